From an optimization exercise on the open Yosys and OpenROAD flow, aimed at small area, a short achievable clock period and few clock cycles per item; shortcuts taken in it are not production practice. RTL that was checked went through simulation tests only; none was proved equivalent to the original. Runs are listed by start time; runs that overlapped did not see each other's results, and the first one shown may already differ from the original design. Not every run is shown, and edits may drop behaviour that the tests do not exercise. Only the layout flow was run in runs 3 to 5, 13, 14 and 16 to 20; the RTL was not checked for function there.

File: flow/config.mk
export PLATFORM = sky130hd
export DESIGN_NAME = image_header_size_parser
export DESIGN_NICKNAME = image_header_size_parser
export VERILOG_FILES = /design/flow/design.v
export SDC_FILE = /design/flow/constraint.sdc
export NUM_CORES = 4
export LEC_CHECK = 0
export CAP_MARGIN = 20
export CORE_MARGIN = 2
export CORE_UTILIZATION = 40
export SLEW_MARGIN = 20
File: flow/constraint.sdc
create_clock -name core_clock -period 5.5 [get_ports {clk}]
set_input_delay 1.1000 -clock core_clock [delete_from_list [all_inputs] [get_ports {clk}]]
set_output_delay 1.1000 -clock core_clock [all_outputs]
set_load 0.01 [all_outputs]
File: flow/design.v
package ihsp_pkg;
    typedef enum logic [1:0] {
        FMT_JPEG = 2'd0,
        FMT_GIF  = 2'd1,
        FMT_PNG  = 2'd2,
        FMT_NONE = 2'd3
    } format_t;
    localparam logic ST_FOUND = 1'b0;
    localparam logic ST_FAIL  = 1'b1;
    localparam logic [7:0] B_FF    = 8'hFF;
    localparam logic [7:0] B_SOI   = 8'hD8;
    localparam logic [7:0] B_APP0  = 8'hE0;
    localparam logic [7:0] B_SOF0  = 8'hC0;
    localparam logic [7:0] B_SOF3  = 8'hC3;
    localparam logic [7:0] B_SOF9  = 8'hC9;
    localparam logic [7:0] B_SOF11 = 8'hCB;
    localparam logic [7:0] B_PNG0  = 8'h89;
    localparam logic [7:0] B_SUB   = 8'h1A;
    localparam logic [7:0] B_CR    = 8'h0D;
    localparam logic [7:0] B_LF    = 8'h0A;
    localparam logic [7:0] C_J     = 8'h4A;
    localparam logic [7:0] C_F     = 8'h46;
    localparam logic [7:0] C_I     = 8'h49;
    localparam logic [7:0] C_G     = 8'h47;
    localparam logic [7:0] C_P     = 8'h50;
    localparam logic [7:0] C_N     = 8'h4E;
    localparam logic [7:0] C_H     = 8'h48;
    localparam logic [7:0] C_D     = 8'h44;
    localparam logic [7:0] C_R     = 8'h52;
    localparam int HEADER_LEN = 24;
    localparam int WINDOW_LEN = 12;
    localparam int FIRST_WINDOW_END = 13;
    typedef enum logic [2:0] {
        PH_IDLE = 3'b001,
        PH_WAIT = 3'b010,
        PH_DONE = 3'b100
    } scan_phase_t;
    typedef struct packed {
        logic        status;
        format_t     format;
        logic [31:0] width;
        logic [31:0] height;
    } result_t;
endpackage
module ihsp_track #(
    parameter int OFFSET_BITS = 20
) (
    input  logic              clk,
    input  logic              rst_n,
    input  logic              step,
    input  logic [7:0]        data_byte,
    input  logic              last,
    output logic [ihsp_pkg::HEADER_LEN-1:0][7:0] view_bytes,
    output logic              view_long_enough
);
    logic [OFFSET_BITS-1:0]   offset_reg, offset_next;
    logic [OFFSET_BITS-1:0]   win_end_reg, win_end_next;
    ihsp_pkg::scan_phase_t    phase_reg, phase_next;
    logic [ihsp_pkg::HEADER_LEN-1:0][7:0] hs_reg, hs_next;
    logic [ihsp_pkg::WINDOW_LEN-1:0][7:0] win_reg, win_next;
    logic [ihsp_pkg::WINDOW_LEN-1:0][7:0] hist_reg, hist_next;
    logic                     load_first;
    logic                     load_walk;
    logic                     jfif;
    logic                     win_bad;
    logic [16:0]              seg_step;
    logic [OFFSET_BITS:0]     end_sum;
    logic [ihsp_pkg::WINDOW_LEN-1:0][7:0] jw;
    always_comb
    begin
        for (int i = 0; i < ihsp_pkg::HEADER_LEN; i++)
        begin
            if (offset_reg < OFFSET_BITS'(ihsp_pkg::HEADER_LEN) && offset_reg[4:0] == 5'(i))
                hs_next[i] = data_byte;
            else
                hs_next[i] = hs_reg[i];
        end
        for (int i = 0; i < ihsp_pkg::WINDOW_LEN - 1; i++)
            hist_next[i] = hist_reg[i+1];
        hist_next[ihsp_pkg::WINDOW_LEN-1] = data_byte;
    end
    always_comb
    begin
        load_first = offset_reg == OFFSET_BITS'(ihsp_pkg::FIRST_WINDOW_END);
        load_walk  = (phase_reg == ihsp_pkg::PH_WAIT) && (offset_reg == win_end_reg);
        jw         = load_first ? hs_next[13:2] : hist_next;
        jfif = hs_next[0] == ihsp_pkg::B_FF && hs_next[1] == ihsp_pkg::B_SOI &&
               hs_next[2] == ihsp_pkg::B_FF && hs_next[3] == ihsp_pkg::B_APP0 &&
               hs_next[6] == ihsp_pkg::C_J  && hs_next[7] == ihsp_pkg::C_F &&
               hs_next[8] == ihsp_pkg::C_I  && hs_next[9] == ihsp_pkg::C_F;
        win_bad = jw[0] != ihsp_pkg::B_FF ||
                  (jw[1] >= ihsp_pkg::B_SOF0 && jw[1] <= ihsp_pkg::B_SOF3) ||
                  (jw[1] >= ihsp_pkg::B_SOF9 && jw[1] <= ihsp_pkg::B_SOF11);
        seg_step = {1'b0, jw[2], jw[3]} + 17'd2;
        end_sum  = {1'b0, win_end_reg} + (OFFSET_BITS+1)'(seg_step);
        win_next     = win_reg;
        win_end_next = win_end_reg;
        phase_next   = phase_reg;
        if (load_first || load_walk)
        begin
            win_next = jw;
            if (load_first && !jfif)
                phase_next = ihsp_pkg::PH_DONE;
            else if (win_bad || end_sum[OFFSET_BITS])
                phase_next = ihsp_pkg::PH_DONE;
            else
            begin
                win_end_next = end_sum[OFFSET_BITS-1:0];
                phase_next   = ihsp_pkg::PH_WAIT;
            end
        end
        if (&offset_reg)
            offset_next = offset_reg;
        else
            offset_next = offset_reg + OFFSET_BITS'(1);
    end
    always_comb
    begin
        view_bytes        = hs_next;
        view_bytes[13:2]  = win_next;
        view_long_enough  = offset_reg >= OFFSET_BITS'(ihsp_pkg::HEADER_LEN - 1);
    end
    always_ff @(posedge clk or negedge rst_n)
    begin
        if (!rst_n)
        begin
            offset_reg  <= '0;
            win_end_reg <= OFFSET_BITS'(ihsp_pkg::FIRST_WINDOW_END);
            phase_reg   <= ihsp_pkg::PH_IDLE;
        end
        else if (step)
        begin
            if (last)
            begin
                offset_reg  <= '0;
                win_end_reg <= OFFSET_BITS'(ihsp_pkg::FIRST_WINDOW_END);
                phase_reg   <= ihsp_pkg::PH_IDLE;
            end
            else
            begin
                offset_reg  <= offset_next;
                win_end_reg <= win_end_next;
                phase_reg   <= phase_next;
            end
        end
    end
    always_ff @(posedge clk)
    begin
        if (step)
        begin
            hs_reg   <= hs_next;
            win_reg  <= win_next;
            hist_reg <= hist_next;
        end
    end
endmodule
module ihsp_decode (
    input  logic [ihsp_pkg::HEADER_LEN-1:0][7:0] view_bytes,
    input  logic              view_long_enough,
    output ihsp_pkg::result_t result
);
    logic [ihsp_pkg::HEADER_LEN-1:0][7:0] v;
    logic              is_jpeg;
    logic              is_gif;
    logic              is_png;
    always_comb
    begin
        v       = view_bytes;
        is_jpeg = v[0] == ihsp_pkg::B_FF && v[1] == ihsp_pkg::B_SOI &&
                  v[2] == ihsp_pkg::B_FF;
        is_gif  = v[0] == ihsp_pkg::C_G && v[1] == ihsp_pkg::C_I && v[2] == ihsp_pkg::C_F;
        is_png  = v[0] == ihsp_pkg::B_PNG0 && v[1] == ihsp_pkg::C_P &&
                  v[2] == ihsp_pkg::C_N && v[3] == ihsp_pkg::C_G &&
                  v[4] == ihsp_pkg::B_CR && v[5] == ihsp_pkg::B_LF &&
                  v[6] == ihsp_pkg::B_SUB && v[7] == ihsp_pkg::B_LF &&
                  v[12] == ihsp_pkg::C_I && v[13] == ihsp_pkg::C_H &&
                  v[14] == ihsp_pkg::C_D && v[15] == ihsp_pkg::C_R;
    end
    always_comb
    begin
        result.status = ihsp_pkg::ST_FAIL;
        result.format = ihsp_pkg::FMT_NONE;
        result.width  = '0;
        result.height = '0;
        if (view_long_enough)
        begin
            if (is_jpeg)
            begin
                result.status = ihsp_pkg::ST_FOUND;
                result.format = ihsp_pkg::FMT_JPEG;
                result.height = {16'd0, v[7], v[8]};
                result.width  = {16'd0, v[9], v[10]};
            end
            else if (is_gif)
            begin
                result.status = ihsp_pkg::ST_FOUND;
                result.format = ihsp_pkg::FMT_GIF;
                result.width  = {16'd0, v[7], v[6]};
                result.height = {16'd0, v[9], v[8]};
            end
            else if (is_png)
            begin
                result.status = ihsp_pkg::ST_FOUND;
                result.format = ihsp_pkg::FMT_PNG;
                result.width  = {v[16], v[17], v[18], v[19]};
                result.height = {v[20], v[21], v[22], v[23]};
            end
        end
    end
endmodule
module image_header_size_parser #(
    parameter int OFFSET_BITS = 20
) (
    input  logic        clk,
    input  logic        rst_n,
    input  logic        in_valid,
    output logic        in_ready,
    input  logic [7:0]  in_data,
    input  logic        in_last,
    output logic        out_valid,
    input  logic        out_ready,
    output logic        out_status,
    output logic [1:0]  out_format,
    output logic [31:0] out_width,
    output logic [31:0] out_height
);
    logic              in_valid_reg;
    logic [7:0]        in_byte_reg;
    logic              in_last_reg;
    logic              out_valid_reg;
    ihsp_pkg::result_t out_reg;
    logic              advance;
    logic [ihsp_pkg::HEADER_LEN-1:0][7:0] view_bytes;
    logic              view_long_enough;
    ihsp_pkg::result_t result;
    assign advance = in_valid_reg && (!in_last_reg || !out_valid_reg || out_ready);
    assign in_ready = !in_valid_reg || advance;
    ihsp_track #(
        .OFFSET_BITS (OFFSET_BITS)
    ) u_track (
        .clk       (clk),
        .rst_n     (rst_n),
        .step      (advance),
        .data_byte (in_byte_reg),
        .last      (in_last_reg),
        .view_bytes       (view_bytes),
        .view_long_enough (view_long_enough)
    );
    ihsp_decode u_decode (
        .view_bytes       (view_bytes),
        .view_long_enough (view_long_enough),
        .result (result)
    );
    always_ff @(posedge clk or negedge rst_n)
    begin
        if (!rst_n)
        begin
            in_valid_reg  <= 1'b0;
            out_valid_reg <= 1'b0;
        end
        else
        begin
            if (in_valid && in_ready)
                in_valid_reg <= 1'b1;
            else if (advance)
                in_valid_reg <= 1'b0;
            if (advance && in_last_reg)
                out_valid_reg <= 1'b1;
            else if (out_ready)
                out_valid_reg <= 1'b0;
        end
    end
    always_ff @(posedge clk)
    begin
        if (in_valid && in_ready)
        begin
            in_byte_reg <= in_data;
            in_last_reg <= in_last;
        end
        if (advance && in_last_reg)
            out_reg <= result;
    end
    assign out_valid  = out_valid_reg;
    assign out_status = out_reg.status;
    assign out_format = out_reg.format;
    assign out_width  = out_reg.width;
    assign out_height = out_reg.height;
endmodule
File: flow/run.sh
#!/bin/bash
# synth_recipe.tcl (not shown) runs the flow's synth.tcl, then flattens the netlist and writes it again
# the make line also repeats each setting of config.mk as NAME=value (left out here)
make -C /OpenROAD-flow-scripts/flow DESIGN_CONFIG=/design/flow/config.mk WORK_HOME=/design/flow/orfs CLKGATE_MAP_FILE= SYNTH_SCRIPT=/design/flow/synth_recipe.tcl finish
==> results.yml, run 1 <==
outcome:
  status: "finished clean"
cts:
  cts_resized: 0
  root_buffer: "clkbuf_16"
  post-cts-setup-buffers: 0
  worstSkewPairLatency_ns: 0.61
  cts_buffer_depth: 3
  clock-sinks: 473
  cts_made_buffers: 51
  h-tree-depth: 2
  clk_pin_slew_ns: 0.06
  postCtsHoldBufs: 0
  cts_tree: "done"
sta:
  skew_ns: 0.03370
  setup_viol: 0
  relSlewSlack: 0.3386
  finalHoldViolations: 0
  grt_setup_unrepaired: "false"
  period_needed_ns: 5.104
  fmax_mhz: 195.9
  slew_viol_final: 0
  worst_pin_slew_ns: 0.9845
  fin_crit_sh: 0.9280
critical_path:
  crit_arrival_ns: 5.62
  cp.required_ns: 6.01
  critPathKind: "register to register"
  critPathCaptureType: "register"
  critPathLaunchType: "register"
  crit_fanout: 10
drt:
  dr.first_iter.drc_count: 1647
  detail-route-antenna-nets: 0
  routed-via-count: 15864
  first_pass_iters: 5
  drc_errors: 0
  wirelength_mm: 65.07
  vias_per_cell: 5.684
  wire_per_inst_um: 23.31
synthesis:
  async_flop_share: 0.09514
  synth_comb_area_leader: "simple AND/OR/NAND/NOR gates"
  synth_top_cell_by_area: "edfxtp_1"
  synthTopCellsByCount: "428 x edfxtp_1, 263 x nand2_1, 161 x o21ai_0, 102 x inv_1, 87 x nor2_1"
  postSynthCellCount: 1915
  synthXorXnorAreaFrac: 0.01836
  synth_compound_area_frac: 0.1039
  ys_warn_count: 3
  synth.area.top_cells: "edfxtp_1 56%, dfrtp_1 4.5%, nand2_1 4.3%"
  synthMuxAreaShare: 0.07048
  ys_seq_elements: 473
  synth_nets: 1966
  synth_area_per_cell_um2: 11.96
  synth_edf_count: 428
  synthFlopType: "edfxtp_1"
  synth.distinct_cells: 80
  synth-adder-area-share: 0.02109
  synth-seq-area-share: 0.6106
  synth.cell_area_um2: 22900
  yosys.cell_count.top_type: "edfxtp_1"
  synth_top_cell_area_share: 0.5612
  synthSimpleGateAreaFrac: 0.1368
final_layout:
  antenna_cells: 0
  largest_register_ffs: 176
  area.growth.synth_to_final_pct: 14.48
  instances_no_fill: 2791
  drive_above_1_share: 0.1322
  final_util: 0.4641
  fin_area_um2: 26220
  nets: 2047
hold_path:
  min_path_type: "register to register"
floorplan:
  die_height_um: 243.3
  row_count: 87
  die-area_um2: 59180
  die_width_um: 243.3
  core-area_um2: 56500
  start_util: 0.4054
  io_pins: 82
flow_run:
  maxCapViolCount: 0
global_route:
  track_usage: 0.2153
  antenna_found_initial: 1
  grt-ovfl-total: 0
  first_global_vias: 15396
  grt_pass1_wl_mm: 96.99
  grt_max_degree: 158
place:
  gp_congestion: 0.9081
  port_buffers: 81
  placed_cells: 2699
  dp_hpwl_mm: 44.56
  placed_cell_area_um2: 24670
## cells in the final DEF, fill, tap and decap left out, drive strengths merged, types with 6 or more instances in the layout
master,n
a211oi,7
a21o,8
a21oi,53
a22o,13
a22oi,6
a2bb2oi,13
a31oi,9
and2,11
and3,14
and4,7
buf,58
clkbuf,64
clkdlybuf4s50,80
clkinv,23
dfrtp,41
edfxtp,428
ha,37
inv,103
mux2,82
mux2i,69
nand2,263
nand2b,6
nand3,68
nand4,27
nand4b,7
nor2,89
nor2b,41
nor3,30
nor4,25
nor4b,10
o21ai,163
o22a,11
o22ai,34
or3,6
or4,13
xnor2,13
xor2,35
## path summary, 6_finish.rpt
path / depth (start not counted) / slack [ns] / startpoint / to
worst max register to register: 20 / 0.40 / u_track.offset_reg[14] / u_track.win_end_reg[19]
min in group asynchronous: 1 / 0.51 / rst_n / out_valid_reg
worst min register to register: 0 / 0.42 / u_track.hist_reg[82] / u_track.hist_reg[74]
worst max-delay path: 20 / 0.40 / u_track.offset_reg[14] / u_track.win_end_reg[19]
max in group asynchronous: 1 / 4.58 / rst_n / u_track.win_end_reg[15]
worst min-delay path: 0 / 0.42 / u_track.hist_reg[82] / u_track.hist_reg[74]
## per-layer routing
metal / vias to the layer above / routed length (um) / track usage
met2: 634 / 31050 / 0.3573
met5: - / 9 / 0
met1: 7898 / 27550 / 0.2894
met4: 2 / 1679 / 0.06135
li1: 7230 / - / -
met3: 100 / 4775 / 0.03878
## logic make-up (layout without fill, tap and decap cells)
kind of cell             after synthesis  in the layout
AO/OA/AOI/OAI                        359            359
XOR/XNOR                              48             48
adder cells (fa/ha/maj)               38             38
buffers and inverters                213            333
flip-flops                           473            473
multiplexers                         151            151
AND/OR/NAND/NOR                      633            633
## through the flow
stage | setup TNS, ns | hold WS (ns) | setup slack, ns
after detailed placement | 0 | 0.4059 | 0.4386
after CTS | 0 | 0.4246 | 0.4125
after global placement | 0 | 0.4028 | 0.5103
after global routing | 0 | 0.4368 | 0.01663
after floorplan | -822.75 | 0.4003 | -3.034
final | 0 | 0.4211 | 0.3959
## worst max-delay path, cell delays in order, from the launching register on
cell and delay, ns:
dfrtp_1 0.45, nor4_1 0.62, nand3_2 0.37, nor2_4 0.25, nand2_1 0.11, a21oi_1 0.25
ha_1 0.27, inv_1 0.06, ha_1 0.18, inv_1 0.06, fa_1 0.41, nor2b_1 0.12
o21ai_0 0.09, a21boi_0 0.33, o41ai_1 0.14, nand2_1 0.11, a221oi_1 0.09, a211o_1 0.31
o21a_1 0.25, or4_1 0.48, nand2_1 0.08
## final cells by class
type | instances | area, um2
timing repair buffer | 138 | 1265
inverter | 103 | 391.6
fill | 5169 | 30280
clock buffer | 64 | 1325
sequential | 473 | 13980
clock inverter | 28 | 220.2
multi-input combinational | 1229 | 8087
tap | 756 | 945.9
Testbench counts, summed over its fixed seeds: cycles 354,310, bytes 354,294.
Power of run 1 is not shown: the default activity estimate is doubtful for this run.
==> run 2, diff against run 1 <==
==> flow/design.v (replaced) <==
package ihsp_pkg;
    localparam logic [7:0] B_FF    = 8'hFF;
    localparam logic [7:0] B_SOI   = 8'hD8;
    localparam logic [7:0] B_APP0  = 8'hE0;
    localparam logic [7:0] B_PNG0  = 8'h89;
    localparam logic [7:0] B_SUB   = 8'h1A;
    localparam logic [7:0] B_CR    = 8'h0D;
    localparam logic [7:0] B_LF    = 8'h0A;
    localparam logic [7:0] C_J     = 8'h4A;
    localparam logic [7:0] C_F     = 8'h46;
    localparam logic [7:0] C_I     = 8'h49;
    localparam logic [7:0] C_G     = 8'h47;
    localparam logic [7:0] C_P     = 8'h50;
    localparam logic [7:0] C_N     = 8'h4E;
    localparam logic [7:0] C_H     = 8'h48;
    localparam logic [7:0] C_D     = 8'h44;
    localparam logic [7:0] C_R     = 8'h52;
    localparam int FIRST_WINDOW_END = 13;
    localparam int GIF_LAST_SIZE    = 9;
    localparam int PNG_LAST_SIZE    = 23;
    localparam int MIN_LEN_M1       = 23;
endpackage
module ihsp_track #(
    parameter int OFFSET_BITS = 20
) (
    input  logic                   clk,
    input  logic                   rst_n,
    input  logic                   take,       
    input  logic                   fin,        
    input  logic [7:0]             data_byte,
    input  logic                   jfif,       
    input  logic                   freeze_set,
    output logic [OFFSET_BITS-1:0] offset,     
    output logic [9:1][7:0]        hist,
    output logic [3:0][7:0]        win_size,   
    output logic                   wff_next    
);
    logic [OFFSET_BITS-1:0] offset_reg;
    logic                   frozen_reg;
    logic                   wait_reg;
    logic                   at_end_reg;
    logic [15:0]            cnt_reg;
    logic                   ff10_reg, sof10_reg, ff11_reg;
    logic                   wff_reg;
    logic pos_lt2, pos13, shift, load, win_bad, ovf;
    logic [15:0] seg_len;
    assign offset  = offset_reg;
    assign pos_lt2 = offset_reg[OFFSET_BITS-1:1] == '0;
    assign pos13   = offset_reg == OFFSET_BITS'(ihsp_pkg::FIRST_WINDOW_END);
    assign shift   = take && !frozen_reg && !pos_lt2;
    assign load    = take && (pos13 || (wait_reg && at_end_reg));
    assign seg_len = {hist[9], hist[8]};
    assign win_bad = !ff11_reg || sof10_reg;
    assign ovf     = {{(OFFSET_BITS-16){1'b0}}, seg_len} >= ~offset_reg;
    assign wff_next = load ? ff11_reg : wff_reg;
    always_ff @(posedge clk or negedge rst_n)
    begin
        if (!rst_n)
        begin
            offset_reg <= '0;
            frozen_reg <= 1'b0;
            wait_reg   <= 1'b0;
        end
        else if (take)
        begin
            if (fin)
            begin
                offset_reg <= '0;
                frozen_reg <= 1'b0;
                wait_reg   <= 1'b0;
            end
            else
            begin
                if (!(&offset_reg))
                    offset_reg <= offset_reg + OFFSET_BITS'(1);
                if (freeze_set)
                    frozen_reg <= 1'b1;
                if (load)
                    wait_reg <= (pos13 ? jfif : 1'b1) && !win_bad && !ovf;
            end
        end
    end
    always_ff @(posedge clk)
    begin
        if (take)
        begin
            if (load)
            begin
                cnt_reg    <= seg_len;
                at_end_reg <= 1'b0;
            end
            else if (cnt_reg == 16'd0)
                at_end_reg <= 1'b1;
            else
                cnt_reg <= cnt_reg - 16'd1;
        end
    end
    always_ff @(posedge clk)
    begin
        if (shift)
        begin
            hist[1]   <= data_byte;
            for (int i = 2; i <= 9; i++)
                hist[i] <= hist[i-1];
            ff10_reg  <= hist[9] == ihsp_pkg::B_FF;
            sof10_reg <= (hist[9][7:2] == 6'b110000) || (hist[9] == 8'hC9) ||
                         (hist[9] == 8'hCA) || (hist[9] == 8'hCB);
            ff11_reg  <= ff10_reg;
        end
        if (load)
        begin
            win_size <= hist[6:3];
            wff_reg  <= ff11_reg;
        end
    end
endmodule
module ihsp_decode #(
    parameter int OFFSET_BITS = 20
) (
    input  logic                   clk,
    input  logic                   take,
    input  logic [7:0]             data_byte,
    input  logic [OFFSET_BITS-1:0] offset,
    input  logic                   wff_next,    
    output logic                   jfif,
    output logic                   freeze_set,
    output logic                   res_jpeg,    
    output logic                   res_gif,
    output logic                   res_png
);
    logic       f_jpeg, f_jfif, f_gif, f_png;
    logic       hdr, long_enough;
    logic [4:0] pos;
    logic [7:0] d;
    assign d           = data_byte;
    assign pos         = offset[4:0];
    assign hdr         = offset[OFFSET_BITS-1:4] == '0;      
    assign long_enough = offset >= OFFSET_BITS'(ihsp_pkg::MIN_LEN_M1);
    always_ff @(posedge clk)
    begin
        if (take && hdr)
        begin
            case (pos[3:0])
                4'd0:
                begin
                    f_jpeg <= d == ihsp_pkg::B_FF;
                    f_jfif <= 1'b1;
                    f_gif  <= d == ihsp_pkg::C_G;
                    f_png  <= d == ihsp_pkg::B_PNG0;
                end
                4'd1:
                begin
                    f_jpeg <= f_jpeg && d == ihsp_pkg::B_SOI;
                    f_gif  <= f_gif  && d == ihsp_pkg::C_I;
                    f_png  <= f_png  && d == ihsp_pkg::C_P;
                end
                4'd2:
                begin
                    f_jfif <= f_jfif && d == ihsp_pkg::B_FF;
                    f_gif  <= f_gif  && d == ihsp_pkg::C_F;
                    f_png  <= f_png  && d == ihsp_pkg::C_N;
                end
                4'd3:
                begin
                    f_jfif <= f_jfif && d == ihsp_pkg::B_APP0;
                    f_png  <= f_png  && d == ihsp_pkg::C_G;
                end
                4'd4: f_png <= f_png && d == ihsp_pkg::B_CR;
                4'd5: f_png <= f_png && d == ihsp_pkg::B_LF;
                4'd6:
                begin
                    f_jfif <= f_jfif && d == ihsp_pkg::C_J;
                    f_png  <= f_png  && d == ihsp_pkg::B_SUB;
                end
                4'd7:
                begin
                    f_jfif <= f_jfif && d == ihsp_pkg::C_F;
                    f_png  <= f_png  && d == ihsp_pkg::B_LF;
                end
                4'd8:  f_jfif <= f_jfif && d == ihsp_pkg::C_I;
                4'd9:  f_jfif <= f_jfif && d == ihsp_pkg::C_F;
                4'd12: f_png  <= f_png && d == ihsp_pkg::C_I;
                4'd13: f_png  <= f_png && d == ihsp_pkg::C_H;
                4'd14: f_png  <= f_png && d == ihsp_pkg::C_D;
                4'd15: f_png  <= f_png && d == ihsp_pkg::C_R;
                default: ;
            endcase
        end
    end
    assign jfif = f_jpeg && f_jfif;
    assign freeze_set = (f_gif && offset == OFFSET_BITS'(ihsp_pkg::GIF_LAST_SIZE)) ||
                        (f_png && offset == OFFSET_BITS'(ihsp_pkg::PNG_LAST_SIZE));
    assign res_jpeg = long_enough && f_jpeg && wff_next;
    assign res_gif  = long_enough && f_gif;
    assign res_png  = long_enough && f_png;
endmodule
module image_header_size_parser #(
    parameter int OFFSET_BITS = 20
) (
    input  logic        clk,
    input  logic        rst_n,
    input  logic        in_valid,
    output logic        in_ready,
    input  logic [7:0]  in_data,
    input  logic        in_last,
    output logic        out_valid,
    input  logic        out_ready,
    output logic        out_status,
    output logic [1:0]  out_format,
    output logic [31:0] out_width,
    output logic [31:0] out_height
);
    logic              in_valid_reg;
    logic [7:0]        in_byte_reg;
    logic              in_last_reg;
    logic              out_valid_reg;
    logic              queued_reg;
    logic              sel_jpeg, sel_gif, sel_png;
    logic              take, fin, first;
    logic [OFFSET_BITS-1:0] offset;
    logic [9:1][7:0]   hist;
    logic [3:0][7:0]   win_size;
    logic              wff_next, jfif, freeze_set;
    logic              res_jpeg, res_gif, res_png;
    assign first    = offset == '0;
    assign take     = in_valid_reg && !queued_reg && (!out_valid_reg || first);
    assign fin      = take && in_last_reg;
    assign in_ready = !in_valid_reg || take;
    ihsp_track #(
        .OFFSET_BITS (OFFSET_BITS)
    ) u_track (
        .clk        (clk),
        .rst_n      (rst_n),
        .take       (take),
        .fin        (fin),
        .data_byte  (in_byte_reg),
        .jfif       (jfif),
        .freeze_set (freeze_set),
        .offset     (offset),
        .hist       (hist),
        .win_size   (win_size),
        .wff_next   (wff_next)
    );
    ihsp_decode #(
        .OFFSET_BITS (OFFSET_BITS)
    ) u_decode (
        .clk        (clk),
        .take       (take),
        .data_byte  (in_byte_reg),
        .offset     (offset),
        .wff_next   (wff_next),
        .jfif       (jfif),
        .freeze_set (freeze_set),
        .res_jpeg   (res_jpeg),
        .res_gif    (res_gif),
        .res_png    (res_png)
    );
    always_ff @(posedge clk or negedge rst_n)
    begin
        if (!rst_n)
        begin
            in_valid_reg  <= 1'b0;
            out_valid_reg <= 1'b0;
            queued_reg    <= 1'b0;
        end
        else
        begin
            if (in_ready)
                in_valid_reg <= in_valid;
            if (fin && out_valid_reg && !out_ready)
                queued_reg <= 1'b1;
            else if (out_ready)
                queued_reg <= 1'b0;
            if (fin)
                out_valid_reg <= 1'b1;
            else if (out_ready && !queued_reg)
                out_valid_reg <= 1'b0;
        end
    end
    always_ff @(posedge clk)
    begin
        if (in_ready)
        begin
            in_byte_reg <= in_data;
            in_last_reg <= in_last;
        end
        if (fin && !(out_valid_reg && !out_ready))
        begin
            sel_jpeg <= res_jpeg;
            sel_gif  <= res_gif;
            sel_png  <= res_png;
        end
        else if (out_ready && queued_reg)
        begin
            sel_jpeg <= 1'b0;
            sel_gif  <= 1'b0;
            sel_png  <= 1'b0;
        end
    end
    assign out_valid  = out_valid_reg;
    assign out_status = !(sel_jpeg || sel_gif || sel_png);
    assign out_format = {!(sel_jpeg || sel_gif), !(sel_jpeg || sel_png)};
    assign out_width  = ({32{sel_png}}  & {hist[8], hist[7], hist[6], hist[5]}) |
                        ({32{sel_gif}}  & {16'd0, hist[3], hist[4]}) |
                        ({32{sel_jpeg}} & {16'd0, win_size[1], win_size[0]});
    assign out_height = ({32{sel_png}}  & {hist[4], hist[3], hist[2], hist[1]}) |
                        ({32{sel_gif}}  & {16'd0, hist[1], hist[2]}) |
                        ({32{sel_jpeg}} & {16'd0, win_size[3], win_size[2]});
endmodule
==> run 2 against run 1 <==
  * Hold slack gained 0.0043 ns
  * Utilization grew 3.1 points
  * Via count shrank 65%
  * Non-clock buffer count shrank 49
  * Highest routed layer is now met4
  * Sequential cell count shrank 307
  * Sequential share of layout area shrank 2.8 points
  * Synthesized area shrank 66%
  * Routed wire length shrank 71%
  * Final area shrank 63%
  * Register-to-register slack gained 1.6 ns
  * Still clean on timing, DRC and antenna
  * Die area shrank 65%
==> results.yml, run 2 <==
synthesis:
  synthTopCellsByCount: "140 x edfxtp_1, 50 x nand2_1, 49 x inv_1, 46 x nor2_1, 35 x and2_1"
  ys_warn_count: 3
  synth_area_per_cell_um2: 11.85
  synth_edf_count: 140
  synth_nets: 700
  postSynthCellCount: 666
  yosys.cell_count.top_type: "edfxtp_1"
  synthFlopType: "edfxtp_1"
  synth.area.top_cells: "edfxtp_1 53%, dfrtp_1 7.9%, a222oi_1 4.1%"
  ys_seq_elements: 166
  synth.cell_area_um2: 7894
  synth_top_cell_area_share: 0.5326
  async_flop_share: 0.1506
  synth-seq-area-share: 0.6144
  synth.distinct_cells: 61
  synth_top_cell_by_area: "edfxtp_1"
final_layout:
  largest_register_ffs: 72
  drive_above_1_share: 0.07417
  final_util: 0.4948
  mostFrequentLayoutCells: "140 x edfxtp_1, 81 x clkdlybuf4s50_1, 50 x nand2_1"
  instances_no_fill: 1020
  mostFrequentLayoutCell: "edfxtp_1"
  area.growth.synth_to_final_pct: 21.60
  antenna_cells: 0
  nets: 776
  nFillCells: 1754
cts:
  cts_resized: 0
  clock-sinks: 166
  root_buffer: "clkbuf_16"
  worstSkewPairLatency_ns: 0.43
  clk_pin_slew_ns: 0.07
  cts_made_buffers: 17
  cts_buffer_depth: 2
  h-tree-depth: 4
  post-cts-setup-buffers: 0
  cts_tree: "done"
  postCtsHoldBufs: 0
drt:
  dr.first_iter.drc_count: 651
  routed-via-count: 5626
  drc_errors: 0
  detail-route-antenna-nets: 0
  first_pass_iters: 6
  wire_per_inst_um: 18.31
  vias_per_cell: 5.516
  wirelength_mm: 18.67
critical_path:
  worstPathBufferInverterCount: 2
  critPathLaunchType: "register"
  cpMaxStageDelayCell: "dfrtp_1"
  timing.critical_path.max_delay_family: "simple AND/OR/NAND/NOR gates"
  cp_slowest_stage_delay_ns: 0.65
  critPathKind: "register to output port"
  critPathCaptureType: "output port"
  crit_fanout: 24
  crit_arrival_ns: 2.89
  crit_chain: "nor2_1, and3_1, a31oi_1, nand2_1, buf_4, clkdlybuf4s50_1"
  cp.required_ns: 4.40
sta:
  finalHoldViolations: 0
  grt_setup_unrepaired: "false"
  fin_crit_sh: 0.7247
  slew_viol_final: 0
  skew_ns: 0.01451
  holdWs_ns: 0.4254
  setup_viol: 0
  period_needed_ns: 3.986
  relSlewSlack: 0.2942
  tns_ns: 0
  worst_pin_slew_ns: 1.056
  fmax_mhz: 250.9
global_route:
  first_global_vias: 5577
  antenna_found_initial: 0
  track_usage: 0.1855
  grt_pass1_wl_mm: 29.60
  grt_max_degree: 76
  grt-ovfl-total: 0
floorplan:
  row_count: 51
  io_pins: 82
  core-area_um2: 19400
  die-area_um2: 20870
  die_width_um: 144.5
  die_height_um: 144.5
  start_util: 0.4069
place:
  dp_hpwl_mm: 12.73
  gp_congestion: 0.8869
  placed_cells: 987
  port_buffers: 81
hold_path:
  min_path_type: "register to register"
outcome:
  status: "finished clean"
flow_run:
  maxCapViolCount: 0
-- run 2: kinds of logic after synthesis --
| group | count (synthesis) | synth area share |
|---|---|---|
| simple gates | 242 | 0.1615 |
| flops | 166 | 0.6144 |
| compound gates | 126 | 0.1173 |
| buf+inv | 81 | 0.03978 |
| xor+xnor | 28 | 0.03107 |
| fa+ha+maj | 21 | 0.03329 |
| mux | 2 | 0.002695 |
-- run 2: worst register-to-register path: cells and delay by family, from the launching register on --
family	cells	cell delay, ns
AO/OA/AOI/OAI	1	0.11
buffers and inverters	1	0.20
flip-flops	1	0.65
multiplexers	1	0.45
AND/OR/NAND/NOR	4	1.80
-- run 2: worst paths after layout --
kind / cells after the start / end / from / slack [ns]
worst max-delay path: 6 / in_ready / u_track.offset_reg[3] / 1.51
worst min-delay path: 0 / u_track.ff11_reg / u_track.ff10_reg / 0.43
worst max register to register: 7 / sel_jpeg / u_track.offset_reg[3] / 2.04
worst min register to register: 0 / u_track.ff11_reg / u_track.ff10_reg / 0.43
max in group asynchronous: 2 / u_track.wait_reg / rst_n / 4.20
min in group asynchronous: 2 / in_valid_reg / rst_n / 1.03
-- run 2: cell type report --
class	count	area, um2	area share
clock inverters	15	158.9	0.01655
flip-flops and latches	166	4850	0.5052
inverters	49	183.9	0.01916
multi-input cells	419	2751	0.2866
clock buffers	17	425.4	0.04432
well taps	265	331.6	0.03454
repair buffers	89	898.4	0.09359
-- run 2: through the flow --
stage / setup WS [ns] / instance area (um2)
finish: 1.514 / 9599
global route: 1.287 / 9599
CTS: 1.497 / 9572
detailed placement: 1.986 / 8987
global placement: 2.050 / 8972
floorplan: 0.3184 / 7900
-- run 2: layer usage --
metal | wire length (um) | track usage | share of wire | up-vias
li1 | - | - | - | 2659
met1 | 8319 | 0.2526 | 0.45 | 2784
met4 | 371 | 0.06949 | 0.020 | 0
met2 | 8997 | 0.2951 | 0.48 | 157
met3 | 983 | 0.03675 | 0.053 | 26
met5 | 0 | 0 | 0 | -
Testbench counts for the RTL of run 2, summed over its fixed seeds: cycles 354,310, bytes 354,294.
Power of run 2 is not shown: the default activity estimate is doubtful for this run.
==> run 3, diff against run 2 <==
--- a/flow/design.v
+++ b/flow/design.v
@@ -30,25 +30,29 @@
     input  logic [7:0]             data_byte,
     input  logic                   jfif,       
     input  logic                   freeze_set,
-    output logic [OFFSET_BITS-1:0] offset,     
+    output logic [4:0]             pos,        
+    output logic                   pos_small,      
     output logic [9:1][7:0]        hist,
     output logic [3:0][7:0]        win_size,   
     output logic                   wff_next    
 );
     logic [OFFSET_BITS-1:0] offset_reg;
+    logic                   small_reg;
     logic                   frozen_reg;
     logic                   wait_reg;
     logic                   at_end_reg;
     logic [15:0]            cnt_reg;
     logic                   ff10_reg, sof10_reg, ff11_reg;
     logic                   wff_reg;
-    logic pos_lt2, pos13, shift, load, win_bad, ovf;
+    logic pos_lt2, pos13, shift, load_at, load, win_bad, ovf;
     logic [15:0] seg_len;
-    assign offset  = offset_reg;
-    assign pos_lt2 = offset_reg[OFFSET_BITS-1:1] == '0;
-    assign pos13   = offset_reg == OFFSET_BITS'(ihsp_pkg::FIRST_WINDOW_END);
+    assign pos     = offset_reg[4:0];
+    assign pos_small   = small_reg;
+    assign pos_lt2 = small_reg && pos[4:1] == 4'd0;
+    assign pos13   = small_reg && pos == 5'(ihsp_pkg::FIRST_WINDOW_END);
     assign shift   = take && !frozen_reg && !pos_lt2;
-    assign load    = take && (pos13 || (wait_reg && at_end_reg));
+    assign load_at = pos13 || (wait_reg && at_end_reg);
+    assign load    = take && load_at;
     assign seg_len = {hist[9], hist[8]};
     assign win_bad = !ff11_reg || sof10_reg;
     assign ovf     = {{(OFFSET_BITS-16){1'b0}}, seg_len} >= ~offset_reg;
@@ -58,6 +62,7 @@
         if (!rst_n)
         begin
             offset_reg <= '0;
+            small_reg  <= 1'b1;
             frozen_reg <= 1'b0;
             wait_reg   <= 1'b0;
         end
@@ -66,6 +71,7 @@
             if (fin)
             begin
                 offset_reg <= '0;
+                small_reg  <= 1'b1;
                 frozen_reg <= 1'b0;
                 wait_reg   <= 1'b0;
             end
@@ -73,9 +79,11 @@
             begin
                 if (!(&offset_reg))
                     offset_reg <= offset_reg + OFFSET_BITS'(1);
+                if (&pos)
+                    small_reg <= 1'b0;
                 if (freeze_set)
                     frozen_reg <= 1'b1;
-                if (load)
+                if (load_at)
                     wait_reg <= (pos13 ? jfif : 1'b1) && !win_bad && !ovf;
             end
         end
@@ -84,7 +92,7 @@
     begin
         if (take)
         begin
-            if (load)
+            if (load_at)
             begin
                 cnt_reg    <= seg_len;
                 at_end_reg <= 1'b0;
@@ -114,13 +122,12 @@
         end
     end
 endmodule
-module ihsp_decode #(
-    parameter int OFFSET_BITS = 20
-) (
+module ihsp_decode (
     input  logic                   clk,
     input  logic                   take,
     input  logic [7:0]             data_byte,
-    input  logic [OFFSET_BITS-1:0] offset,
+    input  logic [4:0]             pos,         
+    input  logic                   pos_small,       
     input  logic                   wff_next,    
     output logic                   jfif,
     output logic                   freeze_set,
@@ -130,12 +137,10 @@
 );
     logic       f_jpeg, f_jfif, f_gif, f_png;
     logic       hdr, long_enough;
-    logic [4:0] pos;
     logic [7:0] d;
     assign d           = data_byte;
-    assign pos         = offset[4:0];
-    assign hdr         = offset[OFFSET_BITS-1:4] == '0;      
-    assign long_enough = offset >= OFFSET_BITS'(ihsp_pkg::MIN_LEN_M1);
+    assign hdr         = pos_small && !pos[4];                   
+    assign long_enough = !pos_small || pos >= 5'(ihsp_pkg::MIN_LEN_M1);
     always_ff @(posedge clk)
     begin
         if (take && hdr)
@@ -188,8 +193,8 @@
         end
     end
     assign jfif = f_jpeg && f_jfif;
-    assign freeze_set = (f_gif && offset == OFFSET_BITS'(ihsp_pkg::GIF_LAST_SIZE)) ||
-                        (f_png && offset == OFFSET_BITS'(ihsp_pkg::PNG_LAST_SIZE));
+    assign freeze_set = pos_small && ((f_gif && pos == 5'(ihsp_pkg::GIF_LAST_SIZE)) ||
+                                  (f_png && pos == 5'(ihsp_pkg::PNG_LAST_SIZE)));
     assign res_jpeg = long_enough && f_jpeg && wff_next;
     assign res_gif  = long_enough && f_gif;
     assign res_png  = long_enough && f_png;
@@ -210,22 +215,23 @@
     output logic [31:0] out_width,
     output logic [31:0] out_height
 );
-    logic              in_valid_reg;
-    logic [7:0]        in_byte_reg;
-    logic              in_last_reg;
+    logic              ready_reg;
+    logic              first_reg;
     logic              out_valid_reg;
     logic              queued_reg;
     logic              sel_jpeg, sel_gif, sel_png;
-    logic              take, fin, first;
-    logic [OFFSET_BITS-1:0] offset;
+    logic              take, fin, hold_out;
+    logic              first_next, out_valid_next, queued_next;
+    logic [4:0]        pos;
+    logic              pos_small;
     logic [9:1][7:0]   hist;
     logic [3:0][7:0]   win_size;
     logic              wff_next, jfif, freeze_set;
     logic              res_jpeg, res_gif, res_png;
-    assign first    = offset == '0;
-    assign take     = in_valid_reg && !queued_reg && (!out_valid_reg || first);
-    assign fin      = take && in_last_reg;
-    assign in_ready = !in_valid_reg || take;
+    assign take     = in_valid && ready_reg;
+    assign fin      = take && in_last;
+    assign in_ready = ready_reg;
+    assign hold_out = out_valid_reg && !out_ready;
     ihsp_track #(
         .OFFSET_BITS (OFFSET_BITS)
     ) u_track (
@@ -233,21 +239,21 @@
         .rst_n      (rst_n),
         .take       (take),
         .fin        (fin),
-        .data_byte  (in_byte_reg),
+        .data_byte  (in_data),
         .jfif       (jfif),
         .freeze_set (freeze_set),
-        .offset     (offset),
+        .pos        (pos),
+        .pos_small      (pos_small),
         .hist       (hist),
         .win_size   (win_size),
         .wff_next   (wff_next)
     );
-    ihsp_decode #(
-        .OFFSET_BITS (OFFSET_BITS)
-    ) u_decode (
+    ihsp_decode u_decode (
         .clk        (clk),
         .take       (take),
-        .data_byte  (in_byte_reg),
-        .offset     (offset),
+        .data_byte  (in_data),
+        .pos        (pos),
+        .pos_small      (pos_small),
         .wff_next   (wff_next),
         .jfif       (jfif),
         .freeze_set (freeze_set),
@@ -255,36 +261,32 @@
         .res_gif    (res_gif),
         .res_png    (res_png)
     );
+    always_comb
+    begin
+        first_next     = take ? fin : first_reg;
+        out_valid_next = fin || (out_valid_reg && (queued_reg || !out_ready));
+        queued_next    = (fin && hold_out) || (queued_reg && !out_ready);
+    end
     always_ff @(posedge clk or negedge rst_n)
     begin
         if (!rst_n)
         begin
-            in_valid_reg  <= 1'b0;
+            ready_reg     <= 1'b1;
+            first_reg     <= 1'b1;
             out_valid_reg <= 1'b0;
             queued_reg    <= 1'b0;
         end
         else
         begin
-            if (in_ready)
-                in_valid_reg <= in_valid;
-            if (fin && out_valid_reg && !out_ready)
-                queued_reg <= 1'b1;
-            else if (out_ready)
-                queued_reg <= 1'b0;
-            if (fin)
-                out_valid_reg <= 1'b1;
-            else if (out_ready && !queued_reg)
-                out_valid_reg <= 1'b0;
+            ready_reg     <= !queued_next && (!out_valid_next || first_next);
+            first_reg     <= first_next;
+            out_valid_reg <= out_valid_next;
+            queued_reg    <= queued_next;
         end
     end
     always_ff @(posedge clk)
     begin
-        if (in_ready)
-        begin
-            in_byte_reg <= in_data;
-            in_last_reg <= in_last;
-        end
-        if (fin && !(out_valid_reg && !out_ready))
+        if (fin && !hold_out)
         begin
             sel_jpeg <= res_jpeg;
             sel_gif  <= res_gif;
==> run 3 against run 2 <==
  * Still clean on timing, DRC and antenna
  * Setup slack improved by 0.50 ns
  * Largest cell class unchanged
  * Critical path type is now register to register
  * Register-to-register slack got worse by 0.03 ns
  * Utilization barely moved
  * Hold slack got worse by 0.0012 ns
==> results.yml, run 3 <==
outcome:
  status: "finished clean"
floorplan:
  die_width_um: 142.2
  row_count: 50
  start_util: 0.4083
  die-area_um2: 20220
  die_height_um: 142.2
  core-area_um2: 18710
  io_pins: 82
drt:
  dr.first_iter.drc_count: 554
  wirelength_mm: 17.89
  vias_per_cell: 5.714
  first_pass_iters: 6
  wire_per_inst_um: 18.56
  drc_errors: 0
  routed-via-count: 5508
  detail-route-antenna-nets: 0
sta:
  setup_viol: 0
  relSlewSlack: 0.3447
  tns_ns: 0
  finalHoldViolations: 0
  fmax_mhz: 286.8
  grt_setup_unrepaired: "false"
  worst_pin_slew_ns: 0.9829
  fin_crit_sh: 0.6340
  period_needed_ns: 3.487
  skew_ns: 0.009669
  slew_viol_final: 0
global_route:
  first_global_vias: 5344
  grt-ovfl-total: 0
  antenna_found_initial: 0
  track_usage: 0.1843
  grt_pass1_wl_mm: 29.10
  grt_max_degree: 76
synthesis:
  ys_seq_elements: 159
  synth_top_cell_by_area: "edfxtp_1"
  synthTopCellsByCount: "131 x edfxtp_1, 52 x nand2_1, 43 x inv_1, 41 x nor2_1, 36 x and2_1"
  synth.cell_area_um2: 7637
  synth_area_per_cell_um2: 11.82
  synth_top_cell_area_share: 0.5151
  synthFlopType: "edfxtp_1"
  async_flop_share: 0.1698
  yosys.cell_count.top_type: "edfxtp_1"
  ys_warn_count: 3
  synth.distinct_cells: 62
  synth.area.top_cells: "edfxtp_1 52%, dfrtp_1 7.9%, a222oi_1 4.2%"
  synth_edf_count: 131
  synth_nets: 682
  synth-seq-area-share: 0.6067
  postSynthCellCount: 646
place:
  port_buffers: 81
  dp_hpwl_mm: 11.99
  gp_congestion: 0.8415
final_layout:
  drive_above_1_share: 0.07808
  mostFrequentLayoutCells: "131 x edfxtp_1, 81 x clkdlybuf4s50_1, 52 x nand2_1"
  mostFrequentLayoutCell: "edfxtp_1"
  area.growth.synth_to_final_pct: 21.30
  nets: 753
  antenna_cells: 0
  largest_register_ffs: 72
cts:
  h-tree-depth: 4
  worstSkewPairLatency_ns: 0.42
  postCtsHoldBufs: 0
  cts_tree: "done"
  cts_made_buffers: 17
  clk_pin_slew_ns: 0.07
  cts_buffer_depth: 2
  root_buffer: "clkbuf_16"
  cts_resized: 0
  clock-sinks: 159
  post-cts-setup-buffers: 0
critical_path:
  critPathKind: "register to register"
  critPathLaunchType: "register"
  critPathCaptureType: "register"
  cp.required_ns: 5.84
  crit_fanout: 33
  crit_arrival_ns: 3.83
flow_run:
  maxCapViolCount: 0
hold_path:
  min_path_type: "register to register"
[run 3: layout make-up]
class,instances,area [um2]
clock inverters,14,137.6
well taps,234,292.8
inverters,43,161.4
flip-flops and latches,159,4633
multi-input cells,407,2719
repair buffers,89,890.9
fillers,1635,9442
clock buffers,18,429.2
[run 3: final timing paths]
path                                             from  depth (start not counted)  slack, ns                endpoint
worst max-delay path            u_track.offset_reg[1]                          9       2.01        u_track.wait_reg
worst min-delay path                 u_track.ff10_reg                          0       0.42        u_track.ff11_reg
worst max register to register  u_track.offset_reg[1]                          9       2.01        u_track.wait_reg
worst min register to register       u_track.ff10_reg                          0       0.42        u_track.ff11_reg
max in group asynchronous                       rst_n                          2       4.14       u_track.small_reg
min in group asynchronous                       rst_n                          2       1.06  u_track.offset_reg[17]
[run 3: per-layer routing]
layer	up-vias	GRT usage	part of all wire
met1	2731	0.2588	0.44
met4	0	0.05842	0.0085
met5	-	0	0
met2	191	0.2891	0.50
li1	2578	-	-
met3	8	0.03701	0.055
[run 3: worst max-delay path, cell delays in order, from the launching register on]
cell and delay (ns):
dfrtp_1 0.47, inv_1 0.19, ha_1 0.58, nand4_1 0.20, nand2_1 0.72, inv_1 0.30
nor2_2 0.21, buf_4 0.44, a22oi_1 0.17, a21oi_1 0.14
[run 3: through the flow]
step / hold WS, ns / util / worst slack (ns) / cells / instance area (um2)
floorplan: 0.4003 / - / 0.5410 / 646 / 7644
global placement: 0.4038 / 0.4635 / 2.152 / 931 / 8670
detailed placement: 0.4204 / 0.4650 / 2.037 / 932 / 8697
CTS: 0.4261 / 0.4953 / 2.013 / 964 / 9264
global route: 0.4381 / 0.4953 / 1.613 / 964 / 9264
finish: 0.4242 / 0.4953 / 2.013 / 964 / 9264
[run 3: cell families after synthesis]
family,share of synthesized area
and+or+nand+nor,0.1530
buffers and inverters,0.03997
AOI/OAI and AO/OA,0.1227
adders and majority gates,0.03768
xor gates and xnor gates,0.03440
DFF,0.6067
muxes,0.005570
Power of run 3 is not shown: the default activity estimate is doubtful for this run.
==> run 4, diff against run 3 <==
--- a/flow/config.mk
+++ b/flow/config.mk
@@ -8,4 +8,5 @@
 export CAP_MARGIN = 20
 export CORE_MARGIN = 2
 export CORE_UTILIZATION = 40
+export SETUP_SLACK_MARGIN = 2.8
 export SLEW_MARGIN = 20
==> run 4 against run 3 <==
  * Via count grew 2.7%
  * Fmax grew 21%
  * Critical path depth decreased by 3
  * Still clean on timing, DRC and antenna
  * Non-clock buffer count grew 17
  * Hold slack gained 0.0015 ns
  * Register-to-register slack improved by 0.99 ns
  * Global-route usage grew 1.5 points
  * Routed wire length increased by 9.9%
  * Synthesized cell count unchanged
==> results.yml, run 4 <==
synthesis:
  synth.area.top_cells: "edfxtp_1 52%, dfrtp_1 7.9%, a222oi_1 4.2%"
  ys_warn_count: 3
  synth_edf_count: 131
  yosys.cell_count.top_type: "edfxtp_1"
  synth_nets: 682
  ys_seq_elements: 159
  synth_top_cell_area_share: 0.5151
  async_flop_share: 0.1698
  synth.cell_area_um2: 7637
  synth.distinct_cells: 62
  synthFlopType: "edfxtp_1"
  synthTopCellsByCount: "131 x edfxtp_1, 52 x nand2_1, 43 x inv_1, 41 x nor2_1, 36 x and2_1"
  synth_area_per_cell_um2: 11.82
  synth-seq-area-share: 0.6067
  postSynthCellCount: 646
  synth_top_cell_by_area: "edfxtp_1"
cts:
  postCtsHoldBufs: 0
  cts_tree: "done"
  root_buffer: "clkbuf_16"
  clock-sinks: 159
  cts_made_buffers: 17
  worstSkewPairLatency_ns: 0.43
  clk_pin_slew_ns: 0.07
  h-tree-depth: 4
  cts_buffer_depth: 2
floorplan:
  die_width_um: 142.2
  start_util: 0.4083
  core-area_um2: 18710
  row_count: 50
  die-area_um2: 20220
  die_height_um: 142.2
  io_pins: 82
final_layout:
  nets: 771
  drive_above_1_share: 0.2233
  fin_area_um2: 9527
  largest_register_ffs: 72
  mostFrequentLayoutCells: "131 x edfxtp_1, 58 x buf_2, 50 x nand2_1"
  mostFrequentLayoutCell: "edfxtp_1"
  antenna_cells: 0
  area.growth.synth_to_final_pct: 24.74
global_route:
  grt_pass1_wl_mm: 30.91
  track_usage: 0.1995
  first_global_vias: 5541
  antenna_found_initial: 0
  grt-ovfl-total: 0
  grt_max_degree: 76
drt:
  wire_per_inst_um: 20.02
  dr.first_iter.drc_count: 536
  vias_per_cell: 5.761
  met2_length_mm: 9.784
  drc_errors: 0
  wirelength_mm: 19.66
  first_pass_iters: 7
  wl_met3_um: 944
  routed-via-count: 5657
  dr.max_layer_used: "met4"
  met1_length_mm: 8.660
  detail-route-antenna-nets: 0
sta:
  tns_ns: 0
  setup_viol: 0
  grt_setup_unrepaired: "true"
  relSlewSlack: 0.4911
  period_needed_ns: 2.891
  fmax_mhz: 345.9
  finalHoldViolations: 0
  fin_crit_sh: 0.5256
  skew_ns: 0.01760
  slew_viol_final: 0
  worst_pin_slew_ns: 0.7605
critical_path:
  critPathKind: "register to output port"
  critPathLaunchType: "register"
  crit_arrival_ns: 1.79
  crit_fanout: 5
  cp.required_ns: 4.40
  critPathCaptureType: "output port"
place:
  dp_hpwl_mm: 12.02
  placed_cell_area_um2: 8686
  gp_congestion: 0.8447
  port_buffers: 81
outcome:
  status: "finished clean"
flow_run:
  maxCapViolCount: 0
hold_path:
  min_path_type: "register to register"
[run 4: changes by cell type in the layout (fill, tap and decap cells not counted), sizes merged]
cell	change
nand2	+1
clkinv	+5
clkdlybuf4s50	-72
inv	-2
dlymetal6s2s	+4
buf	+82
clkinvlp	-2
dlygate4sd2	+2
[run 4: per-layer routing]
layer | global-route usage | up-vias
li1 | - | 2620
met1 | 0.2776 | 2823
met2 | 0.3160 | 193
met3 | 0.03129 | 21
met4 | 0.07632 | 0
met5 | 0 | -
[run 4: cell type report]
| class | count | area, um2 |
|---|---|---|
| clock inverters | 15 | 201.4 |
| flip-flops and latches | 159 | 4636 |
| inverters | 43 | 161.4 |
| repair buffers | 106 | 968.4 |
| fillers | 1623 | 9179 |
| clock buffers | 17 | 425.4 |
| multi-input cells | 408 | 2841 |
| well taps | 234 | 292.8 |
[run 4: worst paths after layout]
kind	from	cells after the start	end	slack, ns
min in group asynchronous	rst_n	2	u_track.offset_reg[14]	1.05
max in group asynchronous	rst_n	2	u_track.small_reg	4.13
setup reg to reg	u_track.offset_reg[1]	8	sel_jpeg	3.00
hold reg to reg	u_track.ff10_reg	0	u_track.ff11_reg	0.43
setup / recovery	sel_png	6	out_height[9]	2.61
hold / removal	u_track.ff10_reg	0	u_track.ff11_reg	0.43
[run 4: kinds of logic after synthesis]
family,count (synthesis),share of synthesized area
adder cells (fa/ha/maj),23,0.03768
buffers and inverters,80,0.03997
AND/OR/NAND/NOR,223,0.1530
flip-flops,159,0.6067
multiplexers,4,0.005570
XOR/XNOR,30,0.03440
AO/OA/AOI/OAI,127,0.1227
[run 4: what timing repair did]
| action | in CTS | in global routing |
|---|---|---|
| pin swaps | 31 | 21 |
| setup buffers | 6 | 4 |
| gates cloned | 8 | 1 |
| resized for setup | 297 | 38 |
| setup endpoints to repair | 209 | 114 |
[run 4: per-stage QoR]
stage	hold WS [ns]	setup WS [ns]	std cells	util
after floorplan	0.4003	1.848	646	-
after global placement	0.4034	2.011	931	0.4643
after global routing	0.4387	2.557	982	0.5093
after detailed placement	0.4054	1.965	931	0.4643
after CTS	0.4245	2.586	977	0.4999
final	0.4257	2.609	982	0.5093
[run 4: critical path, stage by stage, from the launching register on]
cell	delay, ns
edfxtp_1	0.38
buf_6	0.15
buf_12	0.12
buf_16	0.12
a222oi_1	0.33
inv_1	0.10
buf_2	0.15
Power of run 4 is not shown: the default activity estimate is doubtful for this run.
==> run 5, diff against run 4 <==
--- a/flow/design.v
+++ b/flow/design.v
@@ -38,21 +38,19 @@
 );
     logic [OFFSET_BITS-1:0] offset_reg;
     logic                   small_reg;
-    logic                   frozen_reg;
+    logic                   shift_en_reg;   
+    logic                   load_at_reg;    
     logic                   wait_reg;
-    logic                   at_end_reg;
     logic [15:0]            cnt_reg;
     logic                   ff10_reg, sof10_reg, ff11_reg;
     logic                   wff_reg;
-    logic pos_lt2, pos13, shift, load_at, load, win_bad, ovf;
+    logic pos13, shift, load, win_bad, ovf;
     logic [15:0] seg_len;
     assign pos     = offset_reg[4:0];
-    assign pos_small   = small_reg;
-    assign pos_lt2 = small_reg && pos[4:1] == 4'd0;
+    assign pos_small = small_reg;
     assign pos13   = small_reg && pos == 5'(ihsp_pkg::FIRST_WINDOW_END);
-    assign shift   = take && !frozen_reg && !pos_lt2;
-    assign load_at = pos13 || (wait_reg && at_end_reg);
-    assign load    = take && load_at;
+    assign shift   = take && shift_en_reg;
+    assign load    = take && load_at_reg;
     assign seg_len = {hist[9], hist[8]};
     assign win_bad = !ff11_reg || sof10_reg;
     assign ovf     = {{(OFFSET_BITS-16){1'b0}}, seg_len} >= ~offset_reg;
@@ -61,19 +59,21 @@
     begin
         if (!rst_n)
         begin
-            offset_reg <= '0;
-            small_reg  <= 1'b1;
-            frozen_reg <= 1'b0;
-            wait_reg   <= 1'b0;
+            offset_reg   <= '0;
+            small_reg    <= 1'b1;
+            shift_en_reg <= 1'b0;
+            load_at_reg  <= 1'b0;
+            wait_reg     <= 1'b0;
         end
         else if (take)
         begin
             if (fin)
             begin
-                offset_reg <= '0;
-                small_reg  <= 1'b1;
-                frozen_reg <= 1'b0;
-                wait_reg   <= 1'b0;
+                offset_reg   <= '0;
+                small_reg    <= 1'b1;
+                shift_en_reg <= 1'b0;
+                load_at_reg  <= 1'b0;
+                wait_reg     <= 1'b0;
             end
             else
             begin
@@ -81,9 +81,18 @@
                     offset_reg <= offset_reg + OFFSET_BITS'(1);
                 if (&pos)
                     small_reg <= 1'b0;
-                if (freeze_set)
-                    frozen_reg <= 1'b1;
-                if (load_at)
+                if (pos_small && pos == 5'd0)
+                    shift_en_reg <= 1'b0;
+                else if (pos_small && pos == 5'd1)
+                    shift_en_reg <= 1'b1;
+                else if (freeze_set)
+                    shift_en_reg <= 1'b0;
+                if (load_at_reg)
+                    load_at_reg <= 1'b0;
+                else
+                    load_at_reg <= (pos_small && pos == 5'(ihsp_pkg::FIRST_WINDOW_END - 1)) ||
+                                   (wait_reg && cnt_reg == 16'd0);
+                if (load_at_reg)
                     wait_reg <= (pos13 ? jfif : 1'b1) && !win_bad && !ovf;
             end
         end
@@ -92,14 +101,9 @@
     begin
         if (take)
         begin
-            if (load_at)
-            begin
-                cnt_reg    <= seg_len;
-                at_end_reg <= 1'b0;
-            end
-            else if (cnt_reg == 16'd0)
-                at_end_reg <= 1'b1;
-            else
+            if (load_at_reg)
+                cnt_reg <= seg_len;
+            else if (cnt_reg != 16'd0)
                 cnt_reg <= cnt_reg - 16'd1;
         end
     end
--- a/flow/config.mk
+++ b/flow/config.mk
@@ -8,5 +8,5 @@
 export CAP_MARGIN = 20
 export CORE_MARGIN = 2
 export CORE_UTILIZATION = 40
-export SETUP_SLACK_MARGIN = 2.8
+export SETUP_SLACK_MARGIN = 2.9
 export SLEW_MARGIN = 20
==> run 5 against run 4 <==
  * Non-clock buffer count grew 19
  * Utilization grew 2.9 points
  * Fmax shrank 2.7%
  * Die area grew 1.4%
  * Critical path type unchanged
==> results.yml, run 5 <==
global_route:
  grtUsageMet3: 0.03219
  met2_usage: 0.3160
  grt_util_met1: 0.2708
  grt-ovfl-total: 0
  antenna_found_initial: 0
  grt_pass1_wl_mm: 30.82
  grt_max_degree: 76
  globalRoute.busiestLayer: "met2"
  track_usage: 0.1979
  first_global_vias: 5541
floorplan:
  start_util: 0.4115
  row_count: 50
  die_height_um: 143.2
  core-area_um2: 18830
  die_width_um: 143.2
  die-area_um2: 20500
  io_pins: 82
synthesis:
  synthTopCellsByCount: "130 x edfxtp_1, 62 x nand2_1, 51 x inv_1, 44 x nor2_1, 38 x and2_1"
  synth_nets: 699
  synth_top_cell_by_area: "edfxtp_1"
  async_flop_share: 0.1761
  synth_top_cell_area_share: 0.5038
  yosys.cell_count.top_type: "edfxtp_1"
  synth.cell_area_um2: 7749
  synth-seq-area-share: 0.5973
  synth.area.top_cells: "edfxtp_1 50%, dfrtp_1 8.1%, a222oi_1 4.1%"
  synth.distinct_cells: 61
  synthFlopType: "edfxtp_1"
  synth_area_per_cell_um2: 11.72
  postSynthCellCount: 661
  synth_edf_count: 130
  ys_seq_elements: 159
  ys_warn_count: 3
critical_path:
  critPathCaptureType: "output port"
  critPathKind: "register to output port"
  crit_chain: "buf_6, buf_8, buf_6, a222oi_1, inv_1, buf_2"
  crit_fanout: 5
  crit_path_frequent_cell: "buf_6"
  timing.critical_path.max_delay_family: "buffers and inverters"
  cp_slowest_stage_delay_ns: 0.38
  r2r_slack_ns: 2.77
  critPathLaunchType: "register"
  cpMaxStageDelayCell: "edfxtp_1"
  reg2reg_from: "u_track.cnt_reg[1]"
  cp.required_ns: 4.40
  reg2reg_to: "u_track.load_at_reg"
  crit_arrival_ns: 1.87
  ff2ff_path_depth: 9
  worstPathBufferInverterCount: 5
place:
  gp_congestion: 0.8819
  dp_hpwl_mm: 12.19
  port_buffers: 81
cts:
  clk_pin_slew_ns: 0.07
  cts_tree: "done"
  root_buffer: "clkbuf_16"
  clock-sinks: 159
  worstSkewPairLatency_ns: 0.43
  postCtsHoldBufs: 0
  cts_buffer_depth: 2
  cts_made_buffers: 17
  h-tree-depth: 4
drt:
  dr.first_iter.drc_count: 620
  detail-route-antenna-nets: 0
  vias_per_cell: 5.508
  first_pass_iters: 9
  wire_per_inst_um: 19.21
  wirelength_mm: 20.05
  routed-via-count: 5750
  drc_errors: 0
hold_path:
  hp-start: "u_track.ff10_reg"
  min_path_type: "register to register"
  min_to: "u_track.ff11_reg"
  holdPathStages: 0
sta:
  skew_ns: 0.01402
  finalHoldViolations: 0
  period_needed_ns: 2.972
  relSlewSlack: 0.3021
  fmax_mhz: 336.4
  worst_pin_slew_ns: 1.047
  setup_viol: 0
  fin_crit_sh: 0.5404
  slew_viol_final: 0
  grt_setup_unrepaired: "true"
  tns_ns: 0
final_layout:
  mostFrequentLayoutCell: "edfxtp_1"
  drive_above_1_share: 0.2768
  area.growth.synth_to_final_pct: 30.74
  nets: 809
  largest_register_ffs: 72
  final_util: 0.5380
  antenna_cells: 0
  nFillCells: 1601
  mostFrequentLayoutCells: "130 x edfxtp_1, 61 x nand2_1, 51 x inv_1"
outcome:
  status: "finished clean"
flow_run:
  maxCapViolCount: 0
## run 5: routing by layer
layer | up-vias | wire length [um]
li1 | 2696 | -
met1 | 2795 | 8666
met2 | 219 | 9796
met3 | 40 | 1069
met4 | 0 | 519
met5 | - | 0
## run 5: layout make-up
cell class | instances | area [um2] | share of cell area
Sequential cell | 159 | 4633 | 0.4573
Multi-Input combinational cell | 417 | 3007 | 0.2968
Timing Repair Buffer | 125 | 1353 | 0.1335
Clock buffer | 17 | 425.4 | 0.04199
Tap cell | 260 | 325.3 | 0.03211
Clock inverter | 15 | 196.4 | 0.01939
Inverter | 51 | 191.4 | 0.01890
## run 5: how the worst max path moves through the flow
stage               cells after the start          startpoint  slack (ns)                    end
floorplan                               7  u_track.cnt_reg[0]        2.93     u_track.cnt_reg[0]
global placement                        6             in_last        1.94  u_track.offset_reg[9]
detailed placement                      6             in_last        1.85  u_track.offset_reg[9]
CTS                                     5             sel_png        2.54          out_height[5]
global route                            5             sel_png        2.46         out_height[11]
finish                                  6             sel_gif        2.53           out_width[9]
## run 5: per-stage QoR
| stage | setup slack [ns] | cells | hold WS [ns] | area, um2 |
|---|---|---|---|---|
| final | 2.528 | 1044 | 0.4422 | 10130 |
| after global routing | 2.464 | 1044 | 0.4640 | 10130 |
| after CTS | 2.544 | 1033 | 0.4495 | 9701 |
| after detailed placement | 1.849 | 972 | 0.4328 | 8766 |
| after global placement | 1.942 | 970 | 0.4091 | 8736 |
| after floorplan | 2.927 | 661 | 0.4003 | 7755 |
## run 5: timing repair
action                                  CTS  global route
cloned                                    8             1
resized for setup                       337            84
pin swaps                                34            15
endpoints found under the setup margin  126            97
setup buffers                            21            10
## run 5: cell families after synthesis
logic type | Yosys count | synth area share
compound gates | 125 | 0.1177
mux | 6 | 0.007912
xor+xnor | 28 | 0.03165
buf+inv | 86 | 0.04812
fa+ha+maj | 25 | 0.04037
flops | 159 | 0.5973
simple gates | 232 | 0.1570
## run 5: worst reg2reg max path, delay by kind of cell (launching register included)
family                     cells  cell delay (ns)
buffers and inverters          2             0.26
AOI/OAI and AO/OA              2             0.26
and+or+nand+nor                4             1.56
adders and majority gates      1             0.16
DFF                            1             0.40
Power of run 5 is not shown: the default activity estimate is doubtful for this run.
==> run 6, diff against run 5 <==
--- a/flow/design.v
+++ b/flow/design.v
@@ -29,39 +29,35 @@
     input  logic                   fin,        
     input  logic [7:0]             data_byte,
     input  logic                   jfif,       
-    input  logic                   freeze_set,
     output logic [4:0]             pos,        
     output logic                   pos_small,      
     output logic [9:1][7:0]        hist,
-    output logic [3:0][7:0]        win_size,   
+    output logic                   load,       
     output logic                   wff_next    
 );
     logic [OFFSET_BITS-1:0] offset_reg;
     logic                   small_reg;
-    logic                   shift_en_reg;   
     logic                   load_at_reg;    
     logic                   wait_reg;
     logic [15:0]            cnt_reg;
     logic                   ff10_reg, sof10_reg, ff11_reg;
     logic                   wff_reg;
-    logic pos13, shift, load, win_bad, ovf;
+    logic pos13, win_bad, ovf;
     logic [15:0] seg_len;
     assign pos     = offset_reg[4:0];
     assign pos_small = small_reg;
     assign pos13   = small_reg && pos == 5'(ihsp_pkg::FIRST_WINDOW_END);
-    assign shift   = take && shift_en_reg;
     assign load    = take && load_at_reg;
     assign seg_len = {hist[9], hist[8]};
     assign win_bad = !ff11_reg || sof10_reg;
     assign ovf     = {{(OFFSET_BITS-16){1'b0}}, seg_len} >= ~offset_reg;
-    assign wff_next = load ? ff11_reg : wff_reg;
+    assign wff_next = load_at_reg ? ff11_reg : wff_reg;
     always_ff @(posedge clk or negedge rst_n)
     begin
         if (!rst_n)
         begin
             offset_reg   <= '0;
             small_reg    <= 1'b1;
-            shift_en_reg <= 1'b0;
             load_at_reg  <= 1'b0;
             wait_reg     <= 1'b0;
         end
@@ -71,7 +67,6 @@
             begin
                 offset_reg   <= '0;
                 small_reg    <= 1'b1;
-                shift_en_reg <= 1'b0;
                 load_at_reg  <= 1'b0;
                 wait_reg     <= 1'b0;
             end
@@ -81,12 +76,6 @@
                     offset_reg <= offset_reg + OFFSET_BITS'(1);
                 if (&pos)
                     small_reg <= 1'b0;
-                if (pos_small && pos == 5'd0)
-                    shift_en_reg <= 1'b0;
-                else if (pos_small && pos == 5'd1)
-                    shift_en_reg <= 1'b1;
-                else if (freeze_set)
-                    shift_en_reg <= 1'b0;
                 if (load_at_reg)
                     load_at_reg <= 1'b0;
                 else
@@ -109,7 +98,7 @@
     end
     always_ff @(posedge clk)
     begin
-        if (shift)
+        if (take)
         begin
             hist[1]   <= data_byte;
             for (int i = 2; i <= 9; i++)
@@ -120,10 +109,7 @@
             ff11_reg  <= ff10_reg;
         end
         if (load)
-        begin
-            win_size <= hist[6:3];
-            wff_reg  <= ff11_reg;
-        end
+            wff_reg <= ff11_reg;
     end
 endmodule
 module ihsp_decode (
@@ -131,19 +117,21 @@
     input  logic                   take,
     input  logic [7:0]             data_byte,
     input  logic [4:0]             pos,         
-    input  logic                   pos_small,       
+    input  logic                   pos_small,   
     input  logic                   wff_next,    
     output logic                   jfif,
-    output logic                   freeze_set,
+    output logic                   f_jpeg,      
     output logic                   res_jpeg,    
     output logic                   res_gif,
-    output logic                   res_png
+    output logic                   res_png,
+    output logic                   f_gif,       
+    output logic                   f_png        
 );
-    logic       f_jpeg, f_jfif, f_gif, f_png;
+    logic       f_jfif;
     logic       hdr, long_enough;
     logic [7:0] d;
     assign d           = data_byte;
-    assign hdr         = pos_small && !pos[4];                   
+    assign hdr         = pos_small && !pos[4];               
     assign long_enough = !pos_small || pos >= 5'(ihsp_pkg::MIN_LEN_M1);
     always_ff @(posedge clk)
     begin
@@ -197,8 +185,6 @@
         end
     end
     assign jfif = f_jpeg && f_jfif;
-    assign freeze_set = pos_small && ((f_gif && pos == 5'(ihsp_pkg::GIF_LAST_SIZE)) ||
-                                  (f_png && pos == 5'(ihsp_pkg::PNG_LAST_SIZE)));
     assign res_jpeg = long_enough && f_jpeg && wff_next;
     assign res_gif  = long_enough && f_gif;
     assign res_png  = long_enough && f_png;
@@ -223,15 +209,19 @@
     logic              first_reg;
     logic              out_valid_reg;
     logic              queued_reg;
-    logic              sel_jpeg, sel_gif, sel_png;
-    logic              take, fin, hold_out;
+    logic              status_reg;
+    logic [1:0]        format_reg;
+    logic [3:0][7:0]   width_reg, height_reg;
+    logic              take, fin, hold_out, result_in, fail_in, clear_all, clear_high;
     logic              first_next, out_valid_next, queued_next;
     logic [4:0]        pos;
     logic              pos_small;
     logic [9:1][7:0]   hist;
-    logic [3:0][7:0]   win_size;
-    logic              wff_next, jfif, freeze_set;
+    logic              load, wff_next, jfif;
+    logic              f_jpeg, f_gif, f_png;
     logic              res_jpeg, res_gif, res_png;
+    logic [3:0]        wr_w, wr_h;
+    logic              at_jpeg;
     assign take     = in_valid && ready_reg;
     assign fin      = take && in_last;
     assign in_ready = ready_reg;
@@ -245,11 +235,10 @@
         .fin        (fin),
         .data_byte  (in_data),
         .jfif       (jfif),
-        .freeze_set (freeze_set),
         .pos        (pos),
-        .pos_small      (pos_small),
+        .pos_small  (pos_small),
         .hist       (hist),
-        .win_size   (win_size),
+        .load       (load),
         .wff_next   (wff_next)
     );
     ihsp_decode u_decode (
@@ -257,13 +246,15 @@
         .take       (take),
         .data_byte  (in_data),
         .pos        (pos),
-        .pos_small      (pos_small),
+        .pos_small  (pos_small),
         .wff_next   (wff_next),
         .jfif       (jfif),
-        .freeze_set (freeze_set),
+        .f_jpeg     (f_jpeg),
         .res_jpeg   (res_jpeg),
         .res_gif    (res_gif),
-        .res_png    (res_png)
+        .res_png    (res_png),
+        .f_gif      (f_gif),
+        .f_png      (f_png)
     );
     always_comb
     begin
@@ -288,28 +279,72 @@
             queued_reg    <= queued_next;
         end
     end
+    assign result_in  = fin && !hold_out;
+    assign fail_in    = !(res_jpeg || res_gif || res_png);
+    assign clear_all  = (result_in && fail_in) || (queued_reg && out_ready);
+    assign clear_high = clear_all || (result_in && !res_png);
     always_ff @(posedge clk)
     begin
-        if (fin && !hold_out)
+        if (result_in)
         begin
-            sel_jpeg <= res_jpeg;
-            sel_gif  <= res_gif;
-            sel_png  <= res_png;
+            status_reg <= fail_in;
+            format_reg <= res_jpeg ? 2'd0 : res_gif ? 2'd1 : res_png ? 2'd2 : 2'd3;
         end
-        else if (out_ready && queued_reg)
+        else if (queued_reg && out_ready)
+        begin
+            status_reg <= 1'b1;
+            format_reg <= 2'd3;
+        end
+    end
+    assign at_jpeg = load && f_jpeg;
+    always_comb
+    begin
+        for (int i = 0; i < 4; i++)
+        begin
+            wr_w[i] = take && pos_small && f_png && pos == 5'(19 - i);
+            wr_h[i] = take && pos_small && f_png && pos == 5'(23 - i);
+        end
+        wr_w[0] = wr_w[0] || at_jpeg || (take && pos_small && f_gif && pos == 5'd6);
+        wr_w[1] = wr_w[1] || at_jpeg || (take && pos_small && f_gif && pos == 5'd7);
+        wr_h[0] = wr_h[0] || at_jpeg || (take && pos_small && f_gif && pos == 5'd8);
+        wr_h[1] = wr_h[1] || at_jpeg || (take && pos_small && f_gif && pos == 5'd9);
+    end
+    always_ff @(posedge clk)
+    begin
+        for (int i = 0; i < 2; i++)
         begin
-            sel_jpeg <= 1'b0;
-            sel_gif  <= 1'b0;
-            sel_png  <= 1'b0;
+            if (clear_all)
+            begin
+                width_reg[i]  <= 8'd0;
+                height_reg[i] <= 8'd0;
+            end
+            else
+            begin
+                if (wr_w[i])
+                    width_reg[i]  <= at_jpeg ? hist[3+i] : in_data;
+                if (wr_h[i])
+                    height_reg[i] <= at_jpeg ? hist[5+i] : in_data;
+            end
+        end
+        for (int i = 2; i < 4; i++)
+        begin
+            if (clear_high)
+            begin
+                width_reg[i]  <= 8'd0;
+                height_reg[i] <= 8'd0;
+            end
+            else
+            begin
+                if (wr_w[i])
+                    width_reg[i]  <= in_data;
+                if (wr_h[i])
+                    height_reg[i] <= in_data;
+            end
         end
     end
     assign out_valid  = out_valid_reg;
-    assign out_status = !(sel_jpeg || sel_gif || sel_png);
-    assign out_format = {!(sel_jpeg || sel_gif), !(sel_jpeg || sel_png)};
-    assign out_width  = ({32{sel_png}}  & {hist[8], hist[7], hist[6], hist[5]}) |
-                        ({32{sel_gif}}  & {16'd0, hist[3], hist[4]}) |
-                        ({32{sel_jpeg}} & {16'd0, win_size[1], win_size[0]});
-    assign out_height = ({32{sel_png}}  & {hist[4], hist[3], hist[2], hist[1]}) |
-                        ({32{sel_gif}}  & {16'd0, hist[1], hist[2]}) |
-                        ({32{sel_jpeg}} & {16'd0, win_size[3], win_size[2]});
+    assign out_status = status_reg;
+    assign out_format = format_reg;
+    assign out_width  = width_reg;
+    assign out_height = height_reg;
 endmodule
--- a/flow/config.mk
+++ b/flow/config.mk
@@ -8,5 +8,5 @@
 export CAP_MARGIN = 20
 export CORE_MARGIN = 2
 export CORE_UTILIZATION = 40
-export SETUP_SLACK_MARGIN = 2.9
+export SETUP_SLACK_MARGIN = 3.6
 export SLEW_MARGIN = 20
==> run 6 against run 5 <==
  * Still clean
  * Fmax increased by 35%
  * Non-clock buffer count increased by 68
  * Final area increased by 22%
  * Sequential share of layout area decreased by 5.0 points
  * Sequential cell count increased by 31
  * Cell count increased by 20%
  * Clock skew increased by 0.0032 ns
  * Via count increased by 16%
  * Die area increased by 9.6%
  * Hold slack got worse by 0.020 ns
  * Highest routed layer unchanged
==> results.yml, run 6 <==
final_layout:
  mostFrequentLayoutCell: "nor2_1"
  largest_register_ffs: 72
  fin_area_um2: 12340
  nets: 1004
  antenna_cells: 0
  mostFrequentLayoutCells: "103 x nor2_1, 99 x edfxtp_1, 84 x buf_6"
  instances_no_fill: 1257
  area.growth.synth_to_final_pct: 44.88
  drive_above_1_share: 0.4318
sta:
  slew_viol_final: 0
  fmax_mhz: 455.7
  period_needed_ns: 2.195
  finalHoldViolations: 0
  grt_setup_unrepaired: "true"
  worst_pin_slew_ns: 0.5069
  skew_ns: 0.01722
  fin_crit_sh: 0.3990
  setup_ws_ns: 3.305
  setup_viol: 0
  tns_ns: 0
  relSlewSlack: 0.6617
synthesis:
  ys_seq_elements: 190
  yosys.cell_count.top_type: "nor2_1"
  synth.distinct_cells: 65
  synthTopCellsByCount: "111 x nor2_1, 99 x edfxtp_1, 93 x nand2_1, 64 x dfxtp_1, 42 x mux2i_1"
  synth.area.top_cells: "edfxtp_1 35%, dfxtp_1 15%, dfrtp_1 7.1%"
  synth_edf_count: 99
  ys_warn_count: 3
  synth_area_per_cell_um2: 10.74
  synth.cell_area_um2: 8517
  synthFlopType: "edfxtp_1"
  synth_nets: 828
  synth_top_cell_area_share: 0.3491
  synth_top_cell_by_area: "edfxtp_1"
  async_flop_share: 0.1421
  synth-seq-area-share: 0.5793
  postSynthCellCount: 793
drt:
  dr.first_iter.drc_count: 576
  wirelength_mm: 23.11
  wire_per_inst_um: 18.38
  first_pass_iters: 5
  vias_per_cell: 5.329
  detail-route-antenna-nets: 0
  drc_errors: 0
  routed-via-count: 6698
floorplan:
  row_count: 53
  core-area_um2: 20960
  start_util: 0.4064
  io_pins: 82
  die_height_um: 149.9
  die_width_um: 149.9
  die-area_um2: 22480
global_route:
  grt-ovfl-total: 0
  track_usage: 0.2075
  grt_pass1_wl_mm: 35.87
  grt_max_degree: 79
  antenna_found_initial: 0
  first_global_vias: 6519
critical_path:
  critPathKind: "register to register"
  crit_fanout: 3
  cp.required_ns: 5.78
  crit_arrival_ns: 2.48
  critPathCaptureType: "register"
  critPathLaunchType: "register"
cts:
  cts_buffer_depth: 2
  root_buffer: "clkbuf_16"
  clock-sinks: 190
  worstSkewPairLatency_ns: 0.45
  h-tree-depth: 4
  clk_pin_slew_ns: 0.08
  cts_made_buffers: 17
  cts_tree: "done"
place:
  gp_congestion: 0.8411
  port_buffers: 81
  placed_cell_area_um2: 9714
  pre_cts_ws_ns: 1.523
  placed_cells: 1121
  dp_hpwl_mm: 12.83
flow_run:
  maxCapViolCount: 0
outcome:
  status: "finished clean"
hold_path:
  min_path_type: "register to register"
[run 6: cell type report]
class | instances | area [um2]
tap | 275 | 344.1
clock buffer | 17 | 425.4
sequential | 190 | 5026
clock inverter | 15 | 225.2
multi-input combinational | 559 | 4230
fill | 1747 | 8616
timing repair buffer | 193 | 2049
inverter | 8 | 38.79
[run 6: logic make-up after synthesis]
kind of cell	Yosys count	share of synthesized area
adders and majority gates	22	0.03232
AOI/OAI and AO/OA	93	0.07169
DFF	190	0.5793
and+or+nand+nor	362	0.2061
xor gates and xnor gates	34	0.03496
buffers and inverters	48	0.02365
muxes	44	0.05200
[run 6: worst max-delay path, stage by stage, from the launching register on]
cell and delay [ns]:
dfrtp_2 0.47, inv_4 0.11, ha_4 0.15, nand3b_1 0.10
xnor2_1 0.14, or4_4 0.53, nor4_4 0.24, a31oi_2 0.13
o31ai_2 0.17
[run 6: worst paths after layout]
kind | cells past startpoint | slack, ns | to | start
max | 8 | 3.31 | u_decode.f_png | u_track.offset_reg[0]
min | 0 | 0.42 | u_track.hist[58] | u_track.hist[50]
max reg2reg | 8 | 3.31 | u_decode.f_png | u_track.offset_reg[0]
min reg2reg | 0 | 0.42 | u_track.hist[58] | u_track.hist[50]
max in group asynchronous | 2 | 4.14 | u_track.small_reg | rst_n
min in group asynchronous | 2 | 1.03 | u_track.wait_reg | rst_n
[run 6: repair_timing]
| item | CTS | global route |
|---|---|---|
| pin swaps | 45 | 41 |
| gates cloned | 9 | 2 |
| gates resized for setup | 606 | 74 |
| setup buffers | 62 | 31 |
| hold buffers | 0 | 0 |
| setup endpoints to repair | 271 | 185 |
[run 6: per-stage QoR]
step                utilization  hold slack (ns)
floorplan                     -           0.4003
global placement         0.4635           0.4013
detailed placement       0.4636           0.4052
CTS                      0.5612           0.4246
global route             0.5888           0.4323
finish                   0.5888           0.4219
[run 6: per-layer routing]
metal,part of all wire,global-route usage
met4,0.023,0.06226
met2,0.50,0.3470
met1,0.42,0.2699
met3,0.050,0.04573
met5,0,0
Testbench counts for the RTL of run 6, summed over its fixed seeds: cycles 354,302, bytes 354,294.
Power of run 6 is not shown: the default activity estimate is doubtful for this run.
==> run 7, diff against run 6 <==
--- a/flow/config.mk
+++ b/flow/config.mk
@@ -8,5 +8,7 @@
 export CAP_MARGIN = 20
 export CORE_MARGIN = 2
 export CORE_UTILIZATION = 40
-export SETUP_SLACK_MARGIN = 3.6
+export CTS_CLUSTER_DIAMETER = 100
+export CTS_CLUSTER_SIZE = 30
+export SETUP_SLACK_MARGIN = 3.3
 export SLEW_MARGIN = 20
==> run 7 against run 6 <==
  * Still clean
  * Via count down 5.9%
  * Die area did not move
  * Synthesized cell count stayed put
  * Setup slack improved by 0.026 ns
==> results.yml, run 7 <==
outcome:
  status: "finished clean"
cts:
  cts_made_buffers: 17
  cts_tree: "done"
  clk_pin_slew_ns: 0.08
  clock-sinks: 190
  worstSkewPairLatency_ns: 0.45
  h-tree-depth: 4
  root_buffer: "clkbuf_16"
  cts_buffer_depth: 2
drt:
  drc_errors: 0
  wirelength_mm: 20.49
  wire_per_inst_um: 17.22
  routed-via-count: 6304
  dr.first_iter.drc_count: 419
  first_pass_iters: 5
  vias_per_cell: 5.297
  detail-route-antenna-nets: 0
hold_path:
  min_path_type: "register to register"
critical_path:
  reg2reg_to: "u_decode.f_png"
  reg2reg_from: "u_track.offset_reg[0]"
  critPathKind: "input pin to register"
  ff2ff_path_depth: 8
  critPathLaunch: "in_data[0]"
  cp.required_ns: 5.80
  cp-endpoint: "u_decode.f_jfif"
  r2r_slack_ns: 3.35
  critPathCaptureType: "register"
  crit_fanout: 14
  crit_arrival_ns: 2.47
  critPathLaunchType: "input pin"
floorplan:
  io_pins: 82
  start_util: 0.4064
  die_width_um: 149.9
  die-area_um2: 22480
  core-area_um2: 20960
  die_height_um: 149.9
  row_count: 53
final_layout:
  largest_register_ffs: 72
  instances_no_fill: 1190
  drive_above_1_share: 0.1858
  mostFrequentLayoutCells: "107 x nor2_1, 99 x edfxtp_1, 86 x nand2_1"
  fin_area_um2: 10920
  antenna_cells: 0
  nets: 937
  mostFrequentLayoutCell: "nor2_1"
  area.growth.synth_to_final_pct: 28.21
  final_util: 0.5211
sta:
  skew_ns: 0.02455
  fmax_mhz: 461.1
  setup_viol: 0
  fin_crit_sh: 0.3943
  period_needed_ns: 2.169
  worst_pin_slew_ns: 0.5930
  grt_setup_unrepaired: "true"
  slew_viol_final: 0
  relSlewSlack: 0.6047
  finalHoldViolations: 0
  tns_ns: 0
synthesis:
  synthTopCellsByCount: "111 x nor2_1, 99 x edfxtp_1, 93 x nand2_1, 64 x dfxtp_1, 42 x mux2i_1"
  synth-seq-area-share: 0.5793
  synth_top_cell_by_area: "edfxtp_1"
  ys_seq_elements: 190
  synthFlopType: "edfxtp_1"
  postSynthCellCount: 793
  yosys.cell_count.top_type: "nor2_1"
  synth_top_cell_area_share: 0.3491
  synth.area.top_cells: "edfxtp_1 35%, dfxtp_1 15%, dfrtp_1 7.1%"
  synth_area_per_cell_um2: 10.74
  synth_nets: 828
  ys_warn_count: 3
  synth_edf_count: 99
  synth.distinct_cells: 65
  synth.cell_area_um2: 8517
  async_flop_share: 0.1421
place:
  placed_cell_area_um2: 9669
  dp_hpwl_mm: 12.57
  gp_congestion: 0.8304
  placed_cells: 1120
  port_buffers: 81
global_route:
  track_usage: 0.1823
  antenna_found_initial: 0
  grt-ovfl-total: 0
  first_global_vias: 6035
  grt_max_degree: 79
  grt_pass1_wl_mm: 32.00
flow_run:
  maxCapViolCount: 0
-- run 7: cell counts after synthesis --
Identical to the previous run, type by type.
-- run 7: cells by family after synthesis --
logic type | after synthesis | share of synthesized area
AOI/OAI and AO/OA | 93 | 0.07169
and+or+nand+nor | 362 | 0.2061
buffers and inverters | 48 | 0.02365
DFF | 190 | 0.5793
adders and majority gates | 22 | 0.03232
xor gates and xnor gates | 34 | 0.03496
muxes | 44 | 0.05200
-- run 7: per-stage QoR --
step,setup slack [ns],hold slack (ns)
CTS,3.300,0.4158
finish,3.331,0.4216
global route,3.273,0.4298
detailed placement,1.537,0.4045
floorplan,2.064,0.4003
global placement,1.580,0.4008
-- run 7: worst min path at each step --
stage | startpoint | to | slack (ns) | cells after the start
4_1_cts | u_track.hist[50] | u_track.hist[58] | 0.42 | 0
3_5_place_dp | u_track.hist[15] | u_track.hist[23] | 0.40 | 0
3_3_place_gp | u_track.hist[51] | u_track.hist[59] | 0.40 | 0
2_1_floorplan | u_track.ff10_reg | u_track.ff11_reg | 0.40 | 0
6_report | u_track.hist[50] | u_track.hist[58] | 0.42 | 0
5_1_grt | u_track.hist[15] | u_track.hist[23] | 0.43 | 0
-- run 7: critical path, cell delays in order --
cell       delay [ns]
buf_8            0.14
and4_1           0.21
nand2_1          0.06
or4b_1           0.47
mux2_4           0.28
o211ai_1         0.08
o2bb2ai_1        0.13
-- run 7: cell type report --
class	count	area [um2]
fillers	1885	10040
clock buffers	17	425.4
clock inverters	15	227.7
inverters	8	36.28
well taps	275	344.1
repair buffers	129	1262
flip-flops and latches	190	4949
multi-input cells	556	3675
-- run 7: timing repair --
action | CTS | global route
setup buffers | 20 | 14
pin swaps | 10 | 13
cloned | 0 | 4
hold buffers | 0 | 0
gates resized for setup | 182 | 88
endpoints found under the setup margin | 259 | 122
-- run 7: metal layers --
metal,routed length [um],vias to the layer above,GRT usage
li1,-,3064,-
met1,9288,3023,0.2419
met2,9852,181,0.2993
met3,1003,36,0.04451
met4,348,0,0.04764
met5,0,-,0
Power of run 7 is not shown: the default activity estimate is doubtful for this run.
==> run 8, diff against run 7 <==
--- a/flow/config.mk
+++ b/flow/config.mk
@@ -8,7 +8,5 @@
 export CAP_MARGIN = 20
 export CORE_MARGIN = 2
 export CORE_UTILIZATION = 40
-export CTS_CLUSTER_DIAMETER = 100
-export CTS_CLUSTER_SIZE = 30
 export SETUP_SLACK_MARGIN = 3.3
 export SLEW_MARGIN = 20
==> run 8 against run 7 <==
  * Setup slack unchanged
  * Critical path depth stayed put
  * Synthesized area unchanged
  * Global-route usage unchanged
  * Count of clock-buffer cells in the layout did not move
  * Sequential cell count unchanged
  * Sequential share of layout area unchanged
  * Final area unchanged
  * Via count did not move
  * Critical endpoint unchanged
  * Highest routed layer unchanged
==> results.yml, run 8 <==
outcome:
  status: "finished clean"
synthesis:
  ys_warn_count: 3
  synthTopCellsByCount: "111 x nor2_1, 99 x edfxtp_1, 93 x nand2_1, 64 x dfxtp_1, 42 x mux2i_1"
  synth_top_cell_by_area: "edfxtp_1"
  yosys.cell_count.top_type: "nor2_1"
  async_flop_share: 0.1421
  ys_seq_elements: 190
  synth_edf_count: 99
  synth_nets: 828
  synth.area.top_cells: "edfxtp_1 35%, dfxtp_1 15%, dfrtp_1 7.1%"
  synth.cell_area_um2: 8517
  synth.distinct_cells: 65
  synth_area_per_cell_um2: 10.74
  synth_top_cell_area_share: 0.3491
  postSynthCellCount: 793
  synth-seq-area-share: 0.5793
  synthFlopType: "edfxtp_1"
hold_path:
  hp-start: "u_track.hist[50]"
  min_path_type: "register to register"
  holdPathStages: 0
  min_to: "u_track.hist[58]"
drt:
  wirelength_mm: 20.49
  drc_errors: 0
  detail-route-antenna-nets: 0
  wire_per_inst_um: 17.22
  routed-via-count: 6304
  first_pass_iters: 5
  dr.first_iter.drc_count: 419
  vias_per_cell: 5.297
sta:
  relSlewSlack: 0.6047
  grt_setup_unrepaired: "true"
  tns_ns: 0
  slew_viol_final: 0
  fmax_mhz: 461.1
  setup_viol: 0
  period_needed_ns: 2.169
  holdWs_ns: 0.4216
  skew_ns: 0.02455
  finalHoldViolations: 0
  worst_pin_slew_ns: 0.5930
  fin_crit_sh: 0.3943
critical_path:
  critPathCaptureType: "register"
  r2r_slack_ns: 3.35
  crit_arrival_ns: 2.47
  reg2reg_to: "u_decode.f_png"
  reg2reg_from: "u_track.offset_reg[0]"
  crit_fanout: 14
  critPathLaunchType: "input pin"
  ff2ff_path_depth: 8
  cp.required_ns: 5.80
  critPathKind: "input pin to register"
floorplan:
  row_count: 53
  start_util: 0.4064
  die_height_um: 149.9
  die_width_um: 149.9
  die-area_um2: 22480
  io_pins: 82
  core-area_um2: 20960
cts:
  clock-sinks: 190
  h-tree-depth: 4
  cts_tree: "done"
  worstSkewPairLatency_ns: 0.45
  cts_buffer_depth: 2
  root_buffer: "clkbuf_16"
  clk_pin_slew_ns: 0.08
  cts_made_buffers: 17
flow_run:
  maxCapViolCount: 0
final_layout:
  mostFrequentLayoutCells: "107 x nor2_1, 99 x edfxtp_1, 86 x nand2_1"
  mostFrequentLayoutCell: "nor2_1"
  area.growth.synth_to_final_pct: 28.21
  nets: 937
  seq_area_um2: 4949
  multi_input_area_um2: 3675
  drive_above_1_share: 0.1858
  nFillCells: 1885
  antenna_cells: 0
  largest_register_ffs: 72
place:
  dp_hpwl_mm: 12.57
  port_buffers: 81
  gp_congestion: 0.8304
global_route:
  grt_pass1_wl_mm: 32.00
  grt_max_degree: 79
  track_usage: 0.1823
  grt-ovfl-total: 0
  first_global_vias: 6035
  antenna_found_initial: 0
-- run 8: worst max-delay path by stage --
stage / to / startpoint / cells past startpoint / slack (ns)
after floorplan: height_reg[2] / in_valid / 9 / 2.06
after global placement: width_reg[7] / in_valid / 6 / 1.58
after detailed placement: width_reg[7] / in_valid / 6 / 1.54
after CTS: out_height[3] / height_reg[3] / 1 / 3.30
after global routing: u_decode.f_png / u_track.offset_reg[0] / 8 / 3.27
final: u_decode.f_jfif / in_data[0] / 7 / 3.33
-- run 8: what timing repair did --
| action | CTS | global route |
|---|---|---|
| pin swaps | 10 | 13 |
| hold buffers | 0 | 0 |
| gates cloned | 0 | 4 |
| setup endpoints to repair | 259 | 122 |
| setup buffers | 20 | 14 |
| resized for setup | 182 | 88 |
-- run 8: layout make-up --
type / count / area share
flip-flops and latches: 190 / 0.4532
multi-input cells: 556 / 0.3365
repair buffers: 129 / 0.1156
clock buffers: 17 / 0.03896
well taps: 275 / 0.03151
clock inverters: 15 / 0.02085
inverters: 8 / 0.003323
-- run 8: cells by family after synthesis --
group | share of synthesized area
and+or+nand+nor | 0.2061
DFF | 0.5793
AOI/OAI and AO/OA | 0.07169
buffers and inverters | 0.02365
muxes | 0.05200
xor gates and xnor gates | 0.03496
adders and majority gates | 0.03232
-- run 8: routing by layer --
layer  routed length (um)  vias to the layer above  global-route usage
li1                     -                     3064                   -
met1                 9288                     3023              0.2419
met2                 9852                      181              0.2993
met3                 1003                       36             0.04451
met4                  348                        0             0.04764
met5                    0                        -                   0
-- run 8: through the flow --
step | std cells | utilization | instance area, um2 | setup WS [ns]
4_1_cts | 1172 | 0.5051 | 10590 | 3.300
6_report | 1190 | 0.5211 | 10920 | 3.331
3_5_place_dp | 1120 | 0.4614 | 9669 | 1.537
3_3_place_gp | 1120 | 0.4614 | 9668 | 1.580
5_1_grt | 1190 | 0.5211 | 10920 | 3.273
2_1_floorplan | 793 | - | 8701 | 2.064
-- run 8: worst max-delay path: stages --
cell	delay (ns)
buf_8	0.14
and4_1	0.21
nand2_1	0.06
or4b_1	0.47
mux2_4	0.28
o211ai_1	0.08
o2bb2ai_1	0.13
Power of run 8 is not shown: the default activity estimate is doubtful for this run.
==> run 9, diff against run 8 <==
==> flow/flow/run.sh (new file) <==
#!/bin/bash
# Standard layout (standard.sh, unchanged synthesis), with two changes:
# plain buf_1 cells as the port buffers instead of the default delay buffers, and no
# dummy loads in the clock tree.
set -euo pipefail
export BUFFER_PORTS_ARGS="-buffer_cell sky130_fd_sc_hd__buf_1"
export CTS_ARGS="-sink_clustering_enable -repair_clock_nets -dont_use_dummy_load"
bash standard.sh > standard.log 2>&1
==> flow/standard.sh (new file) <==
#!/bin/bash
# synth_recipe.tcl (not shown) runs the flow's synth.tcl, then flattens the netlist and writes it again
# the make line also repeats each setting of config.mk as NAME=value (left out here)
make -C /OpenROAD-flow-scripts/flow DESIGN_CONFIG=/design/flow/config.mk WORK_HOME=/design/flow/orfs CLKGATE_MAP_FILE= SYNTH_SCRIPT=/design/flow/synth_recipe.tcl "${@:-finish}"
removed: flow/run.sh
==> run 9 against run 8 <==
  * Still clean on timing, DRC and antenna
  * Setup slack worse by 0.069 ns
  * Clock skew up 0.013 ns
  * Die area unchanged
  * Sequential cell count unchanged
  * Critical path depth down 1
  * Utilization down 2.6 points
  * Routed wire length up 0.16%
  * Synthesized cell count unchanged
==> results.yml, run 9 <==
floorplan:
  start_util: 0.4064
  core-area_um2: 20960
  io_pins: 82
  die_width_um: 149.9
  row_count: 53
  die_height_um: 149.9
  die-area_um2: 22480
global_route:
  first_global_vias: 5802
  grt_pass1_wl_mm: 32.00
  grt-ovfl-total: 0
  grt_max_degree: 80
  track_usage: 0.1823
  antenna_found_initial: 0
cts:
  clock-sinks: 190
  cts_buffer_depth: 2
  postCtsHoldBufs: 0
  cts_made_buffers: 17
  h-tree-depth: 4
  worstSkewPairLatency_ns: 0.45
  cts_tree: "done"
  root_buffer: "clkbuf_16"
  clk_pin_slew_ns: 0.06
sta:
  relSlewSlack: 0.6494
  fin_crit_sh: 0.4069
  worst_pin_slew_ns: 0.5244
  setup_viol: 0
  finalHoldViolations: 0
  period_needed_ns: 2.238
  fmax_mhz: 446.8
  tns_ns: 0
  slew_viol_final: 0
  skew_ns: 0.03800
  grt_setup_unrepaired: "true"
critical_path:
  cp.required_ns: 5.75
  crit_arrival_ns: 2.49
  critPathCaptureType: "register"
  critPathLaunchType: "input pin"
  critPathKind: "input pin to register"
  crit_fanout: 7
synthesis:
  synth_area_per_cell_um2: 10.74
  synth-seq-area-share: 0.5793
  synth_nets: 828
  synth_edf_count: 99
  synth_compound_area_frac: 0.07169
  synthSimpleGateAreaFrac: 0.2061
  synth.cell_area_um2: 8517
  synthMuxAreaShare: 0.05201
  synth.distinct_cells: 65
  yosys.cell_count.top_type: "nor2_1"
  synth-adder-area-share: 0.03232
  synthFlopType: "edfxtp_1"
  ys_seq_elements: 190
  synth_comb_area_leader: "simple AND/OR/NAND/NOR gates"
  synthTopCellsByCount: "111 x nor2_1, 99 x edfxtp_1, 93 x nand2_1, 64 x dfxtp_1, 42 x mux2i_1"
  synthXorXnorAreaFrac: 0.03496
  synth.area.top_cells: "edfxtp_1 35%, dfxtp_1 15%, dfrtp_1 7.1%"
  synth_top_cell_area_share: 0.3491
  ys_warn_count: 3
  synth_top_cell_by_area: "edfxtp_1"
  async_flop_share: 0.1421
  postSynthCellCount: 793
drt:
  drc_errors: 0
  routed-via-count: 6226
  detail-route-antenna-nets: 0
  first_pass_iters: 5
  dr.first_iter.drc_count: 488
  wirelength_mm: 20.53
  vias_per_cell: 5.272
  wire_per_inst_um: 17.38
final_layout:
  mostFrequentLayoutCells: "106 x nor2_1, 99 x edfxtp_1, 84 x nand2_1"
  drive_above_1_share: 0.1611
  antenna_cells: 0
  nets: 943
  nFillCells: 1963
  area.growth.synth_to_final_pct: 21.88
  multi_input_area_um2: 3747
  seq_area_um2: 4937
  mostFrequentLayoutCell: "nor2_1"
  largest_register_ffs: 72
place:
  dp_hpwl_mm: 13.01
  port_buffers: 81
  gp_congestion: 0.8231
flow_run:
  maxCapViolCount: 0
hold_path:
  min_path_type: "register to register"
outcome:
  status: "finished clean"
==> run 9: worst max-delay path, stage by stage <==
cell and delay, ns:
clkbuf_2 0.10, buf_6 0.14, or4_4 0.54, nor4_4 0.24, a31oi_2 0.14, o31ai_2 0.22
==> run 9: repair_timing <==
| action | 4_1_cts | 5_1_grt |
|---|---|---|
| setup endpoints to repair | 182 | 92 |
| cloned | 0 | 3 |
| pin swaps | 14 | 16 |
| endpoints found under the hold margin | 0 | 0 |
| gates resized for setup | 66 | 40 |
| setup buffers | 18 | 20 |
==> run 9: per-stage QoR <==
stage | hold slack [ns] | utilization | cell area (um2) | cells | worst slack [ns]
floorplan | 0.4003 | - | 8701 | 793 | 2.064
global placement | 0.4008 | 0.4383 | 9184 | 1123 | 1.981
detailed placement | 0.4045 | 0.4386 | 9190 | 1123 | 1.848
CTS | 0.4131 | 0.4782 | 10020 | 1158 | 3.269
global route | 0.4245 | 0.4953 | 10380 | 1181 | 3.196
finish | 0.4145 | 0.4953 | 10380 | 1181 | 3.262
==> run 9: cell families after synthesis <==
kind of cell,count (synthesis)
buffers and inverters,48
adder cells (fa/ha/maj),22
multiplexers,44
AND/OR/NAND/NOR,362
AO/OA/AOI/OAI,93
flip-flops,190
XOR/XNOR,34
==> run 9: area by class of cell <==
class / instances / share of cell area
Multi-Input combinational cell: 556 / 0.3610
Inverter: 8 / 0.003978
Clock buffer: 17 / 0.04098
Timing Repair Buffer: 135 / 0.08522
Tap cell: 275 / 0.03315
Sequential cell: 190 / 0.4756
==> run 9: final timing paths <==
path,startpoint,endpoint,slack (ns),cells after the start
min in group asynchronous,rst_n,u_track.offset_reg[14],0.69,2
worst max register to register,u_track.offset_reg[1],u_decode.f_jfif,3.30,8
worst min register to register,u_track.hist[54],u_track.hist[62],0.41,0
worst max-delay path,in_data[7],u_decode.f_png,3.26,6
max in group asynchronous,rst_n,first_reg,4.49,2
worst min-delay path,u_track.hist[54],u_track.hist[62],0.41,0
==> run 9: per-layer routing <==
metal | vias to the layer above | track usage | part of all wire | routed length (um)
li1 | 3069 | - | - | -
met3 | 28 | 0.03750 | 0.044 | 895
met2 | 152 | 0.2911 | 0.49 | 10040
met1 | 2977 | 0.2527 | 0.45 | 9278
met5 | - | 0 | 0 | 0
met4 | 0 | 0.05000 | 0.015 | 308
Power of run 9 is not shown: the default activity estimate is doubtful for this run.
==> run 10, diff against run 9 <==
--- a/flow/config.mk
+++ b/flow/config.mk
@@ -8,5 +8,5 @@
 export CAP_MARGIN = 20
 export CORE_MARGIN = 2
 export CORE_UTILIZATION = 40
-export SETUP_SLACK_MARGIN = 3.3
+export SETUP_SLACK_MARGIN = 3.45
 export SLEW_MARGIN = 20
==> run 10 against run 9 <==
  * Still clean on timing, DRC and antenna
  * First-iteration DRC count fell by 17%
  * Hold slack better by 0.0029 ns
  * Die area did not move
  * Synthesized cell count stayed put
  * Synthesized area is the same
  * Utilization is 5.5 points higher
  * Critical path type unchanged
  * Critical endpoint is now u_decode.f_jfif
  * Largest cell class unchanged
==> results.yml, run 10 <==
outcome:
  status: "finished clean"
cts:
  worstSkewPairLatency_ns: 0.44
  cts_buffer_depth: 2
  cts_made_buffers: 17
  root_buffer: "clkbuf_16"
  postCtsHoldBufs: 0
  cts_tree: "done"
  clk_pin_slew_ns: 0.06
  h-tree-depth: 4
  clock-sinks: 190
global_route:
  grt_max_degree: 80
  antenna_found_initial: 0
  grt-ovfl-total: 0
  track_usage: 0.1900
  first_global_vias: 6080
  grt_pass1_wl_mm: 33.09
floorplan:
  row_count: 53
  core-area_um2: 20960
  start_util: 0.4064
  die_height_um: 149.9
  die_width_um: 149.9
  die-area_um2: 22480
  io_pins: 82
synthesis:
  synth-seq-area-share: 0.5793
  ys_seq_elements: 190
  synth_edf_count: 99
  synth.area.top_cells: "edfxtp_1 35%, dfxtp_1 15%, dfrtp_1 7.1%"
  synth_top_cell_area_share: 0.3491
  synth_nets: 828
  synth.distinct_cells: 65
  synthTopCellsByCount: "111 x nor2_1, 99 x edfxtp_1, 93 x nand2_1, 64 x dfxtp_1, 42 x mux2i_1"
  synth_area_per_cell_um2: 10.74
  postSynthCellCount: 793
  synthFlopType: "edfxtp_1"
  yosys.cell_count.top_type: "nor2_1"
  synth.cell_area_um2: 8517
  ys_warn_count: 3
  async_flop_share: 0.1421
  synth_top_cell_by_area: "edfxtp_1"
sta:
  fmax_mhz: 440.7
  worst_pin_slew_ns: 0.5423
  skew_ns: 0.03192
  period_needed_ns: 2.269
  setup_viol: 0
  setup_ws_ns: 3.231
  slew_viol_final: 0
  grt_setup_unrepaired: "true"
  fin_crit_sh: 0.4125
  tns_ns: 0
  finalHoldViolations: 0
  relSlewSlack: 0.6357
final_layout:
  drive_above_1_share: 0.3481
  largest_register_ffs: 72
  nets: 985
  mostFrequentLayoutCell: "nor2_1"
  area.growth.synth_to_final_pct: 35.35
  nFillCells: 1799
  mostFrequentLayoutCells: "103 x nor2_1, 99 x edfxtp_1, 82 x nand2_1"
  antenna_cells: 0
critical_path:
  crit_arrival_ns: 2.53
  cp.required_ns: 5.76
  critPathKind: "input pin to register"
  crit_fanout: 3
  crit_chain: "buf_12, buf_8, and4_1, nand2_1, or4b_1, mux2_4, o211ai_1, o2bb2ai_1"
  cp_slowest_stage_delay_ns: 0.46
  critPathCaptureType: "register"
  cpMaxStageDelayCell: "or4b_1"
  critPathLaunchType: "input pin"
place:
  port_buffers: 81
  gp_congestion: 0.8622
  dp_hpwl_mm: 13.05
  pre_cts_ws_ns: 1.958
flow_run:
  maxCapViolCount: 0
drt:
  routed-via-count: 6584
  wire_per_inst_um: 19.04
  vias_per_cell: 5.383
  first_pass_iters: 5
  drc_errors: 0
  detail-route-antenna-nets: 0
  wirelength_mm: 23.29
  dr.first_iter.drc_count: 404
hold_path:
  min_path_type: "register to register"
-- run 10: cell counts after synthesis --
No cell type changed its count.
-- run 10: final cells by class --
type / instances / area, um2 / share of cell area
Sequential cell: 190 / 4974 / 0.4315
Tap cell: 275 / 344.1 / 0.02985
Inverter: 8 / 36.28 / 0.003148
Timing Repair Buffer: 172 / 1499 / 0.1300
Clock buffer: 17 / 425.4 / 0.03690
Multi-Input combinational cell: 561 / 4249 / 0.3686
-- run 10: metal layers --
metal / global-route usage / part of all wire / wire, um / vias to the layer above
li1: - / - / - / 3151
met1: 0.2538 / 0.44 / 10140 / 3209
met2: 0.3112 / 0.49 / 11480 / 190
met3: 0.03841 / 0.053 / 1232 / 34
met4: 0.05991 / 0.019 / 444 / 0
met5: 0 / 0 / 0 / -
-- run 10: kinds of logic after synthesis --
group / Yosys count / synth area share
mux: 44 / 0.05200
buf+inv: 48 / 0.02365
xor+xnor: 34 / 0.03496
flops: 190 / 0.5793
compound gates: 93 / 0.07169
fa+ha+maj: 22 / 0.03232
simple gates: 362 / 0.2061
-- run 10: stage by stage --
stage / hold WS, ns / instances / instance area, um2 / utilization
2_1_floorplan: 0.4003 / 793 / 8740 / -
3_3_place_gp: 0.4011 / 1122 / 9206 / 0.4393
3_5_place_dp: 0.4045 / 1122 / 9206 / 0.4393
4_1_cts: 0.4189 / 1179 / 10430 / 0.4977
5_1_grt: 0.4224 / 1223 / 11530 / 0.5501
6_report: 0.4173 / 1223 / 11530 / 0.5501
-- run 10: path summary, 6_finish.rpt --
check	slack, ns	cells past startpoint	endpoint	from
max reg2reg	3.29	9	u_decode.f_jfif	u_track.offset_reg[1]
min in group asynchronous	0.68	2	u_track.load_at_reg	rst_n
max	3.23	8	u_decode.f_jfif	in_data[5]
min reg2reg	0.42	0	u_track.hist[9]	u_track.hist[1]
max in group asynchronous	4.49	2	first_reg	rst_n
min	0.42	0	u_track.hist[9]	u_track.hist[1]
-- run 10: worst max-delay path: cells and delay by family --
kind | cells | cell delay [ns]
AND/OR/NAND/NOR | 3 | 0.73
multiplexers | 1 | 0.28
AO/OA/AOI/OAI | 2 | 0.24
buffers and inverters | 2 | 0.17
-- run 10: what timing repair did --
| item | CTS | global route |
|---|---|---|
| resized for setup | 145 | 174 |
| setup endpoints to repair | 214 | 150 |
| setup buffers | 38 | 34 |
| pin swaps | 21 | 59 |
| cloned | 2 | 10 |
Power of run 10 is not shown: the default activity estimate is doubtful for this run.
==> run 11, diff against run 10 <==
--- a/flow/config.mk
+++ b/flow/config.mk
@@ -7,6 +7,6 @@
 export LEC_CHECK = 0
 export CAP_MARGIN = 20
 export CORE_MARGIN = 2
-export CORE_UTILIZATION = 40
-export SETUP_SLACK_MARGIN = 3.45
+export CORE_UTILIZATION = 65
+export SETUP_SLACK_MARGIN = 3.3
 export SLEW_MARGIN = 20
==> run 11 against run 10 <==
  * Synthesized area unchanged
  * Sequential share of layout area up 5.0 points
  * Final area down 11%
  * Fmax up 1.9%
  * Hold slack better by 0.00089 ns
  * Register-to-register slack about the same
  * Sequential cell count unchanged
==> results.yml, run 11 <==
final_layout:
  seq_area_um2: 4941
  multi_input_area_um2: 3747
  largest_register_ffs: 72
  area.growth.synth_to_final_pct: 20.61
  nFillCells: 802
  antenna_cells: 0
  drive_above_1_share: 0.1670
  nets: 947
  mostFrequentLayoutCell: "nor2_1"
  mostFrequentLayoutCells: "106 x nor2_1, 99 x edfxtp_1, 86 x nand2_1"
sta:
  skew_ns: 0.02479
  worst_pin_slew_ns: 0.5838
  finalHoldViolations: 0
  grt_setup_unrepaired: "true"
  slew_viol_final: 0
  setup_viol: 0
  holdWs_ns: 0.4182
  relSlewSlack: 0.6108
  fmax_mhz: 449.1
  tns_ns: 0
  period_needed_ns: 2.227
  fin_crit_sh: 0.4049
synthesis:
  synth_compound_area_frac: 0.07169
  async_flop_share: 0.1421
  synthTopCellsByCount: "111 x nor2_1, 99 x edfxtp_1, 93 x nand2_1, 64 x dfxtp_1, 42 x mux2i_1"
  ys_warn_count: 3
  synth-adder-area-share: 0.03232
  synthMuxAreaShare: 0.05201
  synth_edf_count: 99
  synth-seq-area-share: 0.5793
  postSynthCellCount: 793
  synth.cell_area_um2: 8517
  synth_top_cell_by_area: "edfxtp_1"
  synth_comb_area_leader: "simple AND/OR/NAND/NOR gates"
  synth.area.top_cells: "edfxtp_1 35%, dfxtp_1 15%, dfrtp_1 7.1%"
  synth_top_cell_area_share: 0.3491
  synthXorXnorAreaFrac: 0.03496
  synth_area_per_cell_um2: 10.74
  ys_seq_elements: 190
  synthSimpleGateAreaFrac: 0.2061
  synthFlopType: "edfxtp_1"
  synth.distinct_cells: 65
  synth_nets: 828
  yosys.cell_count.top_type: "nor2_1"
critical_path:
  cp.required_ns: 5.75
  worstPathBufferInverterCount: 1
  r2r_slack_ns: 3.29
  timing.critical_path.max_delay_family: "simple AND/OR/NAND/NOR gates"
  critPathCaptureType: "register"
  critPathLaunchType: "input pin"
  cpMaxStageDelayCell: "nor4bb_2"
  critPathKind: "input pin to register"
  cp_slowest_stage_delay_ns: 0.35
  reg2reg_from: "u_track.offset_reg[0]"
  crit_arrival_ns: 2.48
  crit_chain: "clkbuf_4, nor4bb_2, nand2_1, nand4_1, o311ai_1, o31ai_2"
  ff2ff_path_depth: 8
  crit_fanout: 14
  reg2reg_to: "u_decode.f_png"
drt:
  dr.first_iter.drc_count: 728
  detail-route-antenna-nets: 0
  drc_errors: 0
  vias_per_cell: 6.184
  first_pass_iters: 5
  routed-via-count: 6691
  wire_per_inst_um: 19.89
  wirelength_mm: 21.52
cts:
  cts_tree: "done"
  cts_made_buffers: 17
  cts_buffer_depth: 2
  root_buffer: "clkbuf_16"
  h-tree-depth: 4
  clk_pin_slew_ns: 0.06
  clock-sinks: 190
  postCtsHoldBufs: 0
  worstSkewPairLatency_ns: 0.44
place:
  dp_hpwl_mm: 12.86
  port_buffers: 81
  gp_congestion: 0.9326
global_route:
  grt-ovfl-total: 0
  track_usage: 0.2957
  first_global_vias: 6405
  grt_pass1_wl_mm: 32.41
  grt_max_degree: 80
  antenna_found_initial: 0
outcome:
  status: "finished clean"
floorplan:
  die_width_um: 118.5
  core-area_um2: 12720
  die_height_um: 118.5
  start_util: 0.6695
  row_count: 41
  die-area_um2: 14040
  io_pins: 82
hold_path:
  hp-start: "u_track.hist[50]"
  min_path_type: "register to register"
  min_to: "u_track.hist[58]"
  holdPathStages: 0
flow_run:
  maxCapViolCount: 0
[run 11: metal layers]
| metal | vias to the layer above | GRT usage | part of all wire |
|---|---|---|---|
| met2 | 309 | 0.5181 | 0.52 |
| met5 | - | 0 | 0 |
| li1 | 3071 | - | - |
| met1 | 3246 | 0.3585 | 0.39 |
| met3 | 65 | 0.05792 | 0.060 |
| met4 | 0 | 0.1205 | 0.032 |
[run 11: metrics by stage]
step,cells,setup slack (ns),area (um2),utilization
2_1_floorplan,793,2.064,8701,-
3_3_place_gp,1014,2.096,9010,0.7082
3_5_place_dp,1014,1.979,9012,0.7084
4_1_cts,1050,3.278,9864,0.7754
5_1_grt,1082,3.196,10270,0.8074
6_report,1082,3.273,10270,0.8074
[run 11: cells by family (layout without fill, tap and decap cells)]
| group | count (synthesis) | count (layout) |
|---|---|---|
| multiplexers | 44 | 44 |
| XOR/XNOR | 34 | 34 |
| buffers and inverters | 48 | 163 |
| flip-flops | 190 | 190 |
| adder cells (fa/ha/maj) | 22 | 22 |
| AND/OR/NAND/NOR | 362 | 364 |
| AO/OA/AOI/OAI | 93 | 93 |
[run 11: worst max-delay path by stage]
stage                     slack, ns  depth (start not counted)                   from                endpoint
after floorplan                2.06                          9               in_valid           height_reg[2]
after global placement         2.10                          6               in_valid            width_reg[7]
after detailed placement       1.98                          6               in_valid            width_reg[7]
after CTS                      3.28                          7               in_valid  u_track.offset_reg[15]
after global routing           3.20                          8  u_track.offset_reg[0]          u_decode.f_png
final                          3.27                          6             in_data[2]          u_decode.f_png
[run 11: what timing repair did]
item	CTS	global route
gates cloned	1	1
endpoints found under the setup margin	185	89
pin swaps	15	16
gates resized for setup	73	38
endpoints found under the hold margin	0	0
setup buffers	18	31
[run 11: final cells by class]
cell class              instances  area share
clock buffers                  17     0.04141
multi-input cells             557      0.3648
repair buffers                138     0.08831
inverters                       8    0.003532
well taps                     172     0.02095
flip-flops and latches        190      0.4810
Power of run 11 is not shown: the default activity estimate is doubtful for this run.
==> run 12, diff against run 11 <==
--- a/flow/config.mk
+++ b/flow/config.mk
@@ -7,6 +7,6 @@
 export LEC_CHECK = 0
 export CAP_MARGIN = 20
 export CORE_MARGIN = 2
-export CORE_UTILIZATION = 65
-export SETUP_SLACK_MARGIN = 3.3
+export CORE_UTILIZATION = 40
+export SETUP_SLACK_MARGIN = 3.15
 export SLEW_MARGIN = 20
==> run 12 against run 11 <==
  * Sequential cell count unchanged
  * Non-clock buffer count down 25
  * Via count down 7.3%
  * First-iteration DRC count down 18%
  * Fmax down 3.4%
  * Synthesized area unchanged
  * Sequential share of layout area up 0.83 points
  * Clock skew up 0.014 ns
  * Hold slack worse by 0.012 ns
  * Critical endpoint is now u_decode.f_jfif
==> results.yml, run 12 <==
outcome:
  status: "finished clean"
drt:
  wirelength_mm: 20.27
  dr.first_iter.drc_count: 596
  first_pass_iters: 8
  detail-route-antenna-nets: 0
  drc_errors: 0
  vias_per_cell: 5.354
  routed-via-count: 6205
  wire_per_inst_um: 17.49
sta:
  grt_setup_unrepaired: "true"
  setup_viol: 0
  skew_ns: 0.03894
  worst_pin_slew_ns: 0.6110
  fmax_mhz: 433.8
  relSlewSlack: 0.5927
  slew_viol_final: 0
  finalHoldViolations: 0
  fin_crit_sh: 0.4192
  tns_ns: 0
  period_needed_ns: 2.305
synthesis:
  postSynthCellCount: 793
  synth_edf_count: 99
  yosys.cell_count.top_type: "nor2_1"
  synthTopCellsByCount: "111 x nor2_1, 99 x edfxtp_1, 93 x nand2_1, 64 x dfxtp_1, 42 x mux2i_1"
  synth_nets: 828
  synth_top_cell_area_share: 0.3491
  synth.cell_area_um2: 8517
  synth_top_cell_by_area: "edfxtp_1"
  synth-seq-area-share: 0.5793
  synth.distinct_cells: 65
  ys_warn_count: 3
  synthFlopType: "edfxtp_1"
  ys_seq_elements: 190
  synth.area.top_cells: "edfxtp_1 35%, dfxtp_1 15%, dfrtp_1 7.1%"
  async_flop_share: 0.1421
  synth_area_per_cell_um2: 10.74
critical_path:
  reg2reg_from: "u_track.cnt_reg[4]"
  critPathLaunch: "in_data[5]"
  crit_fanout: 5
  cp.required_ns: 5.77
  cp-endpoint: "u_decode.f_jfif"
  ff2ff_path_depth: 7
  r2r_slack_ns: 3.22
  critPathKind: "input pin to register"
  critPathLaunchType: "input pin"
  crit_arrival_ns: 2.57
  reg2reg_to: "u_track.cnt_reg[15]"
  critPathCaptureType: "register"
global_route:
  first_global_vias: 5760
  grt_max_degree: 41
  grt_pass1_wl_mm: 32.02
  track_usage: 0.1844
  grt-ovfl-total: 0
  antenna_found_initial: 0
place:
  gp_congestion: 0.8253
  placed_cells: 1125
  port_buffers: 81
  dp_hpwl_mm: 12.91
final_layout:
  area.growth.synth_to_final_pct: 18.45
  largest_register_ffs: 72
  instances_no_fill: 1159
  antenna_cells: 0
  mostFrequentLayoutCell: "nor2_1"
  nets: 921
  mostFrequentLayoutCells: "110 x nor2_1, 99 x edfxtp_1, 87 x nand2_1"
  drive_above_1_share: 0.1210
hold_path:
  min_path_type: "register to register"
cts:
  worstSkewPairLatency_ns: 0.44
  cts_made_buffers: 17
  h-tree-depth: 4
  cts_buffer_depth: 2
  cts_tree: "done"
  clock-sinks: 190
  root_buffer: "clkbuf_16"
  clk_pin_slew_ns: 0.09
floorplan:
  die_height_um: 149.9
  core-area_um2: 20960
  io_pins: 82
  die-area_um2: 22480
  die_width_um: 149.9
  row_count: 53
  start_util: 0.4064
flow_run:
  maxCapViolCount: 0
## run 12: cell types whose count changed in the layout (fill, tap and decap cells not counted), moves of 4 or more
cell	delta
buf_1	+5
buf_4	-25
buf_6	-4
nor2_1	+4
nor2_2	-4
nor3_1	+4
nor3_2	-4
## run 12: critical path: stages
cell,delay (ns)
buf_8,0.10
buf_8,0.10
and4_4,0.24
nand2_1,0.05
or4b_4,0.48
mux2_4,0.28
o211ai_1,0.08
o2bb2ai_1,0.13
## run 12: cell families after synthesis
group	synth area share
mux	0.05200
buf+inv	0.02365
xor+xnor	0.03496
compound gates	0.07169
fa+ha+maj	0.03232
simple gates	0.2061
flops	0.5793
## run 12: per-stage QoR
step | hold WS [ns] | setup WS [ns] | instance area [um2] | utilization
2_1_floorplan | 0.4003 | 2.064 | 8667 | -
3_3_place_gp | 0.4011 | 1.975 | 9178 | 0.4380
3_5_place_dp | 0.4045 | 1.947 | 9178 | 0.4380
4_1_cts | 0.4081 | 3.071 | 9931 | 0.4739
5_1_grt | 0.4228 | 3.096 | 10090 | 0.4814
6_report | 0.4058 | 3.195 | 10090 | 0.4814
## run 12: how the worst min path moves through the flow
stage | startpoint | end | depth (start not counted)
after global routing | u_track.hist[8] | u_track.hist[16] | 0
after detailed placement | u_track.hist[54] | u_track.hist[62] | 0
after global placement | u_track.ff10_reg | u_track.ff11_reg | 0
after CTS | u_track.hist[8] | u_track.hist[16] | 0
final | u_track.hist[8] | u_track.hist[16] | 0
after floorplan | u_track.ff10_reg | u_track.ff11_reg | 0
## run 12: final cells by class
| type | count | area, um2 |
|---|---|---|
| fill | 1957 | 10870 |
| sequential | 190 | 4936 |
| multi-input combinational | 556 | 3681 |
| timing repair buffer | 113 | 665.6 |
| clock buffer | 17 | 425.4 |
| tap | 275 | 344.1 |
| inverter | 8 | 36.28 |
## run 12: timing repair
| action | 4_1_cts | 5_1_grt |
|---|---|---|
| gates cloned | 2 | 0 |
| setup buffers | 7 | 8 |
| gates resized for setup | 50 | 17 |
| hold buffers | 0 | 0 |
| endpoints found under the setup margin | 109 | 39 |
| pin swaps | 5 | 10 |
## run 12: layer usage
metal	up-vias	share of wire	global-route usage
met4	0	0.011	0.04575
met3	21	0.041	0.03720
met5	-	0	0
li1	3024	-	-
met2	150	0.48	0.2970
met1	3010	0.47	0.2560
Power of run 12 is not shown: the default activity estimate is doubtful for this run.
==> run 13, diff against run 12 <==
--- a/flow/design.v
+++ b/flow/design.v
@@ -32,6 +32,10 @@
     output logic [4:0]             pos,        
     output logic                   pos_small,      
     output logic [9:1][7:0]        hist,
+    input  logic [15:0]            cnt,        
+    output logic                   cnt_load,   
+    output logic                   cnt_dec,    
+    output logic [15:0]            seg_len,
     output logic                   load,       
     output logic                   wff_next    
 );
@@ -39,11 +43,9 @@
     logic                   small_reg;
     logic                   load_at_reg;    
     logic                   wait_reg;
-    logic [15:0]            cnt_reg;
     logic                   ff10_reg, sof10_reg, ff11_reg;
     logic                   wff_reg;
-    logic pos13, win_bad, ovf;
-    logic [15:0] seg_len;
+    logic pos13, win_bad, ovf, walk_next;
     assign pos     = offset_reg[4:0];
     assign pos_small = small_reg;
     assign pos13   = small_reg && pos == 5'(ihsp_pkg::FIRST_WINDOW_END);
@@ -52,6 +54,9 @@
     assign win_bad = !ff11_reg || sof10_reg;
     assign ovf     = {{(OFFSET_BITS-16){1'b0}}, seg_len} >= ~offset_reg;
     assign wff_next = load_at_reg ? ff11_reg : wff_reg;
+    assign walk_next = (pos13 ? jfif : 1'b1) && !win_bad && !ovf;
+    assign cnt_load  = take && !fin && load_at_reg && walk_next;
+    assign cnt_dec   = take && !fin && !load_at_reg && wait_reg && cnt != 16'd0;
     always_ff @(posedge clk or negedge rst_n)
     begin
         if (!rst_n)
@@ -80,9 +85,9 @@
                     load_at_reg <= 1'b0;
                 else
                     load_at_reg <= (pos_small && pos == 5'(ihsp_pkg::FIRST_WINDOW_END - 1)) ||
-                                   (wait_reg && cnt_reg == 16'd0);
+                                   (wait_reg && cnt == 16'd0);
                 if (load_at_reg)
-                    wait_reg <= (pos13 ? jfif : 1'b1) && !win_bad && !ovf;
+                    wait_reg <= walk_next;
             end
         end
     end
@@ -90,16 +95,6 @@
     begin
         if (take)
         begin
-            if (load_at_reg)
-                cnt_reg <= seg_len;
-            else if (cnt_reg != 16'd0)
-                cnt_reg <= cnt_reg - 16'd1;
-        end
-    end
-    always_ff @(posedge clk)
-    begin
-        if (take)
-        begin
             hist[1]   <= data_byte;
             for (int i = 2; i <= 9; i++)
                 hist[i] <= hist[i-1];
@@ -218,6 +213,8 @@
     logic              pos_small;
     logic [9:1][7:0]   hist;
     logic              load, wff_next, jfif;
+    logic              cnt_load, cnt_dec;
+    logic [15:0]       seg_len;
     logic              f_jpeg, f_gif, f_png;
     logic              res_jpeg, res_gif, res_png;
     logic [3:0]        wr_w, wr_h;
@@ -238,6 +235,10 @@
         .pos        (pos),
         .pos_small  (pos_small),
         .hist       (hist),
+        .cnt        ({width_reg[3], width_reg[2]}),
+        .cnt_load   (cnt_load),
+        .cnt_dec    (cnt_dec),
+        .seg_len    (seg_len),
         .load       (load),
         .wff_next   (wff_next)
     );
@@ -329,17 +330,22 @@
         for (int i = 2; i < 4; i++)
         begin
             if (clear_high)
-            begin
-                width_reg[i]  <= 8'd0;
                 height_reg[i] <= 8'd0;
-            end
-            else
-            begin
-                if (wr_w[i])
-                    width_reg[i]  <= in_data;
-                if (wr_h[i])
-                    height_reg[i] <= in_data;
-            end
+            else if (wr_h[i])
+                height_reg[i] <= in_data;
+        end
+        if (clear_high)
+            {width_reg[3], width_reg[2]} <= 16'd0;
+        else if (cnt_load)
+            {width_reg[3], width_reg[2]} <= seg_len;
+        else if (cnt_dec)
+            {width_reg[3], width_reg[2]} <= {width_reg[3], width_reg[2]} - 16'd1;
+        else
+        begin
+            if (wr_w[3])
+                width_reg[3] <= in_data;
+            if (wr_w[2])
+                width_reg[2] <= in_data;
         end
     end
     assign out_valid  = out_valid_reg;
--- a/flow/flow/run.sh
+++ b/flow/flow/run.sh
@@ -4,5 +4,5 @@
 # dummy loads in the clock tree.
 set -euo pipefail
 export BUFFER_PORTS_ARGS="-buffer_cell sky130_fd_sc_hd__buf_1"
-export CTS_ARGS="-sink_clustering_enable -repair_clock_nets -dont_use_dummy_load"
+export CTS_ARGS="-sink_clustering_enable -repair_clock_nets -dont_use_dummy_load -buf_list sky130_fd_sc_hd__clkbuf_8"
 bash standard.sh > standard.log 2>&1
--- a/flow/config.mk
+++ b/flow/config.mk
@@ -7,6 +7,6 @@
 export LEC_CHECK = 0
 export CAP_MARGIN = 20
 export CORE_MARGIN = 2
-export CORE_UTILIZATION = 40
-export SETUP_SLACK_MARGIN = 3.15
+export CORE_UTILIZATION = 65
+export SETUP_SLACK_MARGIN = 3.3
 export SLEW_MARGIN = 20
==> run 13 against run 12 <==
  * Fmax fell by 1.4%
  * First-iteration DRC count rose by 100%
  * Clock skew fell by 0.0071 ns
  * Count of clock-buffer cells in the layout did not move
  * Via count rose by 17%
  * Sequential cell count fell by 16
  * Non-clock buffer count rose by 30
  * Sequential share of layout area fell by 3.2 points
  * Synthesized area fell by 4.2%
  * Critical endpoint is now width_reg[27]
  * Largest cell class unchanged
==> results.yml, run 13 <==
outcome:
  status: "finished clean"
final_layout:
  drive_above_1_share: 0.2086
  area.growth.synth_to_final_pct: 20.00
  nets: 968
  nFillCells: 764
  multi_input_area_um2: 3909
  largest_register_ffs: 72
  mostFrequentLayoutCell: "nand2_1"
  mostFrequentLayoutCells: "88 x nand2_1, 87 x nor2_1, 83 x edfxtp_1"
  antenna_cells: 0
  seq_area_um2: 4481
synthesis:
  synthTopCellsByCount: "95 x nand2_1, 92 x nor2_1, 83 x edfxtp_1, 64 x dfxtp_1, 46 x nand3_1"
  yosys.cell_count.top_type: "nand2_1"
  ys_warn_count: 3
  synth.distinct_cells: 71
  async_flop_share: 0.1552
  postSynthCellCount: 807
  synth.area.top_cells: "edfxtp_1 31%, dfxtp_1 16%, dfrtp_1 7.4%"
  synth-seq-area-share: 0.5455
  synth_edf_count: 83
  synth_top_cell_area_share: 0.3053
  synth.cell_area_um2: 8163
  synth_area_per_cell_um2: 10.12
  synth_nets: 843
  synthFlopType: "edfxtp_1"
  synth_top_cell_by_area: "edfxtp_1"
  ys_seq_elements: 174
critical_path:
  ff2ff_path_depth: 9
  cp.required_ns: 5.88
  cp-endpoint: "width_reg[27]"
  critPathLaunchType: "register"
  crit_arrival_ns: 2.72
  reg2reg_from: "u_track.offset_reg[0]"
  critPathKind: "register to register"
  crit_fanout: 6
  critPathLaunch: "u_track.offset_reg[0]"
  r2r_slack_ns: 3.16
  reg2reg_to: "width_reg[27]"
  critPathCaptureType: "register"
cts:
  cts_tree: "done"
  root_buffer: "clkbuf_8"
  cts_made_buffers: 17
  postCtsHoldBufs: 0
  worstSkewPairLatency_ns: 0.47
  clk_pin_slew_ns: 0.10
  cts_buffer_depth: 2
  clock-sinks: 174
  h-tree-depth: 4
sta:
  tns_ns: 0
  relSlewSlack: 0.6372
  worst_pin_slew_ns: 0.5393
  grt_setup_unrepaired: "true"
  setup_ws_ns: 3.161
  skew_ns: 0.03181
  period_needed_ns: 2.339
  finalHoldViolations: 0
  setup_viol: 0
  fin_crit_sh: 0.4252
  slew_viol_final: 0
  fmax_mhz: 427.6
floorplan:
  core-area_um2: 12110
  die_width_um: 116.1
  die-area_um2: 13470
  die_height_um: 116.1
  row_count: 40
  io_pins: 82
  start_util: 0.6740
global_route:
  grt_max_degree: 43
  grt_pass1_wl_mm: 36.46
  track_usage: 0.3644
  antenna_found_initial: 0
  grt-ovfl-total: 0
  first_global_vias: 6862
drt:
  detail-route-antenna-nets: 0
  wire_per_inst_um: 21.88
  routed-via-count: 7281
  vias_per_cell: 6.631
  dr.first_iter.drc_count: 1200
  wirelength_mm: 24.03
  drc_errors: 0
  first_pass_iters: 7
hold_path:
  min_path_type: "register to register"
place:
  pre_cts_ws_ns: 1.811
  dp_hpwl_mm: 14.16
  port_buffers: 81
  gp_congestion: 0.9538
flow_run:
  maxCapViolCount: 0
## run 13: changes by cell type after synthesis, sizes merged, moves of 12 or more
cell	previous run	this run
mux2i	42	14
nand3	19	46
a21oi	19	39
nor2	112	94
edfxtp	99	83
xnor2	16	4
## run 13: kinds of logic after synthesis
family	Yosys count	share of synthesized area
compound gates	154	0.1309
mux	15	0.01855
buf+inv	62	0.03188
fa+ha+maj	23	0.03525
simple gates	361	0.2186
xor+xnor	18	0.01931
flops	174	0.5455
## run 13: area by class of cell
class / instances / area share
repair inverters: 2 / 0.001788
well taps: 168 / 0.02146
repair buffers: 143 / 0.08698
clock buffers: 17 / 0.02389
multi-input cells: 575 / 0.3990
flip-flops and latches: 174 / 0.4574
inverters: 19 / 0.009452
## run 13: timing repair
item	4_1_cts	5_1_grt
gates cloned	6	0
setup endpoints to repair	96	55
pin swaps	24	6
setup buffers	48	10
gates resized for setup	86	32
## run 13: worst min path at each step
stage / start / endpoint / slack, ns / cells after the start
6_report: u_track.hist[2] / u_track.hist[10] / 0.43 / 0
3_3_place_gp: u_track.hist[3] / u_track.hist[11] / 0.40 / 0
5_1_grt: u_track.hist[1] / u_track.hist[9] / 0.44 / 0
3_5_place_dp: u_track.hist[7] / u_track.hist[15] / 0.41 / 0
4_1_cts: u_track.hist[52] / u_track.hist[60] / 0.42 / 0
2_1_floorplan: u_track.ff10_reg / u_track.ff11_reg / 0.40 / 0
## run 13: critical path: stages (launching register included)
cell	delay, ns
dfrtp_2	0.48
inv_4	0.15
ha_1	0.25
nor2b_1	0.17
o21ai_1	0.11
a41oi_2	0.24
o221ai_4	0.22
buf_6	0.20
or2_2	0.30
a21oi_2	0.13
## run 13: per-stage QoR
stage	std cells	instance area (um2)	utilization	hold slack, ns
global route	1098	9796	0.8088	0.4393
detailed placement	1017	8676	0.7163	0.4055
finish	1098	9796	0.8088	0.4276
global placement	1017	8676	0.7163	0.4012
floorplan	807	8411	-	0.4003
CTS	1088	9597	0.7924	0.4236
## run 13: per-layer routing
layer	vias up	track usage	wire length (um)	share of wire
li1	3212	-	-	-
met1	3445	0.4635	8877	0.37
met2	507	0.5774	11430	0.48
met3	117	0.09571	2520	0.10
met4	0	0.1897	1200	0.050
met5	-	0	0	0
Power of run 13 is not shown: the default activity estimate is doubtful for this run.
==> run 14, diff against run 13 <==
--- a/flow/design.v
+++ b/flow/design.v
@@ -30,8 +30,11 @@
     input  logic [7:0]             data_byte,
     input  logic                   jfif,       
     output logic [4:0]             pos,        
-    output logic                   pos_small,      
+    output logic                   pos_small,  
     output logic [9:1][7:0]        hist,
+    input  logic [OFFSET_BITS-6:0] upper,      
+    output logic                   upper_one,  
+    output logic                   upper_inc,  
     input  logic [15:0]            cnt,        
     output logic                   cnt_load,   
     output logic                   cnt_dec,    
@@ -39,52 +42,58 @@
     output logic                   load,       
     output logic                   wff_next    
 );
-    logic [OFFSET_BITS-1:0] offset_reg;
+    logic [4:0]             pos_reg;
     logic                   small_reg;
     logic                   load_at_reg;    
     logic                   wait_reg;
     logic                   ff10_reg, sof10_reg, ff11_reg;
     logic                   wff_reg;
-    logic pos13, win_bad, ovf, walk_next;
-    assign pos     = offset_reg[4:0];
+    logic                   pos13, win_bad, ovf, walk_next, saturated, step;
+    logic [OFFSET_BITS-1:0] offset;
+    assign pos       = pos_reg;
     assign pos_small = small_reg;
-    assign pos13   = small_reg && pos == 5'(ihsp_pkg::FIRST_WINDOW_END);
-    assign load    = take && load_at_reg;
-    assign seg_len = {hist[9], hist[8]};
-    assign win_bad = !ff11_reg || sof10_reg;
-    assign ovf     = {{(OFFSET_BITS-16){1'b0}}, seg_len} >= ~offset_reg;
-    assign wff_next = load_at_reg ? ff11_reg : wff_reg;
+    assign pos13     = small_reg && pos_reg == 5'(ihsp_pkg::FIRST_WINDOW_END);
+    assign load      = take && load_at_reg;
+    assign offset    = {small_reg ? '0 : upper, pos_reg};
+    assign saturated = !small_reg && (&upper) && (&pos_reg);
+    assign step      = take && !fin;
+    assign seg_len   = {hist[9], hist[8]};
+    assign win_bad   = !ff11_reg || sof10_reg;
+    assign ovf       = {{(OFFSET_BITS-16){1'b0}}, seg_len} >= ~offset;
+    assign wff_next  = load_at_reg ? ff11_reg : wff_reg;
     assign walk_next = (pos13 ? jfif : 1'b1) && !win_bad && !ovf;
-    assign cnt_load  = take && !fin && load_at_reg && walk_next;
-    assign cnt_dec   = take && !fin && !load_at_reg && wait_reg && cnt != 16'd0;
+    assign cnt_load  = step && load_at_reg && walk_next;
+    assign cnt_dec   = step && !load_at_reg && wait_reg && cnt != 16'd0;
+    assign upper_one = step && small_reg && (&pos_reg);
+    assign upper_inc = step && !small_reg && (&pos_reg) && !saturated;
     always_ff @(posedge clk or negedge rst_n)
     begin
         if (!rst_n)
         begin
-            offset_reg   <= '0;
-            small_reg    <= 1'b1;
-            load_at_reg  <= 1'b0;
-            wait_reg     <= 1'b0;
+            pos_reg     <= '0;
+            small_reg   <= 1'b1;
+            load_at_reg <= 1'b0;
+            wait_reg    <= 1'b0;
         end
         else if (take)
         begin
             if (fin)
             begin
-                offset_reg   <= '0;
-                small_reg    <= 1'b1;
-                load_at_reg  <= 1'b0;
-                wait_reg     <= 1'b0;
+                pos_reg     <= '0;
+                small_reg   <= 1'b1;
+                load_at_reg <= 1'b0;
+                wait_reg    <= 1'b0;
             end
             else
             begin
-                if (!(&offset_reg))
-                    offset_reg <= offset_reg + OFFSET_BITS'(1);
-                if (&pos)
+                if (!saturated)
+                    pos_reg <= pos_reg + 5'd1;
+                if (&pos_reg)
                     small_reg <= 1'b0;
                 if (load_at_reg)
                     load_at_reg <= 1'b0;
                 else
-                    load_at_reg <= (pos_small && pos == 5'(ihsp_pkg::FIRST_WINDOW_END - 1)) ||
+                    load_at_reg <= (small_reg && pos_reg == 5'(ihsp_pkg::FIRST_WINDOW_END - 1)) ||
                                    (wait_reg && cnt == 16'd0);
                 if (load_at_reg)
                     wait_reg <= walk_next;
@@ -213,13 +222,15 @@
     logic              pos_small;
     logic [9:1][7:0]   hist;
     logic              load, wff_next, jfif;
-    logic              cnt_load, cnt_dec;
+    logic              cnt_load, cnt_dec, upper_one, upper_inc;
+    logic [15:0]       height_high;
     logic [15:0]       seg_len;
     logic              f_jpeg, f_gif, f_png;
     logic              res_jpeg, res_gif, res_png;
     logic [3:0]        wr_w, wr_h;
     logic              at_jpeg;
     assign take     = in_valid && ready_reg;
+    assign height_high = {height_reg[3], height_reg[2]};
     assign fin      = take && in_last;
     assign in_ready = ready_reg;
     assign hold_out = out_valid_reg && !out_ready;
@@ -235,6 +246,9 @@
         .pos        (pos),
         .pos_small  (pos_small),
         .hist       (hist),
+        .upper      (height_high[OFFSET_BITS-6:0]),
+        .upper_one  (upper_one),
+        .upper_inc  (upper_inc),
         .cnt        ({width_reg[3], width_reg[2]}),
         .cnt_load   (cnt_load),
         .cnt_dec    (cnt_dec),
@@ -327,13 +341,19 @@
                     height_reg[i] <= at_jpeg ? hist[5+i] : in_data;
             end
         end
-        for (int i = 2; i < 4; i++)
+        if (clear_high)
+            {height_reg[3], height_reg[2]} <= 16'd0;
+        else if (f_png)
         begin
-            if (clear_high)
-                height_reg[i] <= 8'd0;
-            else if (wr_h[i])
-                height_reg[i] <= in_data;
-        end
+            if (wr_h[3])
+                height_reg[3] <= in_data;
+            if (wr_h[2])
+                height_reg[2] <= in_data;
+        end
+        else if (upper_one)
+            {height_reg[3], height_reg[2]} <= 16'd1;
+        else if (upper_inc)
+            {height_reg[3], height_reg[2]} <= height_high + 16'd1;
         if (clear_high)
             {width_reg[3], width_reg[2]} <= 16'd0;
         else if (cnt_load)
==> run 14 against run 13 <==
  * Global-route usage rose by 1.5 points
  * Via count rose by 4.8%
  * Non-clock buffer count fell by 4
  * Sequential share of layout area fell by 4.0 points
  * Count of clock-buffer cells in the layout did not move
  * Fmax fell by 13%
  * Hold slack got worse by 0.0067 ns
  * Clock skew fell by 0.0020 ns
  * Critical path depth rose by 2
  * Setup slack got worse by 0.36 ns
  * Final area rose by 0.73%
  * Utilization rose by 1.3 points
==> results.yml, run 14 <==
synthesis:
  synth_top_cell_by_area: "edfxtp_1"
  synth_area_per_cell_um2: 9.791
  synthFlopType: "edfxtp_1"
  synth_edf_count: 83
  synth_top_cell_area_share: 0.3127
  async_flop_share: 0.07547
  ys_seq_elements: 159
  synth.cell_area_um2: 7970
  synth.area.top_cells: "edfxtp_1 31%, dfxtp_1 16%, nand2_1 5.0%"
  synth.distinct_cells: 73
  synth-seq-area-share: 0.5116
  synthTopCellsByCount: "106 x nand2_1, 83 x edfxtp_1, 80 x nor2_1, 64 x dfxtp_1, 49 x o21ai_0"
  ys_warn_count: 3
  postSynthCellCount: 814
  synth_nets: 851
  yosys.cell_count.top_type: "nand2_1"
cts:
  clock-sinks: 159
  h-tree-depth: 4
  worstSkewPairLatency_ns: 0.46
  cts_buffer_depth: 2
  cts_tree: "done"
  cts_made_buffers: 17
  clk_pin_slew_ns: 0.09
  root_buffer: "clkbuf_8"
floorplan:
  io_pins: 82
  start_util: 0.6635
  core-area_um2: 12010
  die-area_um2: 13160
  die_width_um: 114.7
  die_height_um: 114.7
  row_count: 40
critical_path:
  timing.critical_path.max_delay_family: "compound AO/OA/AOI/OAI gates"
  worstPathBufferInverterCount: 3
  r2r_slack_ns: 2.80
  crit_chain: "buf_6, nor2_1, ha_1, a21oi_2, o21ai_2, a41oi_4, buf_6, o31a_4, buf_4, nand3_1, a21oi_1"
  crit_fanout: 6
  reg2reg_from: "u_track.small_reg"
  critPathKind: "register to register"
  crit_cells: 11
  cp.required_ns: 5.88
  cpMaxStageDelayCell: "dfstp_4"
  crit_arrival_ns: 3.07
  critPathCaptureType: "register"
  ff2ff_path_depth: 11
  cp-endpoint: "width_reg[16]"
  cp_slowest_stage_delay_ns: 0.68
  critPathLaunchType: "register"
  reg2reg_to: "width_reg[16]"
  critPathLaunch: "u_track.small_reg"
  crit_path_frequent_cell: "buf_6"
final_layout:
  largest_register_ffs: 72
  area.growth.synth_to_final_pct: 23.80
  nets: 967
  antenna_cells: 0
  mostFrequentLayoutCells: "96 x nand2_1, 83 x edfxtp_1, 72 x buf_1"
  drive_above_1_share: 0.2554
  mostFrequentLayoutCell: "nand2_1"
  nFillCells: 706
drt:
  routed-via-count: 7633
  vias_per_cell: 7.100
  wire_per_inst_um: 24.27
  first_pass_iters: 9
  detail-route-antenna-nets: 0
  dr.first_iter.drc_count: 1251
  wirelength_mm: 26.09
  drc_errors: 0
global_route:
  grt_pass1_wl_mm: 37.71
  track_usage: 0.3791
  first_global_vias: 6994
  grt_max_degree: 43
  grt-ovfl-total: 0
  antenna_found_initial: 0
place:
  gp_congestion: 0.9296
  port_buffers: 81
  dp_hpwl_mm: 15.21
flow_run:
  maxCapViolCount: 0
sta:
  worst_pin_slew_ns: 0.7267
  grt_setup_unrepaired: "true"
  relSlewSlack: 0.5137
  slew_viol_final: 0
  tns_ns: 0
  setup_viol: 0
  fmax_mhz: 370.7
  finalHoldViolations: 0
  period_needed_ns: 2.697
  fin_crit_sh: 0.4904
  skew_ns: 0.02983
hold_path:
  min_path_type: "register to register"
  hp-start: "u_track.hist[4]"
outcome:
  status: "finished clean"
-- run 14: cell families after synthesis --
family | synth area share
adders and majority gates | 0.03768
AOI/OAI and AO/OA | 0.1958
buffers and inverters | 0.03940
DFF | 0.5116
xor gates and xnor gates | 0.008792
muxes | 0.01633
and+or+nand+nor | 0.1904
-- run 14: timing repair --
action | 4_1_cts | 5_1_grt
setup buffers | 36 | 16
hold buffers | 0 | 0
cloned | 7 | 1
setup endpoints to repair | 84 | 87
resized for setup | 106 | 85
pin swaps | 19 | 35
hold endpoints to repair | 0 | 0
-- run 14: layout make-up --
type                    instances  area, um2  share of cell area
clock buffers                  17      234.0             0.02371
inverters                      26      113.9             0.01154
multi-input cells             585       4330              0.4389
repair buffers                139      872.1             0.08838
repair inverters                2      17.52            0.001775
well taps                     147      183.9             0.01864
flip-flops and latches        159       4115              0.4171
-- run 14: worst min-delay path by stage --
stage	slack, ns	cells after the start	to
floorplan	0.40	0	u_track.ff11_reg
global placement	0.40	0	u_track.hist[58]
detailed placement	0.40	0	u_track.hist[57]
CTS	0.42	0	u_track.hist[58]
global route	0.43	0	u_track.hist[58]
finish	0.42	0	u_track.hist[12]
-- run 14: per-stage QoR --
step | instances | utilization | hold WS, ns | cell area (um2) | worst slack [ns]
2_1_floorplan | 814 | - | 0.4003 | 8309 | 3.000
3_3_place_gp | 998 | 0.7043 | 0.4019 | 8459 | 1.807
3_5_place_dp | 998 | 0.7043 | 0.4045 | 8459 | 1.675
4_1_cts | 1058 | 0.7848 | 0.4226 | 9427 | 2.990
5_1_grt | 1075 | 0.8215 | 0.4251 | 9867 | 2.795
6_report | 1075 | 0.8215 | 0.4209 | 9867 | 2.803
-- run 14: layer usage --
metal,global-route usage,vias up,routed length (um),share of wire
met5,0,-,0,0
met4,0.1976,0,1394,0.053
met3,0.1023,141,2826,0.11
met2,0.5925,598,12170,0.47
met1,0.4886,3616,9696,0.37
li1,-,3278,-,-
Power of run 14 is not shown: the default activity estimate is doubtful for this run.
==> run 15, diff against run 14 <==
==> flow/design.v: back to that of run 6 <==
==> run 15 against run 14 <==
  * Still clean
  * First-iteration DRC count decreased by 46%
  * Synthesized cell count decreased by 2.6%
  * Hold slack about the same
  * Critical path type unchanged
  * Critical endpoint is now u_decode.f_png
  * Largest cell class is now sequential cells
==> results.yml, run 15 <==
sta:
  fin_crit_sh: 0.4003
  finalHoldViolations: 0
  fmax_mhz: 454.2
  holdWs_ns: 0.4207
  tns_ns: 0
  slew_viol_final: 0
  skew_ns: 0.03415
  relSlewSlack: 0.6185
  setup_viol: 0
  period_needed_ns: 2.202
  grt_setup_unrepaired: "true"
  worst_pin_slew_ns: 0.5723
final_layout:
  final_util: 0.7879
  nets: 938
  multi_input_area_um2: 3739
  drive_above_1_share: 0.1576
  antenna_cells: 0
  mostFrequentLayoutCells: "106 x nor2_1, 99 x edfxtp_1, 84 x nand2_1"
  mostFrequentLayoutCell: "nor2_1"
  area.growth.synth_to_final_pct: 17.69
  seq_area_um2: 4941
  nFillCells: 824
  largest_register_ffs: 72
synthesis:
  ys_seq_elements: 190
  synth_nets: 828
  yosys.cell_count.top_type: "nor2_1"
  synthFlopType: "edfxtp_1"
  synth.cell_area_um2: 8517
  async_flop_share: 0.1421
  synth-seq-area-share: 0.5793
  synthSimpleGateAreaFrac: 0.2061
  synth.distinct_cells: 65
  synth_top_cell_area_share: 0.3491
  synth_top_cell_by_area: "edfxtp_1"
  synth-adder-area-share: 0.03232
  synth_compound_area_frac: 0.07169
  synth.area.top_cells: "edfxtp_1 35%, dfxtp_1 15%, dfrtp_1 7.1%"
  synth_comb_area_leader: "simple AND/OR/NAND/NOR gates"
  synthMuxAreaShare: 0.05201
  ys_warn_count: 3
  postSynthCellCount: 793
  synth_edf_count: 99
  synth_area_per_cell_um2: 10.74
  synthTopCellsByCount: "111 x nor2_1, 99 x edfxtp_1, 93 x nand2_1, 64 x dfxtp_1, 42 x mux2i_1"
  synthXorXnorAreaFrac: 0.03496
critical_path:
  critPathCaptureType: "register"
  cp_slowest_stage_delay_ns: 0.44
  crit_fanout: 13
  crit_arrival_ns: 2.40
  timing.critical_path.max_delay_family: "compound AO/OA/AOI/OAI gates"
  critPathKind: "register to register"
  crit_chain: "buf_4, ha_4, nor3_1, o21ai_0, o21ai_1, mux2_2, a31oi_2, o31ai_2"
  cp.required_ns: 5.70
  worstPathBufferInverterCount: 1
  critPathLaunchType: "register"
  cpMaxStageDelayCell: "dfrtp_2"
floorplan:
  row_count: 41
  die_height_um: 118.5
  die-area_um2: 14040
  start_util: 0.6695
  die_width_um: 118.5
  core-area_um2: 12720
  io_pins: 82
flow_run:
  maxCapViolCount: 0
drt:
  first_pass_iters: 5
  routed-via-count: 6570
  wirelength_mm: 20.67
  dr.first_iter.drc_count: 675
  wire_per_inst_um: 19.27
  drc_errors: 0
  detail-route-antenna-nets: 0
  vias_per_cell: 6.123
global_route:
  grt_max_degree: 41
  antenna_found_initial: 0
  grt_pass1_wl_mm: 31.95
  grt-ovfl-total: 0
  track_usage: 0.2918
  first_global_vias: 6303
outcome:
  status: "finished clean"
hold_path:
  min_path_type: "register to register"
place:
  port_buffers: 81
  gp_congestion: 0.9326
  dp_hpwl_mm: 12.86
cts:
  h-tree-depth: 4
  worstSkewPairLatency_ns: 0.47
  cts_made_buffers: 17
  clk_pin_slew_ns: 0.08
  clock-sinks: 190
  root_buffer: "clkbuf_8"
  cts_tree: "done"
  cts_buffer_depth: 2
run 15: timing repair:
item / 4_1_cts / 5_1_grt
hold buffers: 0 / 0
pin swaps: 13 / 11
setup buffers: 19 / 21
gates cloned: 2 / 0
resized for setup: 75 / 25
setup endpoints to repair: 185 / 93
run 15: metal layers:
metal	track usage	wire, um	up-vias
li1	-	-	3041
met1	0.3592	8105	3182
met2	0.5101	10810	293
met3	0.05743	1281	54
met4	0.1086	475	0
met5	0	0	-
run 15: cells by family (layout without fill, tap and decap cells):
| family | count (synthesis) | count (layout) |
|---|---|---|
| and+or+nand+nor | 362 | 363 |
| AOI/OAI and AO/OA | 93 | 93 |
| buffers and inverters | 48 | 155 |
| adders and majority gates | 22 | 22 |
| xor gates and xnor gates | 34 | 34 |
| muxes | 44 | 44 |
| DFF | 190 | 190 |
run 15: worst reg2reg max path, stage by stage, from the launching register on:
cell and delay (ns):
dfrtp_2 0.44, buf_4 0.16, ha_4 0.22, nor3_1 0.21, o21ai_0 0.12, o21ai_1 0.20
mux2_2 0.38, a31oi_2 0.18, o31ai_2 0.08
run 15: per-stage QoR:
step | setup slack [ns] | area [um2] | std cells
4_1_cts | 3.301 | 9734 | 1052
3_5_place_dp | 1.979 | 9012 | 1014
2_1_floorplan | 2.064 | 8701 | 793
6_report | 3.298 | 10020 | 1073
3_3_place_gp | 2.096 | 9010 | 1014
5_1_grt | 3.248 | 10020 | 1073
run 15: worst paths after layout:
| check | cells past startpoint | from | slack [ns] | to |
|---|---|---|---|---|
| worst max-delay path | 8 | u_track.offset_reg[1] | 3.30 | u_decode.f_png |
| worst min-delay path | 0 | u_track.hist[50] | 0.42 | u_track.hist[58] |
| worst max register to register | 8 | u_track.offset_reg[1] | 3.30 | u_decode.f_png |
| worst min register to register | 0 | u_track.hist[50] | 0.42 | u_track.hist[58] |
| max in group asynchronous | 2 | rst_n | 4.53 | first_reg |
| min in group asynchronous | 2 | rst_n | 0.66 | u_track.offset_reg[9] |
run 15: cell type report:
type | instances | share of cell area
timing repair buffer | 130 | 0.08588
multi-input combinational | 556 | 0.3730
clock buffer | 17 | 0.02334
inverter | 8 | 0.003370
sequential | 190 | 0.4929
tap | 172 | 0.02147
Testbench counts for the RTL of run 15, summed over its fixed seeds: cycles 354,302, bytes 354,294.
Power of run 15 is not shown: the default activity estimate is doubtful for this run.
==> run 16, diff against run 15 <==
--- a/flow/design.v
+++ b/flow/design.v
@@ -30,59 +30,83 @@
     input  logic [7:0]             data_byte,
     input  logic                   jfif,       
     output logic [4:0]             pos,        
-    output logic                   pos_small,      
+    output logic                   pos_small,  
     output logic [9:1][7:0]        hist,
+    input  logic [OFFSET_BITS-6:0] upper,      
+    output logic                   upper_one,  
+    output logic                   upper_inc,  
+    input  logic [15:0]            cnt,        
+    output logic                   cnt_load,   
+    output logic                   cnt_dec,    
+    output logic [15:0]            seg_len,
     output logic                   load,       
     output logic                   wff_next    
 );
-    logic [OFFSET_BITS-1:0] offset_reg;
+    logic [4:0]             pos_reg;
     logic                   small_reg;
     logic                   load_at_reg;    
     logic                   wait_reg;
-    logic [15:0]            cnt_reg;
     logic                   ff10_reg, sof10_reg, ff11_reg;
     logic                   wff_reg;
-    logic pos13, win_bad, ovf;
-    logic [15:0] seg_len;
-    assign pos     = offset_reg[4:0];
+    logic                   ovf_reg;        
+    logic                   pos13, win_bad, walk_next, saturated, step;
+    logic                   small_next, ovf_next;
+    logic [4:0]             pos_next;
+    logic [OFFSET_BITS-6:0] upper_next;
+    assign pos       = pos_reg;
     assign pos_small = small_reg;
-    assign pos13   = small_reg && pos == 5'(ihsp_pkg::FIRST_WINDOW_END);
-    assign load    = take && load_at_reg;
-    assign seg_len = {hist[9], hist[8]};
-    assign win_bad = !ff11_reg || sof10_reg;
-    assign ovf     = {{(OFFSET_BITS-16){1'b0}}, seg_len} >= ~offset_reg;
-    assign wff_next = load_at_reg ? ff11_reg : wff_reg;
+    assign pos13     = small_reg && pos_reg == 5'(ihsp_pkg::FIRST_WINDOW_END);
+    assign load      = take && load_at_reg;
+    assign saturated = !small_reg && (&upper) && (&pos_reg);
+    assign step      = take && !fin;
+    assign seg_len   = {hist[9], hist[8]};
+    assign win_bad   = !ff11_reg || sof10_reg;
+    assign wff_next  = load_at_reg ? ff11_reg : wff_reg;
+    assign walk_next = (pos13 ? jfif : 1'b1) && !win_bad && !ovf_reg;
+    assign cnt_load  = step && load_at_reg && walk_next;
+    assign cnt_dec   = step && !load_at_reg && wait_reg && cnt != 16'd0;
+    assign upper_one = step && small_reg && (&pos_reg);
+    assign upper_inc = step && !small_reg && (&pos_reg) && !saturated;
+    assign small_next = small_reg && !(&pos_reg);
+    assign pos_next   = saturated ? pos_reg : pos_reg + 5'd1;
+    assign upper_next = upper_one ? (OFFSET_BITS-5)'(1) :
+                        upper_inc ? upper + (OFFSET_BITS-5)'(1) : upper;
+    assign ovf_next   = !small_next && (&upper_next[OFFSET_BITS-6:11]) &&
+                        {hist[8], hist[7]} >= ~{upper_next[10:0], pos_next};
+    always_ff @(posedge clk)
+    begin
+        if (step)
+            ovf_reg <= ovf_next;
+    end
     always_ff @(posedge clk or negedge rst_n)
     begin
         if (!rst_n)
         begin
-            offset_reg   <= '0;
-            small_reg    <= 1'b1;
-            load_at_reg  <= 1'b0;
-            wait_reg     <= 1'b0;
+            pos_reg     <= '0;
+            small_reg   <= 1'b1;
+            load_at_reg <= 1'b0;
+            wait_reg    <= 1'b0;
         end
         else if (take)
         begin
             if (fin)
             begin
-                offset_reg   <= '0;
-                small_reg    <= 1'b1;
-                load_at_reg  <= 1'b0;
-                wait_reg     <= 1'b0;
+                pos_reg     <= '0;
+                small_reg   <= 1'b1;
+                load_at_reg <= 1'b0;
+                wait_reg    <= 1'b0;
             end
             else
             begin
-                if (!(&offset_reg))
-                    offset_reg <= offset_reg + OFFSET_BITS'(1);
-                if (&pos)
-                    small_reg <= 1'b0;
+                pos_reg   <= pos_next;
+                small_reg <= small_next;
                 if (load_at_reg)
                     load_at_reg <= 1'b0;
                 else
-                    load_at_reg <= (pos_small && pos == 5'(ihsp_pkg::FIRST_WINDOW_END - 1)) ||
-                                   (wait_reg && cnt_reg == 16'd0);
+                    load_at_reg <= (small_reg && pos_reg == 5'(ihsp_pkg::FIRST_WINDOW_END - 1)) ||
+                                   (wait_reg && cnt == 16'd0);
                 if (load_at_reg)
-                    wait_reg <= (pos13 ? jfif : 1'b1) && !win_bad && !ovf;
+                    wait_reg <= walk_next;
             end
         end
     end
@@ -90,16 +114,6 @@
     begin
         if (take)
         begin
-            if (load_at_reg)
-                cnt_reg <= seg_len;
-            else if (cnt_reg != 16'd0)
-                cnt_reg <= cnt_reg - 16'd1;
-        end
-    end
-    always_ff @(posedge clk)
-    begin
-        if (take)
-        begin
             hist[1]   <= data_byte;
             for (int i = 2; i <= 9; i++)
                 hist[i] <= hist[i-1];
@@ -218,11 +232,15 @@
     logic              pos_small;
     logic [9:1][7:0]   hist;
     logic              load, wff_next, jfif;
+    logic              cnt_load, cnt_dec, upper_one, upper_inc;
+    logic [15:0]       height_high;
+    logic [15:0]       seg_len;
     logic              f_jpeg, f_gif, f_png;
     logic              res_jpeg, res_gif, res_png;
     logic [3:0]        wr_w, wr_h;
     logic              at_jpeg;
     assign take     = in_valid && ready_reg;
+    assign height_high = {height_reg[3], height_reg[2]};
     assign fin      = take && in_last;
     assign in_ready = ready_reg;
     assign hold_out = out_valid_reg && !out_ready;
@@ -238,6 +256,13 @@
         .pos        (pos),
         .pos_small  (pos_small),
         .hist       (hist),
+        .upper      (height_high[OFFSET_BITS-6:0]),
+        .upper_one  (upper_one),
+        .upper_inc  (upper_inc),
+        .cnt        ({width_reg[3], width_reg[2]}),
+        .cnt_load   (cnt_load),
+        .cnt_dec    (cnt_dec),
+        .seg_len    (seg_len),
         .load       (load),
         .wff_next   (wff_next)
     );
@@ -326,20 +351,31 @@
                     height_reg[i] <= at_jpeg ? hist[5+i] : in_data;
             end
         end
-        for (int i = 2; i < 4; i++)
+        if (clear_high)
+            {height_reg[3], height_reg[2]} <= 16'd0;
+        else if (f_png)
+        begin
+            if (wr_h[3])
+                height_reg[3] <= in_data;
+            if (wr_h[2])
+                height_reg[2] <= in_data;
+        end
+        else if (upper_one)
+            {height_reg[3], height_reg[2]} <= 16'd1;
+        else if (upper_inc)
+            {height_reg[3], height_reg[2]} <= height_high + 16'd1;
+        if (clear_high)
+            {width_reg[3], width_reg[2]} <= 16'd0;
+        else if (cnt_load)
+            {width_reg[3], width_reg[2]} <= seg_len;
+        else if (cnt_dec)
+            {width_reg[3], width_reg[2]} <= {width_reg[3], width_reg[2]} - 16'd1;
+        else
         begin
-            if (clear_high)
-            begin
-                width_reg[i]  <= 8'd0;
-                height_reg[i] <= 8'd0;
-            end
-            else
-            begin
-                if (wr_w[i])
-                    width_reg[i]  <= in_data;
-                if (wr_h[i])
-                    height_reg[i] <= in_data;
-            end
+            if (wr_w[3])
+                width_reg[3] <= in_data;
+            if (wr_w[2])
+                width_reg[2] <= in_data;
         end
     end
     assign out_valid  = out_valid_reg;
==> run 16 against run 15 <==
  * Utilization rose by 12 points
  * Highest routed layer is now met5
  * Sequential share of layout area fell by 12 points
  * Synthesized cell count rose by 7.4%
  * Fmax fell by 35%
  * Die area fell by 4.0%
  * Cell count rose by 12%
  * Non-clock buffer count rose by 80
  * Register-to-register slack got worse by 1.2 ns
  * Clock skew rose by 0.0011 ns
  * Critical path depth rose by 7
  * Synthesized area fell by 4.1%
  * Via count rose by 40%
==> results.yml, run 16 <==
global_route:
  track_usage: 0.4007
  grt_pass1_wl_mm: 40.28
  grt-ovfl-total: 0
  first_global_vias: 7474
  antenna_found_initial: 0
  grt_max_degree: 43
flow_run:
  maxCapViolCount: 0
cts:
  clk_pin_slew_ns: 0.09
  cts_buffer_depth: 2
  clock-sinks: 160
  root_buffer: "clkbuf_8"
  cts_made_buffers: 17
  cts_tree: "done"
  worstSkewPairLatency_ns: 0.51
  h-tree-depth: 4
drt:
  wire_per_inst_um: 29.26
  wirelength_mm: 35.06
  drc_errors: 0
  routed-via-count: 9204
  detail-route-antenna-nets: 0
  vias_per_cell: 7.683
  first_pass_iters: 8
  dr.first_iter.drc_count: 2054
sta:
  grt_setup_unrepaired: "true"
  fmax_mhz: 297.2
  relSlewSlack: 0.4438
  period_needed_ns: 3.365
  setup_viol: 0
  slew_viol_final: 0
  fin_crit_sh: 0.6118
  skew_ns: 0.03524
  tns_ns: 0
  worst_pin_slew_ns: 0.8342
  finalHoldViolations: 0
final_layout:
  mostFrequentLayoutCells: "108 x nand2_1, 94 x buf_4, 84 x edfxtp_1"
  mostFrequentLayoutCell: "nand2_1"
  drive_above_1_share: 0.3304
  nets: 1068
  largest_register_ffs: 72
  area.growth.synth_to_final_pct: 35.21
floorplan:
  core-area_um2: 12160
  die_width_um: 116.1
  row_count: 40
  die-area_um2: 13470
  die_height_um: 116.1
  start_util: 0.6714
  io_pins: 82
synthesis:
  synth.area.top_cells: "edfxtp_1 31%, dfxtp_1 16%, nand2_1 5.5%"
  synth_nets: 889
  synth_area_per_cell_um2: 9.584
  synth_top_cell_area_share: 0.3089
  synth.cell_area_um2: 8165
  synth_top_cell_by_area: "edfxtp_1"
  yosys.cell_count.top_type: "nand2_1"
  synth.distinct_cells: 74
  postSynthCellCount: 852
  ys_warn_count: 3
  synth-seq-area-share: 0.5031
  synthTopCellsByCount: "120 x nand2_1, 88 x nor2_1, 84 x edfxtp_1, 64 x dfxtp_1, 44 x o21ai_0"
  ys_seq_elements: 160
  synthFlopType: "edfxtp_1"
  synth_edf_count: 84
  async_flop_share: 0.07500
outcome:
  status: "finished clean"
place:
  port_buffers: 81
  dp_hpwl_mm: 15.55
  gp_congestion: 0.9591
critical_path:
  ff2ff_path_depth: 15
  critPathKind: "register to register"
  crit_arrival_ns: 3.65
  cp.required_ns: 5.79
  critPathLaunchType: "register"
  crit_fanout: 6
  critPathCaptureType: "register"
hold_path:
  holdPathStages: 0
  min_path_type: "register to register"
==> run 16: what timing repair did <==
action	in CTS	in global routing
hold buffers	0	0
cloned	8	5
endpoints found under the setup margin	87	86
resized for setup	108	149
setup buffers	63	55
pin swaps	25	72
==> run 16: worst paths after layout <==
| path | startpoint | to | slack, ns |
|---|---|---|---|
| hold / removal | u_track.hist[2] | u_track.hist[10] | 0.43 |
| min in group asynchronous | rst_n | u_track.pos_reg[2] | 0.62 |
| max in group asynchronous | rst_n | u_track.pos_reg[2] | 4.35 |
| setup reg to reg | u_track.pos_reg[1] | u_track.ovf_reg | 2.14 |
| setup / recovery | u_track.pos_reg[1] | u_track.ovf_reg | 2.14 |
| hold reg to reg | u_track.hist[2] | u_track.hist[10] | 0.43 |
==> run 16: through the flow <==
stage | instance area [um2] | instances | utilization | setup WS (ns) | hold slack [ns]
final | 11040 | 1198 | 0.9078 | 2.135 | 0.4298
after global routing | 11040 | 1197 | 0.9076 | 1.851 | 0.4354
after CTS | 9977 | 1137 | 0.8204 | 2.602 | 0.4287
after detailed placement | 8788 | 1049 | 0.7226 | 1.441 | 0.4090
after global placement | 8788 | 1049 | 0.7226 | 1.579 | 0.4035
after floorplan | 8647 | 852 | - | 2.058 | 0.4003
==> run 16: layer usage <==
metal	routed length [um]	global-route usage
met4	3403	0.2040
met3	5588	0.1140
met5	154	0
met1	10640	0.4900
met2	15280	0.6522
==> run 16: cells by family (layout without fill, tap and decap cells) <==
logic type / after synthesis / count (layout) / synth area share
simple gates: 334 / 339 / 0.1914
compound gates: 213 / 215 / 0.1808
flops: 160 / 160 / 0.5031
buf+inv: 81 / 251 / 0.04290
xor+xnor: 27 / 27 / 0.02896
fa+ha+maj: 24 / 24 / 0.03678
mux: 13 / 13 / 0.01609
other cells: 0 / 1 / 0
==> run 16: cell type report <==
class                   instances  area, um2
diodes                          1      2.502
well taps                     168      210.2
repair buffers                210       1578
clock buffers                  17      234.0
repair inverters                3      48.80
inverters                      21      120.1
fillers                       475       1121
flip-flops and latches        160       4156
multi-input cells             618       4691
==> run 16: worst max-delay path: stages, from the launching register on <==
cell	delay [ns]
dfrtp_2	0.41
ha_4	0.14
and3_4	0.18
ha_4	0.15
nor2b_4	0.24
nand2_4	0.09
nor2_4	0.20
buf_6	0.14
nand3_1	0.09
xor2_1	0.28
nor2_1	0.12
ha_1	0.38
nand2_1	0.11
o21ai_2	0.19
o21ai_1	0.11
a221oi_1	0.33
Power of run 16 is not shown: the default activity estimate is doubtful for this run.
==> run 17, diff against run 16 <==
--- a/flow/design.v
+++ b/flow/design.v
@@ -30,11 +30,8 @@
     input  logic [7:0]             data_byte,
     input  logic                   jfif,       
     output logic [4:0]             pos,        
-    output logic                   pos_small,  
+    output logic                   pos_small,      
     output logic [9:1][7:0]        hist,
-    input  logic [OFFSET_BITS-6:0] upper,      
-    output logic                   upper_one,  
-    output logic                   upper_inc,  
     input  logic [15:0]            cnt,        
     output logic                   cnt_load,   
     output logic                   cnt_dec,    
@@ -42,68 +39,54 @@
     output logic                   load,       
     output logic                   wff_next    
 );
-    logic [4:0]             pos_reg;
+    logic [OFFSET_BITS-1:0] offset_reg;
     logic                   small_reg;
     logic                   load_at_reg;    
     logic                   wait_reg;
     logic                   ff10_reg, sof10_reg, ff11_reg;
     logic                   wff_reg;
     logic                   ovf_reg;        
-    logic                   pos13, win_bad, walk_next, saturated, step;
-    logic                   small_next, ovf_next;
-    logic [4:0]             pos_next;
-    logic [OFFSET_BITS-6:0] upper_next;
-    assign pos       = pos_reg;
+    logic pos13, win_bad, walk_next, ovf_next;
+    logic [OFFSET_BITS-1:0] offset_next;
+    assign pos     = offset_reg[4:0];
     assign pos_small = small_reg;
-    assign pos13     = small_reg && pos_reg == 5'(ihsp_pkg::FIRST_WINDOW_END);
-    assign load      = take && load_at_reg;
-    assign saturated = !small_reg && (&upper) && (&pos_reg);
-    assign step      = take && !fin;
-    assign seg_len   = {hist[9], hist[8]};
-    assign win_bad   = !ff11_reg || sof10_reg;
-    assign wff_next  = load_at_reg ? ff11_reg : wff_reg;
+    assign pos13   = small_reg && pos == 5'(ihsp_pkg::FIRST_WINDOW_END);
+    assign load    = take && load_at_reg;
+    assign seg_len = {hist[9], hist[8]};
+    assign win_bad = !ff11_reg || sof10_reg;
+    assign offset_next = (&offset_reg) ? offset_reg : offset_reg + OFFSET_BITS'(1);
+    assign ovf_next    = {{(OFFSET_BITS-16){1'b0}}, hist[8], hist[7]} >= ~offset_next;
+    assign wff_next = load_at_reg ? ff11_reg : wff_reg;
     assign walk_next = (pos13 ? jfif : 1'b1) && !win_bad && !ovf_reg;
-    assign cnt_load  = step && load_at_reg && walk_next;
-    assign cnt_dec   = step && !load_at_reg && wait_reg && cnt != 16'd0;
-    assign upper_one = step && small_reg && (&pos_reg);
-    assign upper_inc = step && !small_reg && (&pos_reg) && !saturated;
-    assign small_next = small_reg && !(&pos_reg);
-    assign pos_next   = saturated ? pos_reg : pos_reg + 5'd1;
-    assign upper_next = upper_one ? (OFFSET_BITS-5)'(1) :
-                        upper_inc ? upper + (OFFSET_BITS-5)'(1) : upper;
-    assign ovf_next   = !small_next && (&upper_next[OFFSET_BITS-6:11]) &&
-                        {hist[8], hist[7]} >= ~{upper_next[10:0], pos_next};
-    always_ff @(posedge clk)
-    begin
-        if (step)
-            ovf_reg <= ovf_next;
-    end
+    assign cnt_load  = take && !fin && load_at_reg && walk_next;
+    assign cnt_dec   = take && !fin && !load_at_reg && wait_reg && cnt != 16'd0;
     always_ff @(posedge clk or negedge rst_n)
     begin
         if (!rst_n)
         begin
-            pos_reg     <= '0;
-            small_reg   <= 1'b1;
-            load_at_reg <= 1'b0;
-            wait_reg    <= 1'b0;
+            offset_reg   <= '0;
+            small_reg    <= 1'b1;
+            load_at_reg  <= 1'b0;
+            wait_reg     <= 1'b0;
         end
         else if (take)
         begin
             if (fin)
             begin
-                pos_reg     <= '0;
-                small_reg   <= 1'b1;
-                load_at_reg <= 1'b0;
-                wait_reg    <= 1'b0;
+                offset_reg   <= '0;
+                small_reg    <= 1'b1;
+                load_at_reg  <= 1'b0;
+                wait_reg     <= 1'b0;
             end
             else
             begin
-                pos_reg   <= pos_next;
-                small_reg <= small_next;
+                offset_reg <= offset_next;
+                if (&pos)
+                    small_reg <= 1'b0;
                 if (load_at_reg)
                     load_at_reg <= 1'b0;
                 else
-                    load_at_reg <= (small_reg && pos_reg == 5'(ihsp_pkg::FIRST_WINDOW_END - 1)) ||
+                    load_at_reg <= (pos_small && pos == 5'(ihsp_pkg::FIRST_WINDOW_END - 1)) ||
                                    (wait_reg && cnt == 16'd0);
                 if (load_at_reg)
                     wait_reg <= walk_next;
@@ -112,6 +95,8 @@
     end
     always_ff @(posedge clk)
     begin
+        if (take && !fin)
+            ovf_reg <= ovf_next;
         if (take)
         begin
             hist[1]   <= data_byte;
@@ -232,15 +217,13 @@
     logic              pos_small;
     logic [9:1][7:0]   hist;
     logic              load, wff_next, jfif;
-    logic              cnt_load, cnt_dec, upper_one, upper_inc;
-    logic [15:0]       height_high;
+    logic              cnt_load, cnt_dec;
     logic [15:0]       seg_len;
     logic              f_jpeg, f_gif, f_png;
     logic              res_jpeg, res_gif, res_png;
     logic [3:0]        wr_w, wr_h;
     logic              at_jpeg;
     assign take     = in_valid && ready_reg;
-    assign height_high = {height_reg[3], height_reg[2]};
     assign fin      = take && in_last;
     assign in_ready = ready_reg;
     assign hold_out = out_valid_reg && !out_ready;
@@ -256,9 +239,6 @@
         .pos        (pos),
         .pos_small  (pos_small),
         .hist       (hist),
-        .upper      (height_high[OFFSET_BITS-6:0]),
-        .upper_one  (upper_one),
-        .upper_inc  (upper_inc),
         .cnt        ({width_reg[3], width_reg[2]}),
         .cnt_load   (cnt_load),
         .cnt_dec    (cnt_dec),
@@ -351,19 +331,13 @@
                     height_reg[i] <= at_jpeg ? hist[5+i] : in_data;
             end
         end
-        if (clear_high)
-            {height_reg[3], height_reg[2]} <= 16'd0;
-        else if (f_png)
+        for (int i = 2; i < 4; i++)
         begin
-            if (wr_h[3])
-                height_reg[3] <= in_data;
-            if (wr_h[2])
-                height_reg[2] <= in_data;
-        end
-        else if (upper_one)
-            {height_reg[3], height_reg[2]} <= 16'd1;
-        else if (upper_inc)
-            {height_reg[3], height_reg[2]} <= height_high + 16'd1;
+            if (clear_high)
+                height_reg[i] <= 8'd0;
+            else if (wr_h[i])
+                height_reg[i] <= in_data;
+        end
         if (clear_high)
             {width_reg[3], width_reg[2]} <= 16'd0;
         else if (cnt_load)
==> run 17 against run 16 <==
  * Still clean
  * Utilization decreased by 4.5 points
  * Sequential share of layout area up 3.3 points
  * Synthesized cell count is 1.4% lower
  * Die area grew 4.8%
  * Final area fell by 0.14%
  * Via count shrank 8.9%
  * Routed wire length fell by 15%
  * Critical path type unchanged
==> results.yml, run 17 <==
synthesis:
  synth_area_per_cell_um2: 10.21
  synth.area.top_cells: "edfxtp_1 29%, dfxtp_1 15%, dfrtp_1 7.0%"
  yosys.cell_count.top_type: "nand2_1"
  synth.cell_area_um2: 8574
  synth_top_cell_area_share: 0.2942
  ys_warn_count: 3
  postSynthCellCount: 840
  synth_edf_count: 84
  async_flop_share: 0.1543
  synth.distinct_cells: 85
  synth_top_cell_by_area: "edfxtp_1"
  ys_seq_elements: 175
  synthFlopType: "edfxtp_1"
  synth_nets: 876
  synth-seq-area-share: 0.5228
  synthTopCellsByCount: "96 x nand2_1, 92 x nor2_1, 84 x edfxtp_1, 64 x dfxtp_1, 41 x o21ai_0"
drt:
  wire_per_inst_um: 25.41
  wirelength_mm: 29.65
  drc_errors: 0
  vias_per_cell: 7.183
  detail-route-antenna-nets: 0
  dr.first_iter.drc_count: 1561
  routed-via-count: 8382
  first_pass_iters: 19
cts:
  postCtsHoldBufs: 0
  cts_buffer_depth: 2
  h-tree-depth: 4
  cts_made_buffers: 17
  clk_pin_slew_ns: 0.09
  clock-sinks: 175
  cts_tree: "done"
  root_buffer: "clkbuf_8"
  worstSkewPairLatency_ns: 0.46
place:
  gp_congestion: 0.9750
  dp_hpwl_mm: 15.34
  placed_cells: 1041
  port_buffers: 81
  pre_cts_ws_ns: 1.677
critical_path:
  reg2reg_to: "u_track.ovf_reg"
  critPathLaunch: "u_track.offset_reg[9]"
  critPathCaptureType: "register"
  cp.required_ns: 5.68
  ff2ff_path_depth: 14
  critPathLaunchType: "register"
  crit_fanout: 6
  critPathKind: "register to register"
  r2r_slack_ns: 2.12
  reg2reg_from: "u_track.offset_reg[9]"
  crit_arrival_ns: 3.56
  cp-endpoint: "u_track.ovf_reg"
final_layout:
  nets: 1033
  multi_input_area_um2: 4606
  instances_no_fill: 1167
  seq_area_um2: 4514
  nFillCells: 631
  mostFrequentLayoutCells: "84 x nand2_1, 84 x edfxtp_1, 83 x nor2_1"
  largest_register_ffs: 72
  antenna_cells: 0
  area.growth.synth_to_final_pct: 28.59
  drive_above_1_share: 0.2905
global_route:
  grt_pass1_wl_mm: 40.26
  grt-ovfl-total: 0
  grt_max_degree: 43
  antenna_found_initial: 0
  track_usage: 0.3684
  first_global_vias: 7227
floorplan:
  die-area_um2: 14130
  io_pins: 82
  row_count: 41
  die_height_um: 118.9
  die_width_um: 118.9
  start_util: 0.6713
  core-area_um2: 12770
sta:
  setup_viol: 0
  holdWs_ns: 0.4062
  fmax_mhz: 295.6
  grt_setup_unrepaired: "true"
  slew_viol_final: 0
  period_needed_ns: 3.383
  skew_ns: 0.02344
  setup_ws_ns: 2.117
  finalHoldViolations: 0
  tns_ns: 0
  relSlewSlack: 0.6187
  fin_crit_sh: 0.6151
  worst_pin_slew_ns: 0.5719
outcome:
  status: "finished clean"
hold_path:
  min_path_type: "register to register"
flow_run:
  maxCapViolCount: 0
[run 17: cell count changes after synthesis, moves of 7 or more]
| cell | change |
|---|---|
| nor3_1 | -13 |
| mux2i_1 | +13 |
| xor2_1 | -7 |
| dfrtp_1 | +15 |
| o22ai_1 | -8 |
| nand3_1 | +10 |
| nand2_1 | -24 |
[run 17: worst min path at each step]
| stage | startpoint | end | slack (ns) | cells past startpoint |
|---|---|---|---|---|
| floorplan | u_track.ff10_reg | u_track.ff11_reg | 0.40 | 0 |
| global placement | u_track.hist[8] | u_track.hist[16] | 0.40 | 0 |
| detailed placement | u_track.hist[15] | u_track.hist[23] | 0.41 | 0 |
| CTS | u_track.hist[5] | u_track.hist[13] | 0.41 | 0 |
| global route | u_track.hist[5] | u_track.hist[13] | 0.42 | 0 |
| finish | u_track.hist[5] | u_track.hist[13] | 0.41 | 0 |
[run 17: layout make-up]
type | instances | area share
multi-input combinational | 599 | 0.4177
sequential | 175 | 0.4094
timing repair buffer | 184 | 0.1218
clock buffer | 17 | 0.02122
tap | 172 | 0.01952
inverter | 19 | 0.008852
timing repair inverter | 1 | 0.001475
[run 17: kinds of logic after synthesis]
family / after synthesis / share of synthesized area
and+or+nand+nor: 322 / 0.1882
adders and majority gates: 23 / 0.03356
buffers and inverters: 74 / 0.03823
xor gates and xnor gates: 24 / 0.02451
muxes: 26 / 0.03050
AOI/OAI and AO/OA: 196 / 0.1621
DFF: 175 / 0.5228
[run 17: timing repair]
item	in CTS	in global routing
endpoints found under the setup margin	94	77
pin swaps	37	47
resized for setup	138	87
setup buffers	61	36
gates cloned	10	2
[run 17: critical path, cell delays in order, from the launching register on]
cell       delay [ns]
dfrtp_2          0.43
nand4_1          0.22
nor4_4           0.39
a31oi_4          0.21
nand2_4          0.18
nor2_4           0.06
xnor2_1          0.24
ha_1             0.29
buf_4            0.14
buf_4            0.13
a211oi_1         0.22
o21ai_1          0.10
a41oi_1          0.26
o21a_1           0.20
a2111oi_2        0.05
[run 17: layer usage]
layer | part of all wire | track usage
met3 | 0.14 | 0.08238
met1 | 0.35 | 0.5157
met2 | 0.45 | 0.5650
met5 | 0 | 0
met4 | 0.063 | 0.1384
[run 17: metrics by stage]
step                        util  instance area, um2
after global placement    0.7094                9061
after CTS                 0.8083               10320
after detailed placement  0.7094                9061
after floorplan                -                8856
after global routing      0.8632               11030
final                     0.8632               11030
Power of run 17 is not shown: the default activity estimate is doubtful for this run.
==> run 18, diff against run 17 <==
--- a/flow/design.v
+++ b/flow/design.v
@@ -30,8 +30,11 @@
     input  logic [7:0]             data_byte,
     input  logic                   jfif,       
     output logic [4:0]             pos,        
-    output logic                   pos_small,      
+    output logic                   pos_small,  
     output logic [9:1][7:0]        hist,
+    input  logic [OFFSET_BITS-6:0] upper,      
+    output logic                   upper_one,  
+    output logic                   upper_inc,  
     input  logic [15:0]            cnt,        
     output logic                   cnt_load,   
     output logic                   cnt_dec,    
@@ -39,54 +42,60 @@
     output logic                   load,       
     output logic                   wff_next    
 );
-    logic [OFFSET_BITS-1:0] offset_reg;
+    logic [4:0]             pos_reg;
     logic                   small_reg;
     logic                   load_at_reg;    
     logic                   wait_reg;
     logic                   ff10_reg, sof10_reg, ff11_reg;
     logic                   wff_reg;
-    logic                   ovf_reg;        
-    logic pos13, win_bad, walk_next, ovf_next;
-    logic [OFFSET_BITS-1:0] offset_next;
-    assign pos     = offset_reg[4:0];
+    logic                   beyond_reg;     
+    logic                   pos13, win_bad, walk_next, saturated, step;
+    assign pos       = pos_reg;
     assign pos_small = small_reg;
-    assign pos13   = small_reg && pos == 5'(ihsp_pkg::FIRST_WINDOW_END);
-    assign load    = take && load_at_reg;
-    assign seg_len = {hist[9], hist[8]};
-    assign win_bad = !ff11_reg || sof10_reg;
-    assign offset_next = (&offset_reg) ? offset_reg : offset_reg + OFFSET_BITS'(1);
-    assign ovf_next    = {{(OFFSET_BITS-16){1'b0}}, hist[8], hist[7]} >= ~offset_next;
-    assign wff_next = load_at_reg ? ff11_reg : wff_reg;
-    assign walk_next = (pos13 ? jfif : 1'b1) && !win_bad && !ovf_reg;
-    assign cnt_load  = take && !fin && load_at_reg && walk_next;
-    assign cnt_dec   = take && !fin && !load_at_reg && wait_reg && cnt != 16'd0;
+    assign pos13     = small_reg && pos_reg == 5'(ihsp_pkg::FIRST_WINDOW_END);
+    assign load      = take && load_at_reg && !beyond_reg;
+    assign saturated = !small_reg && (&upper) && (&pos_reg);
+    assign step      = take && !fin;
+    assign seg_len   = {hist[9], hist[8]};
+    assign win_bad   = !ff11_reg || sof10_reg;
+    assign wff_next  = (load_at_reg && !beyond_reg) ? ff11_reg : wff_reg;
+    assign walk_next = (pos13 ? jfif : 1'b1) && !win_bad;
+    assign cnt_load  = step && load_at_reg && walk_next;
+    assign cnt_dec   = step && !load_at_reg && wait_reg && cnt != 16'd0;
+    assign upper_one = step && small_reg && (&pos_reg);
+    assign upper_inc = step && !small_reg && (&pos_reg) && !saturated;
     always_ff @(posedge clk or negedge rst_n)
     begin
         if (!rst_n)
         begin
-            offset_reg   <= '0;
-            small_reg    <= 1'b1;
-            load_at_reg  <= 1'b0;
-            wait_reg     <= 1'b0;
+            pos_reg     <= '0;
+            small_reg   <= 1'b1;
+            load_at_reg <= 1'b0;
+            wait_reg    <= 1'b0;
+            beyond_reg  <= 1'b0;
         end
         else if (take)
         begin
             if (fin)
             begin
-                offset_reg   <= '0;
-                small_reg    <= 1'b1;
-                load_at_reg  <= 1'b0;
-                wait_reg     <= 1'b0;
+                pos_reg     <= '0;
+                small_reg   <= 1'b1;
+                load_at_reg <= 1'b0;
+                wait_reg    <= 1'b0;
+                beyond_reg  <= 1'b0;
             end
             else
             begin
-                offset_reg <= offset_next;
-                if (&pos)
+                if (!saturated)
+                    pos_reg <= pos_reg + 5'd1;
+                if (&pos_reg)
                     small_reg <= 1'b0;
+                if (saturated)
+                    beyond_reg <= 1'b1;
                 if (load_at_reg)
                     load_at_reg <= 1'b0;
                 else
-                    load_at_reg <= (pos_small && pos == 5'(ihsp_pkg::FIRST_WINDOW_END - 1)) ||
+                    load_at_reg <= (small_reg && pos_reg == 5'(ihsp_pkg::FIRST_WINDOW_END - 1)) ||
                                    (wait_reg && cnt == 16'd0);
                 if (load_at_reg)
                     wait_reg <= walk_next;
@@ -95,8 +104,6 @@
     end
     always_ff @(posedge clk)
     begin
-        if (take && !fin)
-            ovf_reg <= ovf_next;
         if (take)
         begin
             hist[1]   <= data_byte;
@@ -217,13 +224,15 @@
     logic              pos_small;
     logic [9:1][7:0]   hist;
     logic              load, wff_next, jfif;
-    logic              cnt_load, cnt_dec;
+    logic              cnt_load, cnt_dec, upper_one, upper_inc;
+    logic [15:0]       height_high;
     logic [15:0]       seg_len;
     logic              f_jpeg, f_gif, f_png;
     logic              res_jpeg, res_gif, res_png;
     logic [3:0]        wr_w, wr_h;
     logic              at_jpeg;
     assign take     = in_valid && ready_reg;
+    assign height_high = {height_reg[3], height_reg[2]};
     assign fin      = take && in_last;
     assign in_ready = ready_reg;
     assign hold_out = out_valid_reg && !out_ready;
@@ -239,6 +248,9 @@
         .pos        (pos),
         .pos_small  (pos_small),
         .hist       (hist),
+        .upper      (height_high[OFFSET_BITS-6:0]),
+        .upper_one  (upper_one),
+        .upper_inc  (upper_inc),
         .cnt        ({width_reg[3], width_reg[2]}),
         .cnt_load   (cnt_load),
         .cnt_dec    (cnt_dec),
@@ -331,13 +343,19 @@
                     height_reg[i] <= at_jpeg ? hist[5+i] : in_data;
             end
         end
-        for (int i = 2; i < 4; i++)
+        if (clear_high)
+            {height_reg[3], height_reg[2]} <= 16'd0;
+        else if (f_png)
         begin
-            if (clear_high)
-                height_reg[i] <= 8'd0;
-            else if (wr_h[i])
-                height_reg[i] <= in_data;
-        end
+            if (wr_h[3])
+                height_reg[3] <= in_data;
+            if (wr_h[2])
+                height_reg[2] <= in_data;
+        end
+        else if (upper_one)
+            {height_reg[3], height_reg[2]} <= 16'd1;
+        else if (upper_inc)
+            {height_reg[3], height_reg[2]} <= height_high + 16'd1;
         if (clear_high)
             {width_reg[3], width_reg[2]} <= 16'd0;
         else if (cnt_load)
==> run 18 against run 17 <==
  * Critical endpoint is now u_decode.f_png
  * Fmax rose by 39%
  * Highest routed layer unchanged
  * Still clean on timing, DRC and antenna
  * Utilization fell by 4.1 points
  * First-iteration DRC count fell by 23%
  * Non-clock buffer count fell by 47
  * Critical path depth fell by 7
==> results.yml, run 18 <==
outcome:
  status: "finished clean"
floorplan:
  die_width_um: 111.4
  io_pins: 82
  die_height_um: 111.4
  core-area_um2: 11320
  row_count: 39
  die-area_um2: 12400
  start_util: 0.6618
synthesis:
  ys_seq_elements: 160
  postSynthCellCount: 768
  synthTopCellsByCount: "105 x nand2_1, 83 x edfxtp_1, 78 x nor2_1, 64 x dfxtp_1, 49 x o21ai_0"
  yosys.cell_count.top_type: "nand2_1"
  synth_nets: 789
  synth-adder-area-share: 0.01336
  synth_comb_area_leader: "simple AND/OR/NAND/NOR gates"
  async_flop_share: 0.08125
  synth.area.top_cells: "edfxtp_1 33%, dfxtp_1 17%, nand2_1 5.3%"
  ys_warn_count: 3
  synthMuxAreaShare: 0.01887
  synth.distinct_cells: 68
  synth_top_cell_by_area: "edfxtp_1"
  synth.cell_area_um2: 7492
  synth_edf_count: 83
  synthSimpleGateAreaFrac: 0.2178
  synthXorXnorAreaFrac: 0.01971
  synth_area_per_cell_um2: 9.755
  synth_compound_area_frac: 0.1520
  synth-seq-area-share: 0.5476
  synthFlopType: "edfxtp_1"
  synth_top_cell_area_share: 0.3327
sta:
  slew_viol_final: 0
  relSlewSlack: 0.4720
  setup_viol: 0
  finalHoldViolations: 0
  tns_ns: 0
  fin_crit_sh: 0.4434
  fmax_mhz: 410.0
  grt_setup_unrepaired: "true"
  period_needed_ns: 2.439
  worst_pin_slew_ns: 0.7919
  skew_ns: 0.02046
drt:
  first_pass_iters: 28
  drc_errors: 0
  wirelength_mm: 23.21
  vias_per_cell: 7.026
  dr.first_iter.drc_count: 1204
  wire_per_inst_um: 22.69
  routed-via-count: 7188
  detail-route-antenna-nets: 0
cts:
  cts_buffer_depth: 2
  worstSkewPairLatency_ns: 0.46
  clk_pin_slew_ns: 0.07
  clock-sinks: 160
  cts_made_buffers: 17
  cts_tree: "done"
  root_buffer: "clkbuf_8"
  h-tree-depth: 4
critical_path:
  cp.required_ns: 5.82
  critPathLaunchType: "input pin"
  worstPathBufferInverterCount: 1
  cpMaxStageDelayCell: "nor4_1"
  critPathKind: "input pin to register"
  r2r_slack_ns: 3.13
  timing.critical_path.max_delay_family: "simple AND/OR/NAND/NOR gates"
  critPathCaptureType: "register"
  crit_fanout: 13
  crit_arrival_ns: 2.76
  cp_slowest_stage_delay_ns: 0.49
  crit_chain: "clkbuf_4, nor2b_1, nand3b_1, nor4_1, o221ai_1, mux2i_1, o31a_1"
place:
  dp_hpwl_mm: 13.24
  gp_congestion: 0.9324
  port_buffers: 81
final_layout:
  mostFrequentLayoutCell: "nand2_1"
  mostFrequentLayoutCells: "94 x nand2_1, 83 x edfxtp_1, 71 x nor2_1"
  largest_register_ffs: 72
  nets: 903
  antenna_cells: 0
  drive_above_1_share: 0.2477
  area.growth.synth_to_final_pct: 24.25
global_route:
  first_global_vias: 6259
  grt_pass1_wl_mm: 33.02
  antenna_found_initial: 0
  grt-ovfl-total: 0
  track_usage: 0.3434
  grt_max_degree: 76
hold_path:
  min_path_type: "register to register"
flow_run:
  maxCapViolCount: 0
-- run 18: changes by cell type in the layout (fill, tap and decap cells not counted), sizes merged, moves of 12 or more --
cell,delta
a311oi,-24
buf,-52
dfrtp,-14
ha,-15
mux2i,-12
nor2,-14
nor3,+30
-- run 18: cell type report --
cell class | instances | area, um2
clock buffer | 17 | 234.0
fill | 654 | 2012
inverter | 11 | 47.55
multi-input combinational | 555 | 3840
sequential | 160 | 4135
tap | 143 | 178.9
timing repair buffer | 137 | 873.3
-- run 18: logic make-up (layout without fill, tap and decap cells) --
kind of cell,count (synthesis),in the layout
multiplexers,14,14
flip-flops,160,160
AND/OR/NAND/NOR,340,344
adder cells (fa/ha/maj),8,8
AO/OA/AOI/OAI,171,173
buffers and inverters,59,165
XOR/XNOR,16,16
-- run 18: final timing paths --
| path | from | end | depth (start not counted) |
|---|---|---|---|
| setup reg to reg | u_track.pos_reg[0] | u_decode.f_png | 9 |
| max in group asynchronous | rst_n | u_track.pos_reg[2] | 1 |
| setup / recovery | in_data[1] | u_decode.f_png | 7 |
| hold / removal | u_track.hist[50] | u_track.hist[58] | 0 |
| min in group asynchronous | rst_n | out_valid_reg | 1 |
| hold reg to reg | u_track.hist[50] | u_track.hist[58] | 0 |
-- run 18: repair_timing --
item | CTS | global route
resized for setup | 78 | 73
pin swaps | 18 | 16
setup endpoints to repair | 157 | 78
cloned | 2 | 5
hold buffers | 0 | 0
setup buffers | 34 | 12
-- run 18: stage by stage --
step	area, um2	hold slack (ns)	util	setup slack, ns	cells
floorplan	7766	0.4003	-	2.192	768
global placement	8045	0.4005	0.7107	2.142	953
detailed placement	8045	0.4045	0.7107	1.983	953
CTS	8906	0.4217	0.7867	3.283	1006
global route	9309	0.4251	0.8223	3.068	1023
finish	9309	0.4227	0.8223	3.061	1023
-- run 18: routing by layer --
metal / share of wire / vias to the layer above / GRT usage
met5: 0 / - / 0
met4: 0.046 / 0 / 0.1374
met3: 0.13 / 138 / 0.07948
met2: 0.46 / 631 / 0.5398
met1: 0.36 / 3340 / 0.4683
li1: - / 3079 / -
Power of run 18 is not shown: the default activity estimate is doubtful for this run.
==> run 19, diff against run 18 <==
--- a/flow/design.v
+++ b/flow/design.v
@@ -49,12 +49,12 @@
     logic                   ff10_reg, sof10_reg, ff11_reg;
     logic                   wff_reg;
     logic                   beyond_reg;     
-    logic                   pos13, win_bad, walk_next, saturated, step;
+    logic                   pos13, win_bad, walk_next, at_max, step;
     assign pos       = pos_reg;
     assign pos_small = small_reg;
     assign pos13     = small_reg && pos_reg == 5'(ihsp_pkg::FIRST_WINDOW_END);
     assign load      = take && load_at_reg && !beyond_reg;
-    assign saturated = !small_reg && (&upper) && (&pos_reg);
+    assign at_max    = !small_reg && upper == 15'h4000 && (&pos_reg);
     assign step      = take && !fin;
     assign seg_len   = {hist[9], hist[8]};
     assign win_bad   = !ff11_reg || sof10_reg;
@@ -63,7 +63,7 @@
     assign cnt_load  = step && load_at_reg && walk_next;
     assign cnt_dec   = step && !load_at_reg && wait_reg && cnt != 16'd0;
     assign upper_one = step && small_reg && (&pos_reg);
-    assign upper_inc = step && !small_reg && (&pos_reg) && !saturated;
+    assign upper_inc = step && !small_reg && (&pos_reg);
     always_ff @(posedge clk or negedge rst_n)
     begin
         if (!rst_n)
@@ -86,11 +86,10 @@
             end
             else
             begin
-                if (!saturated)
-                    pos_reg <= pos_reg + 5'd1;
+                pos_reg <= pos_reg + 5'd1;
                 if (&pos_reg)
                     small_reg <= 1'b0;
-                if (saturated)
+                if (at_max)
                     beyond_reg <= 1'b1;
                 if (load_at_reg)
                     load_at_reg <= 1'b0;
@@ -355,7 +354,8 @@
         else if (upper_one)
             {height_reg[3], height_reg[2]} <= 16'd1;
         else if (upper_inc)
-            {height_reg[3], height_reg[2]} <= height_high + 16'd1;
+            {height_reg[3], height_reg[2]} <= {1'b0, height_high[13:0],
+                                               height_high[14] ^ height_high[13]};
         if (clear_high)
             {width_reg[3], width_reg[2]} <= 16'd0;
         else if (cnt_load)
==> run 19 against run 18 <==
  * Still clean
  * Global-route usage decreased by 0.10 points
  * Sequential share of layout area rose by 1.5 points
  * Critical path depth grew 1
  * Synthesized area shrank 1.9%
  * Final area shrank 3.5%
  * Routed wire length shrank 9.4%
  * Critical path type unchanged
  * Largest cell class unchanged
==> results.yml, run 19 <==
synthesis:
  synthFlopType: "edfxtp_1"
  synth.cell_area_um2: 7352
  async_flop_share: 0.08125
  postSynthCellCount: 708
  yosys.cell_count.top_type: "nand2_1"
  synth-seq-area-share: 0.5580
  synth_edf_count: 83
  synth_nets: 728
  synthTopCellsByCount: "87 x nand2_1, 85 x nor2_1, 83 x edfxtp_1, 64 x dfxtp_1, 41 x o21ai_0"
  synth.distinct_cells: 82
  synth.area.top_cells: "edfxtp_1 34%, dfxtp_1 17%, nand2_1 4.4%"
  ys_seq_elements: 160
  synth_area_per_cell_um2: 10.38
  synth_top_cell_area_share: 0.3390
  synth_top_cell_by_area: "edfxtp_1"
  ys_warn_count: 3
final_layout:
  antenna_cells: 0
  final_util: 0.8217
  nets: 840
  multi_input_area_um2: 3571
  largest_register_ffs: 72
  area.growth.synth_to_final_pct: 22.23
  seq_area_um2: 4130
  mostFrequentLayoutCells: "83 x edfxtp_1, 81 x nand2_1, 80 x nor2_1"
  mostFrequentLayoutCell: "edfxtp_1"
  nFillCells: 658
  drive_above_1_share: 0.2396
sta:
  holdWs_ns: 0.4132
  grt_setup_unrepaired: "true"
  tns_ns: 0
  setup_viol: 0
  relSlewSlack: 0.5152
  fmax_mhz: 402.1
  finalHoldViolations: 0
  skew_ns: 0.02584
  period_needed_ns: 2.487
  setup_ws_ns: 3.013
  fin_crit_sh: 0.4522
  worst_pin_slew_ns: 0.7272
  slew_viol_final: 0
global_route:
  track_usage: 0.3424
  grt-ovfl-total: 0
  grt_max_degree: 45
  first_global_vias: 5893
  antenna_found_initial: 0
  grt_pass1_wl_mm: 31.01
drt:
  detail-route-antenna-nets: 0
  wirelength_mm: 21.04
  drc_errors: 0
  dr.first_iter.drc_count: 788
  first_pass_iters: 7
  vias_per_cell: 6.848
  routed-via-count: 6560
  wire_per_inst_um: 21.96
cts:
  cts_made_buffers: 17
  postCtsHoldBufs: 0
  cts_tree: "done"
  h-tree-depth: 4
  worstSkewPairLatency_ns: 0.44
  cts_buffer_depth: 2
  clk_pin_slew_ns: 0.08
  clock-sinks: 160
  root_buffer: "clkbuf_8"
outcome:
  status: "finished clean"
hold_path:
  holdPathStages: 0
  min_path_type: "register to register"
critical_path:
  critPathLaunchType: "input pin"
  crit_fanout: 3
  crit_arrival_ns: 2.77
  ff2ff_path_depth: 7
  critPathCaptureType: "register"
  critPathKind: "input pin to register"
  cp.required_ns: 5.79
place:
  pre_cts_ws_ns: 1.726
  port_buffers: 81
  gp_congestion: 0.9326
  dp_hpwl_mm: 12.51
floorplan:
  row_count: 38
  die_height_um: 110.4
  die_width_um: 110.4
  die-area_um2: 12180
  io_pins: 82
  core-area_um2: 10940
  start_util: 0.6723
flow_run:
  maxCapViolCount: 0
## run 19: final timing paths
check / startpoint / end / slack [ns]
worst max-delay path: in_data[5] / u_decode.f_png / 3.01
worst min-delay path: u_track.hist[53] / u_track.hist[61] / 0.41
worst max register to register: u_track.pos_reg[0] / height_reg[30] / 3.24
worst min register to register: u_track.hist[53] / u_track.hist[61] / 0.41
max in group asynchronous: rst_n / u_track.pos_reg[3] / 4.25
min in group asynchronous: rst_n / out_valid_reg / 0.70
## run 19: area by class of cell
class,count,area share
inverter,13,0.007240
multi-input combinational,494,0.3974
timing repair inverter,3,0.002924
timing repair buffer,131,0.08730
clock buffer,17,0.02604
sequential,160,0.4596
tap,140,0.01949
## run 19: worst max-delay path, stage by stage
cell      delay, ns
buf_1          0.08
buf_6          0.11
or4b_4         0.55
nor3_4         0.16
and2_1         0.17
o311ai_2       0.12
or3_1          0.35
o21ai_1        0.13
## run 19: layer usage
metal	wire [um]	GRT usage
met5	0	0
met4	574	0.1420
met3	2036	0.07760
met2	9984	0.5167
met1	8439	0.4795
## run 19: kinds of logic (layout without fill, tap and decap cells)
family,after synthesis,after routing,share of synthesized area
and+or+nand+nor,279,279,0.1901
AOI/OAI and AO/OA,182,184,0.1773
DFF,160,160,0.5580
buffers and inverters,56,164,0.03080
muxes,15,15,0.02110
xor gates and xnor gates,9,9,0.01072
adders and majority gates,7,7,0.01191
## run 19: what timing repair did
action / 4_1_cts / 5_1_grt
endpoints found under the setup margin: 75 / 79
setup buffers: 20 / 20
resized for setup: 54 / 42
gates cloned: 5 / 0
pin swaps: 11 / 14
## run 19: through the flow
stage,std cells,instance area [um2]
floorplan,708,7707
global placement,896,8026
detailed placement,896,8026
CTS,938,8655
global route,958,8986
finish,958,8986
Power of run 19 is not shown: the default activity estimate is doubtful for this run.
==> run 20, diff against run 19 <==
--- a/flow/config.mk
+++ b/flow/config.mk
@@ -7,6 +7,6 @@
 export LEC_CHECK = 0
 export CAP_MARGIN = 20
 export CORE_MARGIN = 2
-export CORE_UTILIZATION = 65
-export SETUP_SLACK_MARGIN = 3.3
+export CORE_UTILIZATION = 55
+export SETUP_SLACK_MARGIN = 3.4
 export SLEW_MARGIN = 20
==> run 20 against run 19 <==
  * Still clean
  * Clock skew shrank 0.0021 ns
  * Hold slack worse by 0.0089 ns
  * Register-to-register slack lost 0.04 ns
  * Routed wire length up 7.1%
  * Sequential cell count is the same
  * Cell count rose by 7.0%
  * Global-route usage shrank 4.3 points
  * Highest routed layer unchanged
==> results.yml, run 20 <==
floorplan:
  start_util: 0.5596
  die-area_um2: 14310
  io_pins: 82
  die_height_um: 119.6
  core-area_um2: 13140
  row_count: 42
  die_width_um: 119.6
synthesis:
  synth_edf_count: 83
  synth_comb_area_leader: "simple AND/OR/NAND/NOR gates"
  ys_warn_count: 3
  synth.cell_area_um2: 7352
  synthTopCellsByCount: "87 x nand2_1, 85 x nor2_1, 83 x edfxtp_1, 64 x dfxtp_1, 41 x o21ai_0"
  synth_area_per_cell_um2: 10.38
  synth_nets: 728
  synth.distinct_cells: 82
  ys_seq_elements: 160
  synth.area.top_cells: "edfxtp_1 34%, dfxtp_1 17%, nand2_1 4.4%"
  synthFlopType: "edfxtp_1"
  synth_compound_area_frac: 0.1773
  synth_top_cell_area_share: 0.3390
  synth_top_cell_by_area: "edfxtp_1"
  synthXorXnorAreaFrac: 0.01072
  yosys.cell_count.top_type: "nand2_1"
  async_flop_share: 0.08125
  synthMuxAreaShare: 0.02110
  synthSimpleGateAreaFrac: 0.1901
  postSynthCellCount: 708
  synth-adder-area-share: 0.01191
  synth-seq-area-share: 0.5580
global_route:
  grt-ovfl-total: 0
  first_global_vias: 5915
  grt_max_degree: 45
  track_usage: 0.2989
  grt_pass1_wl_mm: 32.78
  antenna_found_initial: 0
final_layout:
  mostFrequentLayoutCells: "83 x edfxtp_1, 78 x nand2_1, 75 x nor2_1"
  mostFrequentLayoutCell: "edfxtp_1"
  area.growth.synth_to_final_pct: 30.34
  nets: 871
  antenna_cells: 0
  largest_register_ffs: 72
  drive_above_1_share: 0.3498
  instances_no_fill: 1025
hold_path:
  hp-start: "u_track.hist[7]"
  holdPathStages: 0
  min_path_type: "register to register"
  min_to: "u_track.hist[15]"
drt:
  detail-route-antenna-nets: 0
  dr.first_iter.drc_count: 782
  first_pass_iters: 5
  drc_errors: 0
  routed-via-count: 6611
  vias_per_cell: 6.450
  wirelength_mm: 22.54
  wire_per_inst_um: 21.99
critical_path:
  ff2ff_path_depth: 8
  reg2reg_from: "u_track.pos_reg[0]"
  cpMaxStageDelayCell: "or4b_4"
  crit_chain: "buf_1, buf_6, or4b_4, or2_4, nor2_4, o311ai_2, or3_1, o21ai_1"
  cp.required_ns: 5.80
  timing.critical_path.max_delay_family: "simple AND/OR/NAND/NOR gates"
  reg2reg_to: "height_reg[16]"
  crit_fanout: 3
  cp_slowest_stage_delay_ns: 0.57
  r2r_slack_ns: 3.20
  worstPathBufferInverterCount: 2
  crit_arrival_ns: 2.81
  critPathCaptureType: "register"
  critPathLaunchType: "input pin"
  critPathLaunch: "in_data[7]"
  critPathKind: "input pin to register"
outcome:
  status: "finished clean"
sta:
  finalHoldViolations: 0
  grt_setup_unrepaired: "true"
  period_needed_ns: 2.512
  skew_ns: 0.02376
  setup_viol: 0
  relSlewSlack: 0.4903
  worst_pin_slew_ns: 0.7645
  tns_ns: 0
  holdWs_ns: 0.4043
  setup_ws_ns: 2.988
  fin_crit_sh: 0.4568
  fmax_mhz: 398.0
  slew_viol_final: 0
cts:
  clock-sinks: 160
  worstSkewPairLatency_ns: 0.46
  cts_buffer_depth: 2
  postCtsHoldBufs: 0
  cts_tree: "done"
  cts_made_buffers: 17
  root_buffer: "clkbuf_8"
  clk_pin_slew_ns: 0.07
  h-tree-depth: 4
place:
  dp_hpwl_mm: 12.76
  port_buffers: 81
  gp_congestion: 0.9442
  pre_cts_ws_ns: 1.649
  placed_cells: 932
flow_run:
  maxCapViolCount: 0
run 20: changes by cell type in the layout (fill, tap and decap cells not counted), moves of 11 or more:
cell / delta
buf_1: -34
buf_2: +23
buf_4: +18
clkbuf_2: +11
dfxtp_1: -18
dfxtp_4: +14
run 20: worst reg2reg max path, cell delays in order (launching register included):
cell and delay, ns:
dfrtp_2 0.44, buf_4 0.15, ha_4 0.25, and3_1 0.19, ha_1 0.19, nor3b_2 0.45, a21oi_4 0.15, a221o_1 0.30
a21oi_1 0.13
run 20: per-stage QoR:
step / area [um2] / util
5_1_grt: 9583 / 0.7294
4_1_cts: 9130 / 0.6950
6_report: 9583 / 0.7294
3_3_place_gp: 8092 / 0.6159
3_5_place_dp: 8092 / 0.6159
2_1_floorplan: 7736 / -
run 20: how the worst max path moves through the flow:
| stage | to | slack [ns] | depth (start not counted) |
|---|---|---|---|
| 6_report | u_decode.f_png | 2.99 | 8 |
| 4_1_cts | u_decode.f_png | 3.07 | 8 |
| 2_1_floorplan | u_decode.f_png | 2.89 | 6 |
| 5_1_grt | u_decode.f_png | 2.96 | 8 |
| 3_3_place_gp | height_reg[4] | 1.83 | 8 |
| 3_5_place_dp | height_reg[3] | 1.65 | 8 |
run 20: area by class of cell:
type	instances	area (um2)
timing repair inverter	3	26.28
sequential	160	4190
clock buffer	17	234.0
tap	176	220.2
multi-input combinational	496	3686
timing repair buffer	160	1161
fill	927	3555
inverter	13	65.06
run 20: per-layer routing:
layer / vias to the layer above / part of all wire / global-route usage
met5: - / 0 / 0
met4: 0 / 0.026 / 0.09118
met3: 51 / 0.094 / 0.07129
met2: 380 / 0.47 / 0.4525
met1: 3199 / 0.41 / 0.4286
li1: 2981 / - / -
run 20: cells by family after synthesis:
logic type                 after synthesis
muxes                                   15
and+or+nand+nor                        279
buffers and inverters                   56
adders and majority gates                7
DFF                                    160
AOI/OAI and AO/OA                      182
xor gates and xnor gates                 9
run 20: what timing repair did:
action                     in CTS  in global routing
gates resized for setup       134                 58
cloned                          6                  3
setup buffers                  40                 27
setup endpoints to repair     104                 89
pin swaps                      18                 27
Power of run 20 is not shown: the default activity estimate is doubtful for this run.
==> run 21, diff against run 20 <==
--- a/flow/design.v
+++ b/flow/design.v
@@ -119,8 +119,7 @@
 endmodule
 module ihsp_decode (
     input  logic                   clk,
-    input  logic                   take,
-    input  logic [7:0]             data_byte,
+    input  logic [7:0]             last_byte,   
     input  logic [4:0]             pos,         
     input  logic                   pos_small,   
     input  logic                   wff_next,    
@@ -133,58 +132,57 @@
     output logic                   f_png        
 );
     logic       f_jfif;
-    logic       hdr, long_enough;
+    logic       long_enough;
     logic [7:0] d;
-    assign d           = data_byte;
-    assign hdr         = pos_small && !pos[4];               
+    assign d           = last_byte;
     assign long_enough = !pos_small || pos >= 5'(ihsp_pkg::MIN_LEN_M1);
     always_ff @(posedge clk)
     begin
-        if (take && hdr)
+        if (pos_small)
         begin
-            case (pos[3:0])
-                4'd0:
+            case (pos)
+                5'd1:
                 begin
                     f_jpeg <= d == ihsp_pkg::B_FF;
                     f_jfif <= 1'b1;
                     f_gif  <= d == ihsp_pkg::C_G;
                     f_png  <= d == ihsp_pkg::B_PNG0;
                 end
-                4'd1:
+                5'd2:
                 begin
                     f_jpeg <= f_jpeg && d == ihsp_pkg::B_SOI;
                     f_gif  <= f_gif  && d == ihsp_pkg::C_I;
                     f_png  <= f_png  && d == ihsp_pkg::C_P;
                 end
-                4'd2:
+                5'd3:
                 begin
                     f_jfif <= f_jfif && d == ihsp_pkg::B_FF;
                     f_gif  <= f_gif  && d == ihsp_pkg::C_F;
                     f_png  <= f_png  && d == ihsp_pkg::C_N;
                 end
-                4'd3:
+                5'd4:
                 begin
                     f_jfif <= f_jfif && d == ihsp_pkg::B_APP0;
                     f_png  <= f_png  && d == ihsp_pkg::C_G;
                 end
-                4'd4: f_png <= f_png && d == ihsp_pkg::B_CR;
-                4'd5: f_png <= f_png && d == ihsp_pkg::B_LF;
-                4'd6:
+                5'd5: f_png <= f_png && d == ihsp_pkg::B_CR;
+                5'd6: f_png <= f_png && d == ihsp_pkg::B_LF;
+                5'd7:
                 begin
                     f_jfif <= f_jfif && d == ihsp_pkg::C_J;
                     f_png  <= f_png  && d == ihsp_pkg::B_SUB;
                 end
-                4'd7:
+                5'd8:
                 begin
                     f_jfif <= f_jfif && d == ihsp_pkg::C_F;
                     f_png  <= f_png  && d == ihsp_pkg::B_LF;
                 end
-                4'd8:  f_jfif <= f_jfif && d == ihsp_pkg::C_I;
-                4'd9:  f_jfif <= f_jfif && d == ihsp_pkg::C_F;
-                4'd12: f_png  <= f_png && d == ihsp_pkg::C_I;
-                4'd13: f_png  <= f_png && d == ihsp_pkg::C_H;
-                4'd14: f_png  <= f_png && d == ihsp_pkg::C_D;
-                4'd15: f_png  <= f_png && d == ihsp_pkg::C_R;
+                5'd9:  f_jfif <= f_jfif && d == ihsp_pkg::C_I;
+                5'd10: f_jfif <= f_jfif && d == ihsp_pkg::C_F;
+                5'd13: f_png  <= f_png && d == ihsp_pkg::C_I;
+                5'd14: f_png  <= f_png && d == ihsp_pkg::C_H;
+                5'd15: f_png  <= f_png && d == ihsp_pkg::C_D;
+                5'd16: f_png  <= f_png && d == ihsp_pkg::C_R;
                 default: ;
             endcase
         end
@@ -259,8 +257,7 @@
     );
     ihsp_decode u_decode (
         .clk        (clk),
-        .take       (take),
-        .data_byte  (in_data),
+        .last_byte  (hist[1]),
         .pos        (pos),
         .pos_small  (pos_small),
         .wff_next   (wff_next),
--- a/flow/config.mk
+++ b/flow/config.mk
@@ -7,6 +7,6 @@
 export LEC_CHECK = 0
 export CAP_MARGIN = 20
 export CORE_MARGIN = 2
-export CORE_UTILIZATION = 55
-export SETUP_SLACK_MARGIN = 3.4
+export CORE_UTILIZATION = 65
+export SETUP_SLACK_MARGIN = 3.3
 export SLEW_MARGIN = 20
==> run 21 against run 20 <==
  * Synthesized cell count fell by 3.0%
  * Sequential cell count unchanged
  * Global-route usage up 8.6 points
  * Non-clock buffer count is 14 lower
  * Routed wire length is 2.8% higher
  * Sequential share of layout area up 1.9 points
  * Cell count shrank 6.5%
  * Fmax up 1.8%
  * Clock skew up 0.0019 ns
  * Setup slack better by 0.044 ns
  * Synthesized area is 2.5% lower
==> results.yml, run 21 <==
synthesis:
  synth_top_cell_by_area: "edfxtp_1"
  synthMuxAreaShare: 0.005934
  synth-seq-area-share: 0.5723
  synthTopCellsByCount: "83 x edfxtp_1, 74 x nor2_1, 64 x a21oi_1, 64 x dfxtp_1, 49 x nand2_1"
  synth.area.top_cells: "edfxtp_1 35%, dfxtp_1 18%, a21oi_1 4.5%"
  synth_top_cell_area_share: 0.3476
  synth_nets: 708
  synth.cell_area_um2: 7169
  postSynthCellCount: 687
  synthFlopType: "edfxtp_1"
  synth.distinct_cells: 64
  synth_comb_area_leader: "compound AO/OA/AOI/OAI gates"
  ys_warn_count: 3
  ys_seq_elements: 160
  synth_compound_area_frac: 0.1904
  async_flop_share: 0.08125
  synth-adder-area-share: 0.01396
  yosys.cell_count.top_type: "edfxtp_1"
  synthXorXnorAreaFrac: 0.01588
  synthSimpleGateAreaFrac: 0.1749
  synth_area_per_cell_um2: 10.44
  synth_edf_count: 83
drt:
  vias_per_cell: 6.979
  routed-via-count: 6686
  first_pass_iters: 8
  met1_length_mm: 8.517
  met2_length_mm: 10.72
  drc_errors: 0
  wirelength_mm: 23.16
  detail-route-antenna-nets: 0
  wire_per_inst_um: 24.17
  dr.first_iter.drc_count: 1116
  dr.max_layer_used: "met4"
  wl_met3_mm: 2.734
sta:
  slew_viol_final: 0
  fin_crit_sh: 0.4488
  skew_ns: 0.02569
  worst_pin_slew_ns: 0.9513
  setup_ws_ns: 3.032
  finalHoldViolations: 0
  fmax_mhz: 405.2
  tns_ns: 0
  setup_viol: 0
  relSlewSlack: 0.3658
  grt_setup_unrepaired: "true"
  period_needed_ns: 2.468
final_layout:
  antenna_cells: 0
  largest_register_ffs: 72
  nFillCells: 579
  area.growth.synth_to_final_pct: 26.32
  fin_area_um2: 9056
  multi_input_area_um2: 3505
  nets: 841
  mostFrequentLayoutCell: "edfxtp_1"
  drive_above_1_share: 0.2518
  mostFrequentLayoutCells: "83 x edfxtp_1, 73 x buf_1, 69 x nor2_1"
  instances_no_fill: 958
  seq_area_um2: 4135
cts:
  cts_tree: "done"
  clk_pin_slew_ns: 0.08
  h-tree-depth: 4
  clock-sinks: 160
  cts_made_buffers: 17
  postCtsHoldBufs: 0
  root_buffer: "clkbuf_8"
  worstSkewPairLatency_ns: 0.45
  cts_buffer_depth: 2
critical_path:
  reg2reg_from: "width_reg[21]"
  cp.required_ns: 5.87
  crit_fanout: 5
  critPathLaunch: "width_reg[21]"
  crit_arrival_ns: 2.84
  critPathKind: "register to register"
  cp_slowest_stage_delay_ns: 0.58
  r2r_slack_ns: 3.03
  crit_chain: "or4_4, or3_1, nand2b_1, nor4_1, nand2b_1, a21oi_1, nor3_2"
  critPathCaptureType: "register"
  critPathLaunchType: "register"
  crit_path_frequent_cell: "nand2b_1"
  cpMaxStageDelayCell: "or4_4"
hold_path:
  min_path_type: "register to register"
  hp-start: "u_track.hist[15]"
floorplan:
  core-area_um2: 10790
  io_pins: 82
  die_height_um: 109.0
  die-area_um2: 11890
  start_util: 0.6643
  die_width_um: 109.0
  row_count: 38
global_route:
  grt-ovfl-total: 0
  first_global_vias: 6107
  track_usage: 0.3848
  grt_max_degree: 79
  antenna_found_initial: 0
  grt_pass1_wl_mm: 33.80
place:
  placed_cell_area_um2: 7776
  placed_cells: 878
  port_buffers: 81
  dp_hpwl_mm: 13.19
  gp_congestion: 0.9659
  pre_cts_ws_ns: 2.221
flow_run:
  maxCapViolCount: 0
outcome:
  status: "finished clean"
## run 21: changes by cell type in the layout (fill, tap and decap cells not counted), moves of 12 or more
cell and delta:
a311oi_1 -15, a21oi_1 +39, buf_1 +31, o21ai_0 -14, a211oi_1 +12, buf_4 -12
buf_2 -21, dfxtp_1 +22, nand2_1 -35, nor3_1 +22, dfxtp_4 -13
## run 21: routing by layer
layer | track usage | vias up
li1 | - | 2876
met1 | 0.5155 | 3152
met2 | 0.5967 | 534
met3 | 0.08966 | 124
met4 | 0.1777 | 0
met5 | 0 | -
## run 21: critical path, delay by kind of cell (launching register included)
family | cells | cell delay, ns
flip-flops | 1 | 0.37
AND/OR/NAND/NOR | 6 | 1.91
AO/OA/AOI/OAI | 1 | 0.10
## run 21: cells by family (layout without fill, tap and decap cells)
| logic type | Yosys count | in the layout |
|---|---|---|
| AND/OR/NAND/NOR | 249 | 250 |
| AO/OA/AOI/OAI | 206 | 208 |
| adder cells (fa/ha/maj) | 8 | 8 |
| XOR/XNOR | 13 | 13 |
| flip-flops | 160 | 160 |
| multiplexers | 4 | 4 |
| buffers and inverters | 47 | 175 |
## run 21: final cells by class
| type | count | share of cell area |
|---|---|---|
| clock buffer | 17 | 0.02584 |
| inverter | 12 | 0.005803 |
| multi-input combinational | 483 | 0.3870 |
| sequential | 160 | 0.4566 |
| tap | 140 | 0.01934 |
| timing repair buffer | 146 | 0.1054 |
## run 21: through the flow
| stage | hold slack (ns) | utilization |
|---|---|---|
| 2_1_floorplan | 0.4003 | - |
| 3_3_place_gp | 0.4012 | 0.7205 |
| 3_5_place_dp | 0.4055 | 0.7205 |
| 4_1_cts | 0.4179 | 0.8124 |
| 5_1_grt | 0.4308 | 0.8391 |
| 6_report | 0.4125 | 0.8391 |
## run 21: worst paths after layout
path                       cells after the start                  to
setup / recovery                               7       width_reg[30]
max in group asynchronous                      1  u_track.pos_reg[3]
hold reg to reg                                0    u_track.hist[23]
setup reg to reg                               7       width_reg[30]
hold / removal                                 0    u_track.hist[23]
min in group asynchronous                      1          queued_reg
## run 21: timing repair
item                       4_1_cts  5_1_grt
setup endpoints to repair      152       77
cloned                           4        1
setup buffers                   43       15
pin swaps                       32       18
resized for setup               83       45
Testbench counts for the RTL of run 21, summed over its fixed seeds: cycles 354,302, bytes 354,294.
Power of run 21 is not shown: the default activity estimate is doubtful for this run.
==> run 22, diff against run 21 <==
--- a/flow/config.mk
+++ b/flow/config.mk
@@ -7,6 +7,6 @@
 export LEC_CHECK = 0
 export CAP_MARGIN = 20
 export CORE_MARGIN = 2
-export CORE_UTILIZATION = 65
+export CORE_UTILIZATION = 45
 export SETUP_SLACK_MARGIN = 3.3
 export SLEW_MARGIN = 20
==> run 22 against run 21 <==
  * Critical path depth up 2
  * Via count down 6.4%
  * Synthesized cell count unchanged
  * Utilization down 27 points
  * Setup slack better by 0.11 ns
  * Clock skew up 0.0038 ns
  * Sequential share of layout area up 0.84 points
  * Count of clock-buffer cells in the layout unchanged
  * Still clean on timing, DRC and antenna
  * Critical path type unchanged
  * Non-clock buffer count down 20
  * Final area down 1.8%
  * Routed wire length down 6.2%
==> results.yml, run 22 <==
final_layout:
  largest_register_ffs: 72
  area.growth.synth_to_final_pct: 24.00
  drive_above_1_share: 0.2256
  instances_no_fill: 1014
  antenna_cells: 0
  nets: 821
  mostFrequentLayoutCells: "83 x edfxtp_1, 75 x buf_1, 69 x nor2_1"
  mostFrequentLayoutCell: "edfxtp_1"
synthesis:
  synth-adder-area-share: 0.01396
  ys_seq_elements: 160
  yosys.cell_count.top_type: "edfxtp_1"
  synth.distinct_cells: 64
  synth_compound_area_frac: 0.1904
  synthSimpleGateAreaFrac: 0.1749
  synth_edf_count: 83
  synth_top_cell_area_share: 0.3476
  synth_top_cell_by_area: "edfxtp_1"
  synth_nets: 708
  synthMuxAreaShare: 0.005934
  synth_comb_area_leader: "compound AO/OA/AOI/OAI gates"
  postSynthCellCount: 687
  synth-seq-area-share: 0.5723
  synth.area.top_cells: "edfxtp_1 35%, dfxtp_1 18%, a21oi_1 4.5%"
  synthTopCellsByCount: "83 x edfxtp_1, 74 x nor2_1, 64 x a21oi_1, 64 x dfxtp_1, 49 x nand2_1"
  synth.cell_area_um2: 7169
  synth_area_per_cell_um2: 10.44
  async_flop_share: 0.08125
  ys_warn_count: 3
  synthXorXnorAreaFrac: 0.01588
  synthFlopType: "edfxtp_1"
place:
  dp_hpwl_mm: 13.85
  gp_congestion: 0.8717
  pre_cts_ws_ns: 1.979
  port_buffers: 81
  placed_cells: 953
critical_path:
  critPathLaunchType: "register"
  critPathKind: "register to register"
  crit_fanout: 6
  cp.required_ns: 5.79
  critPathCaptureType: "register"
  crit_arrival_ns: 2.66
outcome:
  status: "finished clean"
sta:
  setup_viol: 0
  skew_ns: 0.02951
  fin_crit_sh: 0.4295
  worst_pin_slew_ns: 0.8073
  tns_ns: 0
  relSlewSlack: 0.4618
  finalHoldViolations: 0
  fmax_mhz: 423.3
  setup_ws_ns: 3.138
  period_needed_ns: 2.362
  grt_setup_unrepaired: "true"
  slew_viol_final: 0
global_route:
  track_usage: 0.2582
  antenna_found_initial: 0
  grt-ovfl-total: 0
  grt_max_degree: 79
  first_global_vias: 5734
  grt_pass1_wl_mm: 32.95
drt:
  detail-route-antenna-nets: 0
  wire_per_inst_um: 21.42
  routed-via-count: 6257
  dr.first_iter.drc_count: 706
  first_pass_iters: 6
  vias_per_cell: 6.171
  wirelength_mm: 21.72
  drc_errors: 0
floorplan:
  io_pins: 82
  core-area_um2: 15710
  row_count: 46
  start_util: 0.4563
  die-area_um2: 16960
  die_height_um: 130.2
  die_width_um: 130.2
cts:
  clock-sinks: 160
  postCtsHoldBufs: 0
  clk_pin_slew_ns: 0.09
  cts_buffer_depth: 2
  cts_made_buffers: 17
  worstSkewPairLatency_ns: 0.45
  cts_tree: "done"
  root_buffer: "clkbuf_8"
  h-tree-depth: 4
hold_path:
  min_path_type: "register to register"
flow_run:
  maxCapViolCount: 0
-- run 22: final cells by class --
type	instances	area (um2)
Clock buffer	17	234.0
Multi-Input combinational cell	483	3470
Tap cell	216	270.3
Sequential cell	160	4134
Inverter	12	52.55
Timing Repair Buffer	126	729.5
Fill cell	1342	6823
-- run 22: worst max-delay path, stage by stage (launching register included) --
cell and delay, ns:
dfxtp_4 0.35, or4_4 0.57, nor4b_4 0.27, buf_4 0.18, a31oi_4 0.15, nor2_4 0.27
buf_6 0.15, nand2_8 0.07, a21oi_2 0.15, a311oi_1 0.05
-- run 22: layer usage --
layer / wire [um] / track usage
met1: 9552 / 0.3636
met2: 10090 / 0.3961
met3: 1538 / 0.05781
met4: 538 / 0.08855
met5: 0 / 0
-- run 22: kinds of logic (layout without fill, tap and decap cells) --
group,count (synthesis),count (layout)
and+or+nand+nor,249,250
AOI/OAI and AO/OA,206,208
DFF,160,160
buffers and inverters,47,155
xor gates and xnor gates,13,13
adders and majority gates,8,8
muxes,4,4
-- run 22: path summary, 6_finish.rpt --
kind | start | end | slack (ns) | cells after the start
setup / recovery | width_reg[20] | width_reg[29] | 3.14 | 9
hold / removal | u_track.hist[12] | u_track.hist[20] | 0.41 | 0
setup reg to reg | width_reg[20] | width_reg[29] | 3.14 | 9
hold reg to reg | u_track.hist[12] | u_track.hist[20] | 0.41 | 0
max in group asynchronous | rst_n | u_track.pos_reg[2] | 4.25 | 1
min in group asynchronous | rst_n | u_track.pos_reg[1] | 0.70 | 1
-- run 22: per-stage QoR --
stage / cell area [um2] / utilization / hold WS (ns)
final: 8890 / 0.5658 / 0.4137
after global routing: 8890 / 0.5658 / 0.4189
after CTS: 8696 / 0.5534 / 0.4150
after detailed placement: 7864 / 0.5005 / 0.4045
after global placement: 7864 / 0.5005 / 0.4021
after floorplan: 7490 / - / 0.4003
-- run 22: timing repair --
| item | 4_1_cts | 5_1_grt |
|---|---|---|
| resized for setup | 85 | 31 |
| endpoints found under the setup margin | 150 | 81 |
| setup buffers | 31 | 10 |
| pin swaps | 32 | 11 |
| gates cloned | 3 | 0 |
Power of run 22 is not shown: the default activity estimate is doubtful for this run.
==> run 23, diff against run 22 <==
--- a/flow/design.v
+++ b/flow/design.v
@@ -61,7 +61,7 @@
     assign wff_next  = (load_at_reg && !beyond_reg) ? ff11_reg : wff_reg;
     assign walk_next = (pos13 ? jfif : 1'b1) && !win_bad;
     assign cnt_load  = step && load_at_reg && walk_next;
-    assign cnt_dec   = step && !load_at_reg && wait_reg && cnt != 16'd0;
+    assign cnt_dec   = step && !load_at_reg && wait_reg;
     assign upper_one = step && small_reg && (&pos_reg);
     assign upper_inc = step && !small_reg && (&pos_reg);
     always_ff @(posedge clk or negedge rst_n)
==> run 23 against run 22 <==
  * Synthesized cell count increased by 8.0%
  * Hold slack better by 0.0068 ns
  * Critical path type is now input pin to register
  * Cell count rose by 6.0%
  * Still clean
  * Synthesized area rose by 3.8%
  * Fmax grew 7.0%
==> results.yml, run 23 <==
outcome:
  status: "finished clean"
global_route:
  grtUsageMet3: 0.04636
  grt_util_met1: 0.3419
  first_global_vias: 5964
  antenna_found_initial: 1
  grt-ovfl-total: 0
  met2_usage: 0.3860
  grt_pass1_wl_mm: 33.78
  grt_max_degree: 44
  track_usage: 0.2486
  globalRoute.busiestLayer: "met2"
final_layout:
  largest_register_ffs: 72
  nets: 877
  mostFrequentLayoutCells: "86 x nand2_1, 83 x nor2_1, 83 x edfxtp_1"
  mostFrequentLayoutCell: "nand2_1"
  nFillCells: 1486
  area.growth.synth_to_final_pct: 23.22
  antenna_cells: 0
  drive_above_1_share: 0.2199
cts:
  clock-sinks: 160
  cts_made_buffers: 17
  cts_buffer_depth: 2
  worstSkewPairLatency_ns: 0.46
  clk_pin_slew_ns: 0.07
  postCtsHoldBufs: 0
  cts_tree: "done"
  root_buffer: "clkbuf_8"
  h-tree-depth: 4
sta:
  relSlewSlack: 0.4095
  grt_setup_unrepaired: "true"
  fin_crit_sh: 0.4015
  skew_ns: 0.03202
  worst_pin_slew_ns: 0.8857
  finalHoldViolations: 0
  period_needed_ns: 2.208
  setup_ws_ns: 3.292
  slew_viol_final: 0
  setup_viol: 0
  fmax_mhz: 452.8
  tns_ns: 0
synthesis:
  synthFlopType: "edfxtp_1"
  synth_top_cell_by_area: "edfxtp_1"
  synth.distinct_cells: 76
  yosys.cell_count.top_type: "nand2_1"
  synth.area.top_cells: "edfxtp_1 33%, dfxtp_1 17%, nand2_1 4.7%"
  synth-seq-area-share: 0.5513
  postSynthCellCount: 742
  async_flop_share: 0.08125
  synth_nets: 762
  ys_warn_count: 3
  ys_seq_elements: 160
  synth_top_cell_area_share: 0.3349
  synthTopCellsByCount: "94 x nand2_1, 88 x nor2_1, 83 x edfxtp_1, 64 x dfxtp_1, 33 x o21ai_0"
  synth_area_per_cell_um2: 10.03
  synth_edf_count: 83
  synth.cell_area_um2: 7442
floorplan:
  die_width_um: 132.6
  io_pins: 82
  die_height_um: 132.6
  die-area_um2: 17580
  row_count: 47
  start_util: 0.4552
  core-area_um2: 16350
place:
  dp_hpwl_mm: 13.66
  port_buffers: 81
  pre_cts_ws_ns: 1.867
  gp_congestion: 0.8587
critical_path:
  crit_fanout: 22
  cp.required_ns: 5.84
  cp_slowest_stage_delay_ns: 0.42
  crit_arrival_ns: 2.54
  critPathLaunch: "in_valid"
  critPathCaptureType: "register"
  cpMaxStageDelayCell: "a221o_4"
  timing.critical_path.max_delay_family: "compound AO/OA/AOI/OAI gates"
  crit_chain: "clkbuf_4, nand2_8, clkinv_16, and3_4, buf_12, a221o_4, o21ai_0, nor2_1"
  reg2reg_from: "u_track.pos_reg[0]"
  critPathLaunchType: "input pin"
  worstPathBufferInverterCount: 3
  critPathKind: "input pin to register"
flow_run:
  maxCapViolCount: 0
drt:
  wirelength_mm: 22.36
  vias_per_cell: 5.966
  routed-via-count: 6413
  dr.first_iter.drc_count: 563
  drc_errors: 0
  detail-route-antenna-nets: 0
  wire_per_inst_um: 20.80
  first_pass_iters: 6
hold_path:
  hp-start: "u_track.hist[8]"
  min_path_type: "register to register"
[run 23: cell types whose count changed after synthesis, sizes merged, moves of 7 or more]
cell / before / now
nand2: 49 / 95
a21oi: 64 / 30
buf: 9 / 31
and3: 5 / 22
clkbuf: 26 / 10
a22oi: 10 / 24
a221oi: 15 / 2
nor2: 75 / 88
nand3: 18 / 26
nor3: 40 / 33
or3: 2 / 9
[run 23: routing by layer]
metal  up-vias  wire length, um  share of wire
met4         0              796          0.036
met3        51             1317          0.059
met5         -                0              0
met1      3125             9716           0.43
li1       2963                -              -
met2       274            10530           0.47
[run 23: path summary, 6_finish.rpt]
kind / slack, ns / end / cells past startpoint
setup / recovery: 3.29 / width_reg[10] / 8
hold / removal: 0.42 / u_track.hist[16] / 0
setup reg to reg: 3.30 / u_decode.f_png / 7
hold reg to reg: 0.42 / u_track.hist[16] / 0
max in group asynchronous: 4.21 / u_track.pos_reg[4] / 1
min in group asynchronous: 0.72 / u_track.pos_reg[3] / 1
[run 23: repair_timing]
| item | in CTS | in global routing |
|---|---|---|
| gates resized for setup | 66 | 56 |
| setup endpoints to repair | 76 | 82 |
| setup buffers | 29 | 18 |
| cloned | 5 | 1 |
| pin swaps | 11 | 12 |
[run 23: worst register-to-register path, stage by stage (launching register included)]
cell and delay [ns]:
dfrtp_2 0.48, ha_4 0.21, and3_4 0.19, ha_4 0.17, buf_4 0.15, or4_4 0.55
o22a_1 0.22, o31ai_1 0.06
[run 23: cell type report]
class	instances	area, um2	area share
sequential	160	4140	0.4515
multi-input combinational	532	3617	0.3945
timing repair buffer	132	808.3	0.08814
tap	220	275.3	0.03002
clock buffer	17	234.0	0.02552
inverter	12	77.57	0.008460
timing repair inverter	2	17.52	0.001910
[run 23: cells by family after synthesis]
logic type | count (synthesis) | share of synthesized area
simple gates | 343 | 0.2283
compound gates | 167 | 0.1569
flops | 160 | 0.5513
buf+inv | 53 | 0.03631
xor+xnor | 8 | 0.009415
fa+ha+maj | 7 | 0.01177
mux | 4 | 0.006052
[run 23: per-stage QoR]
stage | area, um2 | hold WS, ns | std cells | util
after floorplan | 7696 | 0.4003 | 742 | -
after global placement | 7970 | 0.4014 | 1005 | 0.4875
after detailed placement | 7976 | 0.4045 | 1005 | 0.4879
after CTS | 8806 | 0.4221 | 1056 | 0.5387
after global routing | 9170 | 0.4324 | 1075 | 0.5609
final | 9170 | 0.4205 | 1075 | 0.5609
Testbench counts for the RTL of run 23, summed over its fixed seeds: cycles 354,302, bytes 354,294.
Power of run 23 is not shown: the default activity estimate is doubtful for this run.
==> run 24, diff against run 23 <==
--- a/flow/config.mk
+++ b/flow/config.mk
@@ -8,5 +8,5 @@
 export CAP_MARGIN = 20
 export CORE_MARGIN = 2
 export CORE_UTILIZATION = 45
-export SETUP_SLACK_MARGIN = 3.3
+export SETUP_SLACK_MARGIN = 3.2
 export SLEW_MARGIN = 20
==> run 24 against run 23 <==
  * Routed wire length is 1.0% lower
  * Register-to-register slack worse by 0.09 ns
  * First-iteration DRC count is 1.8% higher
  * Synthesized area is the same
  * Sequential share of layout area up 0.88 points
  * Die area did not move
  * Setup slack lost 0.077 ns
  * Critical path type is now register to register
  * Critical endpoint is now u_decode.f_png
==> results.yml, run 24 <==
sta:
  period_needed_ns: 2.286
  worst_pin_slew_ns: 0.7914
  tns_ns: 0
  finalHoldViolations: 0
  fmax_mhz: 437.5
  relSlewSlack: 0.4724
  skew_ns: 0.03535
  grt_setup_unrepaired: "true"
  setup_viol: 0
  slew_viol_final: 0
  setup_ws_ns: 3.214
  fin_crit_sh: 0.4156
place:
  dp_hpwl_mm: 14.01
  pre_cts_ws_ns: 1.663
  placed_cell_area_um2: 7964
  port_buffers: 81
  gp_congestion: 0.8737
synthesis:
  postSynthCellCount: 742
  yosys.cell_count.top_type: "nand2_1"
  synthSimpleGateAreaFrac: 0.2283
  synth_top_cell_by_area: "edfxtp_1"
  ys_warn_count: 3
  synth_area_per_cell_um2: 10.03
  synthMuxAreaShare: 0.006052
  synth_compound_area_frac: 0.1569
  async_flop_share: 0.08125
  synthFlopType: "edfxtp_1"
  synth.distinct_cells: 76
  ys_seq_elements: 160
  synth-seq-area-share: 0.5513
  synth_nets: 762
  synth_top_cell_area_share: 0.3349
  synth_edf_count: 83
  synth.cell_area_um2: 7442
  synthTopCellsByCount: "94 x nand2_1, 88 x nor2_1, 83 x edfxtp_1, 64 x dfxtp_1, 33 x o21ai_0"
  synth_comb_area_leader: "simple AND/OR/NAND/NOR gates"
  synthXorXnorAreaFrac: 0.009415
  synth.area.top_cells: "edfxtp_1 33%, dfxtp_1 17%, nand2_1 4.7%"
  synth-adder-area-share: 0.01177
global_route:
  grt_pass1_wl_mm: 34.18
  antenna_found_initial: 0
  grt_max_degree: 44
  first_global_vias: 6093
  grt-ovfl-total: 0
  track_usage: 0.2502
drt:
  vias_per_cell: 5.978
  wirelength_mm: 22.13
  dr.first_iter.drc_count: 573
  first_pass_iters: 5
  detail-route-antenna-nets: 0
  routed-via-count: 6384
  drc_errors: 0
  wire_per_inst_um: 20.72
cts:
  cts_made_buffers: 17
  cts_buffer_depth: 2
  clk_pin_slew_ns: 0.08
  root_buffer: "clkbuf_8"
  worstSkewPairLatency_ns: 0.46
  h-tree-depth: 4
  clock-sinks: 160
  cts_tree: "done"
final_layout:
  fin_area_um2: 8946
  nets: 870
  area.growth.synth_to_final_pct: 20.21
  antenna_cells: 0
  drive_above_1_share: 0.1816
  mostFrequentLayoutCell: "nand2_1"
  mostFrequentLayoutCells: "86 x nand2_1, 83 x nor2_1, 83 x edfxtp_1"
  final_util: 0.5472
  largest_register_ffs: 72
critical_path:
  reg2reg_to: "u_decode.f_png"
  reg2reg_from: "u_track.pos_reg[0]"
  critPathCaptureType: "register"
  r2r_slack_ns: 3.21
  critPathKind: "register to register"
  crit_chain: "ha_4, buf_6, nand2b_1, a21oi_1, or3_4, or3_4, mux2i_1, o31ai_1"
  cp.required_ns: 5.77
  crit_arrival_ns: 2.55
  critPathLaunchType: "register"
  ff2ff_path_depth: 8
  cpMaxStageDelayCell: "dfrtp_2"
  crit_path_frequent_cell: "or3_4"
  cp_slowest_stage_delay_ns: 0.45
  crit_fanout: 4
floorplan:
  die-area_um2: 17580
  die_width_um: 132.6
  row_count: 47
  io_pins: 82
  die_height_um: 132.6
  start_util: 0.4552
  core-area_um2: 16350
flow_run:
  maxCapViolCount: 0
hold_path:
  hp-start: "u_track.hist[14]"
  min_to: "u_track.hist[22]"
  holdPathStages: 0
  min_path_type: "register to register"
outcome:
  status: "finished clean"
-- run 24: worst max-delay path by stage --
stage | from | end | slack (ns) | cells past startpoint
6_report | u_track.pos_reg[0] | u_decode.f_png | 3.21 | 8
5_1_grt | u_track.pos_reg[1] | u_decode.f_png | 3.13 | 9
4_1_cts | in_valid | height_reg[0] | 3.20 | 8
3_5_place_dp | in_valid | height_reg[0] | 1.66 | 8
3_3_place_gp | in_valid | width_reg[10] | 1.83 | 8
2_1_floorplan | in_valid | height_reg[10] | 3.01 | 9
-- run 24: worst max-delay path: cells and delay by family (launching register included) --
kind            cells  cell delay, ns
compound gates      2            0.35
fa+ha+maj           1            0.18
buf+inv             1            0.12
flops               1            0.45
mux                 1            0.12
simple gates        3            0.89
-- run 24: metal layers --
layer  global-route usage  vias up  share of wire
met3              0.04943       35          0.064
li1                     -     2956              -
met1               0.3344     3126           0.43
met5                    0        -              0
met4              0.08781        0          0.019
met2               0.4079      267           0.49
-- run 24: final cells by class --
cell class | count | area, um2
Fill cell | 1493 | 7402
Sequential cell | 160 | 4118
Inverter | 12 | 73.82
Tap cell | 220 | 275.3
Timing Repair inverter | 2 | 20.02
Multi-Input combinational cell | 531 | 3510
Timing Repair Buffer | 126 | 715.7
Clock buffer | 17 | 234.0
-- run 24: what timing repair did --
item                       4_1_cts  5_1_grt
hold buffers                     0        0
resized for setup               50       32
pin swaps                        4       13
setup buffers                   18       24
setup endpoints to repair       72       51
gates cloned                     2        2
-- run 24: kinds of logic (layout without fill, tap and decap cells) --
kind of cell | count (synthesis) | in the layout
and+or+nand+nor | 343 | 344
AOI/OAI and AO/OA | 167 | 168
DFF | 160 | 160
buffers and inverters | 53 | 157
xor gates and xnor gates | 8 | 8
adders and majority gates | 7 | 7
muxes | 4 | 4
-- run 24: through the flow --
step           hold WS [ns]  std cells
2_1_floorplan        0.4003        742
3_3_place_gp         0.4008       1005
3_5_place_dp         0.4045       1005
4_1_cts              0.3900       1042
5_1_grt              0.4113       1068
6_report             0.3896       1068
Power of run 24 is not shown: the default activity estimate is doubtful for this run.
==> run 25, diff against run 24 <==
--- a/flow/config.mk
+++ b/flow/config.mk
@@ -8,5 +8,5 @@
 export CAP_MARGIN = 20
 export CORE_MARGIN = 2
 export CORE_UTILIZATION = 45
-export SETUP_SLACK_MARGIN = 3.2
+export SETUP_SLACK_MARGIN = 3.4
 export SLEW_MARGIN = 20
==> run 25 against run 24 <==
  * Critical path depth is 1 lower
  * Routed wire length grew 8.8%
  * Non-clock buffer count rose by 49
  * Sequential cell count did not move
  * Cell count increased by 5.0%
  * Clock skew grew 0.0038 ns
  * Synthesized area is the same
  * Global-route usage grew 1.2 points
  * Die area did not move
  * Critical path type unchanged
  * Largest cell class unchanged
==> results.yml, run 25 <==
final_layout:
  final_util: 0.6054
  nets: 923
  area.growth.synth_to_final_pct: 32.99
  fin_area_um2: 9897
  instances_no_fill: 1121
  drive_above_1_share: 0.3696
  antenna_cells: 0
  mostFrequentLayoutCell: "nand2_1"
  mostFrequentLayoutCells: "84 x nand2_1, 83 x edfxtp_1, 79 x nor2_1"
  largest_register_ffs: 72
place:
  placed_cells: 1006
  placed_cell_area_um2: 7990
  gp_congestion: 0.8850
  port_buffers: 81
  dp_hpwl_mm: 13.87
synthesis:
  ys_seq_elements: 160
  synth.distinct_cells: 76
  ys_warn_count: 3
  yosys.cell_count.top_type: "nand2_1"
  synth_edf_count: 83
  synth-seq-area-share: 0.5513
  postSynthCellCount: 742
  synth.cell_area_um2: 7442
  synth.area.top_cells: "edfxtp_1 33%, dfxtp_1 17%, nand2_1 4.7%"
  async_flop_share: 0.08125
  synthFlopType: "edfxtp_1"
  synth_top_cell_by_area: "edfxtp_1"
  synthTopCellsByCount: "94 x nand2_1, 88 x nor2_1, 83 x edfxtp_1, 64 x dfxtp_1, 33 x o21ai_0"
  synth_nets: 762
  synth_top_cell_area_share: 0.3349
  synth_area_per_cell_um2: 10.03
critical_path:
  ff2ff_path_depth: 7
  crit_fanout: 9
  critPathCaptureType: "register"
  critPathLaunchType: "register"
  crit_arrival_ns: 2.54
  critPathKind: "register to register"
  cp.required_ns: 5.76
global_route:
  grt-ovfl-total: 0
  track_usage: 0.2619
  antenna_found_initial: 0
  grt_pass1_wl_mm: 35.39
  grt_max_degree: 44
  first_global_vias: 6314
drt:
  dr.first_iter.drc_count: 707
  wire_per_inst_um: 21.48
  vias_per_cell: 6.023
  wirelength_mm: 24.08
  first_pass_iters: 6
  drc_errors: 0
  routed-via-count: 6752
  detail-route-antenna-nets: 0
cts:
  root_buffer: "clkbuf_8"
  clk_pin_slew_ns: 0.07
  cts_made_buffers: 17
  clock-sinks: 160
  postCtsHoldBufs: 0
  cts_tree: "done"
  cts_buffer_depth: 2
  h-tree-depth: 4
  worstSkewPairLatency_ns: 0.46
sta:
  relSlewSlack: 0.3890
  tns_ns: 0
  grt_setup_unrepaired: "true"
  fin_crit_sh: 0.4148
  fmax_mhz: 438.4
  period_needed_ns: 2.281
  worst_pin_slew_ns: 0.9166
  finalHoldViolations: 0
  setup_viol: 0
  skew_ns: 0.03919
  slew_viol_final: 0
floorplan:
  core-area_um2: 16350
  die_width_um: 132.6
  start_util: 0.4552
  die_height_um: 132.6
  io_pins: 82
  die-area_um2: 17580
  row_count: 47
hold_path:
  holdPathStages: 0
  min_path_type: "register to register"
outcome:
  status: "finished clean"
flow_run:
  maxCapViolCount: 0
run 25: cell type report:
type / count / area, um2
Inverter: 12 / 65.06
Timing Repair Buffer: 175 / 1314
Timing Repair inverter: 3 / 26.28
Clock buffer: 17 / 234.0
Multi-Input combinational cell: 534 / 3774
Sequential cell: 160 / 4209
Tap cell: 220 / 275.3
Fill cell: 1346 / 6451
run 25: critical path: stages (launching register included):
cell      delay, ns
dfrtp_4        0.51
buf_12         0.15
or2_2          0.31
o22ai_1        0.29
xor2_1         0.11
nor4_1         0.34
o211ai_1       0.13
o31ai_1        0.25
run 25: metrics by stage:
stage	setup WS (ns)	hold slack, ns
6_report	3.219	0.4179
3_5_place_dp	1.826	0.4063
4_1_cts	3.278	0.4210
5_1_grt	3.112	0.4228
2_1_floorplan	3.012	0.4003
3_3_place_gp	1.941	0.4009
run 25: worst paths after layout:
check	start	end	slack, ns
hold reg to reg	u_track.hist[13]	u_track.hist[21]	0.42
setup reg to reg	u_track.pos_reg[3]	u_decode.f_png	3.22
min in group asynchronous	rst_n	queued_reg	0.70
max in group asynchronous	rst_n	u_track.pos_reg[4]	4.21
hold / removal	u_track.hist[13]	u_track.hist[21]	0.42
setup / recovery	u_track.pos_reg[3]	u_decode.f_png	3.22
run 25: routing by layer:
metal | GRT usage | wire [um] | vias up
li1 | - | - | 3074
met1 | 0.3399 | 9943 | 3304
met2 | 0.4162 | 11550 | 313
met3 | 0.05326 | 1717 | 61
met4 | 0.1356 | 873 | 0
met5 | 0 | 0 | -
run 25: logic make-up after synthesis:
group / count (synthesis) / share of synthesized area
and+or+nand+nor: 343 / 0.2283
xor gates and xnor gates: 8 / 0.009415
adders and majority gates: 7 / 0.01177
buffers and inverters: 53 / 0.03631
AOI/OAI and AO/OA: 167 / 0.1569
DFF: 160 / 0.5513
muxes: 4 / 0.006052
run 25: repair_timing:
| item | 4_1_cts | 5_1_grt |
|---|---|---|
| gates resized for setup | 137 | 115 |
| pin swaps | 14 | 42 |
| setup buffers | 44 | 43 |
| endpoints found under the setup margin | 114 | 103 |
| cloned | 8 | 3 |
Power of run 25 is not shown: the default activity estimate is doubtful for this run.
==> run 26, diff against run 25 <==
==> flow/flow/run.sh (replaced) <==
#!/bin/bash
# Standard layout (standard.sh, unchanged synthesis), with two changes:
# plain buf_1 cells as the port buffers instead of the default delay buffers, and no
# dummy loads in the clock tree.
set -euo pipefail
export BUFFER_PORTS_ARGS="-buffer_cell sky130_fd_sc_hd__buf_1"
export CTS_ARGS="-sink_clustering_enable -repair_clock_nets -dont_use_dummy_load -buf_list sky130_fd_sc_hd__clkbuf_8 -sink_clustering_size 24 -sink_clustering_max_diameter 80"
bash standard.sh > standard.log 2>&1
--- a/flow/config.mk
+++ b/flow/config.mk
@@ -8,5 +8,5 @@
 export CAP_MARGIN = 20
 export CORE_MARGIN = 2
 export CORE_UTILIZATION = 45
-export SETUP_SLACK_MARGIN = 3.4
+export SETUP_SLACK_MARGIN = 3.3
 export SLEW_MARGIN = 20
==> run 26 against run 25 <==
  * Largest cell class unchanged
  * Critical path depth is 1 higher
  * Hold slack better by 0.0026 ns
  * Non-clock buffer count is 43 lower
  * Synthesized cell count stayed put
  * Sequential share of layout area is 2.6 points higher
  * Cell count is 4.1% lower
  * Fmax is 3.3% higher
  * Via count is 5.0% lower
  * Setup slack better by 0.073 ns
==> results.yml, run 26 <==
cts:
  clock-sinks: 160
  clk_pin_slew_ns: 0.07
  cts_buffer_depth: 2
  root_buffer: "clkbuf_8"
  worstSkewPairLatency_ns: 0.46
  postCtsHoldBufs: 0
  cts_made_buffers: 17
  h-tree-depth: 4
  cts_tree: "done"
critical_path:
  cpMaxStageDelayCell: "a221o_4"
  cp_slowest_stage_delay_ns: 0.42
  reg2reg_from: "u_track.pos_reg[0]"
  ff2ff_path_depth: 7
  crit_fanout: 22
  critPathLaunch: "in_valid"
  critPathCaptureType: "register"
  cp-endpoint: "width_reg[10]"
  crit_arrival_ns: 2.54
  cp.required_ns: 5.84
  reg2reg_to: "u_decode.f_png"
  critPathLaunchType: "input pin"
  crit_chain: "clkbuf_4, nand2_8, clkinv_16, and3_4, buf_12, a221o_4, o21ai_0, nor2_1"
  critPathKind: "input pin to register"
  r2r_slack_ns: 3.30
final_layout:
  seq_area_um2: 4140
  antenna_cells: 0
  mostFrequentLayoutCells: "86 x nand2_1, 83 x nor2_1, 83 x edfxtp_1"
  drive_above_1_share: 0.2199
  nFillCells: 1486
  instances_no_fill: 1075
  nets: 877
  area.growth.synth_to_final_pct: 23.22
  multi_input_area_um2: 3617
  mostFrequentLayoutCell: "nand2_1"
  largest_register_ffs: 72
synthesis:
  synth_top_cell_by_area: "edfxtp_1"
  synth_top_cell_area_share: 0.3349
  ys_seq_elements: 160
  synth_edf_count: 83
  synthTopCellsByCount: "94 x nand2_1, 88 x nor2_1, 83 x edfxtp_1, 64 x dfxtp_1, 33 x o21ai_0"
  ys_warn_count: 3
  synth.distinct_cells: 76
  synth_nets: 762
  synth.area.top_cells: "edfxtp_1 33%, dfxtp_1 17%, nand2_1 4.7%"
  postSynthCellCount: 742
  synth.cell_area_um2: 7442
  synth-seq-area-share: 0.5513
  yosys.cell_count.top_type: "nand2_1"
  synth_area_per_cell_um2: 10.03
  async_flop_share: 0.08125
  synthFlopType: "edfxtp_1"
sta:
  worst_pin_slew_ns: 0.8857
  period_needed_ns: 2.208
  tns_ns: 0
  slew_viol_final: 0
  setup_viol: 0
  setup_ws_ns: 3.292
  grt_setup_unrepaired: "true"
  fin_crit_sh: 0.4015
  skew_ns: 0.03202
  relSlewSlack: 0.4095
  finalHoldViolations: 0
  holdWs_ns: 0.4205
  fmax_mhz: 452.8
drt:
  routed-via-count: 6413
  drc_errors: 0
  detail-route-antenna-nets: 0
  wirelength_mm: 22.36
  first_pass_iters: 6
  vias_per_cell: 5.966
  dr.first_iter.drc_count: 563
  wire_per_inst_um: 20.80
global_route:
  grt-ovfl-total: 0
  grt_pass1_wl_mm: 33.78
  first_global_vias: 5964
  antenna_found_initial: 1
  grt_max_degree: 44
  track_usage: 0.2486
hold_path:
  min_path_type: "register to register"
floorplan:
  start_util: 0.4552
  die_width_um: 132.6
  die_height_um: 132.6
  io_pins: 82
  row_count: 47
  core-area_um2: 16350
  die-area_um2: 17580
outcome:
  status: "finished clean"
place:
  placed_cells: 1005
  port_buffers: 81
  pre_cts_ws_ns: 1.867
  gp_congestion: 0.8587
  dp_hpwl_mm: 13.66
flow_run:
  maxCapViolCount: 0
## run 26: through the flow
step | utilization | cell area (um2)
6_report | 0.5609 | 9170
5_1_grt | 0.5609 | 9170
4_1_cts | 0.5387 | 8806
3_5_place_dp | 0.4879 | 7976
3_3_place_gp | 0.4875 | 7970
2_1_floorplan | - | 7696
## run 26: final cells by class
class,count,area share
clock buffer,17,0.02552
inverter,12,0.008460
multi-input combinational,532,0.3945
sequential,160,0.4515
tap,220,0.03002
timing repair buffer,132,0.08814
timing repair inverter,2,0.001910
## run 26: worst min path at each step
stage / end / startpoint / depth (start not counted) / slack [ns]
final: u_track.hist[16] / u_track.hist[8] / 0 / 0.42
after global routing: u_track.hist[19] / u_track.hist[11] / 0 / 0.43
after CTS: u_track.hist[19] / u_track.hist[11] / 0 / 0.42
after global placement: u_track.hist[57] / u_track.hist[49] / 0 / 0.40
after floorplan: u_track.ff11_reg / u_track.ff10_reg / 0 / 0.40
after detailed placement: u_track.hist[63] / u_track.hist[55] / 0 / 0.40
## run 26: per-layer routing
metal / share of wire / up-vias / global-route usage
li1: - / 2963 / -
met1: 0.43 / 3125 / 0.3419
met2: 0.47 / 274 / 0.3860
met3: 0.059 / 51 / 0.04636
met4: 0.036 / 0 / 0.1069
met5: 0 / - / 0
## run 26: repair_timing
item                                    4_1_cts  5_1_grt
pin swaps                                    11       12
endpoints found under the hold margin         0        0
resized for setup                            66       56
endpoints found under the setup margin       76       82
setup buffers                                29       18
cloned                                        5        1
## run 26: critical path, delay by kind of cell
family                 cells  cell delay [ns]
and+or+nand+nor            3             0.38
AOI/OAI and AO/OA          2             0.61
buffers and inverters      3             0.41
## run 26: kinds of logic (layout without fill, tap and decap cells)
kind of cell             Yosys count  count (layout)  synth area share
AND/OR/NAND/NOR                  343             345            0.2283
AO/OA/AOI/OAI                    167             168            0.1569
flip-flops                       160             160            0.5513
buffers and inverters             53             163           0.03631
XOR/XNOR                           8               8          0.009415
adder cells (fa/ha/maj)            7               7           0.01177
multiplexers                       4               4          0.006052
Power of run 26 is not shown: the default activity estimate is doubtful for this run.

[port drivers added, routing unchanged]
How much do the figures lean on ideal ports? The routed layouts below were timed once more, with nothing changed but the port constraints.
Step 1: set_driving_cell puts a clkbuf_16 on clk and a buf_2 on each other input, an assumption about the parent block.
Step 2, shift: input delay + t, output delay - t, t = (earliest + latest rising clock arrival at the registers) / 2. This alone moves slack from input paths to output paths.
Slacks: ideal ports / drivers / drivers and shift; pairs: ideal ports / drivers.
run | shift t [ns] | setup slack, ns | latest minus earliest clock arrival (ns) | slew at the worst register clock pin (ns) | worst data-port slew with drivers (ns)
run 1 | 0.649 | 0.396 / 0.396 / 0.396 | 0.034 / 0.034 | 0.07 / 0.07 | 0.03
run 2 | 0.467 | 1.514 / 1.471 / 1.938 | 0.015 / 0.015 | 0.07 / 0.07 | 0.04
run 3 | 0.461 | 2.013 / 2.013 / 2.013 | 0.010 / 0.009 | 0.07 / 0.07 | 0.03
run 4 | 0.465 | 2.609 / 2.568 / 2.441 | 0.018 / 0.018 | 0.08 / 0.08 | 0.03
run 5 | 0.464 | 2.528 / 2.489 / 2.482 | 0.014 / 0.014 | 0.07 / 0.07 | 0.03
run 6 | 0.488 | 3.305 / 3.277 / 2.819 | 0.018 / 0.018 | 0.09 / 0.09 | 0.07
run 7 | 0.478 | 3.331 / 3.291 / 2.814 | 0.026 / 0.026 | 0.09 / 0.09 | 0.08
run 8 | 0.478 | 3.331 / 3.291 / 2.814 | 0.026 / 0.026 | 0.09 / 0.09 | 0.08
run 9 | 0.477 | 3.262 / 3.265 / 2.789 | 0.039 / 0.039 | 0.09 / 0.09 | 0.06
run 10 | 0.473 | 3.231 / 3.213 / 2.740 | 0.040 / 0.040 | 0.09 / 0.09 | 0.06
run 11 | 0.471 | 3.273 / 3.271 / 2.800 | 0.025 / 0.026 | 0.08 / 0.08 | 0.06
run 12 | 0.472 | 3.195 / 3.178 / 2.721 | 0.040 / 0.039 | 0.09 / 0.09 | 0.05
run 13 | 0.495 | 3.161 / 3.161 / 2.727 | 0.032 / 0.032 | 0.10 / 0.10 | 0.04
run 14 | 0.486 | 2.803 / 2.803 / 2.633 | 0.031 / 0.032 | 0.09 / 0.09 | 0.05
run 15 | 0.485 | 3.298 / 3.283 / 2.804 | 0.035 / 0.035 | 0.10 / 0.10 | 0.06
run 16 | 0.531 | 2.135 / 2.135 / 1.752 | 0.041 / 0.040 | 0.11 / 0.11 | 0.05
run 17 | 0.483 | 2.117 / 2.117 / 2.117 | 0.025 / 0.026 | 0.09 / 0.09 | 0.09
run 18 | 0.489 | 3.061 / 3.077 / 2.588 | 0.024 / 0.024 | 0.08 / 0.08 | 0.03
run 19 | 0.463 | 3.013 / 3.031 / 2.568 | 0.026 / 0.026 | 0.08 / 0.08 | 0.05
run 20 | 0.484 | 2.988 / 3.007 / 2.523 | 0.025 / 0.026 | 0.09 / 0.09 | 0.05
run 21 | 0.479 | 3.032 / 3.032 / 2.618 | 0.026 / 0.027 | 0.09 / 0.09 | 0.04
run 22 | 0.469 | 3.138 / 3.138 / 2.747 | 0.030 / 0.030 | 0.09 / 0.09 | 0.03
run 23 | 0.479 | 3.292 / 3.274 / 2.795 | 0.033 / 0.032 | 0.09 / 0.09 | 0.08
run 24 | 0.481 | 3.214 / 3.214 / 2.794 | 0.035 / 0.035 | 0.09 / 0.09 | 0.03
run 25 | 0.480 | 3.219 / 3.219 / 2.859 | 0.039 / 0.039 | 0.10 / 0.10 | 0.06
run 26 | 0.479 | 3.292 / 3.274 / 2.795 | 0.033 / 0.032 | 0.09 / 0.09 | 0.08
After both steps setup and hold are still met in every run listed.
